Background: an optimization exercise with open tools, aiming at small area, a short achievable clock period and few clock cycles per item. Do not read the settings as production practice.
Where RTL was checked, it was by simulation tests only, not by an equivalence proof against the original.
The runs stand in the order in which they began. Some may have run side by side, so a run need not build on the results above it, and the first need not be the original design.
Some runs may be left out. An edit can pass the tests and still lose a function that they never use.
No functional check of the RTL was part of runs 1 to 4, 7, 8 and 11 to 13.
No activity file was given, so power comes from the tool's default toggle rates.

### design.v
package kst_pkg;
	localparam int ENTRIES  = 16;
	localparam int KEY_BITS = 64;
	localparam int IDX_W    = $clog2(ENTRIES);
	localparam int CNT_W    = $clog2(ENTRIES + 1);
	typedef enum logic {
		FUNC_SET    = 1'b0,
		FUNC_LOOKUP = 1'b1
	} func_t;
	typedef enum logic [1:0] {
		RC_OK        = 2'd0,
		RC_FULL      = 2'd1,
		RC_NOT_FOUND = 2'd2
	} code_t;
	typedef struct packed {
		logic [KEY_BITS-1:0] key;
		logic [31:0]         addr;
		logic [15:0]         port;
		logic                flag;
	} entry_t;
endpackage
module keyed_status_table (
	input  logic           clk,
	input  logic           arst_n,
	input  logic           req_valid,
	output logic           req_ready,
	input  logic           req_func,
	input  logic [63:0]    req_key,
	input  logic           req_online,
	input  logic [31:0]    req_ip_addr,
	input  logic [15:0]    req_port_num,
	output logic           rsp_valid,
	input  logic           rsp_ready,
	output logic [1:0]     rsp_result_code,
	output logic [31:0]    rsp_found_ip,
	output logic [15:0]    rsp_found_port,
	output logic           rsp_found_online
);
	typedef enum logic [1:0] {
		ST_IDLE,
		ST_SCAN,
		ST_FINISH
	} state_t;
	state_t state_q;
	kst_pkg::func_t                  func_q;
	logic [kst_pkg::KEY_BITS-1:0]    key_q;
	logic                            online_q;
	logic [31:0]                     ip_q;
	logic [15:0]                     port_q;
	logic [kst_pkg::CNT_W-1:0]       fill_q;
	logic [kst_pkg::CNT_W-1:0]       idx_q;
	logic                            rd_vld_s1;
	logic [kst_pkg::IDX_W-1:0]       rd_idx_s1;
	kst_pkg::entry_t                 rd_data_s1;
	logic                            hit_q;
	logic [kst_pkg::IDX_W-1:0]       hit_idx_q;
	kst_pkg::entry_t                 hit_data_q;
	logic                            out_vld_q;
	kst_pkg::code_t                  code_q;
	logic [31:0]                     found_ip_q;
	logic [15:0]                     found_port_q;
	logic                            found_online_q;
	localparam int ENTRY_W = kst_pkg::KEY_BITS + 32 + 16 + 1;
	logic [ENTRY_W-1:0]              mem_q [0:kst_pkg::ENTRIES-1];
	logic                            issue;
	logic                            match;
	logic                            out_free;
	logic                            full;
	logic                            commit;
	logic                            wr_en;
	logic [kst_pkg::IDX_W-1:0]       wr_addr;
	kst_pkg::entry_t                 wr_data;
	logic [kst_pkg::IDX_W-1:0]       rd_addr;
	assign issue    = (state_q == ST_SCAN) && (idx_q < fill_q);
	assign rd_addr  = idx_q[kst_pkg::IDX_W-1:0];
	assign match    = rd_vld_s1 && (rd_data_s1.key == key_q);
	assign out_free = !out_vld_q || rsp_ready;
	assign full     = !hit_q && (fill_q == kst_pkg::CNT_W'(kst_pkg::ENTRIES));
	assign commit   = (state_q == ST_FINISH) && out_free;
	assign wr_en    = commit && (func_q == kst_pkg::FUNC_SET) && !full;
	assign wr_addr  = hit_q ? hit_idx_q : fill_q[kst_pkg::IDX_W-1:0];
	always_comb begin
		wr_data.key  = key_q;
		wr_data.addr = ip_q;
		wr_data.port = port_q;
		wr_data.flag = online_q;
	end
	always_ff @(posedge clk) begin
		if (wr_en) begin
			mem_q[wr_addr] <= wr_data;
		end
	end
	always_ff @(posedge clk) begin
		rd_data_s1 <= mem_q[rd_addr];
	end
	always_ff @(posedge clk or negedge arst_n) begin
		if (!arst_n) begin
			state_q        <= ST_IDLE;
			func_q         <= kst_pkg::FUNC_SET;
			key_q          <= '0;
			online_q       <= 1'b0;
			ip_q           <= '0;
			port_q         <= '0;
			fill_q         <= '0;
			idx_q          <= '0;
			rd_vld_s1      <= 1'b0;
			rd_idx_s1      <= '0;
			hit_q          <= 1'b0;
			hit_idx_q      <= '0;
			hit_data_q     <= '0;
			out_vld_q      <= 1'b0;
			code_q         <= kst_pkg::RC_OK;
			found_ip_q     <= '0;
			found_port_q   <= '0;
			found_online_q <= 1'b0;
		end else begin
			if (commit) begin
				out_vld_q <= 1'b1;
			end else if (rsp_ready) begin
				out_vld_q <= 1'b0;
			end
			unique case (state_q)
				ST_IDLE: begin
					if (req_valid) begin
						func_q    <= kst_pkg::func_t'(req_func);
						key_q     <= req_key[kst_pkg::KEY_BITS-1:0];
						online_q  <= req_online;
						ip_q      <= req_ip_addr;
						port_q    <= req_port_num;
						idx_q     <= '0;
						hit_q     <= 1'b0;
						rd_vld_s1 <= 1'b0;
						state_q   <= ST_SCAN;
					end
				end
				ST_SCAN: begin
					rd_vld_s1 <= issue && !match;
					rd_idx_s1 <= rd_addr;
					if (issue) begin
						idx_q <= idx_q + kst_pkg::CNT_W'(1);
					end
					if (match) begin
						hit_q      <= 1'b1;
						hit_idx_q  <= rd_idx_s1;
						hit_data_q <= rd_data_s1;
						state_q    <= ST_FINISH;
					end else if (!issue && !rd_vld_s1) begin
						state_q <= ST_FINISH;
					end
				end
				ST_FINISH: begin
					if (out_free) begin
						if (func_q == kst_pkg::FUNC_SET) begin
							code_q         <= full ? kst_pkg::RC_FULL : kst_pkg::RC_OK;
							found_ip_q     <= '0;
							found_port_q   <= '0;
							found_online_q <= 1'b0;
							if (!full && !hit_q) begin
								fill_q <= fill_q + kst_pkg::CNT_W'(1);
							end
						end else if (hit_q) begin
							code_q         <= kst_pkg::RC_OK;
							found_ip_q     <= hit_data_q.addr;
							found_port_q   <= hit_data_q.port;
							found_online_q <= hit_data_q.flag;
						end else begin
							code_q         <= kst_pkg::RC_NOT_FOUND;
							found_ip_q     <= '0;
							found_port_q   <= '0;
							found_online_q <= 1'b0;
						end
						state_q <= ST_IDLE;
					end
				end
				default: begin
					state_q <= ST_IDLE;
				end
			endcase
		end
	end
	assign req_ready        = (state_q == ST_IDLE);
	assign rsp_valid        = out_vld_q;
	assign rsp_result_code  = code_q;
	assign rsp_found_ip     = found_ip_q;
	assign rsp_found_port   = found_port_q;
	assign rsp_found_online = found_online_q;
endmodule
### run.sh
#!/bin/bash
# synth_recipe.tcl (not shown) runs the flow's synth.tcl, then flattens the netlist and writes it again
# the make line also repeats each setting of config.mk as NAME=value (left out here)
make -C /OpenROAD-flow-scripts/flow DESIGN_CONFIG=/design/flow/config.mk WORK_HOME=/design/flow/orfs CLKGATE_MAP_FILE= SYNTH_SCRIPT=/design/flow/synth_recipe.tcl finish
### config.mk
export PLATFORM = sky130hd
export DESIGN_NAME = keyed_status_table
export DESIGN_NICKNAME = keyed_status_table
export VERILOG_FILES = /design/flow/design.v
export SDC_FILE = /design/flow/constraint.sdc
export NUM_CORES = 4
export LEC_CHECK = 0
export CAP_MARGIN = 20
export CORE_MARGIN = 2
export CORE_UTILIZATION = 40
export SLEW_MARGIN = 20
### constraint.sdc
create_clock -name core_clock -period 4.0 [get_ports {clk}]
set_input_delay 0.8000 -clock core_clock [delete_from_list [all_inputs] [get_ports {clk}]]
set_output_delay 0.8000 -clock core_clock [all_outputs]
set_load 0.01 [all_outputs]
==> report_table.html, run 1 <==
<table>
<tr><th>Metric</th><th>Value</th></tr>
<tr><th colspan="2">Route</th></tr>
<tr><td>First DRT Iteration DRCs</td><td>3602</td></tr>
<tr><td>Highest routed layer</td><td>met4</td></tr>
<tr><td>Detailed-route DRC error count</td><td>0</td></tr>
<tr><td>Number of vias after detailed routing</td><td>37.01k</td></tr>
<tr><td>DRT Pass-1 Iters</td><td>7</td></tr>
<tr><td>Met2 wire length</td><td>94.30 mm</td></tr>
<tr><td>M1 WL</td><td>80.26 mm</td></tr>
<tr><td>Mean routed wirelength per cell</td><td>27.46 um</td></tr>
<tr><td>Number of nets with antenna violations after detailed routing</td><td>0</td></tr>
<tr><td>DR vias/cell</td><td>5.396</td></tr>
<tr><td>Met3 routed WL</td><td>9.509 mm</td></tr>
<tr><td>Total Routed Length</td><td>188.3 mm</td></tr>
<tr><th colspan="2">Worst setup path</th></tr>
<tr><td>Sort of element at the end of the critical path</td><td>output pin</td></tr>
<tr><td>Required time reported for the critical path endpoint</td><td>3.20 ns</td></tr>
<tr><td>Arrival time reported for the critical path endpoint</td><td>2.53 ns</td></tr>
<tr><td>Biggest fanout along the worst timing path</td><td>5</td></tr>
<tr><td>CP startpoint kind</td><td>register</td></tr>
<tr><td>Crit Path Category</td><td>register to output pin</td></tr>
<tr><th colspan="2">Global routing</th></tr>
<tr><td>Vias in the first global route</td><td>38.65k</td></tr>
<tr><td>Number of antenna violations at the first check in global routing</td><td>3</td></tr>
<tr><td>Total GRT Usage</td><td>18.55%</td></tr>
<tr><td>Overflow left after global routing</td><td>0</td></tr>
<tr><td>First-pass GRT wire length</td><td>275.2 mm</td></tr>
<tr><td>Largest net degree at the start of global routing</td><td>118</td></tr>
<tr><th colspan="2">Yosys</th></tr>
<tr><td>Part of the Yosys area used for sequential elements</td><td>78.10%</td></tr>
<tr><td>Number of flops mapped to enable cells by yosys</td><td>1808</td></tr>
<tr><td>Average cell area after synthesis</td><td>21.80 sq um</td></tr>
<tr><td>Mapped Nets</td><td>3795</td></tr>
<tr><td>Async S/R FF share, synth</td><td>10.98%</td></tr>
<tr><td>Mapped Cells</td><td>3670</td></tr>
<tr><td>Synth cell types</td><td>43</td></tr>
<tr><td>Post-Syn Area</td><td>0.08000 sq mm</td></tr>
<tr><td>Synth Warn #</td><td>1</td></tr>
<tr><td>Number of register bits inferred by synthesis</td><td>2158</td></tr>
<tr><td>Top flip-flop cell by instance count after synthesis</td><td>sky130_fd_sc_hd__edfxtp_1</td></tr>
<tr><th colspan="2">Clock network</th></tr>
<tr><td>Number of H-tree branching levels</td><td>4</td></tr>
<tr><td>Clock Sinks</td><td>2158</td></tr>
<tr><td>CTS tree</td><td>done</td></tr>
<tr><td>Worst skew pair latency</td><td>0.84 ns</td></tr>
<tr><td>Root Buffer</td><td>sky130_fd_sc_hd__clkbuf_16</td></tr>
<tr><td>Number of gates resized after CTS</td><td>0</td></tr>
<tr><td>Hold buffers post-CTS</td><td>0</td></tr>
<tr><td>Max Buffers Root-to-Sink</td><td>3</td></tr>
<tr><td>Total clock buffers created by CTS</td><td>206</td></tr>
<tr><td>Clock transition at the registers of the reported paths</td><td>0.06 ns</td></tr>
<tr><td>Total setup buffers inserted after CTS</td><td>0</td></tr>
<tr><th colspan="2">Pwr</th></tr>
<tr><td>Internal cell power</td><td>45.54 mW</td></tr>
<tr><td>Portion of total power attributed to sequential cells</td><td>49.7%</td></tr>
<tr><td>Areal power density over the cells</td><td>681.6 mW/mm^2</td></tr>
<tr><td>Leakage power</td><td>30.33 nW</td></tr>
<tr><td>Portion of total power attributed to combinational logic</td><td>19.6%</td></tr>
<tr><td>Switching power of the nets</td><td>18.04 mW</td></tr>
<tr><td>IR Drop Worst-Case VDD</td><td>0.0004638 V</td></tr>
<tr><td>Sw frac</td><td>28.37%</td></tr>
<tr><td>Clock share of power</td><td>30.7%</td></tr>
<tr><td>Overall Power</td><td>63.58 mW</td></tr>
<tr><th colspan="2">STA</th></tr>
<tr><td>Worst slew pin tran</td><td>1.005 ns</td></tr>
<tr><td>Unrepaired setup endpoints after global routing</td><td>false</td></tr>
<tr><td>Fin crit period</td><td>3.335 ns</td></tr>
<tr><td>Final cycle utilization of the critical path</td><td>83.37%</td></tr>
<tr><td>Worst Hold Slack</td><td>0.07859 ns</td></tr>
<tr><td>Worst slew margin relative to its limit</td><td>32.98%</td></tr>
<tr><td>Max frequency</td><td>299.9 MHz</td></tr>
<tr><td>Worst clock skew</td><td>0.05435 ns</td></tr>
<tr><td>Setup slack after layout</td><td>0.6653 ns</td></tr>
<tr><td># setup viols final</td><td>0</td></tr>
<tr><td>Max Slew Vio Count</td><td>0</td></tr>
<tr><td>Number of hold violations in the final report</td><td>0</td></tr>
<tr><th colspan="2">Floorplanning</th></tr>
<tr><td>Die Span Y</td><td>451.2 um</td></tr>
<tr><td>Top-Level Pins</td><td>171</td></tr>
<tr><td>Placeable core area</td><td>0.1992 sq mm</td></tr>
<tr><td>Die Width</td><td>451.2 um</td></tr>
<tr><td>Die area</td><td>0.2036 sq mm</td></tr>
<tr><td>Starting density of the core</td><td>40.15%</td></tr>
<tr><td>Number of placement rows</td><td>164</td></tr>
<tr><th colspan="2">Placed design</th></tr>
<tr><td>DP Wirelength</td><td>105.7 mm</td></tr>
<tr><td>Post-placement setup slack</td><td>0.3450 ns</td></tr>
<tr><td>Number of placed instances with taps included</td><td>6463</td></tr>
<tr><td>Final Wtd Congestion</td><td>0.7545</td></tr>
<tr><td>Quantity of I/O buffers inserted on ports</td><td>170</td></tr>
<tr><th colspan="2">Finish</th></tr>
<tr><td>Leading cell types in the layout, fill and taps excluded</td><td>1808 x sky130_fd_sc_hd__edfxtp_1, 565 x sky130_fd_sc_hd__mux4_2, 446 x sky130_fd_sc_hd__nand2_1</td></tr>
<tr><td>Final design utilization</td><td>46.82%</td></tr>
<tr><td>Net total in the final layout</td><td>4140</td></tr>
<tr><td>Fraction of final layout cells sized beyond drive strength 1</td><td>26.04%</td></tr>
<tr><td>Commonest non-fill, non-tap cell in the layout</td><td>sky130_fd_sc_hd__edfxtp_1</td></tr>
<tr><td>Fill cells</td><td>16.28k</td></tr>
<tr><td>Area growth from synthesis to layout</td><td>16.60%</td></tr>
<tr><td>Non-filler cells in the finished layout</td><td>6859</td></tr>
<tr><th colspan="2">Status</th></tr>
<tr><td>Run status</td><td>timing/DRC/antenna clean</td></tr>
<tr><th colspan="2">Hold path</th></tr>
<tr><td>Hold Path Class</td><td>primary input to async pin</td></tr>
<tr><th colspan="2">Run</th></tr>
<tr><td>Max-cap violation count</td><td>0</td></tr>
</table>
worst max-delay path, cell delays in order (launching register included):
cell and delay [ns]:
sky130_fd_sc_hd__dfrtp_1 0.45, sky130_fd_sc_hd__nor2_1 0.58, sky130_fd_sc_hd__clkdlybuf4s50_1 0.67
logic make-up (layout without fill, tap and decap cells):
| family | Yosys count | after routing | synth area share [%] |
|---|---|---|---|
| compound gates | 81 | 81 | 0.5756 |
| mux | 624 | 624 | 16.73 |
| xor+xnor | 59 | 59 | 0.6459 |
| buf+inv | 194 | 725 | 1.034 |
| flops | 2158 | 2158 | 78.10 |
| other cells | 0 | 2 | 0 |
| simple gates | 547 | 547 | 2.796 |
| fa+ha+maj | 7 | 7 | 0.1095 |
final timing paths:
check	start	endpoint	slack (ns)	cells past startpoint
worst max-delay path	state_q[1]	req_ready	0.67	2
worst min register to register	rd_data_s1[46]	hit_data_q[46]	0.44	1
worst max register to register	key_q[60]	hit_data_q[14]	0.75	7
min in group core_clock	rd_data_s1[46]	hit_data_q[46]	0.44	1
max in group asynchronous	arst_n	found_ip_q[3]	2.87	2
worst min-delay path	arst_n	ip_q[25]	0.08	1
layout make-up:
type                            count  area [sq um]  share of cell area [%]
Multi-Input combinational cell   1318         16830                   18.05
Tap cell                         2656          3323                   3.563
Clock inverter                     98          1021                   1.095
Timing Repair Buffer              315          3709                   3.976
Antenna cell                        2         5.005                0.005365
Clock buffer                      296          5827                   6.247
Inverter                           16         60.06                 0.06439
Sequential cell                  2158         62500                   67.00
layer usage:
layer | track usage (%) | up-vias
li1 | - | 15606
met1 | 25.88 | 20057
met2 | 30.69 | 1096
met3 | 2.765 | 253
met4 | 4.787 | 0
met5 | 0 | -
metrics by stage:
step / TNS, ns / area, sq um
floorplan: -1877.39 / 80040
global placement: 0 / 86430
detailed placement: 0 / 86430
CTS: 0 / 93270
global route: 0 / 93270
finish: 0 / 93280
power groups by stage:
stage	Clock, mW	Sequential (mW)	Combinational (mW)
finish	19.5	31.6	12.4
global route	20.8	31.9	13.3
CTS	19.9	31.6	12.8
detailed placement	0	32.1	12.7
global placement	0	31.9	12.7
floorplan	0	31.0	7.88
synth_stat cells (2+ instances only):
cell type,n,area [sq um]
sky130_fd_sc_hd__edfxtp_1,1808,54290
sky130_fd_sc_hd__mux4_2,565,12720
sky130_fd_sc_hd__nand2_1,447,1678
sky130_fd_sc_hd__dfrtp_1,237,5931
sky130_fd_sc_hd__clkbuf_1,116,435.4
sky130_fd_sc_hd__dfxtp_1,113,2262
sky130_fd_sc_hd__o21ai_0,59,295.3
sky130_fd_sc_hd__xnor2_1,56,490.5
sky130_fd_sc_hd__mux2_2,53,596.8
sky130_fd_sc_hd__buf_2,49,245.2
sky130_fd_sc_hd__nand4_1,27,168.9
sky130_fd_sc_hd__nor2_1,23,86.33
sky130_fd_sc_hd__nand2b_1,17,106.4
sky130_fd_sc_hd__inv_1,16,60.06
sky130_fd_sc_hd__nand3_1,12,60.06
sky130_fd_sc_hd__buf_1,8,30.03
sky130_fd_sc_hd__ha_1,7,87.58
sky130_fd_sc_hd__nor3_1,7,35.03
sky130_fd_sc_hd__nor4_1,6,37.54
sky130_fd_sc_hd__a21oi_1,5,25.02
sky130_fd_sc_hd__buf_6,5,56.30
sky130_fd_sc_hd__mux2_1,5,56.30
sky130_fd_sc_hd__o31a_1,3,26.28
sky130_fd_sc_hd__xor2_1,3,26.28
sky130_fd_sc_hd__a21o_1,2,15.01
sky130_fd_sc_hd__and2_1,2,12.51
sky130_fd_sc_hd__o221ai_1,2,17.52
sky130_fd_sc_hd__or3_1,2,12.51
registers in the layout (all words and copies together), names as in the netlist, 2 cells and up:
signal        count
mem_q          1808
rd_data_s1      113
key_q            64
hit_data_q       49
found_ip_q       32
ip_q             32
found_port_q     16
port_q           16
fill_q            5
idx_q             5
hit_idx_q         4
rd_idx_s1         4
code_q            2
state_q           2
==> run 2: changes to the inputs <==
==> design.v (replaced) <==
package kst_pkg;
	localparam int ENTRIES  = 16;
	localparam int KEY_BITS = 64;
	localparam int IDX_W    = $clog2(ENTRIES);
	localparam int CNT_W    = $clog2(ENTRIES + 1);
	typedef enum logic {
		FUNC_SET    = 1'b0,
		FUNC_LOOKUP = 1'b1
	} func_t;
	typedef enum logic [1:0] {
		RC_OK        = 2'd0,
		RC_FULL      = 2'd1,
		RC_NOT_FOUND = 2'd2
	} code_t;
	typedef struct packed {
		logic [KEY_BITS-1:0] key;
		logic [31:0]         addr;
		logic [15:0]         port;
		logic                flag;
	} entry_t;
endpackage
module keyed_status_table (
	input  logic           clk,
	input  logic           arst_n,
	input  logic           req_valid,
	output logic           req_ready,
	input  logic           req_func,
	input  logic [63:0]    req_key,
	input  logic           req_online,
	input  logic [31:0]    req_ip_addr,
	input  logic [15:0]    req_port_num,
	output logic           rsp_valid,
	input  logic           rsp_ready,
	output logic [1:0]     rsp_result_code,
	output logic [31:0]    rsp_found_ip,
	output logic [15:0]    rsp_found_port,
	output logic           rsp_found_online
);
	localparam int N  = kst_pkg::ENTRIES;
	localparam int KW = kst_pkg::KEY_BITS;
	localparam int RW = 32 + 16 + 1;           
	logic              r_vld;
	logic              r_func;
	logic [KW-1:0]     r_key;
	logic [RW-1:0]     r_rec;
	logic [N-1:0]      v_q;
	logic [KW-1:0]     k_q [N];
	logic [RW-1:0]     d_q [N];
	logic              o_vld, s_vld;
	logic [1:0]        o_code, s_code;
	logic [RW-1:0]     o_rec, s_rec;
	logic [N-1:0]      hit;
	logic              any_hit;
	logic              full;
	logic              is_set;
	logic              may_block;
	logic              done;
	logic              ins;
	logic [1:0]        new_code;
	logic [RW-1:0]     new_rec;
	logic              o_load;
	always_comb begin
		for (int p = 0; p < N; p++)
			hit[p] = v_q[p] && (k_q[p] == r_key);
	end
	assign any_hit   = |hit;
	assign full      = &v_q;
	assign is_set    = r_vld && (r_func == kst_pkg::FUNC_SET);
	assign may_block = is_set && !full && v_q[N-1];
	assign done      = r_vld && !may_block && (!s_vld || rsp_ready);
	assign ins       = is_set && !any_hit && !full && !v_q[N-1];
	assign req_ready = !r_vld || (!may_block && !s_vld);
	always_comb begin
		new_rec = '0;
		for (int p = 0; p < N; p++)
			new_rec = new_rec | (d_q[p] & {RW{hit[p]}});
		if (r_func == kst_pkg::FUNC_SET)
			new_rec = '0;
		if (r_func == kst_pkg::FUNC_LOOKUP)
			new_code = any_hit ? kst_pkg::RC_OK : kst_pkg::RC_NOT_FOUND;
		else
			new_code = (!any_hit && full) ? kst_pkg::RC_FULL : kst_pkg::RC_OK;
	end
	always_ff @(posedge clk or negedge arst_n) begin
		if (!arst_n)
			r_vld <= 1'b0;
		else if (!r_vld || done)
			r_vld <= req_valid && req_ready;
	end
	always_ff @(posedge clk) begin
		if (!r_vld || done) begin
			r_func <= req_func;
			r_key  <= req_key;
			r_rec  <= {req_ip_addr, req_port_num, req_online};
		end
	end
	always_ff @(posedge clk or negedge arst_n) begin
		if (!arst_n)
			v_q <= '0;
		else
			v_q <= {v_q[N-2:0], v_q[N-1] || ins};
	end
	always_ff @(posedge clk) begin
		k_q[0] <= v_q[N-1] ? k_q[N-1] : r_key;
		d_q[0] <= (!v_q[N-1] || (is_set && hit[N-1])) ? r_rec : d_q[N-1];
		for (int p = 1; p < N; p++) begin
			k_q[p] <= k_q[p-1];
			d_q[p] <= (is_set && hit[p-1]) ? r_rec : d_q[p-1];
		end
	end
	assign o_load = !o_vld || rsp_ready;
	always_ff @(posedge clk or negedge arst_n) begin
		if (!arst_n) begin
			o_vld <= 1'b0;
			s_vld <= 1'b0;
		end else begin
			if (o_load) begin
				o_vld <= s_vld || done;
				s_vld <= s_vld && done;
			end else if (done) begin
				s_vld <= 1'b1;
			end
		end
	end
	always_ff @(posedge clk) begin
		if (o_load) begin
			o_code <= s_vld ? s_code : new_code;
			o_rec  <= s_vld ? s_rec : new_rec;
		end
		if (done && (s_vld || !o_load)) begin
			s_code <= new_code;
			s_rec  <= new_rec;
		end
	end
	assign rsp_valid        = o_vld;
	assign rsp_result_code  = o_code;
	assign rsp_found_ip     = o_rec[RW-1:17];
	assign rsp_found_port   = o_rec[16:1];
	assign rsp_found_online = o_rec[0];
endmodule
==> run 2 against run 1 <==
Now fails the layout checks on negative setup slack; cell count grew 43%; design area shrank 0.88%; worst setup slack lost 0.75 ns; clock skew grew 0.0067 ns; critical path depth grew 9; critical path type is now register to register; synthesized cell count grew 85%; non-clock buffer count grew 354; clock power grew 7%.
==> report_table.html, run 2 <==
<table>
<tr><th>Metric</th><th>Value</th></tr>
<tr><th colspan="2">Floorplanning</th></tr>
<tr><td>Die area</td><td>0.1952 sq mm</td></tr>
<tr><td>Placeable core area</td><td>0.1904 sq mm</td></tr>
<tr><td>Die Span Y</td><td>441.8 um</td></tr>
<tr><td>Die Width</td><td>441.8 um</td></tr>
<tr><td>Starting density of the core</td><td>40.26%</td></tr>
<tr><td>Number of placement rows</td><td>160</td></tr>
<tr><td>Top-Level Pins</td><td>171</td></tr>
<tr><th colspan="2">Placed design</th></tr>
<tr><td>Quantity of I/O buffers inserted on ports</td><td>170</td></tr>
<tr><td>Placement-stage cell area</td><td>0.08484 sq mm</td></tr>
<tr><td>Number of placed instances with taps included</td><td>9391</td></tr>
<tr><td>Final Wtd Congestion</td><td>1.010</td></tr>
<tr><td>Post-placement setup slack</td><td>-0.06559 ns</td></tr>
<tr><td>DP Wirelength</td><td>255.9 mm</td></tr>
<tr><th colspan="2">Global routing</th></tr>
<tr><td>Number of antenna violations at the first check in global routing</td><td>27</td></tr>
<tr><td>Vias in the first global route</td><td>58.60k</td></tr>
<tr><td>Total GRT Usage</td><td>36.25%</td></tr>
<tr><td>Overflow left after global routing</td><td>0</td></tr>
<tr><td>First-pass GRT wire length</td><td>490.7 mm</td></tr>
<tr><td>Largest net degree at the start of global routing</td><td>120</td></tr>
<tr><th colspan="2">Yosys</th></tr>
<tr><td>Number of flops mapped to enable cells by yosys</td><td>216</td></tr>
<tr><td>Number of register bits inferred by synthesis</td><td>2043</td></tr>
<tr><td>Post-Syn Area</td><td>0.07665 sq mm</td></tr>
<tr><td>Commonest cells in the synthesized netlist</td><td>1808 x sky130_fd_sc_hd__dfxtp_1, 761 x sky130_fd_sc_hd__mux2_2, 539 x sky130_fd_sc_hd__xnor2_1</td></tr>
<tr><td>Top flip-flop cell by instance count after synthesis</td><td>sky130_fd_sc_hd__dfxtp_1</td></tr>
<tr><td>Area share of the leading cell type in the synthesized netlist</td><td>47.22%</td></tr>
<tr><td>Most area-consuming cells after synthesis</td><td>sky130_fd_sc_hd__dfxtp_1 47%, sky130_fd_sc_hd__mux2_2 11%, sky130_fd_sc_hd__edfxtp_1 8.5%, sky130_fd_sc_hd__xnor2_1 6.2%, sky130_fd_sc_hd__nor3_1 2.8%</td></tr>
<tr><td>Top-count cell post-synth</td><td>sky130_fd_sc_hd__dfxtp_1</td></tr>
<tr><td>Synth cell types</td><td>62</td></tr>
<tr><td>Average cell area after synthesis</td><td>11.28 sq um</td></tr>
<tr><td>Mapped Nets</td><td>6912</td></tr>
<tr><td>Async S/R FF share, synth</td><td>0.9300%</td></tr>
<tr><td>Mapped Cells</td><td>6794</td></tr>
<tr><td>Synth Warn #</td><td>3</td></tr>
<tr><td>Cell taking the most area after synthesis</td><td>sky130_fd_sc_hd__dfxtp_1</td></tr>
<tr><td>Part of the Yosys area used for sequential elements</td><td>56.30%</td></tr>
<tr><th colspan="2">STA</th></tr>
<tr><td>Max frequency</td><td>244.9 MHz</td></tr>
<tr><td>Worst slew margin relative to its limit</td><td>27.21%</td></tr>
<tr><td>Worst slew pin tran</td><td>1.082 ns</td></tr>
<tr><td>Fin crit period</td><td>4.083 ns</td></tr>
<tr><td>Worst clock skew</td><td>0.06110 ns</td></tr>
<tr><td>Final cycle utilization of the critical path</td><td>102.1%</td></tr>
<tr><td>Sum of negative setup slack</td><td>-2.174 ns</td></tr>
<tr><td>Unrepaired setup endpoints after global routing</td><td>false</td></tr>
<tr><td>Max Slew Vio Count</td><td>0</td></tr>
<tr><td>Number of hold violations in the final report</td><td>0</td></tr>
<tr><td>Setup slack after layout</td><td>-0.08291 ns</td></tr>
<tr><td># setup viols final</td><td>41</td></tr>
<tr><th colspan="2">Clock network</th></tr>
<tr><td>Number of H-tree branching levels</td><td>4</td></tr>
<tr><td>CTS tree</td><td>done</td></tr>
<tr><td>Root Buffer</td><td>sky130_fd_sc_hd__clkbuf_16</td></tr>
<tr><td>Max Buffers Root-to-Sink</td><td>3</td></tr>
<tr><td>Worst skew pair latency</td><td>0.91 ns</td></tr>
<tr><td>Hold buffers post-CTS</td><td>0</td></tr>
<tr><td>Clock Sinks</td><td>2043</td></tr>
<tr><td>Clock transition at the registers of the reported paths</td><td>0.06 ns</td></tr>
<tr><td>Total clock buffers created by CTS</td><td>212</td></tr>
<tr><th colspan="2">Worst setup path</th></tr>
<tr><td>Sort of element at the end of the critical path</td><td>register</td></tr>
<tr><td>Worst reg2reg startpoint</td><td>r_key[5]</td></tr>
<tr><td>Crit path depth</td><td>11</td></tr>
<tr><td>Number of cell instances on the worst register-to-register path</td><td>11</td></tr>
<tr><td>Arrival time reported for the critical path endpoint</td><td>4.84 ns</td></tr>
<tr><td>Biggest fanout along the worst timing path</td><td>13</td></tr>
<tr><td>CP max-delay cell</td><td>sky130_fd_sc_hd__edfxtp_1</td></tr>
<tr><td>Crit Path Category</td><td>register to register</td></tr>
<tr><td>Stage delay of the slowest cell on the critical path</td><td>0.70 ns</td></tr>
<tr><td>CP top delay family</td><td>simple AND/OR/NAND/NOR gates</td></tr>
<tr><td>Reg-to-Reg End</td><td>d_q[9][5]</td></tr>
<tr><td>Buf+Inv Stages, Crit Path</td><td>4</td></tr>
<tr><td>Required time reported for the critical path endpoint</td><td>4.76 ns</td></tr>
<tr><td>CP startpoint kind</td><td>register</td></tr>
<tr><td>List of cells traversed by the critical path</td><td>buf_4, nand2b_1, o2111ai_1, nor4_1, buf_4, nand4_1, buf_12, nor3b_1, and2_4, buf_12, mux2_2</td></tr>
<tr><td>Critical path endpoint</td><td>d_q[9][5]</td></tr>
<tr><td>Reg2Reg Setup Slack</td><td>-0.08 ns</td></tr>
<tr><td>Critical Path Start</td><td>r_key[5]</td></tr>
<tr><th colspan="2">Status</th></tr>
<tr><td>Run status</td><td>failed layout checks</td></tr>
<tr><td>Layout check fault list</td><td>negative setup slack</td></tr>
<tr><th colspan="2">Run</th></tr>
<tr><td>Max-cap violation count</td><td>0</td></tr>
<tr><th colspan="2">Route</th></tr>
<tr><td>Number of nets with antenna violations after detailed routing</td><td>0</td></tr>
<tr><td>Detailed-route DRC error count</td><td>0</td></tr>
<tr><td>Total Routed Length</td><td>365.6 mm</td></tr>
<tr><td>DR vias/cell</td><td>6.161</td></tr>
<tr><td>First DRT Iteration DRCs</td><td>8753</td></tr>
<tr><td>Mean routed wirelength per cell</td><td>37.19 um</td></tr>
<tr><td>Number of vias after detailed routing</td><td>60.57k</td></tr>
<tr><td>DRT Pass-1 Iters</td><td>14</td></tr>
<tr><th colspan="2">Finish</th></tr>
<tr><td>Top reg by flops</td><td>k_q</td></tr>
<tr><td>Fill cells</td><td>17.05k</td></tr>
<tr><td>Non-filler cells in the finished layout</td><td>9832</td></tr>
<tr><td>Multi-input logic area</td><td>0.03087 sq mm</td></tr>
<tr><td>Flip-flop count of the largest register, all copies and words added</td><td>1024</td></tr>
<tr><td>Final design utilization</td><td>48.56%</td></tr>
<tr><td>Net total in the final layout</td><td>7232</td></tr>
<tr><td>Commonest non-fill, non-tap cell in the layout</td><td>sky130_fd_sc_hd__dfxtp_1</td></tr>
<tr><td>Area used by sequential logic in the layout</td><td>0.04317 sq mm</td></tr>
<tr><td>Final std cell area, no fill</td><td>0.09246 sq mm</td></tr>
<tr><td>Area growth from synthesis to layout</td><td>20.62%</td></tr>
<tr><td>Largest regs</td><td>k_q x1024, d_q x784, r_key x64</td></tr>
<tr><td>Leading cell types in the layout, fill and taps excluded</td><td>1808 x sky130_fd_sc_hd__dfxtp_1, 761 x sky130_fd_sc_hd__mux2_2, 538 x sky130_fd_sc_hd__xnor2_1</td></tr>
<tr><td>Fraction of final layout cells sized beyond drive strength 1</td><td>22.90%</td></tr>
<tr><th colspan="2">Pwr</th></tr>
<tr><td>Areal power density over the cells</td><td>756.4 mW/mm^2</td></tr>
<tr><td>Leakage power</td><td>33.68 nW</td></tr>
<tr><td>IR Drop Worst-Case VDD</td><td>0.0004015 V</td></tr>
<tr><th colspan="2">Hold path</th></tr>
<tr><td>Hold Path Class</td><td>primary input to async pin</td></tr>
</table>
[run 2: cell types whose count changed after synthesis, sizes merged, moves of 254 or more]
| cell | change |
|---|---|
| nor4 | +254 |
| mux2 | +739 |
| dfxtp | +1695 |
| mux4 | -565 |
| xnor2 | +483 |
| edfxtp | -1592 |
| nor3 | +417 |
[run 2: cell type report]
cell class	instances	area share [%]
Inverter	100	0.4100
Timing Repair Buffer	669	8.106
Clock inverter	79	1.015
Sequential cell	2043	46.69
Multi-Input combinational cell	4088	33.39
Tap cell	2511	3.398
Clock buffer	322	6.944
Antenna cell	20	0.05413
[run 2: how the worst min path moves through the flow]
stage               startpoint          to  slack [ns]  cells past startpoint
finish                  arst_n     v_q[13]        0.30                      2
global route            arst_n     v_q[13]        0.32                      2
CTS                     arst_n     v_q[13]        0.27                      2
detailed placement   k_q[4][5]   k_q[5][5]        0.34                      0
global placement     k_q[4][5]   k_q[5][5]        0.33                      0
floorplan            k_q[9][0]  k_q[10][0]        0.33                      0
[run 2: power breakdown]
| group | leakage (nW) | switching (mW) | internal, mW |
|---|---|---|---|
| clock | 3.62 | 8.79 | 12.1 |
| combinational | 12.4 | 9.40 | 6.50 |
| sequential | 17.7 | 6.14 | 27.1 |
[run 2: stage by stage]
stage / power, mW / hold slack (ns)
4_1_cts: 69.14 / 0.2705
3_5_place_dp: 48.46 / 0.3364
3_3_place_gp: 48.44 / 0.3342
6_report: 69.94 / 0.3042
2_1_floorplan: 38.71 / 0.3308
5_1_grt: 71.39 / 0.3222
[run 2: logic make-up (layout without fill, tap and decap cells)]
family,Yosys count,count (layout),share of synthesized area (%)
other,0,20,0
flip-flops,2043,2043,56.30
multiplexers,797,797,11.71
buffers and inverters,663,1170,3.784
AND/OR/NAND/NOR,2021,2021,14.16
AO/OA/AOI/OAI,527,527,5.555
XOR/XNOR,743,743,8.489
[run 2: timing repair]
item | CTS | global route
gates resized for setup | 8 | 5
setup buffers | 1 | 19
pin swaps | 2 | 2
setup endpoints to repair | 50 | 128
[run 2: per-layer routing]
layer	GRT usage [%]	wire length, um
met5	0	41
met4	22.82	27460
met3	9.073	39590
met2	54.81	157400
met1	46.29	141200
[run 2: worst register-to-register path, delay by kind of cell (launching register included)]
family | cells | cell delay, ns
DFF | 1 | 0.70
and+or+nand+nor | 5 | 1.80
buffers and inverters | 4 | 0.95
muxes | 1 | 0.38
AOI/OAI and AO/OA | 1 | 0.13
==> run 3: changes to the inputs <==
==> design.v (replaced) <==
package kst_pkg;
	localparam int ENTRIES  = 16;
	localparam int KEY_BITS = 64;
	localparam int IDX_W    = $clog2(ENTRIES);
	localparam int CNT_W    = $clog2(ENTRIES + 1);
	typedef enum logic {
		FUNC_SET    = 1'b0,
		FUNC_LOOKUP = 1'b1
	} func_t;
	typedef enum logic [1:0] {
		RC_OK        = 2'd0,
		RC_FULL      = 2'd1,
		RC_NOT_FOUND = 2'd2
	} code_t;
	typedef struct packed {
		logic [KEY_BITS-1:0] key;
		logic [31:0]         addr;
		logic [15:0]         port;
		logic                flag;
	} entry_t;
endpackage
module keyed_status_table (
	input  logic           clk,
	input  logic           arst_n,
	input  logic           req_valid,
	output logic           req_ready,
	input  logic           req_func,
	input  logic [63:0]    req_key,
	input  logic           req_online,
	input  logic [31:0]    req_ip_addr,
	input  logic [15:0]    req_port_num,
	output logic           rsp_valid,
	input  logic           rsp_ready,
	output logic [1:0]     rsp_result_code,
	output logic [31:0]    rsp_found_ip,
	output logic [15:0]    rsp_found_port,
	output logic           rsp_found_online
);
	localparam int N  = kst_pkg::ENTRIES;
	localparam int KW = kst_pkg::KEY_BITS;
	localparam int RW = 32 + 16 + 1;           
	logic              a_vld;
	logic              a_func;
	logic [KW-1:0]     a_key;
	logic [RW-1:0]     a_rec;
	logic              b_vld;
	logic              b_func;
	logic [KW-1:0]     b_key;
	logic [RW-1:0]     b_rec;
	logic [N-1:0]      b_hv;                    
	logic              b_hit;
	logic [N-1:0]      v_q;
	logic [KW-1:0]     k_q [N];
	logic [RW-1:0]     d_q [N];
	logic              o_vld, s_vld;
	logic [1:0]        o_code, s_code;
	logic [RW-1:0]     o_rec, s_rec;
	logic              rdy_q;
	logic [N-1:0]      a_hv;
	logic              a_fwd;
	logic              a_hit;
	logic              full;
	logic              b_set;
	logic              b_ins;
	logic              b_block;
	logic              b_move;
	logic              a_move;
	logic              push;
	logic              o_load;
	logic [1:0]        new_code;
	logic [RW-1:0]     new_rec;
	logic              a_vld_n, b_vld_n, b_set_n, s_vld_n, full_n;
	always_comb begin
		for (int p = 0; p < N; p++)
			a_hv[(p + 1) % N] = v_q[p] && (k_q[p] == a_key);
		a_fwd = b_ins && (b_key == a_key);
		a_hv[0] = a_hv[0] || a_fwd;
		a_hit = |a_hv;
	end
	assign full    = &v_q;
	assign b_set   = b_vld && (b_func == kst_pkg::FUNC_SET);
	assign b_ins   = b_set && !b_hit && !v_q[N-1];
	assign b_block = b_set && !b_hit && !full && v_q[N-1];
	assign b_move  = !b_block && (!s_vld || rsp_ready);
	assign a_move  = !b_vld || b_move;
	assign push    = b_vld && b_move;
	assign o_load  = !o_vld || rsp_ready;
	always_comb begin
		new_rec = '0;
		for (int p = 0; p < N; p++)
			new_rec = new_rec | (d_q[p] & {RW{b_hv[p]}});
		if (b_func == kst_pkg::FUNC_SET)
			new_rec = '0;
		if (b_func == kst_pkg::FUNC_LOOKUP)
			new_code = b_hit ? kst_pkg::RC_OK : kst_pkg::RC_NOT_FOUND;
		else
			new_code = (!b_hit && full) ? kst_pkg::RC_FULL : kst_pkg::RC_OK;
	end
	always_ff @(posedge clk or negedge arst_n) begin
		if (!arst_n)
			a_vld <= 1'b0;
		else if (!a_vld || a_move)
			a_vld <= req_valid && req_ready;
	end
	always_ff @(posedge clk) begin
		if (!a_vld || a_move) begin
			a_func <= req_func;
			a_key  <= req_key;
			a_rec  <= {req_ip_addr, req_port_num, req_online};
		end
	end
	always_ff @(posedge clk or negedge arst_n) begin
		if (!arst_n)
			b_vld <= 1'b0;
		else if (a_move)
			b_vld <= a_vld;
	end
	always_ff @(posedge clk) begin
		if (a_move) begin
			b_func <= a_func;
			b_key  <= a_key;
			b_rec  <= a_rec;
			b_hv   <= a_hv;
			b_hit  <= a_hit;
		end else begin
			b_hv   <= {b_hv[N-2:0], b_hv[N-1]} | {{(N-1){1'b0}}, b_ins};
			b_hit  <= b_hit || b_ins;
		end
	end
	always_ff @(posedge clk or negedge arst_n) begin
		if (!arst_n)
			v_q <= '0;
		else
			v_q <= {v_q[N-2:0], v_q[N-1] || b_ins};
	end
	always_ff @(posedge clk) begin
		k_q[0] <= v_q[N-1] ? k_q[N-1] : b_key;
		d_q[0] <= (!v_q[N-1] || (b_set && b_hv[N-1])) ? b_rec : d_q[N-1];
		for (int p = 1; p < N; p++) begin
			k_q[p] <= k_q[p-1];
			d_q[p] <= (b_set && b_hv[p-1]) ? b_rec : d_q[p-1];
		end
	end
	always_ff @(posedge clk or negedge arst_n) begin
		if (!arst_n) begin
			o_vld <= 1'b0;
			s_vld <= 1'b0;
		end else begin
			o_vld <= o_load ? (s_vld || push) : 1'b1;
			s_vld <= s_vld_n;
		end
	end
	always_ff @(posedge clk) begin
		if (o_load) begin
			o_code <= s_vld ? s_code : new_code;
			o_rec  <= s_vld ? s_rec : new_rec;
		end
		if (push && (s_vld || !o_load)) begin
			s_code <= new_code;
			s_rec  <= new_rec;
		end
	end
	assign a_vld_n = (!a_vld || a_move) ? (req_valid && req_ready) : a_vld;
	assign b_vld_n = a_move ? a_vld : b_vld;
	assign b_set_n = a_move ? (a_vld && (a_func == kst_pkg::FUNC_SET)) : b_set;
	assign s_vld_n = o_load ? (s_vld && push) : (s_vld || push);
	assign full_n  = &{v_q[N-2:0], v_q[N-1] || b_ins};
	always_ff @(posedge clk or negedge arst_n) begin
		if (!arst_n)
			rdy_q <= 1'b1;
		else
			rdy_q <= !a_vld_n || !b_vld_n || (!s_vld_n && !(b_set_n && !full_n && v_q[N-2]));
	end
	assign req_ready        = rdy_q;
	assign rsp_valid        = o_vld;
	assign rsp_result_code  = o_code;
	assign rsp_found_ip     = o_rec[RW-1:17];
	assign rsp_found_port   = o_rec[16:1];
	assign rsp_found_online = o_rec[0];
endmodule
--- a/config.mk
+++ b/config.mk
@@ -8,4 +8,5 @@
 export CAP_MARGIN = 20
 export CORE_MARGIN = 2
 export CORE_UTILIZATION = 40
+export SETUP_SLACK_MARGIN = 1.5
 export SLEW_MARGIN = 20
==> run 3 against run 2 <==
The run now finishes clean; die area decreased by 1.9%; area after synthesis is 2.0% lower; first-iteration DRC count decreased by 24%; worst setup slack better by 1.3 ns; cell count down 11%; count of clock-buffer cells in the layout up 9; clock power up 2%; synthesized cell count is 16% lower; register-to-register slack better by 1.3 ns; clock skew increased by 0.018 ns; fmax increased by 48%; largest cell class unchanged.
==> report_table.html, run 3 <==
<table>
<tr><th>Metric</th><th>Value</th></tr>
<tr><th colspan="2">Yosys</th></tr>
<tr><td>Area share of the leading cell type in the synthesized netlist</td><td>48.61%</td></tr>
<tr><td>Average cell area after synthesis</td><td>13.24 sq um</td></tr>
<tr><td>Synth Warn #</td><td>3</td></tr>
<tr><td>Top flip-flop cell by instance count after synthesis</td><td>sky130_fd_sc_hd__dfxtp_1</td></tr>
<tr><td>Top-count cell post-synth</td><td>sky130_fd_sc_hd__dfxtp_1</td></tr>
<tr><td>Post-Syn Area</td><td>0.07516 sq mm</td></tr>
<tr><td>Part of the Yosys area used for sequential elements</td><td>62.50%</td></tr>
<tr><td>Async S/R FF share, synth</td><td>0.9651%</td></tr>
<tr><td>Number of flops mapped to enable cells by yosys</td><td>330</td></tr>
<tr><td>Cell taking the most area after synthesis</td><td>sky130_fd_sc_hd__dfxtp_1</td></tr>
<tr><td>Synth cell types</td><td>53</td></tr>
<tr><td>Mapped Cells</td><td>5676</td></tr>
<tr><td>Commonest cells in the synthesized netlist</td><td>1825 x sky130_fd_sc_hd__dfxtp_1, 902 x sky130_fd_sc_hd__mux2_2, 427 x sky130_fd_sc_hd__xor2_1</td></tr>
<tr><td>Number of register bits inferred by synthesis</td><td>2176</td></tr>
<tr><td>Most area-consuming cells after synthesis</td><td>sky130_fd_sc_hd__dfxtp_1 49%, sky130_fd_sc_hd__mux2_2 14%, sky130_fd_sc_hd__edfxtp_1 13%, sky130_fd_sc_hd__xor2_1 5.0%, sky130_fd_sc_hd__xnor2_1 4.6%</td></tr>
<tr><td>Mapped Nets</td><td>5794</td></tr>
<tr><th colspan="2">Global routing</th></tr>
<tr><td>First-pass GRT wire length</td><td>403.0 mm</td></tr>
<tr><td>Number of antenna violations at the first check in global routing</td><td>13</td></tr>
<tr><td>Total GRT Usage</td><td>30.04%</td></tr>
<tr><td>Overflow left after global routing</td><td>0</td></tr>
<tr><td>Vias in the first global route</td><td>50.59k</td></tr>
<tr><td>Largest net degree at the start of global routing</td><td>51</td></tr>
<tr><th colspan="2">Pwr</th></tr>
<tr><td>Areal power density over the cells</td><td>857.4 mW/mm^2</td></tr>
<tr><td>Leakage power</td><td>35.43 nW</td></tr>
<tr><td>IR Drop Worst-Case VDD</td><td>0.0004619 V</td></tr>
<tr><th colspan="2">Route</th></tr>
<tr><td>Number of nets with antenna violations after detailed routing</td><td>0</td></tr>
<tr><td>Total Routed Length</td><td>298.4 mm</td></tr>
<tr><td>First DRT Iteration DRCs</td><td>6626</td></tr>
<tr><td>Detailed-route DRC error count</td><td>0</td></tr>
<tr><td>DR vias/cell</td><td>5.873</td></tr>
<tr><td>Number of vias after detailed routing</td><td>51.39k</td></tr>
<tr><td>Mean routed wirelength per cell</td><td>34.10 um</td></tr>
<tr><td>DRT Pass-1 Iters</td><td>6</td></tr>
<tr><th colspan="2">Finish</th></tr>
<tr><td>Leading cell types in the layout, fill and taps excluded</td><td>1809 x sky130_fd_sc_hd__dfxtp_1, 902 x sky130_fd_sc_hd__mux2_2, 425 x sky130_fd_sc_hd__xor2_1</td></tr>
<tr><td>Fraction of final layout cells sized beyond drive strength 1</td><td>28.19%</td></tr>
<tr><td>Largest regs</td><td>k_q x1024, d_q x784</td></tr>
<tr><td>Top reg by flops</td><td>k_q</td></tr>
<tr><td>Area growth from synthesis to layout</td><td>20.79%</td></tr>
<tr><td>Commonest non-fill, non-tap cell in the layout</td><td>sky130_fd_sc_hd__dfxtp_1</td></tr>
<tr><td>Flip-flop count of the largest register, all copies and words added</td><td>1024</td></tr>
<tr><td>Net total in the final layout</td><td>6173</td></tr>
<tr><td>Non-filler cells in the finished layout</td><td>8750</td></tr>
<tr><th colspan="2">Worst setup path</th></tr>
<tr><td>Reg2Reg Setup Slack</td><td>1.24 ns</td></tr>
<tr><td>Biggest fanout along the worst timing path</td><td>6</td></tr>
<tr><td>Buf+Inv Stages, Crit Path</td><td>3</td></tr>
<tr><td>Required time reported for the critical path endpoint</td><td>4.80 ns</td></tr>
<tr><td>Library cell appearing most often on the critical path</td><td>sky130_fd_sc_hd__buf_4</td></tr>
<tr><td>Arrival time reported for the critical path endpoint</td><td>3.56 ns</td></tr>
<tr><td>Crit Path Category</td><td>register to register</td></tr>
<tr><td>Sort of element at the end of the critical path</td><td>register</td></tr>
<tr><td>CP max-delay cell</td><td>sky130_fd_sc_hd__edfxtp_1</td></tr>
<tr><td>Reg-to-Reg End</td><td>b_hit</td></tr>
<tr><td>Stage delay of the slowest cell on the critical path</td><td>0.53 ns</td></tr>
<tr><td>CP top delay family</td><td>simple AND/OR/NAND/NOR gates</td></tr>
<tr><td>Crit path depth</td><td>11</td></tr>
<tr><td>Number of cell instances on the worst register-to-register path</td><td>11</td></tr>
<tr><td>Worst reg2reg startpoint</td><td>a_key[26]</td></tr>
<tr><td>List of cells traversed by the critical path</td><td>buf_4, xnor2_1, nand4_1, nor4_1, nand2_1, nor4_4, buf_4, nor2_1, buf_4, nor4b_2, a31oi_1</td></tr>
<tr><td>CP startpoint kind</td><td>register</td></tr>
<tr><th colspan="2">Clock network</th></tr>
<tr><td>Number of H-tree branching levels</td><td>4</td></tr>
<tr><td>Root Buffer</td><td>sky130_fd_sc_hd__clkbuf_16</td></tr>
<tr><td>Clock transition at the registers of the reported paths</td><td>0.07 ns</td></tr>
<tr><td>Worst skew pair latency</td><td>0.90 ns</td></tr>
<tr><td>Hold buffers post-CTS</td><td>0</td></tr>
<tr><td>Max Buffers Root-to-Sink</td><td>3</td></tr>
<tr><td>Total clock buffers created by CTS</td><td>218</td></tr>
<tr><td>Clock Sinks</td><td>2176</td></tr>
<tr><td>CTS tree</td><td>done</td></tr>
<tr><th colspan="2">Floorplanning</th></tr>
<tr><td>Starting density of the core</td><td>40.15%</td></tr>
<tr><td>Number of placement rows</td><td>159</td></tr>
<tr><td>Top-Level Pins</td><td>171</td></tr>
<tr><td>Placeable core area</td><td>0.1872 sq mm</td></tr>
<tr><td>Die area</td><td>0.1914 sq mm</td></tr>
<tr><td>Die Width</td><td>437.5 um</td></tr>
<tr><td>Die Span Y</td><td>437.5 um</td></tr>
<tr><th colspan="2">STA</th></tr>
<tr><td># setup viols final</td><td>0</td></tr>
<tr><td>Number of hold violations in the final report</td><td>0</td></tr>
<tr><td>Fin crit period</td><td>2.758 ns</td></tr>
<tr><td>Worst clock skew</td><td>0.07877 ns</td></tr>
<tr><td>Max Slew Vio Count</td><td>0</td></tr>
<tr><td>Max frequency</td><td>362.6 MHz</td></tr>
<tr><td>Sum of negative setup slack</td><td>0 ns</td></tr>
<tr><td>Setup slack after layout</td><td>1.242 ns</td></tr>
<tr><td>Final cycle utilization of the critical path</td><td>68.95%</td></tr>
<tr><td>Worst slew margin relative to its limit</td><td>32.70%</td></tr>
<tr><td>Unrepaired setup endpoints after global routing</td><td>true</td></tr>
<tr><td>Worst slew pin tran</td><td>1.009 ns</td></tr>
<tr><th colspan="2">Placed design</th></tr>
<tr><td>Post-placement setup slack</td><td>0.4123 ns</td></tr>
<tr><td>Quantity of I/O buffers inserted on ports</td><td>170</td></tr>
<tr><td>Final Wtd Congestion</td><td>1.011</td></tr>
<tr><td>Number of placed instances with taps included</td><td>8177</td></tr>
<tr><td>DP Wirelength</td><td>193.2 mm</td></tr>
<tr><th colspan="2">Hold path</th></tr>
<tr><td>Hold Path Class</td><td>primary input to async pin</td></tr>
<tr><th colspan="2">Run</th></tr>
<tr><td>Max-cap violation count</td><td>0</td></tr>
<tr><th colspan="2">Status</th></tr>
<tr><td>Run status</td><td>timing/DRC/antenna clean</td></tr>
</table>
-- run 3: changes by cell type in the layout (fill, tap and decap cells not counted), moves of 118 or more --
cell                       change
sky130_fd_sc_hd__xor2_1      +221
sky130_fd_sc_hd__nand3_1     -118
sky130_fd_sc_hd__xnor2_1     -157
sky130_fd_sc_hd__mux2_2      +141
sky130_fd_sc_hd__nand2_1     -414
sky130_fd_sc_hd__nand2b_1    -157
sky130_fd_sc_hd__nor4_1      -136
sky130_fd_sc_hd__nor3_1      -396
sky130_fd_sc_hd__a22oi_1     +242
-- run 3: kinds of logic (layout without fill, tap and decap cells) --
logic type | after synthesis | count (layout) | synth area share [%]
other | 0 | 9 | 0
xor gates and xnor gates | 819 | 819 | 9.544
DFF | 2176 | 2176 | 62.50
AOI/OAI and AO/OA | 715 | 715 | 7.478
buffers and inverters | 491 | 1059 | 2.652
and+or+nand+nor | 573 | 575 | 4.313
muxes | 902 | 902 | 13.51
-- run 3: final cells by class --
cell class / instances / area (sq um)
multi-input cells: 3011 / 27020
repair buffers: 526 / 5503
clock inverters: 80 / 967.2
fillers: 16471 / 96420
diodes: 9 / 22.52
clock buffers: 331 / 6555
inverters: 119 / 523.0
flip-flops and latches: 2176 / 47040
well taps: 2495 / 3122
repair inverters: 3 / 28.78
-- run 3: report_power, final --
part	switching, mW	internal, mW
sequential	8.70	31.7
combinational	8.02	8.07
clock	9.05	12.3
total	25.8	52.1
-- run 3: what timing repair did --
item,in CTS,in global routing
hold endpoints to repair,0,0
gates resized for setup,159,129
setup buffers,58,80
pin swaps,18,51
gates cloned,9,6
endpoints found under the setup margin,987,216
-- run 3: layer usage --
layer,part of all wire [%],track usage (%),vias up
met4,5.9,15.96,4
met2,43,44.31,3331
met3,11,7.611,897
met5,0.0084,0.2016,-
met1,41,40.38,25823
li1,-,-,21338
-- run 3: how the worst max path moves through the flow --
| stage | from | end | slack, ns |
|---|---|---|---|
| final | a_key[26] | b_hit | 1.24 |
| after global routing | a_key[0] | b_hit | 1.15 |
| after CTS | a_key[42] | b_hit | 1.16 |
| after detailed placement | rsp_ready | b_key[59] | 0.41 |
| after global placement | rsp_ready | b_key[56] | 0.51 |
| after floorplan | rsp_ready | b_func | 1.51 |
-- run 3: per-stage QoR --
stage               area [sq um]  utilization, %  total power [mW]  hold slack [ns]
floorplan                  75200               -             45.93           0.3308
global placement           80670           43.09             54.54           0.3393
detailed placement         80670           43.09             54.53           0.3439
CTS                        89250           47.67             76.33           0.2712
global route               90760           48.48             80.04           0.3113
finish                     90780           48.49             77.84           0.2919
==> run 4: changes to the inputs <==
--- a/config.mk
+++ b/config.mk
@@ -5,8 +5,9 @@
 export SDC_FILE = /design/flow/constraint.sdc
 export NUM_CORES = 4
 export LEC_CHECK = 0
+export ABC_CLOCK_PERIOD_IN_PS = 2500
 export CAP_MARGIN = 20
 export CORE_MARGIN = 2
-export CORE_UTILIZATION = 40
+export CORE_UTILIZATION = 55
 export SETUP_SLACK_MARGIN = 1.5
 export SLEW_MARGIN = 20
==> run 4 against run 3 <==
Highest routed layer unchanged; sequential share of layout area is 0.38 points higher; count of clock-buffer cells in the layout fell by 13; first-iteration DRC count is 9.9% lower; clock skew is 0.050 ns lower; design area down 0.72%; cell count fell by 7.9%; non-clock buffer count increased by 38; worst setup slack worse by 0.060 ns; still clean on timing, DRC and antenna; synthesized cell count did not move; largest power group unchanged.
==> report_table.html, run 4 <==
<table>
<tr><th>Metric</th><th>Value</th></tr>
<tr><th colspan="2">Finish</th></tr>
<tr><td>Largest regs</td><td>k_q x1024, d_q x784</td></tr>
<tr><td>Area used by sequential logic in the layout</td><td>0.04704 sq mm</td></tr>
<tr><td>Fraction of final layout cells sized beyond drive strength 1</td><td>29.04%</td></tr>
<tr><td>Commonest non-fill, non-tap cell in the layout</td><td>sky130_fd_sc_hd__dfxtp_1</td></tr>
<tr><td>Top reg by flops</td><td>k_q</td></tr>
<tr><td>Multi-input logic area</td><td>0.02725 sq mm</td></tr>
<tr><td>Flip-flop count of the largest register, all copies and words added</td><td>1024</td></tr>
<tr><td>Fill cells</td><td>9940</td></tr>
<tr><td>Leading cell types in the layout, fill and taps excluded</td><td>1809 x sky130_fd_sc_hd__dfxtp_1, 901 x sky130_fd_sc_hd__mux2_2, 423 x sky130_fd_sc_hd__xor2_1</td></tr>
<tr><td>Area growth from synthesis to layout</td><td>19.92%</td></tr>
<tr><td>Net total in the final layout</td><td>6200</td></tr>
<tr><td>Final std cell area, no fill</td><td>0.09013 sq mm</td></tr>
<tr><th colspan="2">Yosys</th></tr>
<tr><td>Top-count cell post-synth</td><td>sky130_fd_sc_hd__dfxtp_1</td></tr>
<tr><td>Average cell area after synthesis</td><td>13.24 sq um</td></tr>
<tr><td>Area share of the leading cell type in the synthesized netlist</td><td>48.61%</td></tr>
<tr><td>Most area-consuming cells after synthesis</td><td>sky130_fd_sc_hd__dfxtp_1 49%, sky130_fd_sc_hd__mux2_2 14%, sky130_fd_sc_hd__edfxtp_1 13%, sky130_fd_sc_hd__xor2_1 5.0%, sky130_fd_sc_hd__xnor2_1 4.6%</td></tr>
<tr><td>Top flip-flop cell by instance count after synthesis</td><td>sky130_fd_sc_hd__dfxtp_1</td></tr>
<tr><td>Synth cell types</td><td>53</td></tr>
<tr><td>Cell taking the most area after synthesis</td><td>sky130_fd_sc_hd__dfxtp_1</td></tr>
<tr><td>Async S/R FF share, synth</td><td>0.9651%</td></tr>
<tr><td>Part of the Yosys area used for sequential elements</td><td>62.50%</td></tr>
<tr><td>Mapped Cells</td><td>5676</td></tr>
<tr><td>Commonest cells in the synthesized netlist</td><td>1825 x sky130_fd_sc_hd__dfxtp_1, 902 x sky130_fd_sc_hd__mux2_2, 427 x sky130_fd_sc_hd__xor2_1</td></tr>
<tr><td>Synth Warn #</td><td>3</td></tr>
<tr><td>Post-Syn Area</td><td>0.07516 sq mm</td></tr>
<tr><td>Number of register bits inferred by synthesis</td><td>2176</td></tr>
<tr><td>Mapped Nets</td><td>5794</td></tr>
<tr><td>Number of flops mapped to enable cells by yosys</td><td>330</td></tr>
<tr><th colspan="2">STA</th></tr>
<tr><td>Worst clock skew</td><td>0.02867 ns</td></tr>
<tr><td>Max Slew Vio Count</td><td>0</td></tr>
<tr><td>Unrepaired setup endpoints after global routing</td><td>true</td></tr>
<tr><td>Max frequency</td><td>354.8 MHz</td></tr>
<tr><td>Fin crit period</td><td>2.818 ns</td></tr>
<tr><td>Worst slew margin relative to its limit</td><td>20.73%</td></tr>
<tr><td>Final cycle utilization of the critical path</td><td>70.45%</td></tr>
<tr><td>Sum of negative setup slack</td><td>0 ns</td></tr>
<tr><td>Worst slew pin tran</td><td>1.189 ns</td></tr>
<tr><td>Number of hold violations in the final report</td><td>0</td></tr>
<tr><td># setup viols final</td><td>0</td></tr>
<tr><th colspan="2">Global routing</th></tr>
<tr><td>Met3 demand-to-capacity share in global routing</td><td>10.10%</td></tr>
<tr><td>Total GRT Usage</td><td>42.59%</td></tr>
<tr><td>Largest net degree at the start of global routing</td><td>65</td></tr>
<tr><td>Number of antenna violations at the first check in global routing</td><td>11</td></tr>
<tr><td>Overflow left after global routing</td><td>0</td></tr>
<tr><td>Vias in the first global route</td><td>50.84k</td></tr>
<tr><td>First-pass GRT wire length</td><td>410.7 mm</td></tr>
<tr><td>Global Route met2 Usage</td><td>65.84%</td></tr>
<tr><td>Met1 capacity usage during global routing</td><td>50.67%</td></tr>
<tr><td>Busiest layer in global routing</td><td>met2</td></tr>
<tr><th colspan="2">Placed design</th></tr>
<tr><td>DP Wirelength</td><td>193.0 mm</td></tr>
<tr><td>Placement-stage cell area</td><td>0.07939 sq mm</td></tr>
<tr><td>Final Wtd Congestion</td><td>1.034</td></tr>
<tr><td>Quantity of I/O buffers inserted on ports</td><td>170</td></tr>
<tr><th colspan="2">Floorplanning</th></tr>
<tr><td>Die Span Y</td><td>373.7 um</td></tr>
<tr><td>Starting density of the core</td><td>55.48%</td></tr>
<tr><td>Placeable core area</td><td>0.1355 sq mm</td></tr>
<tr><td>Die Width</td><td>373.7 um</td></tr>
<tr><td>Top-Level Pins</td><td>171</td></tr>
<tr><td>Die area</td><td>0.1396 sq mm</td></tr>
<tr><td>Number of placement rows</td><td>135</td></tr>
<tr><th colspan="2">Route</th></tr>
<tr><td>Detailed-route DRC error count</td><td>0</td></tr>
<tr><td>Number of nets with antenna violations after detailed routing</td><td>0</td></tr>
<tr><td>First DRT Iteration DRCs</td><td>5970</td></tr>
<tr><td>Total Routed Length</td><td>305.1 mm</td></tr>
<tr><td>Mean routed wirelength per cell</td><td>37.87 um</td></tr>
<tr><td>Number of vias after detailed routing</td><td>51.86k</td></tr>
<tr><td>DR vias/cell</td><td>6.439</td></tr>
<tr><td>DRT Pass-1 Iters</td><td>9</td></tr>
<tr><th colspan="2">Worst setup path</th></tr>
<tr><td>Biggest fanout along the worst timing path</td><td>14</td></tr>
<tr><td>Worst reg2reg startpoint</td><td>a_key[18]</td></tr>
<tr><td>Reg2Reg Setup Slack</td><td>1.18 ns</td></tr>
<tr><td>Library cell appearing most often on the critical path</td><td>sky130_fd_sc_hd__buf_4</td></tr>
<tr><td>List of cells traversed by the critical path</td><td>buf_6, buf_4, xnor2_1, nand4_1, nor4_1, nand2_1, nor4_2, buf_4, nor2_1, nor4b_4, a31oi_1</td></tr>
<tr><td>Sort of element at the end of the critical path</td><td>register</td></tr>
<tr><td>Crit Path Category</td><td>register to register</td></tr>
<tr><td>Reg-to-Reg End</td><td>b_hit</td></tr>
<tr><td>Required time reported for the critical path endpoint</td><td>4.77 ns</td></tr>
<tr><td>CP max-delay cell</td><td>sky130_fd_sc_hd__buf_6</td></tr>
<tr><td>Arrival time reported for the critical path endpoint</td><td>3.58 ns</td></tr>
<tr><td>Critical Path Start</td><td>a_key[18]</td></tr>
<tr><td>Critical path endpoint</td><td>b_hit</td></tr>
<tr><td>Number of cell instances on the worst register-to-register path</td><td>11</td></tr>
<tr><td>Stage delay of the slowest cell on the critical path</td><td>0.38 ns</td></tr>
<tr><td>CP startpoint kind</td><td>register</td></tr>
<tr><th colspan="2">Clock network</th></tr>
<tr><td>Clock transition at the registers of the reported paths</td><td>0.07 ns</td></tr>
<tr><td>Number of H-tree branching levels</td><td>4</td></tr>
<tr><td>Clock Sinks</td><td>2176</td></tr>
<tr><td>Worst skew pair latency</td><td>0.86 ns</td></tr>
<tr><td>CTS tree</td><td>done</td></tr>
<tr><td>Total clock buffers created by CTS</td><td>209</td></tr>
<tr><td>Max Buffers Root-to-Sink</td><td>3</td></tr>
<tr><td>Root Buffer</td><td>sky130_fd_sc_hd__clkbuf_16</td></tr>
<tr><th colspan="2">Pwr</th></tr>
<tr><td>Portion of total power attributed to sequential cells</td><td>52.8%</td></tr>
<tr><td>Leakage power</td><td>35.53 nW</td></tr>
<tr><td>Internal cell power</td><td>51.57 mW</td></tr>
<tr><td>Sw frac</td><td>33.30%</td></tr>
<tr><td>Portion of total power attributed to combinational logic</td><td>21.2%</td></tr>
<tr><td>Switching power of the nets</td><td>25.74 mW</td></tr>
<tr><td>Clock share of power</td><td>26.0%</td></tr>
<tr><td>IR Drop Worst-Case VDD</td><td>0.0006373 V</td></tr>
<tr><td>Areal power density over the cells</td><td>857.7 mW/mm^2</td></tr>
<tr><th colspan="2">Run</th></tr>
<tr><td>Max-cap violation count</td><td>0</td></tr>
<tr><th colspan="2">Hold path</th></tr>
<tr><td>Hold Path Class</td><td>register to register</td></tr>
<tr><th colspan="2">Status</th></tr>
<tr><td>Run status</td><td>timing/DRC/antenna clean</td></tr>
</table>
run 4: through the flow:
step	setup slack (ns)	hold WS, ns	util (%)	total power, mW	instances
2_1_floorplan	1.509	0.3308	-	45.93	5676
3_3_place_gp	0.3843	0.3356	58.61	54.53	7445
3_5_place_dp	0.4438	0.3427	58.60	54.50	7445
4_1_cts	1.285	0.3498	65.31	75.67	7954
5_1_grt	1.220	0.3513	66.51	79.27	8045
6_report	1.182	0.3472	66.53	77.30	8055
run 4: kinds of logic (layout without fill, tap and decap cells):
family / Yosys count / count (layout) / synth area share (%)
DFF: 2176 / 2176 / 62.50
xor gates and xnor gates: 819 / 819 / 9.544
other: 0 / 10 / 0
buffers and inverters: 491 / 1077 / 2.652
AOI/OAI and AO/OA: 715 / 715 / 7.478
and+or+nand+nor: 573 / 575 / 4.313
muxes: 902 / 902 / 13.51
run 4: cell type report:
cell class,instances,share of cell area [%]
Multi-Input combinational cell,3011,30.23
Clock buffer,318,6.966
Inverter,119,0.6303
Clock inverter,75,0.8052
Tap cell,1781,2.473
Sequential cell,2176,52.20
Timing Repair Buffer,564,6.661
Antenna cell,10,0.02777
Timing Repair inverter,1,0.006941
run 4: power groups by stage:
stage,Combinational [mW],Sequential (mW),Clock [mW]
after floorplan,10.1,35.9,0
after global placement,14.0,40.5,0
after detailed placement,14.1,40.4,0
after CTS,15.4,40.1,20.1
after global routing,17.0,41.2,21.0
final,16.4,40.8,20.1
run 4: what timing repair did:
action / in CTS / in global routing
pin swaps: 28 / 71
hold buffers: 1 / 0
setup buffers: 103 / 90
setup endpoints to repair: 846 / 324
gates cloned: 12 / 1
gates resized for setup: 226 / 179
hold endpoints to repair: 15 / 0
run 4: worst max-delay path: cells and delay by family (launching register included):
kind                      cells  cell delay [ns]
AOI/OAI and AO/OA             1             0.17
and+or+nand+nor               6             1.09
DFF                           1             0.35
xor gates and xnor gates      1             0.14
buffers and inverters         3             0.93
run 4: how the worst min path moves through the flow:
stage	startpoint	end	slack, ns	cells after the start
3_5_place_dp	k_q[13][6]	k_q[14][6]	0.34	0
3_3_place_gp	k_q[13][6]	k_q[14][6]	0.34	0
5_1_grt	k_q[9][43]	k_q[10][43]	0.35	0
6_report	k_q[9][43]	k_q[10][43]	0.35	0
4_1_cts	k_q[11][19]	k_q[12][19]	0.35	0
2_1_floorplan	k_q[9][12]	k_q[10][12]	0.33	0
run 4: per-layer routing:
metal,vias up,share of wire (%)
met5,-,0.0089
met1,25807,36
met3,1271,9.2
met4,4,10
li1,21368,-
met2,3414,44
==> run 5: changes to the inputs <==
--- a/design.v
+++ b/design.v
@@ -58,7 +58,6 @@
 	logic              rdy_q;
 	logic [N-1:0]      a_hv;
 	logic              a_fwd;
-	logic              a_hit;
 	logic              full;
 	logic              b_set;
 	logic              b_ins;
@@ -75,8 +74,8 @@
 			a_hv[(p + 1) % N] = v_q[p] && (k_q[p] == a_key);
 		a_fwd = b_ins && (b_key == a_key);
 		a_hv[0] = a_hv[0] || a_fwd;
-		a_hit = |a_hv;
 	end
+	assign b_hit   = |b_hv;
 	assign full    = &v_q;
 	assign b_set   = b_vld && (b_func == kst_pkg::FUNC_SET);
 	assign b_ins   = b_set && !b_hit && !v_q[N-1];
@@ -121,10 +120,8 @@
 			b_key  <= a_key;
 			b_rec  <= a_rec;
 			b_hv   <= a_hv;
-			b_hit  <= a_hit;
 		end else begin
 			b_hv   <= {b_hv[N-2:0], b_hv[N-1]} | {{(N-1){1'b0}}, b_ins};
-			b_hit  <= b_hit || b_ins;
 		end
 	end
 	always_ff @(posedge clk or negedge arst_n) begin
==> config.mk (replaced) <==
export PLATFORM = sky130hd
export DESIGN_NAME = keyed_status_table
export DESIGN_NICKNAME = keyed_status_table
export VERILOG_FILES = /design/flow/design.v
export SDC_FILE = /design/flow/constraint.sdc
export NUM_CORES = 4
export LEC_CHECK = 0
export CAP_MARGIN = 20
export CORE_MARGIN = 2
export CORE_UTILIZATION = 40
export CTS_CLUSTER_DIAMETER = 80
export CTS_CLUSTER_SIZE = 25
export SETUP_SLACK_MARGIN = 1.8
export SLEW_MARGIN = 20
==> run 5 against run 4 <==
Design area is 1.4% lower; largest power group unchanged; non-clock buffer count is 37 higher; still clean on timing, DRC and antenna; total power increased by 4.0%; largest cell class unchanged; combinational power grew 42%; synthesized cell count is 0.32% higher; area after synthesis is 0.20% higher; global-route usage shrank 12 points; critical path type unchanged.
==> report_table.html, run 5 <==
<table>
<tr><th>Metric</th><th>Value</th></tr>
<tr><th colspan="2">Yosys</th></tr>
<tr><td>Commonest cells in the synthesized netlist</td><td>1824 x sky130_fd_sc_hd__dfxtp_1, 861 x sky130_fd_sc_hd__mux2_2, 421 x sky130_fd_sc_hd__xor2_1</td></tr>
<tr><td>Number of flops mapped to enable cells by yosys</td><td>330</td></tr>
<tr><td>Mapped Nets</td><td>5812</td></tr>
<tr><td>Most area-consuming cells after synthesis</td><td>sky130_fd_sc_hd__dfxtp_1 48%, sky130_fd_sc_hd__edfxtp_1 13%, sky130_fd_sc_hd__mux2_2 13%, sky130_fd_sc_hd__xor2_1 4.9%, sky130_fd_sc_hd__xnor2_1 4.5%</td></tr>
<tr><td>Synth cell types</td><td>59</td></tr>
<tr><td>Average cell area after synthesis</td><td>13.23 sq um</td></tr>
<tr><td>Mapped Cells</td><td>5694</td></tr>
<tr><td>Combinational family with the most area after synthesis</td><td>multiplexers</td></tr>
<tr><td>Async S/R FF share, synth</td><td>0.9655%</td></tr>
<tr><td>Area share of the leading cell type in the synthesized netlist</td><td>48.49%</td></tr>
<tr><td>Share of synthesized area spent on multiplexers</td><td>13.47%</td></tr>
<tr><td>Simple-gate share of the synthesized area</td><td>4.453%</td></tr>
<tr><td>Part of the Yosys area used for sequential elements</td><td>62.34%</td></tr>
<tr><td>Compound-Gate Fraction of Synth Area</td><td>7.727%</td></tr>
<tr><td>Adder and majority gate portion of the synthesized area</td><td>0.01329%</td></tr>
<tr><td>Number of register bits inferred by synthesis</td><td>2175</td></tr>
<tr><td>Synth Warn #</td><td>3</td></tr>
<tr><td>Post-Syn Area</td><td>0.07531 sq mm</td></tr>
<tr><td>Cell taking the most area after synthesis</td><td>sky130_fd_sc_hd__dfxtp_1</td></tr>
<tr><td>Xor and xnor area share after synthesis</td><td>9.397%</td></tr>
<tr><td>Top-count cell post-synth</td><td>sky130_fd_sc_hd__dfxtp_1</td></tr>
<tr><td>Top flip-flop cell by instance count after synthesis</td><td>sky130_fd_sc_hd__dfxtp_1</td></tr>
<tr><th colspan="2">Floorplanning</th></tr>
<tr><td>Number of placement rows</td><td>159</td></tr>
<tr><td>Die area</td><td>0.1918 sq mm</td></tr>
<tr><td>Die Width</td><td>437.9 um</td></tr>
<tr><td>Die Span Y</td><td>437.9 um</td></tr>
<tr><td>Placeable core area</td><td>0.1874 sq mm</td></tr>
<tr><td>Top-Level Pins</td><td>171</td></tr>
<tr><td>Starting density of the core</td><td>40.19%</td></tr>
<tr><th colspan="2">Route</th></tr>
<tr><td>First DRT Iteration DRCs</td><td>6698</td></tr>
<tr><td>Number of vias after detailed routing</td><td>51.08k</td></tr>
<tr><td>Mean routed wirelength per cell</td><td>36.18 um</td></tr>
<tr><td>DR vias/cell</td><td>5.931</td></tr>
<tr><td>Number of nets with antenna violations after detailed routing</td><td>0</td></tr>
<tr><td>Detailed-route DRC error count</td><td>0</td></tr>
<tr><td>Total Routed Length</td><td>311.6 mm</td></tr>
<tr><td>DRT Pass-1 Iters</td><td>8</td></tr>
<tr><th colspan="2">STA</th></tr>
<tr><td>Worst slew pin tran</td><td>1.179 ns</td></tr>
<tr><td>Max frequency</td><td>394.8 MHz</td></tr>
<tr><td>Worst Hold Slack</td><td>0.3463 ns</td></tr>
<tr><td>Final cycle utilization of the critical path</td><td>63.32%</td></tr>
<tr><td>Worst clock skew</td><td>0.05223 ns</td></tr>
<tr><td>Fin crit period</td><td>2.533 ns</td></tr>
<tr><td># setup viols final</td><td>0</td></tr>
<tr><td>Worst slew margin relative to its limit</td><td>21.41%</td></tr>
<tr><td>Max Slew Vio Count</td><td>0</td></tr>
<tr><td>Number of hold violations in the final report</td><td>0</td></tr>
<tr><td>Unrepaired setup endpoints after global routing</td><td>true</td></tr>
<tr><td>Sum of negative setup slack</td><td>0 ns</td></tr>
<tr><th colspan="2">Finish</th></tr>
<tr><td>Final std cell area, no fill</td><td>0.08887 sq mm</td></tr>
<tr><td>Leading cell types in the layout, fill and taps excluded</td><td>1808 x sky130_fd_sc_hd__dfxtp_1, 860 x sky130_fd_sc_hd__mux2_2, 421 x sky130_fd_sc_hd__xor2_1</td></tr>
<tr><td>Top reg by flops</td><td>k_q</td></tr>
<tr><td>Non-filler cells in the finished layout</td><td>8612</td></tr>
<tr><td>Fill cells</td><td>16.67k</td></tr>
<tr><td>Commonest non-fill, non-tap cell in the layout</td><td>sky130_fd_sc_hd__dfxtp_1</td></tr>
<tr><td>Area growth from synthesis to layout</td><td>18.01%</td></tr>
<tr><td>Net total in the final layout</td><td>6144</td></tr>
<tr><td>Fraction of final layout cells sized beyond drive strength 1</td><td>28.60%</td></tr>
<tr><td>Flip-flop count of the largest register, all copies and words added</td><td>1024</td></tr>
<tr><td>Largest regs</td><td>k_q x1024, d_q x784</td></tr>
<tr><th colspan="2">Clock network</th></tr>
<tr><td>Clock Sinks</td><td>2175</td></tr>
<tr><td>Worst skew pair latency</td><td>0.81 ns</td></tr>
<tr><td>Hold buffers post-CTS</td><td>0</td></tr>
<tr><td>Number of H-tree branching levels</td><td>3</td></tr>
<tr><td>Root Buffer</td><td>sky130_fd_sc_hd__clkbuf_16</td></tr>
<tr><td>Clock transition at the registers of the reported paths</td><td>0.10 ns</td></tr>
<tr><td>Max Buffers Root-to-Sink</td><td>3</td></tr>
<tr><td>Total clock buffers created by CTS</td><td>108</td></tr>
<tr><td>CTS tree</td><td>done</td></tr>
<tr><th colspan="2">Worst setup path</th></tr>
<tr><td>Number of cell instances on the worst register-to-register path</td><td>7</td></tr>
<tr><td>Biggest fanout along the worst timing path</td><td>3</td></tr>
<tr><td>CP startpoint kind</td><td>register</td></tr>
<tr><td>Arrival time reported for the critical path endpoint</td><td>3.24 ns</td></tr>
<tr><td>Crit Path Category</td><td>register to register</td></tr>
<tr><td>Crit path depth</td><td>7</td></tr>
<tr><td>Sort of element at the end of the critical path</td><td>register</td></tr>
<tr><td>Stage delay of the slowest cell on the critical path</td><td>0.54 ns</td></tr>
<tr><td>CP max-delay cell</td><td>sky130_fd_sc_hd__or4_1</td></tr>
<tr><td>Buf+Inv Stages, Crit Path</td><td>1</td></tr>
<tr><td>Required time reported for the critical path endpoint</td><td>4.71 ns</td></tr>
<tr><td>List of cells traversed by the critical path</td><td>buf_4, xnor2_2, nand4_1, nor4_1, nand2_1, or4_1, o21ai_1</td></tr>
<tr><td>CP top delay family</td><td>simple AND/OR/NAND/NOR gates</td></tr>
<tr><th colspan="2">Pwr</th></tr>
<tr><td>Leakage power</td><td>34.11 nW</td></tr>
<tr><td>Areal power density over the cells</td><td>904.3 mW/mm^2</td></tr>
<tr><td>IR Drop Worst-Case VDD</td><td>0.0004778 V</td></tr>
<tr><td>Overall Power</td><td>80.37 mW</td></tr>
<tr><th colspan="2">Global routing</th></tr>
<tr><td>Number of antenna violations at the first check in global routing</td><td>18</td></tr>
<tr><td>First-pass GRT wire length</td><td>413.5 mm</td></tr>
<tr><td>Overflow left after global routing</td><td>0</td></tr>
<tr><td>Total GRT Usage</td><td>31.07%</td></tr>
<tr><td>Largest net degree at the start of global routing</td><td>66</td></tr>
<tr><td>Vias in the first global route</td><td>49.80k</td></tr>
<tr><th colspan="2">Hold path</th></tr>
<tr><td>Hold Path Class</td><td>register to register</td></tr>
<tr><td>Worst Hold Depth</td><td>0</td></tr>
<tr><th colspan="2">Placed design</th></tr>
<tr><td>Final Wtd Congestion</td><td>1.026</td></tr>
<tr><td>Number of placed instances with taps included</td><td>8160</td></tr>
<tr><td>Quantity of I/O buffers inserted on ports</td><td>170</td></tr>
<tr><td>Placement-stage cell area</td><td>0.08044 sq mm</td></tr>
<tr><td>DP Wirelength</td><td>201.6 mm</td></tr>
<tr><th colspan="2">Run</th></tr>
<tr><td>Max-cap violation count</td><td>0</td></tr>
<tr><th colspan="2">Status</th></tr>
<tr><td>Run status</td><td>timing/DRC/antenna clean</td></tr>
</table>
[run 5: changes by cell type after synthesis, sizes merged, moves of 27 or more]
cell | before | now
nand4 | 162 | 134
a22o | 108 | 146
nand3 | 91 | 118
nand2 | 75 | 44
nand2b | 20 | 53
a22oi | 249 | 206
[run 5: cell families (layout without fill, tap and decap cells)]
family / after synthesis / count (layout)
adders and majority gates: 1 / 1
xor gates and xnor gates: 808 / 808
buffers and inverters: 494 / 908
DFF: 2175 / 2175
other: 0 / 6
and+or+nand+nor: 582 / 585
muxes: 901 / 901
AOI/OAI and AO/OA: 733 / 733
[run 5: through the flow]
step	util, %	worst slack [ns]
3_5_place_dp	42.92	0.6469
2_1_floorplan	-	0.8418
5_1_grt	47.42	1.489
4_1_cts	46.54	1.558
6_report	47.42	1.467
3_3_place_gp	42.92	0.6082
[run 5: repair_timing]
| action | 4_1_cts | 5_1_grt |
|---|---|---|
| endpoints found under the setup margin | 1002 | 415 |
| pin swaps | 38 | 63 |
| setup buffers | 169 | 44 |
| resized for setup | 494 | 190 |
| cloned | 21 | 17 |
[run 5: area by class of cell]
| type | count | area (sq um) | share of cell area, % |
|---|---|---|---|
| sequential | 2175 | 47030 | 52.92 |
| multi-input combinational | 3028 | 27830 | 31.31 |
| timing repair buffer | 601 | 6830 | 7.685 |
| tap | 2495 | 3122 | 3.513 |
| clock buffer | 158 | 3014 | 3.392 |
| inverter | 112 | 581.8 | 0.6547 |
| clock inverter | 37 | 450.4 | 0.5068 |
| antenna | 6 | 15.01 | 0.01689 |
[run 5: routing by layer]
metal	global-route usage, %	share of wire, %	vias up
met3	6.401	8.9	966
met4	18.85	7.6	12
met2	48.36	44	3075
met5	0	0.026	-
met1	39.72	39	25809
li1	-	-	21218
[run 5: report_power, final]
| part | leakage (nW) | switching (mW) | internal, mW | total, mW |
|---|---|---|---|---|
| sequential | 19.0 | 10.6 | 33.4 | 44.0 |
| clock | 1.67 | 7.62 | 5.52 | 13.1 |
| combinational | 13.4 | 12.1 | 11.2 | 23.3 |
[run 5: final timing paths]
path / startpoint / endpoint / slack [ns]
min reg2reg: k_q[14][20] / k_q[15][20] / 0.35
max in group asynchronous: arst_n / v_q[5] / 3.30
max: a_key[16] / b_hv[13] / 1.47
min in group asynchronous: arst_n / a_vld / 0.38
min: k_q[14][20] / k_q[15][20] / 0.35
max reg2reg: a_key[16] / b_hv[13] / 1.47
Testbench counts for the RTL of run 5, summed over its fixed seeds: cycles 8,287, requests 8,000.
==> run 6: changes to the inputs <==
--- a/config.mk
+++ b/config.mk
@@ -10,5 +10,5 @@
 export CORE_UTILIZATION = 40
 export CTS_CLUSTER_DIAMETER = 80
 export CTS_CLUSTER_SIZE = 25
-export SETUP_SLACK_MARGIN = 1.8
+export SETUP_SLACK_MARGIN = 2.3
 export SLEW_MARGIN = 20
==> run 6 against run 5 <==
Still clean; total power up 3.0%; clock skew down 0.0031 ns; sequential share of layout area down 4.8 points; core utilization up 4.8 points; area after synthesis unchanged; die area unchanged; critical path type unchanged; highest routed layer unchanged.
==> report_table.html, run 6 <==
<table>
<tr><th>Metric</th><th>Value</th></tr>
<tr><th colspan="2">Clock network</th></tr>
<tr><td>Total clock buffers created by CTS</td><td>107</td></tr>
<tr><td>Root Buffer</td><td>sky130_fd_sc_hd__clkbuf_16</td></tr>
<tr><td>Clock transition at the registers of the reported paths</td><td>0.11 ns</td></tr>
<tr><td>Worst skew pair latency</td><td>0.83 ns</td></tr>
<tr><td>Max Buffers Root-to-Sink</td><td>3</td></tr>
<tr><td>Number of H-tree branching levels</td><td>3</td></tr>
<tr><td>Hold buffers post-CTS</td><td>0</td></tr>
<tr><td>CTS tree</td><td>done</td></tr>
<tr><td>Clock Sinks</td><td>2175</td></tr>
<tr><th colspan="2">Global routing</th></tr>
<tr><td>Total GRT Usage</td><td>35.06%</td></tr>
<tr><td>Largest net degree at the start of global routing</td><td>67</td></tr>
<tr><td>Vias in the first global route</td><td>53.40k</td></tr>
<tr><td>Overflow left after global routing</td><td>0</td></tr>
<tr><td>First-pass GRT wire length</td><td>460.7 mm</td></tr>
<tr><td>Number of antenna violations at the first check in global routing</td><td>26</td></tr>
<tr><th colspan="2">Worst setup path</th></tr>
<tr><td>CP max-delay cell</td><td>sky130_fd_sc_hd__edfxtp_1</td></tr>
<tr><td>Reg-to-Reg End</td><td>b_hv[3]</td></tr>
<tr><td>Critical Path Start</td><td>a_key[12]</td></tr>
<tr><td>List of cells traversed by the critical path</td><td>buf_4, xor2_1, nor4_1, nand4_1, or4_4, o31ai_2</td></tr>
<tr><td>Arrival time reported for the critical path endpoint</td><td>3.16 ns</td></tr>
<tr><td>Worst reg2reg startpoint</td><td>a_key[12]</td></tr>
<tr><td>CP startpoint kind</td><td>register</td></tr>
<tr><td>Sort of element at the end of the critical path</td><td>register</td></tr>
<tr><td>Biggest fanout along the worst timing path</td><td>4</td></tr>
<tr><td>Crit Path Category</td><td>register to register</td></tr>
<tr><td>Required time reported for the critical path endpoint</td><td>4.73 ns</td></tr>
<tr><td>Reg2Reg Setup Slack</td><td>1.57 ns</td></tr>
<tr><td>Stage delay of the slowest cell on the critical path</td><td>0.55 ns</td></tr>
<tr><td>Number of cell instances on the worst register-to-register path</td><td>6</td></tr>
<tr><th colspan="2">Yosys</th></tr>
<tr><td>Part of the Yosys area used for sequential elements</td><td>62.34%</td></tr>
<tr><td>Synth Warn #</td><td>3</td></tr>
<tr><td>Share of synthesized area spent on multiplexers</td><td>13.47%</td></tr>
<tr><td>Async S/R FF share, synth</td><td>0.9655%</td></tr>
<tr><td>Cell taking the most area after synthesis</td><td>sky130_fd_sc_hd__dfxtp_1</td></tr>
<tr><td>Adder and majority gate portion of the synthesized area</td><td>0.01329%</td></tr>
<tr><td>Number of register bits inferred by synthesis</td><td>2175</td></tr>
<tr><td>Commonest cells in the synthesized netlist</td><td>1824 x sky130_fd_sc_hd__dfxtp_1, 861 x sky130_fd_sc_hd__mux2_2, 421 x sky130_fd_sc_hd__xor2_1</td></tr>
<tr><td>Combinational family with the most area after synthesis</td><td>multiplexers</td></tr>
<tr><td>Mapped Cells</td><td>5694</td></tr>
<tr><td>Number of flops mapped to enable cells by yosys</td><td>330</td></tr>
<tr><td>Simple-gate share of the synthesized area</td><td>4.453%</td></tr>
<tr><td>Synth cell types</td><td>59</td></tr>
<tr><td>Mapped Nets</td><td>5812</td></tr>
<tr><td>Area share of the leading cell type in the synthesized netlist</td><td>48.49%</td></tr>
<tr><td>Most area-consuming cells after synthesis</td><td>sky130_fd_sc_hd__dfxtp_1 48%, sky130_fd_sc_hd__edfxtp_1 13%, sky130_fd_sc_hd__mux2_2 13%, sky130_fd_sc_hd__xor2_1 4.9%, sky130_fd_sc_hd__xnor2_1 4.5%</td></tr>
<tr><td>Post-Syn Area</td><td>0.07531 sq mm</td></tr>
<tr><td>Compound-Gate Fraction of Synth Area</td><td>7.727%</td></tr>
<tr><td>Xor and xnor area share after synthesis</td><td>9.397%</td></tr>
<tr><td>Average cell area after synthesis</td><td>13.23 sq um</td></tr>
<tr><td>Top flip-flop cell by instance count after synthesis</td><td>sky130_fd_sc_hd__dfxtp_1</td></tr>
<tr><td>Top-count cell post-synth</td><td>sky130_fd_sc_hd__dfxtp_1</td></tr>
<tr><th colspan="2">STA</th></tr>
<tr><td>Unrepaired setup endpoints after global routing</td><td>true</td></tr>
<tr><td>Worst slew margin relative to its limit</td><td>51.43%</td></tr>
<tr><td>Final cycle utilization of the critical path</td><td>60.70%</td></tr>
<tr><td>Worst clock skew</td><td>0.04915 ns</td></tr>
<tr><td>Setup slack after layout</td><td>1.572 ns</td></tr>
<tr><td>Max frequency</td><td>411.9 MHz</td></tr>
<tr><td>Worst Hold Slack</td><td>0.3525 ns</td></tr>
<tr><td>Worst slew pin tran</td><td>0.7285 ns</td></tr>
<tr><td>Max Slew Vio Count</td><td>0</td></tr>
<tr><td>Fin crit period</td><td>2.428 ns</td></tr>
<tr><td>Sum of negative setup slack</td><td>0 ns</td></tr>
<tr><td># setup viols final</td><td>0</td></tr>
<tr><td>Number of hold violations in the final report</td><td>0</td></tr>
<tr><th colspan="2">Pwr</th></tr>
<tr><td>Areal power density over the cells</td><td>846.2 mW/mm^2</td></tr>
<tr><td>Leakage power</td><td>38.21 nW</td></tr>
<tr><td>IR Drop Worst-Case VDD</td><td>0.0004196 V</td></tr>
<tr><th colspan="2">Route</th></tr>
<tr><td>Mean routed wirelength per cell</td><td>39.10 um</td></tr>
<tr><td>DR vias/cell</td><td>6.112</td></tr>
<tr><td>First DRT Iteration DRCs</td><td>7946</td></tr>
<tr><td>Detailed-route DRC error count</td><td>0</td></tr>
<tr><td>Total Routed Length</td><td>351.4 mm</td></tr>
<tr><td>DRT Pass-1 Iters</td><td>7</td></tr>
<tr><td>Number of vias after detailed routing</td><td>54.93k</td></tr>
<tr><td>Number of nets with antenna violations after detailed routing</td><td>0</td></tr>
<tr><th colspan="2">Floorplanning</th></tr>
<tr><td>Number of placement rows</td><td>159</td></tr>
<tr><td>Die Span Y</td><td>437.9 um</td></tr>
<tr><td>Top-Level Pins</td><td>171</td></tr>
<tr><td>Starting density of the core</td><td>40.19%</td></tr>
<tr><td>Die area</td><td>0.1918 sq mm</td></tr>
<tr><td>Die Width</td><td>437.9 um</td></tr>
<tr><td>Placeable core area</td><td>0.1874 sq mm</td></tr>
<tr><th colspan="2">Placed design</th></tr>
<tr><td>DP Wirelength</td><td>194.7 mm</td></tr>
<tr><td>Placement-stage cell area</td><td>0.08043 sq mm</td></tr>
<tr><td>Post-placement setup slack</td><td>0.6174 ns</td></tr>
<tr><td>Final Wtd Congestion</td><td>1.017</td></tr>
<tr><td>Quantity of I/O buffers inserted on ports</td><td>170</td></tr>
<tr><th colspan="2">Finish</th></tr>
<tr><td>Fraction of final layout cells sized beyond drive strength 1</td><td>35.65%</td></tr>
<tr><td>Top reg by flops</td><td>k_q</td></tr>
<tr><td>Area growth from synthesis to layout</td><td>29.83%</td></tr>
<tr><td>Final std cell area, no fill</td><td>0.09778 sq mm</td></tr>
<tr><td>Largest regs</td><td>k_q x1024, d_q x784</td></tr>
<tr><td>Fill cells</td><td>15.45k</td></tr>
<tr><td>Leading cell types in the layout, fill and taps excluded</td><td>1808 x sky130_fd_sc_hd__dfxtp_1, 822 x sky130_fd_sc_hd__mux2_2, 418 x sky130_fd_sc_hd__xor2_1</td></tr>
<tr><td>Net total in the final layout</td><td>6513</td></tr>
<tr><td>Commonest non-fill, non-tap cell in the layout</td><td>sky130_fd_sc_hd__dfxtp_1</td></tr>
<tr><td>Flip-flop count of the largest register, all copies and words added</td><td>1024</td></tr>
<tr><th colspan="2">Run</th></tr>
<tr><td>Max-cap violation count</td><td>0</td></tr>
<tr><th colspan="2">Status</th></tr>
<tr><td>Run status</td><td>timing/DRC/antenna clean</td></tr>
<tr><th colspan="2">Hold path</th></tr>
<tr><td>Hold Path Class</td><td>primary input to async pin</td></tr>
</table>
==> run 6: cell count changes in the layout (fill, tap and decap cells not counted), sizes merged <==
cell / previous run / this run
nand2: 47 / 52
clkinvlp: 18 / 22
clkinv: 20 / 18
diode: 6 / 9
buf: 470 / 821
bufbuf: 0 / 4
bufinv: 1 / 2
clkbuf: 172 / 170
inv: 110 / 121
==> run 6: where the power goes <==
group | internal, mW | switching [mW] | leakage [nW]
Sequential | 33.4 | 11.0 | 19.0
Clock | 5.62 | 7.67 | 1.69
Combinational | 12.5 | 12.7 | 17.5
==> run 6: worst max path at each step <==
stage | endpoint | cells after the start
2_1_floorplan | s_code[0] | 5
3_3_place_gp | b_hv[7] | 6
3_5_place_dp | b_hv[7] | 6
4_1_cts | rsp_found_ip[28] | 1
5_1_grt | b_hv[3] | 6
6_report | b_hv[3] | 6
==> run 6: what timing repair did <==
action | 4_1_cts | 5_1_grt
cloned | 156 | 13
gates resized for setup | 1106 | 260
pin swaps | 200 | 131
endpoints found under the setup margin | 1350 | 1226
setup buffers | 387 | 85
==> run 6: layout make-up <==
| class | instances | area [sq um] | area share (%) |
|---|---|---|---|
| antenna | 9 | 22.52 | 0.02303 |
| clock buffer | 160 | 3083 | 3.153 |
| clock inverter | 37 | 389.1 | 0.3980 |
| inverter | 112 | 595.6 | 0.6091 |
| multi-input combinational | 3033 | 29260 | 29.93 |
| sequential | 2175 | 47020 | 48.09 |
| tap | 2495 | 3122 | 3.193 |
| timing repair buffer | 952 | 14020 | 14.34 |
| timing repair inverter | 14 | 257.7 | 0.2636 |
==> run 6: cell families after synthesis <==
| kind of cell | count (synthesis) |
|---|---|
| adders and majority gates | 1 |
| muxes | 901 |
| and+or+nand+nor | 582 |
| xor gates and xnor gates | 808 |
| DFF | 2175 |
| buffers and inverters | 494 |
| AOI/OAI and AO/OA | 733 |
==> run 6: stage by stage <==
| stage | utilization (%) | total power [mW] | cells |
|---|---|---|---|
| 3_3_place_gp | 42.92 | 61.61 | 8140 |
| 2_1_floorplan | - | 51.16 | 5694 |
| 6_report | 52.18 | 82.74 | 8987 |
| 5_1_grt | 52.17 | 84.61 | 8980 |
| 4_1_cts | 50.90 | 79.83 | 8880 |
| 3_5_place_dp | 42.92 | 61.60 | 8140 |
==> run 6: per-layer routing <==
metal,up-vias,share of wire [%],GRT usage [%]
li1,22051,-,-
met5,-,0.036,0
met2,4056,42,52.61
met1,27326,36,43.07
met4,20,10,26.84
met3,1472,11,9.148
==> run 6: critical path: cells and delay by family, from the launching register on <==
family / cells / cell delay (ns)
AO/OA/AOI/OAI: 1 / 0.19
buffers and inverters: 1 / 0.27
AND/OR/NAND/NOR: 3 / 1.16
XOR/XNOR: 1 / 0.18
flip-flops: 1 / 0.55
==> run 7: changes to the inputs <==
==> design.v (replaced) <==
package kst_pkg;
	localparam int ENTRIES  = 16;
	localparam int KEY_BITS = 64;
	localparam int IDX_W    = $clog2(ENTRIES);
	localparam int CNT_W    = $clog2(ENTRIES + 1);
	typedef enum logic {
		FUNC_SET    = 1'b0,
		FUNC_LOOKUP = 1'b1
	} func_t;
	typedef enum logic [1:0] {
		RC_OK        = 2'd0,
		RC_FULL      = 2'd1,
		RC_NOT_FOUND = 2'd2
	} code_t;
	typedef struct packed {
		logic [KEY_BITS-1:0] key;
		logic [31:0]         addr;
		logic [15:0]         port;
		logic                flag;
	} entry_t;
endpackage
module keyed_status_table (
	input  logic           clk,
	input  logic           arst_n,
	input  logic           req_valid,
	output logic           req_ready,
	input  logic           req_func,
	input  logic [63:0]    req_key,
	input  logic           req_online,
	input  logic [31:0]    req_ip_addr,
	input  logic [15:0]    req_port_num,
	output logic           rsp_valid,
	input  logic           rsp_ready,
	output logic [1:0]     rsp_result_code,
	output logic [31:0]    rsp_found_ip,
	output logic [15:0]    rsp_found_port,
	output logic           rsp_found_online
);
	localparam int N  = kst_pkg::ENTRIES;
	localparam int KW = kst_pkg::KEY_BITS;
	localparam int RW = 32 + 16 + 1;           
	localparam int H  = N / 2;                 
	logic              a_vld;
	logic              a_func;
	logic [KW-1:0]     a_key;
	logic [RW-1:0]     a_rec;
	logic              b_vld;
	logic              b_func;
	logic [RW-1:0]     b_rec;
	logic [N-1:0]      b_hv;                    
	logic              b_sp0, b_sph;            
	logic [N-1:0]      v_q;
	logic [KW-1:0]     k_q [N];
	logic [RW-1:0]     d_q [N];                 
	logic [N-1:0]      d_wr;
	logic              o_vld, s_vld;
	logic [1:0]        o_code, s_code;
	logic [RW-1:0]     o_rec, s_rec;
	logic              rdy_q;
	logic [N-1:0]      v_eff;
	logic [N-1:0]      a_hv;                    
	logic              a_set;
	logic              a_wait;
	logic [N-1:0]      a_hv_q;                  
	logic              a_old;                   
	logic              a_known;
	logic              a_go;
	logic              a_load;
	logic              b_load;
	logic              full;
	logic              b_set;
	logic              b_hit;
	logic              b_ins0, b_insh;
	logic              b_move;
	logic              push;
	logic              o_load;
	logic [1:0]        new_code;
	logic [RW-1:0]     new_rec;
	logic              a_vld_n, a_set_n, b_vld_n, s_vld_n, full_n;
	logic [N-1:0]      v_n;
	always_comb begin
		v_eff    = v_q;
		v_eff[0] = v_q[0] || b_ins0;
		v_eff[H] = v_q[H] || b_insh;
		for (int p = 0; p < N; p++)
			a_hv[(p + 1) % N] = v_eff[p] && (k_q[p] == a_key);
	end
	assign full    = &v_q;
	assign a_set   = a_func == kst_pkg::FUNC_SET;
	assign a_known = a_old && (|a_hv_q);
	assign a_wait  = a_set && !full && v_q[N-1] && v_q[H-1] && !a_known;
	assign a_go    = a_vld && !a_wait;
	assign b_load  = !b_vld || b_move;
	assign a_load  = !a_vld || (!a_wait && b_load);
	assign b_hit   = |b_hv;
	assign b_set   = b_vld && (b_func == kst_pkg::FUNC_SET);
	assign b_ins0  = b_vld && b_sp0 && !b_hit;
	assign b_insh  = b_vld && b_sph && !b_hit;
	assign b_move  = !s_vld || rsp_ready;
	assign push    = b_vld && b_move;
	assign o_load  = !o_vld || rsp_ready;
	always_comb begin
		new_rec = '0;
		for (int p = 0; p < N; p++)
			new_rec = new_rec | ((d_q[p] ^ {RW{p % 2 == 1}}) & {RW{b_hv[p]}});
		if (b_func == kst_pkg::FUNC_SET)
			new_rec = '0;
		if (b_func == kst_pkg::FUNC_LOOKUP)
			new_code = b_hit ? kst_pkg::RC_OK : kst_pkg::RC_NOT_FOUND;
		else
			new_code = (!b_hit && !b_sp0 && !b_sph) ? kst_pkg::RC_FULL : kst_pkg::RC_OK;
	end
	always_ff @(posedge clk or negedge arst_n) begin
		if (!arst_n)
			a_vld <= 1'b0;
		else if (a_load)
			a_vld <= req_valid && req_ready;
	end
	always_ff @(posedge clk or negedge arst_n) begin
		if (!arst_n)
			a_old <= 1'b0;
		else
			a_old <= !a_load;
	end
	always_ff @(posedge clk) begin
		a_hv_q <= a_hv;
		if (a_load) begin
			a_func <= req_func;
			a_key  <= req_key;
			a_rec  <= {req_ip_addr, req_port_num, req_online};
		end
	end
	always_ff @(posedge clk or negedge arst_n) begin
		if (!arst_n)
			b_vld <= 1'b0;
		else if (b_load)
			b_vld <= a_go;
	end
	always_ff @(posedge clk) begin
		if (b_load) begin
			b_func <= a_func;
			b_rec  <= a_rec;
			b_hv   <= a_hv;
			b_sp0  <= a_set && !v_q[N-1];
			b_sph  <= a_set && v_q[N-1] && !v_q[H-1];
		end else begin
			b_hv   <= {b_hv[N-2:0], b_hv[N-1]} | (N'(b_ins0) << 1) | (N'(b_insh) << (H + 1));
			b_sp0  <= 1'b0;
			b_sph  <= 1'b0;
		end
	end
	assign v_n = {v_eff[N-2:0], v_eff[N-1]};
	always_ff @(posedge clk or negedge arst_n) begin
		if (!arst_n)
			v_q <= '0;
		else
			v_q <= v_n;
	end
	always_comb begin
		for (int p = 0; p < N; p++)
			d_wr[(p + 1) % N] = b_set && b_hv[p];
		d_wr[1]     = d_wr[1] || (b_vld && b_sp0);
		d_wr[H + 1] = d_wr[H + 1] || (b_vld && b_sph);
	end
	always_ff @(posedge clk) begin
		for (int p = 1; p < N; p++)
			k_q[p] <= k_q[p-1];
		k_q[0] <= v_q[N-1] ? k_q[N-1] : a_key;
		k_q[H] <= v_q[H-1] ? k_q[H-1] : a_key;
		for (int p = 0; p < N; p++)
			d_q[p] <= ~(({RW{d_wr[p]}} & ((p % 2 == 1) ? b_rec : ~b_rec))
			          | ({RW{!d_wr[p]}} & d_q[(p + N - 1) % N]));
	end
	always_ff @(posedge clk or negedge arst_n) begin
		if (!arst_n) begin
			o_vld <= 1'b0;
			s_vld <= 1'b0;
		end else begin
			o_vld <= o_load ? (s_vld || push) : 1'b1;
			s_vld <= s_vld_n;
		end
	end
	always_ff @(posedge clk) begin
		if (o_load) begin
			o_code <= s_vld ? s_code : new_code;
			o_rec  <= s_vld ? s_rec : new_rec;
		end
		if (push && (s_vld || !o_load)) begin
			s_code <= new_code;
			s_rec  <= new_rec;
		end
	end
	assign a_vld_n = a_load ? (req_valid && req_ready) : a_vld;
	assign a_set_n = a_load ? (req_func == kst_pkg::FUNC_SET) : a_set;
	assign b_vld_n = b_load ? a_go : b_vld;
	assign s_vld_n = o_load ? (s_vld && push) : (s_vld || push);
	assign full_n  = &v_n;
	always_ff @(posedge clk or negedge arst_n) begin
		if (!arst_n)
			rdy_q <= 1'b1;
		else
			rdy_q <= !a_vld_n || (!(a_set_n && !full_n && v_n[N-1] && v_n[H-1])
			                      && (!b_vld_n || !s_vld_n));
	end
	assign req_ready        = rdy_q;
	assign rsp_valid        = o_vld;
	assign rsp_result_code  = o_code;
	assign rsp_found_ip     = o_rec[RW-1:17];
	assign rsp_found_port   = o_rec[16:1];
	assign rsp_found_online = o_rec[0];
endmodule
--- a/config.mk
+++ b/config.mk
@@ -10,5 +10,5 @@
 export CORE_UTILIZATION = 40
 export CTS_CLUSTER_DIAMETER = 80
 export CTS_CLUSTER_SIZE = 25
-export SETUP_SLACK_MARGIN = 2.3
+export SETUP_SLACK_MARGIN = 2.0
 export SLEW_MARGIN = 20
==> run 7 against run 6 <==
Via count down 0.61%; largest cell class unchanged; hold slack worse by 0.018 ns; cell count up 3.2%; still clean on timing, DRC and antenna; sequential cell count down 45; die area down 3.5%; clock skew up 0.0068 ns; non-clock buffer count down 153; worst setup slack worse by 0.18 ns; critical endpoint is now b_hv[9]; synthesized cell count up 12%; register-to-register slack worse by 0.18 ns; global-route usage down 2.5 points; highest routed layer unchanged.
==> report_table.html, run 7 <==
<table>
<tr><th>Metric</th><th>Value</th></tr>
<tr><th colspan="2">Yosys</th></tr>
<tr><td>Async S/R FF share, synth</td><td>1.033%</td></tr>
<tr><td>Commonest cells in the synthesized netlist</td><td>1842 x sky130_fd_sc_hd__dfxtp_1, 464 x sky130_fd_sc_hd__nor2_1, 424 x sky130_fd_sc_hd__xnor2_1</td></tr>
<tr><td>Cell taking the most area after synthesis</td><td>sky130_fd_sc_hd__dfxtp_1</td></tr>
<tr><td>Mapped Cells</td><td>6352</td></tr>
<tr><td>Number of register bits inferred by synthesis</td><td>2130</td></tr>
<tr><td>Area share of the leading cell type in the synthesized netlist</td><td>50.76%</td></tr>
<tr><td>Number of flops mapped to enable cells by yosys</td><td>266</td></tr>
<tr><td>Synth Warn #</td><td>3</td></tr>
<tr><td>Synth cell types</td><td>61</td></tr>
<tr><td>Mapped Nets</td><td>6470</td></tr>
<tr><td>Post-Syn Area</td><td>0.07265 sq mm</td></tr>
<tr><td>Part of the Yosys area used for sequential elements</td><td>62.51%</td></tr>
<tr><td>Average cell area after synthesis</td><td>11.44 sq um</td></tr>
<tr><td>Top-count cell post-synth</td><td>sky130_fd_sc_hd__dfxtp_1</td></tr>
<tr><td>Most area-consuming cells after synthesis</td><td>sky130_fd_sc_hd__dfxtp_1 51%, sky130_fd_sc_hd__edfxtp_1 11%, sky130_fd_sc_hd__mux2i_1 5.4%, sky130_fd_sc_hd__xnor2_1 5.1%, sky130_fd_sc_hd__xor2_1 4.9%</td></tr>
<tr><td>Top flip-flop cell by instance count after synthesis</td><td>sky130_fd_sc_hd__dfxtp_1</td></tr>
<tr><th colspan="2">Worst setup path</th></tr>
<tr><td>Worst reg2reg startpoint</td><td>a_key[34]</td></tr>
<tr><td>Required time reported for the critical path endpoint</td><td>4.75 ns</td></tr>
<tr><td>Sort of element at the end of the critical path</td><td>register</td></tr>
<tr><td>List of cells traversed by the critical path</td><td>buf_12, xor2_4, nor4_4, nand4_1, nor4_2, buf_4, o21a_1</td></tr>
<tr><td>CP startpoint kind</td><td>register</td></tr>
<tr><td>CP top delay family</td><td>simple AND/OR/NAND/NOR gates</td></tr>
<tr><td>Arrival time reported for the critical path endpoint</td><td>3.35 ns</td></tr>
<tr><td>Critical Path Start</td><td>a_key[34]</td></tr>
<tr><td>Stage delay of the slowest cell on the critical path</td><td>0.54 ns</td></tr>
<tr><td>Number of cell instances on the worst register-to-register path</td><td>7</td></tr>
<tr><td>Biggest fanout along the worst timing path</td><td>8</td></tr>
<tr><td>Crit Path Category</td><td>register to register</td></tr>
<tr><td>Reg-to-Reg End</td><td>b_hv[9]</td></tr>
<tr><td>Reg2Reg Setup Slack</td><td>1.39 ns</td></tr>
<tr><td>Critical path endpoint</td><td>b_hv[9]</td></tr>
<tr><td>Crit path depth</td><td>7</td></tr>
<tr><td>Buf+Inv Stages, Crit Path</td><td>2</td></tr>
<tr><td>CP max-delay cell</td><td>sky130_fd_sc_hd__nand4_1</td></tr>
<tr><th colspan="2">Run</th></tr>
<tr><td>Max-cap violation count</td><td>0</td></tr>
<tr><th colspan="2">Pwr</th></tr>
<tr><td>Internal cell power</td><td>46.35 mW</td></tr>
<tr><td>Areal power density over the cells</td><td>830.7 mW/mm^2</td></tr>
<tr><td>Overall Power</td><td>75.27 mW</td></tr>
<tr><td>Sw frac</td><td>38.42%</td></tr>
<tr><td>IR Drop Worst-Case VDD</td><td>0.0004239 V</td></tr>
<tr><td>Leakage power</td><td>37.86 nW</td></tr>
<tr><td>Portion of total power attributed to combinational logic</td><td>27.1%</td></tr>
<tr><td>Clock share of power</td><td>18.8%</td></tr>
<tr><td>Switching power of the nets</td><td>28.92 mW</td></tr>
<tr><td>Portion of total power attributed to sequential cells</td><td>54.2%</td></tr>
<tr><th colspan="2">Placed design</th></tr>
<tr><td>Placement-stage cell area</td><td>0.07724 sq mm</td></tr>
<tr><td>DP Wirelength</td><td>205.0 mm</td></tr>
<tr><td>Quantity of I/O buffers inserted on ports</td><td>170</td></tr>
<tr><td>Final Wtd Congestion</td><td>1.041</td></tr>
<tr><th colspan="2">Finish</th></tr>
<tr><td>Multi-input logic area</td><td>0.02820 sq mm</td></tr>
<tr><td>Final std cell area, no fill</td><td>0.09062 sq mm</td></tr>
<tr><td>Fill cells</td><td>15.61k</td></tr>
<tr><td>Area growth from synthesis to layout</td><td>24.73%</td></tr>
<tr><td>Fraction of final layout cells sized beyond drive strength 1</td><td>19.96%</td></tr>
<tr><td>Commonest non-fill, non-tap cell in the layout</td><td>sky130_fd_sc_hd__dfxtp_1</td></tr>
<tr><td>Top reg by flops</td><td>k_q</td></tr>
<tr><td>Net total in the final layout</td><td>6915</td></tr>
<tr><td>Area used by sequential logic in the layout</td><td>0.04550 sq mm</td></tr>
<tr><td>Flip-flop count of the largest register, all copies and words added</td><td>1024</td></tr>
<tr><td>Leading cell types in the layout, fill and taps excluded</td><td>1825 x sky130_fd_sc_hd__dfxtp_1, 461 x sky130_fd_sc_hd__nor2_1, 398 x sky130_fd_sc_hd__a21oi_1</td></tr>
<tr><td>Largest regs</td><td>k_q x1024, d_q x784, a_key x64</td></tr>
<tr><th colspan="2">Route</th></tr>
<tr><td>Number of nets with antenna violations after detailed routing</td><td>0</td></tr>
<tr><td>Detailed-route DRC error count</td><td>0</td></tr>
<tr><td>First DRT Iteration DRCs</td><td>8681</td></tr>
<tr><td>DRT Pass-1 Iters</td><td>6</td></tr>
<tr><td>Total Routed Length</td><td>318.2 mm</td></tr>
<tr><td>Number of vias after detailed routing</td><td>54.59k</td></tr>
<tr><td>DR vias/cell</td><td>5.885</td></tr>
<tr><td>Mean routed wirelength per cell</td><td>34.31 um</td></tr>
<tr><th colspan="2">Clock network</th></tr>
<tr><td>Root Buffer</td><td>sky130_fd_sc_hd__clkbuf_16</td></tr>
<tr><td>Worst skew pair latency</td><td>0.82 ns</td></tr>
<tr><td>Clock transition at the registers of the reported paths</td><td>0.10 ns</td></tr>
<tr><td>CTS tree</td><td>done</td></tr>
<tr><td>Total clock buffers created by CTS</td><td>114</td></tr>
<tr><td>Clock Sinks</td><td>2130</td></tr>
<tr><td>Max Buffers Root-to-Sink</td><td>3</td></tr>
<tr><td>Number of H-tree branching levels</td><td>3</td></tr>
<tr><th colspan="2">Global routing</th></tr>
<tr><td>Total GRT Usage</td><td>32.53%</td></tr>
<tr><td>Number of antenna violations at the first check in global routing</td><td>30</td></tr>
<tr><td>Largest net degree at the start of global routing</td><td>124</td></tr>
<tr><td>Vias in the first global route</td><td>50.67k</td></tr>
<tr><td>First-pass GRT wire length</td><td>417.9 mm</td></tr>
<tr><td>Overflow left after global routing</td><td>0</td></tr>
<tr><th colspan="2">Floorplanning</th></tr>
<tr><td>Placeable core area</td><td>0.1805 sq mm</td></tr>
<tr><td>Number of placement rows</td><td>156</td></tr>
<tr><td>Die area</td><td>0.1850 sq mm</td></tr>
<tr><td>Die Span Y</td><td>430.2 um</td></tr>
<tr><td>Starting density of the core</td><td>40.24%</td></tr>
<tr><td>Die Width</td><td>430.2 um</td></tr>
<tr><td>Top-Level Pins</td><td>171</td></tr>
<tr><th colspan="2">STA</th></tr>
<tr><td>Max Slew Vio Count</td><td>0</td></tr>
<tr><td>Sum of negative setup slack</td><td>0 ns</td></tr>
<tr><td>Final cycle utilization of the critical path</td><td>65.16%</td></tr>
<tr><td>Number of hold violations in the final report</td><td>0</td></tr>
<tr><td>Max frequency</td><td>383.7 MHz</td></tr>
<tr><td>Fin crit period</td><td>2.606 ns</td></tr>
<tr><td># setup viols final</td><td>0</td></tr>
<tr><td>Worst clock skew</td><td>0.05596 ns</td></tr>
<tr><td>Worst slew pin tran</td><td>1.089 ns</td></tr>
<tr><td>Worst slew margin relative to its limit</td><td>26.65%</td></tr>
<tr><td>Unrepaired setup endpoints after global routing</td><td>true</td></tr>
<tr><th colspan="2">Hold path</th></tr>
<tr><td>Hold Path Class</td><td>register to register</td></tr>
<tr><th colspan="2">Status</th></tr>
<tr><td>Run status</td><td>timing/DRC/antenna clean</td></tr>
</table>
run 7: cell types whose count changed in the layout (fill, tap and decap cells not counted), sizes merged, moves of 64 or more:
cell    before  now
a22oi      206   44
nand3      118   16
a22o       146   14
mux2       901   65
nand2       52  295
nor2        22  464
a21oi        6  399
mux2i        0  392
o21ai       19  234
edfxtp     330  266
buf        821  666
run 7: logic make-up (layout without fill, tap and decap cells):
kind of cell	count (synthesis)	count (layout)	synth area share, %
buffers and inverters	591	1132	3.369
AND/OR/NAND/NOR	1203	1205	7.792
flip-flops	2130	2130	62.51
other	0	11	0
multiplexers	457	457	6.409
AO/OA/AOI/OAI	1143	1143	9.936
XOR/XNOR	828	828	9.982
run 7: worst register-to-register path, cell delays in order (launching register included):
cell and delay (ns):
sky130_fd_sc_hd__edfxtp_1 0.50, sky130_fd_sc_hd__buf_12 0.21, sky130_fd_sc_hd__xor2_4 0.24, sky130_fd_sc_hd__nor4_4 0.37
sky130_fd_sc_hd__nand4_1 0.54, sky130_fd_sc_hd__nor4_2 0.41, sky130_fd_sc_hd__buf_4 0.20, sky130_fd_sc_hd__o21a_1 0.11
run 7: layer usage:
metal / routed length, um / up-vias / GRT usage (%) / part of all wire, %
met4: 22740 / 8 / 18.86 / 7.1
met3: 36570 / 799 / 7.732 / 11
li1: - / 23054 / - / -
met1: 129500 / 27055 / 45.17 / 41
met5: 60 / - / 0 / 0.019
met2: 129400 / 3672 / 45.98 / 41
run 7: final cells by class:
type | count | area share (%)
flip-flops and latches | 2130 | 50.21
multi-input cells | 3633 | 31.12
repair buffers | 799 | 10.10
clock buffers | 154 | 3.533
well taps | 2370 | 3.272
clock inverters | 60 | 0.8381
inverters | 112 | 0.8119
repair inverters | 7 | 0.08699
diodes | 11 | 0.03038
run 7: what timing repair did:
item / 4_1_cts / 5_1_grt
hold buffers: 0 / 1
gates cloned: 32 / 15
pin swaps: 122 / 153
endpoints found under the setup margin: 914 / 420
hold endpoints to repair: 0 / 21
resized for setup: 808 / 360
setup buffers: 254 / 133
run 7: worst min-delay path by stage:
| stage | to | from | slack (ns) | cells after the start |
|---|---|---|---|---|
| floorplan | k_q[10][54] | k_q[9][54] | 0.33 | 0 |
| global placement | k_q[13][59] | k_q[12][59] | 0.34 | 0 |
| detailed placement | k_q[7][19] | k_q[6][19] | 0.34 | 0 |
| CTS | k_q[11][49] | k_q[10][49] | 0.34 | 0 |
| global route | k_q[5][38] | k_q[4][38] | 0.34 | 0 |
| finish | k_q[11][49] | k_q[10][49] | 0.33 | 0 |
run 7: through the flow:
stage / worst slack (ns) / cells / hold WS (ns) / utilization (%)
floorplan: 0.6159 / 6352 / 0.3308 / -
global placement: 0.1947 / 8616 / 0.3366 / 42.78
detailed placement: 0.1662 / 8616 / 0.3363 / 42.78
CTS: 1.470 / 9116 / 0.3390 / 48.29
global route: 1.390 / 9268 / 0.3447 / 50.18
finish: 1.394 / 9276 / 0.3343 / 50.19
run 7: power groups by stage:
| stage | Combinational, mW | Sequential [mW] | Clock [mW] |
|---|---|---|---|
| 3_3_place_gp | 15.5 | 40.6 | 0 |
| 4_1_cts | 18.6 | 40.0 | 14.1 |
| 6_report | 20.4 | 40.8 | 14.1 |
| 5_1_grt | 20.8 | 41.3 | 14.9 |
| 3_5_place_dp | 15.4 | 40.5 | 0 |
| 2_1_floorplan | 9.63 | 36.0 | 0 |
==> run 8: changes to the inputs <==
--- a/config.mk
+++ b/config.mk
@@ -7,8 +7,8 @@
 export LEC_CHECK = 0
 export CAP_MARGIN = 20
 export CORE_MARGIN = 2
-export CORE_UTILIZATION = 40
+export CORE_UTILIZATION = 55
 export CTS_CLUSTER_DIAMETER = 80
 export CTS_CLUSTER_SIZE = 25
-export SETUP_SLACK_MARGIN = 2.0
+export SETUP_SLACK_MARGIN = 1.8
 export SLEW_MARGIN = 20
==> run 8 against run 7 <==
Area after synthesis unchanged; die area down 27%; first-iteration DRC count fell by 15%; via count fell by 1.8%; sequential share of layout area is 3.2 points higher; sequential power is essentially flat; count of clock-buffer cells in the layout increased by 9; total power decreased by 1.4%; design area is 6.0% lower; worst setup slack got worse by 0.44 ns; critical path depth down 1.
==> report_table.html, run 8 <==
<table>
<tr><th>Metric</th><th>Value</th></tr>
<tr><th colspan="2">Placed design</th></tr>
<tr><td>Final Wtd Congestion</td><td>1.152</td></tr>
<tr><td>Number of placed instances with taps included</td><td>7976</td></tr>
<tr><td>Quantity of I/O buffers inserted on ports</td><td>170</td></tr>
<tr><td>Placement-stage cell area</td><td>0.07626 sq mm</td></tr>
<tr><td>DP Wirelength</td><td>208.6 mm</td></tr>
<tr><th colspan="2">Yosys</th></tr>
<tr><td>Adder and majority gate portion of the synthesized area</td><td>0%</td></tr>
<tr><td>Top flip-flop cell by instance count after synthesis</td><td>sky130_fd_sc_hd__dfxtp_1</td></tr>
<tr><td>Number of register bits inferred by synthesis</td><td>2130</td></tr>
<tr><td>Post-Syn Area</td><td>0.07265 sq mm</td></tr>
<tr><td>Share of synthesized area spent on multiplexers</td><td>6.409%</td></tr>
<tr><td>Part of the Yosys area used for sequential elements</td><td>62.51%</td></tr>
<tr><td>Compound-Gate Fraction of Synth Area</td><td>9.936%</td></tr>
<tr><td>Synth cell types</td><td>61</td></tr>
<tr><td>Xor and xnor area share after synthesis</td><td>9.982%</td></tr>
<tr><td>Most area-consuming cells after synthesis</td><td>sky130_fd_sc_hd__dfxtp_1 51%, sky130_fd_sc_hd__edfxtp_1 11%, sky130_fd_sc_hd__mux2i_1 5.4%, sky130_fd_sc_hd__xnor2_1 5.1%, sky130_fd_sc_hd__xor2_1 4.9%</td></tr>
<tr><td>Average cell area after synthesis</td><td>11.44 sq um</td></tr>
<tr><td>Mapped Cells</td><td>6352</td></tr>
<tr><td>Commonest cells in the synthesized netlist</td><td>1842 x sky130_fd_sc_hd__dfxtp_1, 464 x sky130_fd_sc_hd__nor2_1, 424 x sky130_fd_sc_hd__xnor2_1</td></tr>
<tr><td>Async S/R FF share, synth</td><td>1.033%</td></tr>
<tr><td>Simple-gate share of the synthesized area</td><td>7.792%</td></tr>
<tr><td>Area share of the leading cell type in the synthesized netlist</td><td>50.76%</td></tr>
<tr><td>Cell taking the most area after synthesis</td><td>sky130_fd_sc_hd__dfxtp_1</td></tr>
<tr><td>Number of flops mapped to enable cells by yosys</td><td>266</td></tr>
<tr><td>Synth Warn #</td><td>3</td></tr>
<tr><td>Top-count cell post-synth</td><td>sky130_fd_sc_hd__dfxtp_1</td></tr>
<tr><td>Mapped Nets</td><td>6470</td></tr>
<tr><td>Combinational family with the most area after synthesis</td><td>XOR/XNOR gates</td></tr>
<tr><th colspan="2">STA</th></tr>
<tr><td>Number of hold violations in the final report</td><td>0</td></tr>
<tr><td>Final cycle utilization of the critical path</td><td>76.13%</td></tr>
<tr><td>Sum of negative setup slack</td><td>0 ns</td></tr>
<tr><td>Worst slew pin tran</td><td>1.289 ns</td></tr>
<tr><td>Worst clock skew</td><td>0.04955 ns</td></tr>
<tr><td>Max frequency</td><td>328.4 MHz</td></tr>
<tr><td>Unrepaired setup endpoints after global routing</td><td>true</td></tr>
<tr><td>Max Slew Vio Count</td><td>0</td></tr>
<tr><td>Fin crit period</td><td>3.045 ns</td></tr>
<tr><td>Worst slew margin relative to its limit</td><td>13.47%</td></tr>
<tr><td># setup viols final</td><td>0</td></tr>
<tr><th colspan="2">Finish</th></tr>
<tr><td>Commonest non-fill, non-tap cell in the layout</td><td>sky130_fd_sc_hd__dfxtp_1</td></tr>
<tr><td>Final design utilization</td><td>64.88%</td></tr>
<tr><td>Fraction of final layout cells sized beyond drive strength 1</td><td>15.32%</td></tr>
<tr><td>Leading cell types in the layout, fill and taps excluded</td><td>1826 x sky130_fd_sc_hd__dfxtp_1, 463 x sky130_fd_sc_hd__nor2_1, 399 x sky130_fd_sc_hd__a21oi_1</td></tr>
<tr><td>Flip-flop count of the largest register, all copies and words added</td><td>1024</td></tr>
<tr><td>Fill cells</td><td>10.23k</td></tr>
<tr><td>Area growth from synthesis to layout</td><td>17.25%</td></tr>
<tr><td>Final std cell area, no fill</td><td>0.08518 sq mm</td></tr>
<tr><td>Net total in the final layout</td><td>6706</td></tr>
<tr><td>Top reg by flops</td><td>k_q</td></tr>
<tr><td>Non-filler cells in the finished layout</td><td>8455</td></tr>
<tr><td>Largest regs</td><td>k_q x1024, d_q x784, a_key x64</td></tr>
<tr><th colspan="2">Pwr</th></tr>
<tr><td>Areal power density over the cells</td><td>871.6 mW/mm^2</td></tr>
<tr><td>Sw frac</td><td>39.87%</td></tr>
<tr><td>Internal cell power</td><td>44.64 mW</td></tr>
<tr><td>Clock share of power</td><td>16.7%</td></tr>
<tr><td>Portion of total power attributed to combinational logic</td><td>28.5%</td></tr>
<tr><td>Switching power of the nets</td><td>29.60 mW</td></tr>
<tr><td>Portion of total power attributed to sequential cells</td><td>54.8%</td></tr>
<tr><td>IR Drop Worst-Case VDD</td><td>0.0005327 V</td></tr>
<tr><td>Overall Power</td><td>74.24 mW</td></tr>
<tr><td>Leakage power</td><td>35.74 nW</td></tr>
<tr><th colspan="2">Clock network</th></tr>
<tr><td>Root Buffer</td><td>sky130_fd_sc_hd__clkbuf_16</td></tr>
<tr><td>Clock transition at the registers of the reported paths</td><td>0.11 ns</td></tr>
<tr><td>Clock Sinks</td><td>2130</td></tr>
<tr><td>CTS tree</td><td>done</td></tr>
<tr><td>Number of H-tree branching levels</td><td>3</td></tr>
<tr><td>Max Buffers Root-to-Sink</td><td>3</td></tr>
<tr><td>Total clock buffers created by CTS</td><td>100</td></tr>
<tr><td>Worst skew pair latency</td><td>0.83 ns</td></tr>
<tr><th colspan="2">Worst setup path</th></tr>
<tr><td>Arrival time reported for the critical path endpoint</td><td>3.83 ns</td></tr>
<tr><td>Crit Path Category</td><td>register to register</td></tr>
<tr><td>Reg2Reg Setup Slack</td><td>0.95 ns</td></tr>
<tr><td>Reg-to-Reg End</td><td>b_hv[7]</td></tr>
<tr><td>Sort of element at the end of the critical path</td><td>register</td></tr>
<tr><td>Number of cell instances on the worst register-to-register path</td><td>6</td></tr>
<tr><td>Biggest fanout along the worst timing path</td><td>16</td></tr>
<tr><td>Worst reg2reg startpoint</td><td>a_key[34]</td></tr>
<tr><td>Required time reported for the critical path endpoint</td><td>4.78 ns</td></tr>
<tr><td>CP startpoint kind</td><td>register</td></tr>
<tr><th colspan="2">Global routing</th></tr>
<tr><td>Number of antenna violations at the first check in global routing</td><td>41</td></tr>
<tr><td>Overflow left after global routing</td><td>0</td></tr>
<tr><td>Vias in the first global route</td><td>50.10k</td></tr>
<tr><td>Largest net degree at the start of global routing</td><td>77</td></tr>
<tr><td>First-pass GRT wire length</td><td>427.8 mm</td></tr>
<tr><td>Total GRT Usage</td><td>46.78%</td></tr>
<tr><th colspan="2">Hold path</th></tr>
<tr><td>Min-Delay Endpoint</td><td>k_q[10][8]</td></tr>
<tr><td>Hold Path Class</td><td>register to register</td></tr>
<tr><td>Startpoint of the lowest-slack hold path</td><td>k_q[9][8]</td></tr>
<tr><td>Worst Hold Depth</td><td>0</td></tr>
<tr><th colspan="2">Floorplanning</th></tr>
<tr><td>Die Span Y</td><td>367.4 um</td></tr>
<tr><td>Die Width</td><td>367.4 um</td></tr>
<tr><td>Number of placement rows</td><td>133</td></tr>
<tr><td>Die area</td><td>0.1350 sq mm</td></tr>
<tr><td>Top-Level Pins</td><td>171</td></tr>
<tr><td>Starting density of the core</td><td>55.33%</td></tr>
<tr><td>Placeable core area</td><td>0.1313 sq mm</td></tr>
<tr><th colspan="2">Route</th></tr>
<tr><td>Number of vias after detailed routing</td><td>53.61k</td></tr>
<tr><td>Mean routed wirelength per cell</td><td>37.89 um</td></tr>
<tr><td>Detailed-route DRC error count</td><td>0</td></tr>
<tr><td>Total Routed Length</td><td>320.3 mm</td></tr>
<tr><td>First DRT Iteration DRCs</td><td>7392</td></tr>
<tr><td>Number of nets with antenna violations after detailed routing</td><td>0</td></tr>
<tr><td>DRT Pass-1 Iters</td><td>8</td></tr>
<tr><td>DR vias/cell</td><td>6.340</td></tr>
<tr><th colspan="2">Run</th></tr>
<tr><td>Max-cap violation count</td><td>0</td></tr>
<tr><th colspan="2">Status</th></tr>
<tr><td>Run status</td><td>timing/DRC/antenna clean</td></tr>
</table>
[run 8: per-stage QoR]
step | setup slack, ns | hold slack, ns
floorplan | 0.6159 | 0.3308
global placement | 0.5746 | 0.3360
detailed placement | 0.5982 | 0.3387
CTS | 1.359 | 0.3546
global route | 1.074 | 0.3512
finish | 0.9548 | 0.3346
[run 8: cells by family after synthesis]
| kind of cell | count (synthesis) |
|---|---|
| compound gates | 1143 |
| xor+xnor | 828 |
| buf+inv | 591 |
| flops | 2130 |
| mux | 457 |
| simple gates | 1203 |
[run 8: timing repair]
| item | 4_1_cts | 5_1_grt |
|---|---|---|
| gates cloned | 12 | 7 |
| hold buffers | 0 | 0 |
| pin swaps | 76 | 85 |
| endpoints found under the setup margin | 907 | 379 |
| resized for setup | 537 | 233 |
| setup buffers | 175 | 70 |
[run 8: per-layer routing]
layer  track usage (%)  wire length [um]  up-vias
li1                  -                 -    22597
met1             53.40            112200    26214
met2             68.21            137800     3573
met3             16.21             33370     1207
met4             44.07             36790       16
met5            0.6410               189        -
[run 8: worst max-delay path, stage by stage, from the launching register on]
cell                       delay, ns
sky130_fd_sc_hd__edfxtp_1       0.37
sky130_fd_sc_hd__buf_4          0.28
sky130_fd_sc_hd__xnor2_1        1.07
sky130_fd_sc_hd__nand4_1        0.51
sky130_fd_sc_hd__nor4_1         0.33
sky130_fd_sc_hd__and4_4         0.28
sky130_fd_sc_hd__mux2_4         0.13
[run 8: area by class of cell]
| class | instances | area (sq um) | area share, % |
|---|---|---|---|
| multi-input combinational | 3631 | 27340 | 32.10 |
| inverter | 112 | 624.3 | 0.7330 |
| clock inverter | 21 | 239.0 | 0.2806 |
| tap | 1755 | 2196 | 2.578 |
| timing repair inverter | 1 | 8.758 | 0.01028 |
| clock buffer | 163 | 2908 | 3.414 |
| timing repair buffer | 612 | 6304 | 7.400 |
| sequential | 2130 | 45480 | 53.40 |
| antenna | 30 | 75.07 | 0.08813 |
[run 8: worst max path at each step]
stage                         start  endpoint  slack [ns]
after floorplan             v_q[15]     rdy_q        0.62
after global placement    a_key[37]   b_hv[1]        0.57
after detailed placement  a_key[37]   b_hv[1]        0.60
after CTS                 a_key[21]   b_hv[7]        1.36
after global routing      a_key[21]   b_hv[7]        1.07
final                     a_key[34]   b_hv[7]        0.95
[run 8: power by group through the flow]
stage / logic, mW / registers (mW) / clock network [mW]
final: 21.1 / 40.7 / 12.4
after global routing: 21.3 / 41.3 / 13.1
after CTS: 18.4 / 39.9 / 12.3
after detailed placement: 16.3 / 40.5 / 0
after global placement: 16.3 / 40.4 / 0
after floorplan: 9.63 / 36.0 / 0
==> run 9: changes to the inputs <==
==> design.v (replaced) <==
package kst_pkg;
	localparam int ENTRIES  = 16;
	localparam int KEY_BITS = 64;
	localparam int IDX_W    = $clog2(ENTRIES);
	localparam int CNT_W    = $clog2(ENTRIES + 1);
	typedef enum logic {
		FUNC_SET    = 1'b0,
		FUNC_LOOKUP = 1'b1
	} func_t;
	typedef enum logic [1:0] {
		RC_OK        = 2'd0,
		RC_FULL      = 2'd1,
		RC_NOT_FOUND = 2'd2
	} code_t;
	typedef struct packed {
		logic [KEY_BITS-1:0] key;
		logic [31:0]         addr;
		logic [15:0]         port;
		logic                flag;
	} entry_t;
endpackage
module keyed_status_table (
	input  logic           clk,
	input  logic           arst_n,
	input  logic           req_valid,
	output logic           req_ready,
	input  logic           req_func,
	input  logic [63:0]    req_key,
	input  logic           req_online,
	input  logic [31:0]    req_ip_addr,
	input  logic [15:0]    req_port_num,
	output logic           rsp_valid,
	input  logic           rsp_ready,
	output logic [1:0]     rsp_result_code,
	output logic [31:0]    rsp_found_ip,
	output logic [15:0]    rsp_found_port,
	output logic           rsp_found_online
);
	localparam int N  = kst_pkg::ENTRIES;
	localparam int KW = kst_pkg::KEY_BITS;
	localparam int RW = 32 + 16 + 1;           
	localparam int H  = N / 2;                 
	logic              a_vld;
	logic              a_func;
	logic [KW-1:0]     a_key;
	logic [RW-1:0]     a_rec;
	logic [N-1:0]      a_hv;                    
	logic [N-1:0]      v_q;
	logic [KW-1:0]     k_q [N];
	logic [RW-1:0]     d_q [N];                 
	logic [N-1:0]      d_wr;
	logic              o_vld, s_vld;
	logic [1:0]        o_code, s_code;
	logic [RW-1:0]     o_rec;
	logic [N-1:0]      s_hv;
	logic [N-1:0]      a_rd;                    
	logic [N-1:0]      rd_hv;
	logic              rdy_q;
	logic [N-1:0]      i_hv;
	logic              i_fwd;
	logic              full;
	logic              a_set;
	logic              a_hit;
	logic              a_ins0, a_insh;
	logic              a_wait;
	logic              a_move;
	logic              a_load;
	logic              o_load;
	logic [1:0]        new_code;
	logic [RW-1:0]     new_rec;
	logic [N-1:0]      v_n;
	logic              full_n, a_vld_n, a_wait_n, s_vld_n;
	always_comb begin
		for (int p = 0; p < N; p++)
			i_hv[(p + 1) % N] = v_q[p] && (k_q[p] == req_key);
		i_fwd   = a_key == req_key;
		i_hv[0] = i_hv[0] || (a_ins0 && i_fwd);
		i_hv[H] = i_hv[H] || (a_insh && i_fwd);
	end
	assign full    = &v_q;
	assign a_set   = a_vld && (a_func == kst_pkg::FUNC_SET);
	assign a_hit   = |a_hv;
	assign a_ins0  = a_set && !a_hit && !v_q[N-1];
	assign a_insh  = a_set && !a_hit && v_q[N-1] && !v_q[H-1];
	assign a_wait  = a_set && !a_hit && !full && v_q[N-1] && v_q[H-1];
	assign a_move  = a_vld && !a_wait && (!s_vld || rsp_ready);
	assign a_load  = !a_vld || a_move;
	assign o_load  = !o_vld || rsp_ready;
	assign a_rd  = a_hv & {N{a_func == kst_pkg::FUNC_LOOKUP}};
	assign rd_hv = s_vld ? s_hv : a_rd;
	always_comb begin
		new_rec = '0;
		for (int p = 0; p < N; p++)
			new_rec = new_rec | ((d_q[p] ^ {RW{p % 2 == 1}}) & {RW{rd_hv[p]}});
		if (a_func == kst_pkg::FUNC_LOOKUP)
			new_code = a_hit ? kst_pkg::RC_OK : kst_pkg::RC_NOT_FOUND;
		else
			new_code = (!a_hit && full) ? kst_pkg::RC_FULL : kst_pkg::RC_OK;
	end
	always_ff @(posedge clk or negedge arst_n) begin
		if (!arst_n)
			a_vld <= 1'b0;
		else if (a_load)
			a_vld <= req_valid && req_ready;
	end
	always_ff @(posedge clk) begin
		if (a_load) begin
			a_func <= req_func;
			a_key  <= req_key;
			a_rec  <= {req_ip_addr, req_port_num, req_online};
			a_hv   <= i_hv;
		end else begin
			a_hv   <= {a_hv[N-2:0], a_hv[N-1]} | N'(a_ins0) | (N'(a_insh) << H);
		end
	end
	assign v_n = {v_q[N-2:H], v_q[H-1] || a_insh, v_q[H-2:0], v_q[N-1] || a_ins0};
	always_ff @(posedge clk or negedge arst_n) begin
		if (!arst_n)
			v_q <= '0;
		else
			v_q <= v_n;
	end
	always_comb begin
		for (int p = 0; p < N; p++)
			d_wr[(p + 1) % N] = a_set && a_hv[p] && (!s_vld || rsp_ready);
		d_wr[0] = d_wr[0] || !v_q[N-1];
		d_wr[H] = d_wr[H] || !v_q[H-1];
	end
	always_ff @(posedge clk) begin
		for (int p = 1; p < N; p++)
			k_q[p] <= k_q[p-1];
		k_q[0] <= v_q[N-1] ? k_q[N-1] : a_key;
		k_q[H] <= v_q[H-1] ? k_q[H-1] : a_key;
		for (int p = 0; p < N; p++)
			d_q[p] <= ~(({RW{d_wr[p]}} & ((p % 2 == 1) ? a_rec : ~a_rec))
			          | ({RW{!d_wr[p]}} & d_q[(p + N - 1) % N]));
	end
	always_ff @(posedge clk or negedge arst_n) begin
		if (!arst_n) begin
			o_vld <= 1'b0;
			s_vld <= 1'b0;
		end else begin
			o_vld <= o_load ? (s_vld || a_move) : 1'b1;
			s_vld <= s_vld_n;
		end
	end
	always_ff @(posedge clk) begin
		if (o_load) begin
			o_code <= s_vld ? s_code : new_code;
			o_rec  <= new_rec;
		end
		if (a_move && (s_vld || !o_load)) begin
			s_code <= new_code;
			s_hv   <= {a_rd[N-2:0], a_rd[N-1]};
		end else begin
			s_hv   <= {s_hv[N-2:0], s_hv[N-1]};
		end
	end
	assign full_n   = &v_n;
	assign a_vld_n  = a_load ? (req_valid && req_ready) : a_vld;
	assign a_wait_n = (a_load ? (req_func == kst_pkg::FUNC_SET)
	                          : (a_set && !a_hit && !a_ins0 && !a_insh))
	                  && !full_n && v_n[N-1] && v_n[H-1];
	assign s_vld_n  = o_load ? (s_vld && a_move) : (s_vld || a_move);
	always_ff @(posedge clk or negedge arst_n) begin
		if (!arst_n)
			rdy_q <= 1'b1;
		else
			rdy_q <= !a_vld_n || (!a_wait_n && !s_vld_n);
	end
	assign req_ready        = rdy_q;
	assign rsp_valid        = o_vld;
	assign rsp_result_code  = o_code;
	assign rsp_found_ip     = o_rec[RW-1:17];
	assign rsp_found_port   = o_rec[16:1];
	assign rsp_found_online = o_rec[0];
endmodule
--- a/config.mk
+++ b/config.mk
@@ -7,7 +7,7 @@
 export LEC_CHECK = 0
 export CAP_MARGIN = 20
 export CORE_MARGIN = 2
-export CORE_UTILIZATION = 55
+export CORE_UTILIZATION = 40
 export CTS_CLUSTER_DIAMETER = 80
 export CTS_CLUSTER_SIZE = 25
 export SETUP_SLACK_MARGIN = 1.8
==> run 9 against run 8 <==
Fmax increased by 21%; die area increased by 32%; first-iteration DRC count decreased by 0.50%; largest power group unchanged; total power decreased by 11%; largest cell class unchanged; clock power increased by 7%; routed wire length decreased by 0.40%; via count increased by 0.78%; area after synthesis decreased by 3.7%; cell count increased by 8.7%.
==> report_table.html, run 9 <==
<table>
<tr><th>Metric</th><th>Value</th></tr>
<tr><th colspan="2">STA</th></tr>
<tr><td>Worst clock skew</td><td>0.04169 ns</td></tr>
<tr><td>Max Slew Vio Count</td><td>0</td></tr>
<tr><td>Number of hold violations in the final report</td><td>0</td></tr>
<tr><td>Max frequency</td><td>398.7 MHz</td></tr>
<tr><td>Worst slew pin tran</td><td>1.071 ns</td></tr>
<tr><td># setup viols final</td><td>0</td></tr>
<tr><td>Worst slew margin relative to its limit</td><td>28.36%</td></tr>
<tr><td>Fin crit period</td><td>2.508 ns</td></tr>
<tr><td>Final cycle utilization of the critical path</td><td>62.70%</td></tr>
<tr><td>Unrepaired setup endpoints after global routing</td><td>true</td></tr>
<tr><td>Sum of negative setup slack</td><td>0 ns</td></tr>
<tr><td>Setup slack after layout</td><td>1.492 ns</td></tr>
<tr><th colspan="2">Finish</th></tr>
<tr><td>Area growth from synthesis to layout</td><td>26.34%</td></tr>
<tr><td>Fraction of final layout cells sized beyond drive strength 1</td><td>23.24%</td></tr>
<tr><td>Top reg by flops</td><td>k_q</td></tr>
<tr><td>Commonest non-fill, non-tap cell in the layout</td><td>sky130_fd_sc_hd__dfxtp_1</td></tr>
<tr><td>Non-filler cells in the finished layout</td><td>9187</td></tr>
<tr><td>Leading cell types in the layout, fill and taps excluded</td><td>1820 x sky130_fd_sc_hd__dfxtp_1, 503 x sky130_fd_sc_hd__nor2_1, 464 x sky130_fd_sc_hd__xnor2_1</td></tr>
<tr><td>Net total in the final layout</td><td>6893</td></tr>
<tr><td>Final std cell area, no fill</td><td>0.08838 sq mm</td></tr>
<tr><td>Largest regs</td><td>k_q x1024, d_q x784, a_key x64</td></tr>
<tr><td>Final design utilization</td><td>50.85%</td></tr>
<tr><td>Flip-flop count of the largest register, all copies and words added</td><td>1024</td></tr>
<tr><th colspan="2">Worst setup path</th></tr>
<tr><td>Sort of element at the end of the critical path</td><td>register</td></tr>
<tr><td>Arrival time reported for the critical path endpoint</td><td>2.99 ns</td></tr>
<tr><td>CP top delay family</td><td>compound AO/OA/AOI/OAI gates</td></tr>
<tr><td>CP startpoint kind</td><td>register</td></tr>
<tr><td>Buf+Inv Stages, Crit Path</td><td>2</td></tr>
<tr><td>Crit Path Category</td><td>register to register</td></tr>
<tr><td>CP max-delay cell</td><td>sky130_fd_sc_hd__dfrtp_4</td></tr>
<tr><td>Required time reported for the critical path endpoint</td><td>4.48 ns</td></tr>
<tr><td>Biggest fanout along the worst timing path</td><td>8</td></tr>
<tr><td>List of cells traversed by the critical path</td><td>buf_12, nand2_2, o21a_4, buf_4, o22ai_1, a221o_1, a2111oi_4, nand4_1</td></tr>
<tr><td>Stage delay of the slowest cell on the critical path</td><td>0.58 ns</td></tr>
<tr><th colspan="2">Clock network</th></tr>
<tr><td>Number of H-tree branching levels</td><td>3</td></tr>
<tr><td>Root Buffer</td><td>sky130_fd_sc_hd__clkbuf_16</td></tr>
<tr><td>Worst skew pair latency</td><td>0.83 ns</td></tr>
<tr><td>CTS tree</td><td>done</td></tr>
<tr><td>Clock transition at the registers of the reported paths</td><td>0.09 ns</td></tr>
<tr><td>Total clock buffers created by CTS</td><td>108</td></tr>
<tr><td>Clock Sinks</td><td>2027</td></tr>
<tr><td>Max Buffers Root-to-Sink</td><td>3</td></tr>
<tr><th colspan="2">Yosys</th></tr>
<tr><td>Most area-consuming cells after synthesis</td><td>sky130_fd_sc_hd__dfxtp_1 53%, sky130_fd_sc_hd__edfxtp_1 7.2%, sky130_fd_sc_hd__xnor2_1 6.2%, sky130_fd_sc_hd__mux2i_1 5.5%, sky130_fd_sc_hd__xor2_1 4.2%</td></tr>
<tr><td>Commonest cells in the synthesized netlist</td><td>1840 x sky130_fd_sc_hd__dfxtp_1, 525 x sky130_fd_sc_hd__nor2_1, 494 x sky130_fd_sc_hd__xnor2_1</td></tr>
<tr><td>Top flip-flop cell by instance count after synthesis</td><td>sky130_fd_sc_hd__dfxtp_1</td></tr>
<tr><td>Average cell area after synthesis</td><td>11.33 sq um</td></tr>
<tr><td>Part of the Yosys area used for sequential elements</td><td>60.54%</td></tr>
<tr><td>Post-Syn Area</td><td>0.06996 sq mm</td></tr>
<tr><td>Top-count cell post-synth</td><td>sky130_fd_sc_hd__dfxtp_1</td></tr>
<tr><td>Mapped Cells</td><td>6175</td></tr>
<tr><td>Simple-gate share of the synthesized area</td><td>7.751%</td></tr>
<tr><td>Area share of the leading cell type in the synthesized netlist</td><td>52.65%</td></tr>
<tr><td>Synth cell types</td><td>65</td></tr>
<tr><td>Xor and xnor area share after synthesis</td><td>10.39%</td></tr>
<tr><td>Share of synthesized area spent on multiplexers</td><td>7.615%</td></tr>
<tr><td>Compound-Gate Fraction of Synth Area</td><td>10.16%</td></tr>
<tr><td>Async S/R FF share, synth</td><td>0.9867%</td></tr>
<tr><td>Combinational family with the most area after synthesis</td><td>XOR/XNOR gates</td></tr>
<tr><td>Number of register bits inferred by synthesis</td><td>2027</td></tr>
<tr><td>Adder and majority gate portion of the synthesized area</td><td>0%</td></tr>
<tr><td>Cell taking the most area after synthesis</td><td>sky130_fd_sc_hd__dfxtp_1</td></tr>
<tr><td>Mapped Nets</td><td>6293</td></tr>
<tr><td>Number of flops mapped to enable cells by yosys</td><td>167</td></tr>
<tr><td>Synth Warn #</td><td>3</td></tr>
<tr><th colspan="2">Global routing</th></tr>
<tr><td>Overflow left after global routing</td><td>0</td></tr>
<tr><td>Number of antenna violations at the first check in global routing</td><td>14</td></tr>
<tr><td>Vias in the first global route</td><td>50.83k</td></tr>
<tr><td>Total GRT Usage</td><td>33.41%</td></tr>
<tr><td>Largest net degree at the start of global routing</td><td>99</td></tr>
<tr><td>First-pass GRT wire length</td><td>416.9 mm</td></tr>
<tr><th colspan="2">Run</th></tr>
<tr><td>Max-cap violation count</td><td>0</td></tr>
<tr><th colspan="2">Route</th></tr>
<tr><td>Mean routed wirelength per cell</td><td>34.73 um</td></tr>
<tr><td>DR vias/cell</td><td>5.881</td></tr>
<tr><td>Total Routed Length</td><td>319.1 mm</td></tr>
<tr><td>Detailed-route DRC error count</td><td>0</td></tr>
<tr><td>Number of vias after detailed routing</td><td>54.03k</td></tr>
<tr><td>First DRT Iteration DRCs</td><td>7355</td></tr>
<tr><td>DRT Pass-1 Iters</td><td>8</td></tr>
<tr><td>Number of nets with antenna violations after detailed routing</td><td>0</td></tr>
<tr><th colspan="2">Floorplanning</th></tr>
<tr><td>Placeable core area</td><td>0.1738 sq mm</td></tr>
<tr><td>Die Width</td><td>422.2 um</td></tr>
<tr><td>Top-Level Pins</td><td>171</td></tr>
<tr><td>Die Span Y</td><td>422.2 um</td></tr>
<tr><td>Starting density of the core</td><td>40.25%</td></tr>
<tr><td>Number of placement rows</td><td>153</td></tr>
<tr><td>Die area</td><td>0.1783 sq mm</td></tr>
<tr><th colspan="2">Pwr</th></tr>
<tr><td>Areal power density over the cells</td><td>748.5 mW/mm^2</td></tr>
<tr><td>IR Drop Worst-Case VDD</td><td>0.0004237 V</td></tr>
<tr><td>Leakage power</td><td>37.51 nW</td></tr>
<tr><th colspan="2">Placed design</th></tr>
<tr><td>DP Wirelength</td><td>208.0 mm</td></tr>
<tr><td>Placement-stage cell area</td><td>0.07523 sq mm</td></tr>
<tr><td>Post-placement setup slack</td><td>0.06752 ns</td></tr>
<tr><td>Number of placed instances with taps included</td><td>8462</td></tr>
<tr><td>Final Wtd Congestion</td><td>1.092</td></tr>
<tr><td>Quantity of I/O buffers inserted on ports</td><td>170</td></tr>
<tr><th colspan="2">Status</th></tr>
<tr><td>Run status</td><td>timing/DRC/antenna clean</td></tr>
<tr><th colspan="2">Hold path</th></tr>
<tr><td>Hold Path Class</td><td>register to register</td></tr>
</table>
[run 9: changes by cell type in the layout (fill, tap and decap cells not counted), sizes merged, moves of 61 or more]
| cell | before | now |
|---|---|---|
| a21oi | 399 | 460 |
| buf | 471 | 796 |
| clkdlybuf4s50 | 117 | 55 |
| edfxtp | 266 | 167 |
| mux2 | 65 | 130 |
| nand2 | 294 | 158 |
| nor2 | 464 | 525 |
| o21ai | 234 | 86 |
| xnor2 | 424 | 494 |
| xor2 | 404 | 336 |
[run 9: per-layer routing]
metal | routed length [um] | vias to the layer above | global-route usage, %
li1 | - | 22800 | -
met1 | 122500 | 26953 | 42.71
met2 | 137900 | 3370 | 50.95
met3 | 35060 | 892 | 9.420
met4 | 23460 | 10 | 18.17
met5 | 92 | - | 0
[run 9: cells by family after synthesis]
logic type,after synthesis
buf+inv,560
compound gates,1099
mux,516
flops,2027
xor+xnor,830
simple gates,1143
[run 9: layout make-up]
type,count,area (sq um)
clock inverter,54,691.9
timing repair inverter,4,47.55
tap,2325,2909
sequential,2027,42430
fill,15327,85440
inverter,102,501.7
timing repair buffer,940,10660
antenna,6,15.01
multi-input combinational,3592,28160
clock buffer,137,2958
[run 9: metrics by stage]
stage / hold slack (ns) / power, mW
2_1_floorplan: 0.3308 / 41.44
6_report: 0.3527 / 66.15
3_5_place_dp: 0.3387 / 49.87
3_3_place_gp: 0.3382 / 49.91
5_1_grt: 0.3534 / 67.78
4_1_cts: 0.3534 / 63.86
[run 9: final timing paths]
| check | slack (ns) | depth (start not counted) | endpoint | start |
|---|---|---|---|---|
| hold reg to reg | 0.35 | 0 | k_q[6][36] | k_q[5][36] |
| min in group asynchronous | 0.51 | 2 | v_q[2] | arst_n |
| hold / removal | 0.35 | 0 | k_q[6][36] | k_q[5][36] |
| setup reg to reg | 1.49 | 8 | o_rec[3] | s_vld |
| max in group asynchronous | 3.03 | 3 | v_q[1] | arst_n |
| setup / recovery | 1.49 | 8 | o_rec[3] | s_vld |
[run 9: power breakdown]
part / switching [mW] / internal (mW)
Combinational: 8.11 / 6.43
Clock: 7.42 / 5.86
Sequential: 8.84 / 29.5
[run 9: timing repair]
item                                     CTS  global route
resized for setup                        832           365
cloned                                    30            24
endpoints found under the setup margin  1036           606
endpoints found under the hold margin      0            16
hold buffers                               0             1
pin swaps                                131           152
setup buffers                            303           170
Testbench counts for the RTL of run 9, summed over its fixed seeds: cycles 8,178, requests 8,000.
==> run 10: changes to the inputs <==
--- a/config.mk
+++ b/config.mk
@@ -7,7 +7,7 @@
 export LEC_CHECK = 0
 export CAP_MARGIN = 20
 export CORE_MARGIN = 2
-export CORE_UTILIZATION = 40
+export CORE_UTILIZATION = 48
 export CTS_CLUSTER_DIAMETER = 80
 export CTS_CLUSTER_SIZE = 25
 export SETUP_SLACK_MARGIN = 1.8
==> run 10 against run 9 <==
Design area is 2.5% lower; die area is 17% lower; register-to-register slack better by 0.06 ns; highest routed layer unchanged; critical path type unchanged; first-iteration DRC count is 3.3% higher; cell count is 5.4% lower; routed wire length is 3.2% higher; clock power is 5% lower.
==> report_table.html, run 10 <==
<table>
<tr><th>Metric</th><th>Value</th></tr>
<tr><th colspan="2">STA</th></tr>
<tr><td>Final cycle utilization of the critical path</td><td>61.24%</td></tr>
<tr><td>Fin crit period</td><td>2.450 ns</td></tr>
<tr><td>Number of hold violations in the final report</td><td>0</td></tr>
<tr><td>Worst slew pin tran</td><td>0.7828 ns</td></tr>
<tr><td>Worst clock skew</td><td>0.04058 ns</td></tr>
<tr><td>Max frequency</td><td>408.2 MHz</td></tr>
<tr><td>Worst Hold Slack</td><td>0.3555 ns</td></tr>
<tr><td>Worst slew margin relative to its limit</td><td>47.63%</td></tr>
<tr><td>Max Slew Vio Count</td><td>0</td></tr>
<tr><td># setup viols final</td><td>0</td></tr>
<tr><td>Unrepaired setup endpoints after global routing</td><td>true</td></tr>
<tr><th colspan="2">Worst setup path</th></tr>
<tr><td>Crit Path Category</td><td>register to register</td></tr>
<tr><td>Biggest fanout along the worst timing path</td><td>7</td></tr>
<tr><td>Reg-to-Reg End</td><td>o_rec[14]</td></tr>
<tr><td>Number of cell instances on the worst register-to-register path</td><td>12</td></tr>
<tr><td>CP max-delay cell</td><td>sky130_fd_sc_hd__edfxtp_1</td></tr>
<tr><td>Library cell appearing most often on the critical path</td><td>sky130_fd_sc_hd__buf_6</td></tr>
<tr><td>List of cells traversed by the critical path</td><td>buf_4, buf_6, buf_8, nand2_4, o21a_4, buf_6, buf_6, buf_12, buf_16, o21ai_0, a221oi_1, nand3_1</td></tr>
<tr><td>CP startpoint kind</td><td>register</td></tr>
<tr><td>Arrival time reported for the critical path endpoint</td><td>2.92 ns</td></tr>
<tr><td>Reg2Reg Setup Slack</td><td>1.55 ns</td></tr>
<tr><td>Worst reg2reg startpoint</td><td>a_func</td></tr>
<tr><td>Stage delay of the slowest cell on the critical path</td><td>0.42 ns</td></tr>
<tr><td>Critical Path Start</td><td>a_func</td></tr>
<tr><td>Sort of element at the end of the critical path</td><td>register</td></tr>
<tr><td>CP top delay family</td><td>buffers and inverters</td></tr>
<tr><td>Buf+Inv Stages, Crit Path</td><td>7</td></tr>
<tr><td>Required time reported for the critical path endpoint</td><td>4.47 ns</td></tr>
<tr><th colspan="2">Route</th></tr>
<tr><td>Number of vias after detailed routing</td><td>54.34k</td></tr>
<tr><td>Number of nets with antenna violations after detailed routing</td><td>0</td></tr>
<tr><td>First DRT Iteration DRCs</td><td>7598</td></tr>
<tr><td>Mean routed wirelength per cell</td><td>37.90 um</td></tr>
<tr><td>DR vias/cell</td><td>6.251</td></tr>
<tr><td>DRT Pass-1 Iters</td><td>6</td></tr>
<tr><td>Total Routed Length</td><td>329.4 mm</td></tr>
<tr><td>Detailed-route DRC error count</td><td>0</td></tr>
<tr><th colspan="2">Hold path</th></tr>
<tr><td>Startpoint of the lowest-slack hold path</td><td>k_q[12][52]</td></tr>
<tr><td>Min-Delay Endpoint</td><td>k_q[13][52]</td></tr>
<tr><td>Hold Path Class</td><td>register to register</td></tr>
<tr><td>Worst Hold Depth</td><td>0</td></tr>
<tr><th colspan="2">Clock network</th></tr>
<tr><td>Clock transition at the registers of the reported paths</td><td>0.10 ns</td></tr>
<tr><td>Max Buffers Root-to-Sink</td><td>3</td></tr>
<tr><td>Hold buffers post-CTS</td><td>0</td></tr>
<tr><td>Root Buffer</td><td>sky130_fd_sc_hd__clkbuf_16</td></tr>
<tr><td>Number of H-tree branching levels</td><td>3</td></tr>
<tr><td>Total clock buffers created by CTS</td><td>102</td></tr>
<tr><td>CTS tree</td><td>done</td></tr>
<tr><td>Worst skew pair latency</td><td>0.79 ns</td></tr>
<tr><td>Clock Sinks</td><td>2027</td></tr>
<tr><th colspan="2">Floorplanning</th></tr>
<tr><td>Number of placement rows</td><td>140</td></tr>
<tr><td>Die Span Y</td><td>385.8 um</td></tr>
<tr><td>Placeable core area</td><td>0.1452 sq mm</td></tr>
<tr><td>Die Width</td><td>385.8 um</td></tr>
<tr><td>Top-Level Pins</td><td>171</td></tr>
<tr><td>Starting density of the core</td><td>48.18%</td></tr>
<tr><td>Die area</td><td>0.1488 sq mm</td></tr>
<tr><th colspan="2">Yosys</th></tr>
<tr><td>Commonest cells in the synthesized netlist</td><td>1840 x sky130_fd_sc_hd__dfxtp_1, 525 x sky130_fd_sc_hd__nor2_1, 494 x sky130_fd_sc_hd__xnor2_1</td></tr>
<tr><td>Part of the Yosys area used for sequential elements</td><td>60.54%</td></tr>
<tr><td>Most area-consuming cells after synthesis</td><td>sky130_fd_sc_hd__dfxtp_1 53%, sky130_fd_sc_hd__edfxtp_1 7.2%, sky130_fd_sc_hd__xnor2_1 6.2%, sky130_fd_sc_hd__mux2i_1 5.5%, sky130_fd_sc_hd__xor2_1 4.2%</td></tr>
<tr><td>Async S/R FF share, synth</td><td>0.9867%</td></tr>
<tr><td>Area share of the leading cell type in the synthesized netlist</td><td>52.65%</td></tr>
<tr><td>Top-count cell post-synth</td><td>sky130_fd_sc_hd__dfxtp_1</td></tr>
<tr><td>Number of register bits inferred by synthesis</td><td>2027</td></tr>
<tr><td>Synth cell types</td><td>65</td></tr>
<tr><td>Mapped Cells</td><td>6175</td></tr>
<tr><td>Top flip-flop cell by instance count after synthesis</td><td>sky130_fd_sc_hd__dfxtp_1</td></tr>
<tr><td>Cell taking the most area after synthesis</td><td>sky130_fd_sc_hd__dfxtp_1</td></tr>
<tr><td>Average cell area after synthesis</td><td>11.33 sq um</td></tr>
<tr><td>Mapped Nets</td><td>6293</td></tr>
<tr><td>Synth Warn #</td><td>3</td></tr>
<tr><td>Post-Syn Area</td><td>0.06996 sq mm</td></tr>
<tr><td>Number of flops mapped to enable cells by yosys</td><td>167</td></tr>
<tr><th colspan="2">Finish</th></tr>
<tr><td>Commonest non-fill, non-tap cell in the layout</td><td>sky130_fd_sc_hd__dfxtp_1</td></tr>
<tr><td>Multi-input logic area</td><td>0.02759 sq mm</td></tr>
<tr><td>Top reg by flops</td><td>k_q</td></tr>
<tr><td>Net total in the final layout</td><td>6813</td></tr>
<tr><td>Fraction of final layout cells sized beyond drive strength 1</td><td>21.36%</td></tr>
<tr><td>Fill cells</td><td>11.98k</td></tr>
<tr><td>Final std cell area, no fill</td><td>0.08616 sq mm</td></tr>
<tr><td>Leading cell types in the layout, fill and taps excluded</td><td>1826 x sky130_fd_sc_hd__dfxtp_1, 515 x sky130_fd_sc_hd__nor2_1, 457 x sky130_fd_sc_hd__a21oi_1</td></tr>
<tr><td>Largest regs</td><td>k_q x1024, d_q x784, a_key x64</td></tr>
<tr><td>Flip-flop count of the largest register, all copies and words added</td><td>1024</td></tr>
<tr><td>Area growth from synthesis to layout</td><td>23.16%</td></tr>
<tr><td>Area used by sequential logic in the layout</td><td>0.04239 sq mm</td></tr>
<tr><th colspan="2">Global routing</th></tr>
<tr><td>Largest net degree at the start of global routing</td><td>99</td></tr>
<tr><td>First-pass GRT wire length</td><td>427.1 mm</td></tr>
<tr><td>Number of antenna violations at the first check in global routing</td><td>31</td></tr>
<tr><td>Vias in the first global route</td><td>50.35k</td></tr>
<tr><td>Overflow left after global routing</td><td>0</td></tr>
<tr><td>Total GRT Usage</td><td>42.05%</td></tr>
<tr><th colspan="2">Pwr</th></tr>
<tr><td>Clock share of power</td><td>19.1%</td></tr>
<tr><td>Portion of total power attributed to sequential cells</td><td>58.5%</td></tr>
<tr><td>Areal power density over the cells</td><td>765.1 mW/mm^2</td></tr>
<tr><td>IR Drop Worst-Case VDD</td><td>0.0004716 V</td></tr>
<tr><td>Internal cell power</td><td>41.51 mW</td></tr>
<tr><td>Portion of total power attributed to combinational logic</td><td>22.4%</td></tr>
<tr><td>Switching power of the nets</td><td>24.41 mW</td></tr>
<tr><td>Sw frac</td><td>37.03%</td></tr>
<tr><td>Leakage power</td><td>36.66 nW</td></tr>
<tr><td>Overall Power</td><td>65.92 mW</td></tr>
<tr><th colspan="2">Status</th></tr>
<tr><td>Run status</td><td>timing/DRC/antenna clean</td></tr>
<tr><th colspan="2">Placed design</th></tr>
<tr><td>Final Wtd Congestion</td><td>1.052</td></tr>
<tr><td>Quantity of I/O buffers inserted on ports</td><td>170</td></tr>
<tr><td>DP Wirelength</td><td>221.5 mm</td></tr>
<tr><td>Placement-stage cell area</td><td>0.07480 sq mm</td></tr>
<tr><th colspan="2">Run</th></tr>
<tr><td>Max-cap violation count</td><td>0</td></tr>
</table>
==> run 10: cell counts after synthesis <==
Identical to the previous run, type by type.
==> run 10: final cells by class <==
class / count / area share, %
diodes: 10 / 0.02904
clock buffers: 135 / 3.315
clock inverters: 39 / 0.5620
repair inverters: 3 / 0.03630
multi-input cells: 3591 / 32.02
well taps: 1917 / 2.784
flip-flops and latches: 2027 / 49.20
inverters: 102 / 0.5678
repair buffers: 868 / 11.48
==> run 10: per-layer routing <==
metal	up-vias	share of wire, %	track usage, %	wire, um
li1	22638	-	-	-
met1	26902	38	54.03	125100
met2	3762	44	64.52	143500
met3	1010	11	9.231	35150
met4	26	7.7	25.99	25520
met5	-	0.054	0	177
==> run 10: power by group through the flow <==
stage	clock network [mW]	registers, mW	logic (mW)
5_1_grt	13.3	38.9	15.1
3_3_place_gp	0	38.4	11.9
4_1_cts	12.6	38.0	13.2
3_5_place_dp	0	38.3	11.8
6_report	12.6	38.6	14.7
2_1_floorplan	0	33.7	7.79
==> run 10: through the flow <==
stage | std cells | setup slack [ns] | setup TNS, ns | util, %
after floorplan | 6175 | 1.795 | 0 | -
after global placement | 8068 | -0.1137 | -0.1137 | 51.51
after detailed placement | 8068 | -0.04895 | -0.04895 | 51.51
after CTS | 8534 | 1.659 | 0 | 57.28
after global routing | 8682 | 1.529 | 0 | 59.32
final | 8692 | 1.550 | 0 | 59.33
==> run 10: cell families after synthesis <==
family / after synthesis / share of synthesized area (%)
flip-flops: 2027 / 60.54
AND/OR/NAND/NOR: 1143 / 7.751
AO/OA/AOI/OAI: 1099 / 10.16
XOR/XNOR: 830 / 10.39
buffers and inverters: 560 / 3.547
multiplexers: 516 / 7.615
==> run 10: what timing repair did <==
action,4_1_cts,5_1_grt
endpoints found under the setup margin,1038,379
resized for setup,758,311
setup buffers,261,123
pin swaps,98,133
cloned,31,25
==> run 10: worst max path at each step <==
stage	cells after the start	endpoint	slack (ns)
global placement	8	a_hv[12]	-0.11
global route	11	o_rec[23]	1.53
floorplan	7	a_hv[15]	1.79
finish	12	o_rec[14]	1.55
detailed placement	8	a_hv[12]	-0.05
CTS	8	a_hv[0]	1.66
==> run 11: changes to the inputs <==
--- a/design.v
+++ b/design.v
@@ -54,7 +54,9 @@
 	logic [RW-1:0]     o_rec;
 	logic [N-1:0]      s_hv;
 	logic [N-1:0]      a_rd;                    
-	logic [N-1:0]      rd_hv;
+	logic [N-1:0]      rd_q;                    
+	logic [N-1:0]      rd_n;
+	logic              s_push;
 	logic              rdy_q;
 	logic [N-1:0]      i_hv;
 	logic              i_fwd;
@@ -87,11 +89,10 @@
 	assign a_load  = !a_vld || a_move;
 	assign o_load  = !o_vld || rsp_ready;
 	assign a_rd  = a_hv & {N{a_func == kst_pkg::FUNC_LOOKUP}};
-	assign rd_hv = s_vld ? s_hv : a_rd;
 	always_comb begin
 		new_rec = '0;
 		for (int p = 0; p < N; p++)
-			new_rec = new_rec | ((d_q[p] ^ {RW{p % 2 == 1}}) & {RW{rd_hv[p]}});
+			new_rec = new_rec | ((d_q[p] ^ {RW{p % 2 == 1}}) & {RW{rd_q[p]}});
 		if (a_func == kst_pkg::FUNC_LOOKUP)
 			new_code = a_hit ? kst_pkg::RC_OK : kst_pkg::RC_NOT_FOUND;
 		else
@@ -149,7 +150,7 @@
 			o_code <= s_vld ? s_code : new_code;
 			o_rec  <= new_rec;
 		end
-		if (a_move && (s_vld || !o_load)) begin
+		if (s_push) begin
 			s_code <= new_code;
 			s_hv   <= {a_rd[N-2:0], a_rd[N-1]};
 		end else begin
@@ -162,6 +163,18 @@
 	                          : (a_set && !a_hit && !a_ins0 && !a_insh))
 	                  && !full_n && v_n[N-1] && v_n[H-1];
 	assign s_vld_n  = o_load ? (s_vld && a_move) : (s_vld || a_move);
+	assign s_push   = a_move && (s_vld || !o_load);
+	always_comb begin
+		if (s_vld_n)
+			rd_n = s_push ? {a_rd[N-2:0], a_rd[N-1]} : {s_hv[N-2:0], s_hv[N-1]};
+		else if (a_load)
+			rd_n = '0;
+		else
+			rd_n = {a_rd[N-2:0], a_rd[N-1]};
+		rd_n = rd_n | (i_hv & {N{!s_vld_n && a_load && (req_func == kst_pkg::FUNC_LOOKUP)}});
+	end
+	always_ff @(posedge clk)
+		rd_q <= rd_n;
 	always_ff @(posedge clk or negedge arst_n) begin
 		if (!arst_n)
 			rdy_q <= 1'b1;
--- a/config.mk
+++ b/config.mk
@@ -10,5 +10,5 @@
 export CORE_UTILIZATION = 48
 export CTS_CLUSTER_DIAMETER = 80
 export CTS_CLUSTER_SIZE = 25
-export SETUP_SLACK_MARGIN = 1.8
+export SETUP_SLACK_MARGIN = 1.7
 export SLEW_MARGIN = 20
==> run 11 against run 10 <==
Still clean; hold slack worse by 0.0033 ns; worst setup slack got worse by 0.070 ns; clock skew decreased by 0.011 ns; fmax down 2.8%; core utilization down 1.1 points; synthesized cell count up 1.3%; clock power is 4% lower; cell count decreased by 0.92%; global-route usage is 2.8 points lower; design area shrank 1.6%; critical path depth decreased by 3; sequential share of layout area up 1.2 points; highest routed layer unchanged.
==> report_table.html, run 11 <==
<table>
<tr><th>Metric</th><th>Value</th></tr>
<tr><th colspan="2">Status</th></tr>
<tr><td>Run status</td><td>timing/DRC/antenna clean</td></tr>
<tr><th colspan="2">Clock network</th></tr>
<tr><td>Root Buffer</td><td>sky130_fd_sc_hd__clkbuf_16</td></tr>
<tr><td>Clock Sinks</td><td>2043</td></tr>
<tr><td>Clock transition at the registers of the reported paths</td><td>0.10 ns</td></tr>
<tr><td>Total clock buffers created by CTS</td><td>100</td></tr>
<tr><td>Worst skew pair latency</td><td>0.78 ns</td></tr>
<tr><td>Number of H-tree branching levels</td><td>3</td></tr>
<tr><td>Max Buffers Root-to-Sink</td><td>3</td></tr>
<tr><td>CTS tree</td><td>done</td></tr>
<tr><th colspan="2">Placed design</th></tr>
<tr><td>Quantity of I/O buffers inserted on ports</td><td>170</td></tr>
<tr><td>Final Wtd Congestion</td><td>1.059</td></tr>
<tr><td>Post-placement setup slack</td><td>-0.06155 ns</td></tr>
<tr><td>Number of placed instances with taps included</td><td>8108</td></tr>
<tr><td>DP Wirelength</td><td>201.6 mm</td></tr>
<tr><th colspan="2">Run</th></tr>
<tr><td>Max-cap violation count</td><td>0</td></tr>
<tr><th colspan="2">Pwr</th></tr>
<tr><td>Portion of total power attributed to combinational logic</td><td>25.9%</td></tr>
<tr><td>Switching power of the nets</td><td>26.38 mW</td></tr>
<tr><td>Overall Power</td><td>69.98 mW</td></tr>
<tr><td>Leakage power</td><td>35.84 nW</td></tr>
<tr><td>Areal power density over the cells</td><td>825.2 mW/mm^2</td></tr>
<tr><td>Portion of total power attributed to sequential cells</td><td>56.8%</td></tr>
<tr><td>IR Drop Worst-Case VDD</td><td>0.0005947 V</td></tr>
<tr><td>Sw frac</td><td>37.70%</td></tr>
<tr><td>Internal cell power</td><td>43.59 mW</td></tr>
<tr><td>Clock share of power</td><td>17.3%</td></tr>
<tr><th colspan="2">STA</th></tr>
<tr><td>Setup slack after layout</td><td>1.480 ns</td></tr>
<tr><td>Final cycle utilization of the critical path</td><td>63.00%</td></tr>
<tr><td>Max Slew Vio Count</td><td>0</td></tr>
<tr><td>Max frequency</td><td>396.8 MHz</td></tr>
<tr><td>Number of hold violations in the final report</td><td>0</td></tr>
<tr><td># setup viols final</td><td>0</td></tr>
<tr><td>Worst slew margin relative to its limit</td><td>31.70%</td></tr>
<tr><td>Worst slew pin tran</td><td>1.024 ns</td></tr>
<tr><td>Fin crit period</td><td>2.520 ns</td></tr>
<tr><td>Worst clock skew</td><td>0.02985 ns</td></tr>
<tr><td>Unrepaired setup endpoints after global routing</td><td>true</td></tr>
<tr><th colspan="2">Yosys</th></tr>
<tr><td>Synth cell types</td><td>70</td></tr>
<tr><td>Mapped Cells</td><td>6253</td></tr>
<tr><td>Average cell area after synthesis</td><td>11.28 sq um</td></tr>
<tr><td>Cell taking the most area after synthesis</td><td>sky130_fd_sc_hd__dfxtp_1</td></tr>
<tr><td>Async S/R FF share, synth</td><td>0.9790%</td></tr>
<tr><td>Number of flops mapped to enable cells by yosys</td><td>167</td></tr>
<tr><td>Number of register bits inferred by synthesis</td><td>2043</td></tr>
<tr><td>Compound-Gate Fraction of Synth Area</td><td>9.697%</td></tr>
<tr><td>Share of synthesized area spent on multiplexers</td><td>7.943%</td></tr>
<tr><td>Mapped Nets</td><td>6371</td></tr>
<tr><td>Most area-consuming cells after synthesis</td><td>sky130_fd_sc_hd__dfxtp_1 53%, sky130_fd_sc_hd__edfxtp_1 7.1%, sky130_fd_sc_hd__xnor2_1 6.1%, sky130_fd_sc_hd__mux2i_1 5.6%, sky130_fd_sc_hd__xor2_1 4.3%</td></tr>
<tr><td>Simple-gate share of the synthesized area</td><td>8.206%</td></tr>
<tr><td>Post-Syn Area</td><td>0.07055 sq mm</td></tr>
<tr><td>Top-count cell post-synth</td><td>sky130_fd_sc_hd__dfxtp_1</td></tr>
<tr><td>Area share of the leading cell type in the synthesized netlist</td><td>52.66%</td></tr>
<tr><td>Top flip-flop cell by instance count after synthesis</td><td>sky130_fd_sc_hd__dfxtp_1</td></tr>
<tr><td>Xor and xnor area share after synthesis</td><td>10.33%</td></tr>
<tr><td>Combinational family with the most area after synthesis</td><td>XOR/XNOR gates</td></tr>
<tr><td>Part of the Yosys area used for sequential elements</td><td>60.48%</td></tr>
<tr><td>Synth Warn #</td><td>3</td></tr>
<tr><td>Adder and majority gate portion of the synthesized area</td><td>0%</td></tr>
<tr><td>Commonest cells in the synthesized netlist</td><td>1856 x sky130_fd_sc_hd__dfxtp_1, 488 x sky130_fd_sc_hd__xnor2_1, 481 x sky130_fd_sc_hd__nor2_1</td></tr>
<tr><th colspan="2">Finish</th></tr>
<tr><td>Final design utilization</td><td>58.19%</td></tr>
<tr><td>Largest regs</td><td>k_q x1024, d_q x784, a_key x64</td></tr>
<tr><td>Fill cells</td><td>12.08k</td></tr>
<tr><td>Leading cell types in the layout, fill and taps excluded</td><td>1833 x sky130_fd_sc_hd__dfxtp_1, 478 x sky130_fd_sc_hd__nor2_1, 396 x sky130_fd_sc_hd__a21oi_1</td></tr>
<tr><td>Area growth from synthesis to layout</td><td>20.20%</td></tr>
<tr><td>Top reg by flops</td><td>k_q</td></tr>
<tr><td>Fraction of final layout cells sized beyond drive strength 1</td><td>18.44%</td></tr>
<tr><td>Commonest non-fill, non-tap cell in the layout</td><td>sky130_fd_sc_hd__dfxtp_1</td></tr>
<tr><td>Non-filler cells in the finished layout</td><td>8612</td></tr>
<tr><td>Net total in the final layout</td><td>6740</td></tr>
<tr><td>Flip-flop count of the largest register, all copies and words added</td><td>1024</td></tr>
<tr><th colspan="2">Route</th></tr>
<tr><td>Total Routed Length</td><td>307.0 mm</td></tr>
<tr><td>First DRT Iteration DRCs</td><td>6752</td></tr>
<tr><td>Mean routed wirelength per cell</td><td>35.65 um</td></tr>
<tr><td>Number of nets with antenna violations after detailed routing</td><td>0</td></tr>
<tr><td>DR vias/cell</td><td>6.195</td></tr>
<tr><td>Detailed-route DRC error count</td><td>0</td></tr>
<tr><td>Number of vias after detailed routing</td><td>53.35k</td></tr>
<tr><td>DRT Pass-1 Iters</td><td>6</td></tr>
<tr><th colspan="2">Global routing</th></tr>
<tr><td>Overflow left after global routing</td><td>0</td></tr>
<tr><td>Vias in the first global route</td><td>50.36k</td></tr>
<tr><td>Number of antenna violations at the first check in global routing</td><td>17</td></tr>
<tr><td>Total GRT Usage</td><td>39.23%</td></tr>
<tr><td>First-pass GRT wire length</td><td>410.7 mm</td></tr>
<tr><td>Largest net degree at the start of global routing</td><td>99</td></tr>
<tr><th colspan="2">Worst setup path</th></tr>
<tr><td>Required time reported for the critical path endpoint</td><td>4.71 ns</td></tr>
<tr><td>Reg-to-Reg End</td><td>a_hv[12]</td></tr>
<tr><td>Sort of element at the end of the critical path</td><td>register</td></tr>
<tr><td>Reg2Reg Setup Slack</td><td>1.55 ns</td></tr>
<tr><td>Crit Path Category</td><td>primary input to register</td></tr>
<tr><td>Number of cell instances on the worst register-to-register path</td><td>9</td></tr>
<tr><td>Arrival time reported for the critical path endpoint</td><td>3.23 ns</td></tr>
<tr><td>CP startpoint kind</td><td>primary input</td></tr>
<tr><td>Worst reg2reg startpoint</td><td>a_hv[12]</td></tr>
<tr><td>Biggest fanout along the worst timing path</td><td>6</td></tr>
<tr><th colspan="2">Floorplanning</th></tr>
<tr><td>Die area</td><td>0.1501 sq mm</td></tr>
<tr><td>Top-Level Pins</td><td>171</td></tr>
<tr><td>Placeable core area</td><td>0.1457 sq mm</td></tr>
<tr><td>Starting density of the core</td><td>48.41%</td></tr>
<tr><td>Die Span Y</td><td>387.4 um</td></tr>
<tr><td>Number of placement rows</td><td>140</td></tr>
<tr><td>Die Width</td><td>387.4 um</td></tr>
<tr><th colspan="2">Hold path</th></tr>
<tr><td>Startpoint of the lowest-slack hold path</td><td>k_q[12][4]</td></tr>
<tr><td>Min-Delay Endpoint</td><td>k_q[13][4]</td></tr>
<tr><td>Hold Path Class</td><td>register to register</td></tr>
<tr><td>Worst Hold Depth</td><td>0</td></tr>
</table>
==> run 11: cell count changes after synthesis, moves of 26 or more <==
cell | previous run | this run
sky130_fd_sc_hd__o21ai_0 | 61 | 159
sky130_fd_sc_hd__a21oi_1 | 459 | 397
sky130_fd_sc_hd__nand2_1 | 156 | 215
sky130_fd_sc_hd__nor2_1 | 525 | 481
sky130_fd_sc_hd__buf_2 | 191 | 153
sky130_fd_sc_hd__clkbuf_1 | 187 | 220
sky130_fd_sc_hd__inv_1 | 64 | 96
sky130_fd_sc_hd__inv_2 | 35 | 4
sky130_fd_sc_hd__a2111oi_0 | 42 | 16
==> run 11: worst max-delay path: stages <==
cell and delay (ns):
sky130_fd_sc_hd__clkdlybuf4s15_1 0.36, sky130_fd_sc_hd__buf_4 0.29, sky130_fd_sc_hd__xor2_1 0.19, sky130_fd_sc_hd__nor4_2 0.54, sky130_fd_sc_hd__nand4_1 0.24, sky130_fd_sc_hd__nor4_4 0.36
sky130_fd_sc_hd__buf_4 0.18, sky130_fd_sc_hd__a22o_1 0.12, sky130_fd_sc_hd__mux2_2 0.13
==> run 11: timing repair <==
| item | CTS | global route |
|---|---|---|
| resized for setup | 515 | 287 |
| hold buffers | 1 | 0 |
| gates cloned | 26 | 9 |
| pin swaps | 84 | 110 |
| endpoints found under the hold margin | 4 | 0 |
| setup buffers | 248 | 45 |
| endpoints found under the setup margin | 715 | 331 |
==> run 11: worst max path at each step <==
stage                            to         from  slack [ns]  cells after the start
after floorplan             rd_q[7]  req_key[39]        1.68                      8
after global placement     rd_q[12]  req_key[26]       -0.13                      9
after detailed placement   rd_q[12]  req_key[26]       -0.06                      9
after CTS                  rd_q[12]  req_key[13]        1.52                     10
after global routing      a_key[36]     a_hv[12]        1.51                      9
final                      rd_q[12]  req_key[58]        1.48                      9
==> run 11: logic make-up (layout without fill, tap and decap cells) <==
| kind of cell | after synthesis | after routing |
|---|---|---|
| AOI/OAI and AO/OA | 1072 | 1072 |
| xor gates and xnor gates | 832 | 832 |
| buffers and inverters | 559 | 992 |
| DFF | 2043 | 2043 |
| muxes | 539 | 539 |
| other | 0 | 9 |
| and+or+nand+nor | 1208 | 1208 |
==> run 11: cell type report <==
| cell class | count | area [sq um] | area share (%) |
|---|---|---|---|
| Antenna cell | 9 | 22.52 | 0.02656 |
| Clock buffer | 135 | 2759 | 3.253 |
| Clock inverter | 31 | 352.8 | 0.4161 |
| Inverter | 102 | 528.0 | 0.6226 |
| Multi-Input combinational cell | 3651 | 27720 | 32.69 |
| Sequential cell | 2043 | 42740 | 50.41 |
| Tap cell | 1917 | 2399 | 2.828 |
| Timing Repair Buffer | 724 | 8277 | 9.760 |
==> run 11: stage by stage <==
step                      setup TNS, ns  cell area [sq um]  hold slack (ns)
after CTS                             0              83110           0.3535
after global routing                  0              84780           0.3531
after detailed placement       -0.06155              75390           0.3467
after global placement          -0.1261              75390           0.3390
final                                 0              84800           0.3522
after floorplan                       0              70930           0.3308
==> run 11: routing by layer <==
| layer | share of wire, % | global-route usage (%) | vias up |
|---|---|---|---|
| met5 | 0.022 | 0 | - |
| met4 | 8.1 | 24.30 | 10 |
| met3 | 11 | 9.982 | 1063 |
| met2 | 43 | 60.12 | 3676 |
| met1 | 38 | 49.61 | 26052 |
| li1 | - | - | 22551 |
==> run 11: power by group through the flow <==
| stage | combinational, mW | clock (mW) | sequential (mW) |
|---|---|---|---|
| after floorplan | 10.2 | 0 | 34.7 |
| after global placement | 15.4 | 0 | 39.4 |
| after detailed placement | 15.4 | 0 | 39.4 |
| after CTS | 16.8 | 12.1 | 39.1 |
| after global routing | 18.9 | 12.8 | 40.1 |
| final | 18.1 | 12.1 | 39.7 |
==> run 12: changes to the inputs <==
--- a/design.v
+++ b/design.v
@@ -48,7 +48,8 @@
 	logic [N-1:0]      v_q;
 	logic [KW-1:0]     k_q [N];
 	logic [RW-1:0]     d_q [N];                 
-	logic [N-1:0]      d_wr;
+	logic [N-1:0]      wr_q, keep_q;            
+	logic [N-1:0]      wr_n;
 	logic              o_vld, s_vld;
 	logic [1:0]        o_code, s_code;
 	logic [RW-1:0]     o_rec;
@@ -85,7 +86,7 @@
 	assign a_ins0  = a_set && !a_hit && !v_q[N-1];
 	assign a_insh  = a_set && !a_hit && v_q[N-1] && !v_q[H-1];
 	assign a_wait  = a_set && !a_hit && !full && v_q[N-1] && v_q[H-1];
-	assign a_move  = a_vld && !a_wait && (!s_vld || rsp_ready);
+	assign a_move  = a_vld && !a_wait && !s_vld;
 	assign a_load  = !a_vld || a_move;
 	assign o_load  = !o_vld || rsp_ready;
 	assign a_rd  = a_hv & {N{a_func == kst_pkg::FUNC_LOOKUP}};
@@ -121,20 +122,14 @@
 		else
 			v_q <= v_n;
 	end
-	always_comb begin
-		for (int p = 0; p < N; p++)
-			d_wr[(p + 1) % N] = a_set && a_hv[p] && (!s_vld || rsp_ready);
-		d_wr[0] = d_wr[0] || !v_q[N-1];
-		d_wr[H] = d_wr[H] || !v_q[H-1];
-	end
 	always_ff @(posedge clk) begin
 		for (int p = 1; p < N; p++)
 			k_q[p] <= k_q[p-1];
 		k_q[0] <= v_q[N-1] ? k_q[N-1] : a_key;
 		k_q[H] <= v_q[H-1] ? k_q[H-1] : a_key;
 		for (int p = 0; p < N; p++)
-			d_q[p] <= ~(({RW{d_wr[p]}} & ((p % 2 == 1) ? a_rec : ~a_rec))
-			          | ({RW{!d_wr[p]}} & d_q[(p + N - 1) % N]));
+			d_q[p] <= ~(({RW{wr_q[p]}} & ((p % 2 == 1) ? a_rec : ~a_rec))
+			          | ({RW{keep_q[p]}} & d_q[(p + N - 1) % N]));
 	end
 	always_ff @(posedge clk or negedge arst_n) begin
 		if (!arst_n) begin
@@ -165,6 +160,21 @@
 	assign s_vld_n  = o_load ? (s_vld && a_move) : (s_vld || a_move);
 	assign s_push   = a_move && (s_vld || !o_load);
 	always_comb begin
+		if (a_load || s_vld_n || !a_set)
+			wr_n = '0;
+		else
+			wr_n = {a_hv[N-3:0], a_hv[N-1:N-2]};
+		wr_n = wr_n | ({i_hv[N-2:0], i_hv[N-1]}
+		               & {N{a_load && !s_vld_n && req_valid && req_ready
+		                    && (req_func == kst_pkg::FUNC_SET)}});
+		wr_n[0] = wr_n[0] || !v_n[N-1];
+		wr_n[H] = wr_n[H] || !v_n[H-1];
+	end
+	always_ff @(posedge clk) begin
+		wr_q   <= wr_n;
+		keep_q <= ~wr_n;
+	end
+	always_comb begin
 		if (s_vld_n)
 			rd_n = s_push ? {a_rd[N-2:0], a_rd[N-1]} : {s_hv[N-2:0], s_hv[N-1]};
 		else if (a_load)
--- a/config.mk
+++ b/config.mk
@@ -10,5 +10,5 @@
 export CORE_UTILIZATION = 48
 export CTS_CLUSTER_DIAMETER = 80
 export CTS_CLUSTER_SIZE = 25
-export SETUP_SLACK_MARGIN = 1.7
+export SETUP_SLACK_MARGIN = 1.8
 export SLEW_MARGIN = 20
==> run 12 against run 11 <==
Clock power increased by 7%; worst setup slack improved by 0.015 ns; global-route usage increased by 4.9 points; sequential share of layout area increased by 0.23 points; critical endpoint is now keep_q[8]; largest power group unchanged.
==> report_table.html, run 12 <==
<table>
<tr><th>Metric</th><th>Value</th></tr>
<tr><th colspan="2">Route</th></tr>
<tr><td>Number of vias after detailed routing</td><td>55.65k</td></tr>
<tr><td>First DRT Iteration DRCs</td><td>9058</td></tr>
<tr><td>Total Routed Length</td><td>339.6 mm</td></tr>
<tr><td>DR vias/cell</td><td>6.624</td></tr>
<tr><td>Detailed-route DRC error count</td><td>0</td></tr>
<tr><td>Number of nets with antenna violations after detailed routing</td><td>0</td></tr>
<tr><td>Mean routed wirelength per cell</td><td>40.42 um</td></tr>
<tr><td>DRT Pass-1 Iters</td><td>8</td></tr>
<tr><th colspan="2">Global routing</th></tr>
<tr><td>Overflow left after global routing</td><td>0</td></tr>
<tr><td>Met3 demand-to-capacity share in global routing</td><td>10.63%</td></tr>
<tr><td>Number of antenna violations at the first check in global routing</td><td>22</td></tr>
<tr><td>Total GRT Usage</td><td>44.15%</td></tr>
<tr><td>Vias in the first global route</td><td>52.17k</td></tr>
<tr><td>Global Route met2 Usage</td><td>67.37%</td></tr>
<tr><td>First-pass GRT wire length</td><td>450.2 mm</td></tr>
<tr><td>Largest net degree at the start of global routing</td><td>54</td></tr>
<tr><td>Busiest layer in global routing</td><td>met2</td></tr>
<tr><td>Met1 capacity usage during global routing</td><td>56.16%</td></tr>
<tr><th colspan="2">Yosys</th></tr>
<tr><td>Cell taking the most area after synthesis</td><td>sky130_fd_sc_hd__dfxtp_1</td></tr>
<tr><td>Async S/R FF share, synth</td><td>0.9639%</td></tr>
<tr><td>Area share of the leading cell type in the synthesized netlist</td><td>53.96%</td></tr>
<tr><td>Part of the Yosys area used for sequential elements</td><td>61.84%</td></tr>
<tr><td>Synth cell types</td><td>60</td></tr>
<tr><td>Average cell area after synthesis</td><td>11.72 sq um</td></tr>
<tr><td>Most area-consuming cells after synthesis</td><td>sky130_fd_sc_hd__dfxtp_1 54%, sky130_fd_sc_hd__a22oi_1 9.0%, sky130_fd_sc_hd__edfxtp_1 7.2%, sky130_fd_sc_hd__xor2_1 6.3%, sky130_fd_sc_hd__xnor2_1 4.5%</td></tr>
<tr><td>Mapped Cells</td><td>5979</td></tr>
<tr><td>Number of flops mapped to enable cells by yosys</td><td>167</td></tr>
<tr><td>Synth Warn #</td><td>3</td></tr>
<tr><td>Commonest cells in the synthesized netlist</td><td>1888 x sky130_fd_sc_hd__dfxtp_1, 840 x sky130_fd_sc_hd__a22oi_1, 502 x sky130_fd_sc_hd__xor2_1</td></tr>
<tr><td>Mapped Nets</td><td>6097</td></tr>
<tr><td>Number of register bits inferred by synthesis</td><td>2075</td></tr>
<tr><td>Top flip-flop cell by instance count after synthesis</td><td>sky130_fd_sc_hd__dfxtp_1</td></tr>
<tr><td>Top-count cell post-synth</td><td>sky130_fd_sc_hd__dfxtp_1</td></tr>
<tr><td>Post-Syn Area</td><td>0.07004 sq mm</td></tr>
<tr><th colspan="2">STA</th></tr>
<tr><td>Max Slew Vio Count</td><td>0</td></tr>
<tr><td>Max frequency</td><td>399.2 MHz</td></tr>
<tr><td>Worst slew pin tran</td><td>1.147 ns</td></tr>
<tr><td>Worst slew margin relative to its limit</td><td>23.51%</td></tr>
<tr><td>Final cycle utilization of the critical path</td><td>62.62%</td></tr>
<tr><td># setup viols final</td><td>0</td></tr>
<tr><td>Worst clock skew</td><td>0.03272 ns</td></tr>
<tr><td>Setup slack after layout</td><td>1.495 ns</td></tr>
<tr><td>Worst Hold Slack</td><td>0.2098 ns</td></tr>
<tr><td>Sum of negative setup slack</td><td>0 ns</td></tr>
<tr><td>Number of hold violations in the final report</td><td>0</td></tr>
<tr><td>Unrepaired setup endpoints after global routing</td><td>true</td></tr>
<tr><td>Fin crit period</td><td>2.505 ns</td></tr>
<tr><th colspan="2">Pwr</th></tr>
<tr><td>Areal power density over the cells</td><td>843.1 mW/mm^2</td></tr>
<tr><td>IR Drop Worst-Case VDD</td><td>0.0004648 V</td></tr>
<tr><td>Leakage power</td><td>35.08 nW</td></tr>
<tr><td>Overall Power</td><td>72.44 mW</td></tr>
<tr><th colspan="2">Worst setup path</th></tr>
<tr><td>Reg2Reg Setup Slack</td><td>1.50 ns</td></tr>
<tr><td>Buf+Inv Stages, Crit Path</td><td>3</td></tr>
<tr><td>Biggest fanout along the worst timing path</td><td>4</td></tr>
<tr><td>List of cells traversed by the critical path</td><td>buf_2, buf_12, buf_4, xnor2_1, nand4_1, nor4_2, nand2_1, or4_4, o211a_1</td></tr>
<tr><td>CP startpoint kind</td><td>primary input</td></tr>
<tr><td>CP max-delay cell</td><td>sky130_fd_sc_hd__or4_4</td></tr>
<tr><td>Arrival time reported for the critical path endpoint</td><td>3.18 ns</td></tr>
<tr><td>Sort of element at the end of the critical path</td><td>register</td></tr>
<tr><td>Stage delay of the slowest cell on the critical path</td><td>0.59 ns</td></tr>
<tr><td>CP top delay family</td><td>simple AND/OR/NAND/NOR gates</td></tr>
<tr><td>Crit Path Category</td><td>primary input to register</td></tr>
<tr><td>Required time reported for the critical path endpoint</td><td>4.68 ns</td></tr>
<tr><th colspan="2">Run</th></tr>
<tr><td>Max-cap violation count</td><td>0</td></tr>
<tr><th colspan="2">Hold path</th></tr>
<tr><td>Hold Path Class</td><td>primary input to register</td></tr>
<tr><th colspan="2">Floorplanning</th></tr>
<tr><td>Top-Level Pins</td><td>171</td></tr>
<tr><td>Die area</td><td>0.1490 sq mm</td></tr>
<tr><td>Number of placement rows</td><td>140</td></tr>
<tr><td>Starting density of the core</td><td>48.24%</td></tr>
<tr><td>Placeable core area</td><td>0.1452 sq mm</td></tr>
<tr><td>Die Span Y</td><td>386.0 um</td></tr>
<tr><td>Die Width</td><td>386.0 um</td></tr>
<tr><th colspan="2">Finish</th></tr>
<tr><td>Non-filler cells in the finished layout</td><td>8401</td></tr>
<tr><td>Area growth from synthesis to layout</td><td>22.66%</td></tr>
<tr><td>Flip-flop count of the largest register, all copies and words added</td><td>1024</td></tr>
<tr><td>Leading cell types in the layout, fill and taps excluded</td><td>1827 x sky130_fd_sc_hd__dfxtp_1, 837 x sky130_fd_sc_hd__a22oi_1, 483 x sky130_fd_sc_hd__xor2_1</td></tr>
<tr><td>Commonest non-fill, non-tap cell in the layout</td><td>sky130_fd_sc_hd__dfxtp_1</td></tr>
<tr><td>Final std cell area, no fill</td><td>0.08592 sq mm</td></tr>
<tr><td>Top reg by flops</td><td>k_q</td></tr>
<tr><td>Final design utilization</td><td>59.17%</td></tr>
<tr><td>Net total in the final layout</td><td>6516</td></tr>
<tr><td>Fraction of final layout cells sized beyond drive strength 1</td><td>22.68%</td></tr>
<tr><td>Largest regs</td><td>k_q x1024, d_q x784, a_key x64</td></tr>
<tr><th colspan="2">Clock network</th></tr>
<tr><td>Hold buffers post-CTS</td><td>0</td></tr>
<tr><td>Root Buffer</td><td>sky130_fd_sc_hd__clkbuf_16</td></tr>
<tr><td>Number of H-tree branching levels</td><td>3</td></tr>
<tr><td>CTS tree</td><td>done</td></tr>
<tr><td>Worst skew pair latency</td><td>0.78 ns</td></tr>
<tr><td>Max Buffers Root-to-Sink</td><td>3</td></tr>
<tr><td>Clock transition at the registers of the reported paths</td><td>0.10 ns</td></tr>
<tr><td>Total clock buffers created by CTS</td><td>105</td></tr>
<tr><td>Clock Sinks</td><td>2075</td></tr>
<tr><th colspan="2">Placed design</th></tr>
<tr><td>DP Wirelength</td><td>215.7 mm</td></tr>
<tr><td>Quantity of I/O buffers inserted on ports</td><td>170</td></tr>
<tr><td>Post-placement setup slack</td><td>0.1283 ns</td></tr>
<tr><td>Final Wtd Congestion</td><td>1.056</td></tr>
<tr><td>Placement-stage cell area</td><td>0.07502 sq mm</td></tr>
<tr><td>Number of placed instances with taps included</td><td>7843</td></tr>
<tr><th colspan="2">Status</th></tr>
<tr><td>Run status</td><td>timing/DRC/antenna clean</td></tr>
</table>
[run 12: what timing repair did]
item | 4_1_cts | 5_1_grt
cloned | 46 | 4
pin swaps | 142 | 124
resized for setup | 848 | 319
setup buffers | 261 | 54
setup endpoints to repair | 282 | 210
[run 12: cells by family after synthesis]
kind of cell / count (synthesis) / synth area share [%]
multiplexers: 129 / 2.074
AO/OA/AOI/OAI: 1490 / 15.48
XOR/XNOR: 858 / 10.73
buffers and inverters: 594 / 3.483
AND/OR/NAND/NOR: 833 / 6.399
flip-flops: 2075 / 61.84
[run 12: routing by layer]
layer | vias to the layer above | wire [um]
met2 | 4494 | 147200
li1 | 22509 | -
met4 | 18 | 28550
met5 | - | 119
met1 | 27449 | 124400
met3 | 1179 | 39310
[run 12: worst paths after layout]
| check | from | to | cells after the start |
|---|---|---|---|
| worst max-delay path | req_key[63] | keep_q[8] | 9 |
| worst min-delay path | req_key[49] | a_key[49] | 1 |
| worst max register to register | v_q[10] | a_key[41] | 8 |
| worst min register to register | k_q[6][52] | k_q[7][52] | 0 |
| max in group asynchronous | arst_n | v_q[7] | 1 |
| min in group asynchronous | arst_n | v_q[11] | 1 |
[run 12: layout make-up]
class / count / area [sq um]
tap: 1917 / 2399
clock inverter: 42 / 536.8
inverter: 143 / 728.2
timing repair inverter: 5 / 105.1
multi-input combinational: 3312 / 27010
clock buffer: 143 / 2944
timing repair buffer: 756 / 8663
fill: 11853 / 59300
sequential: 2075 / 43510
antenna: 8 / 20.02
[run 12: worst register-to-register path, cell delays in order, from the launching register on]
cell and delay [ns]:
sky130_fd_sc_hd__dfrtp_1 0.37, sky130_fd_sc_hd__nand4_1 0.36, sky130_fd_sc_hd__or4_4 0.57, sky130_fd_sc_hd__a41o_4 0.30, sky130_fd_sc_hd__buf_12 0.15, sky130_fd_sc_hd__clkinv_16 0.07
sky130_fd_sc_hd__buf_12 0.15, sky130_fd_sc_hd__buf_12 0.11, sky130_fd_sc_hd__buf_16 0.13
[run 12: where the power goes]
part           switching (mW)  internal, mW
combinational            9.43          8.30
clock                    7.26          5.67
sequential               10.6          31.2
total                    27.3          45.2
==> run 13: changes to the inputs <==
--- a/design.v
+++ b/design.v
@@ -45,19 +45,17 @@
 	logic [KW-1:0]     a_key;
 	logic [RW-1:0]     a_rec;
 	logic [N-1:0]      a_hv;                    
+	logic [N-1:0]      a_hn;                    
 	logic [N-1:0]      v_q;
 	logic [KW-1:0]     k_q [N];
 	logic [RW-1:0]     d_q [N];                 
-	logic [N-1:0]      wr_q, keep_q;            
-	logic [N-1:0]      wr_n;
+	logic [N-1:0]      d_wr, d_keep;
 	logic              o_vld, s_vld;
 	logic [1:0]        o_code, s_code;
 	logic [RW-1:0]     o_rec;
 	logic [N-1:0]      s_hv;
 	logic [N-1:0]      a_rd;                    
-	logic [N-1:0]      rd_q;                    
-	logic [N-1:0]      rd_n;
-	logic              s_push;
+	logic [N-1:0]      rd_hv;
 	logic              rdy_q;
 	logic [N-1:0]      i_hv;
 	logic              i_fwd;
@@ -90,10 +88,11 @@
 	assign a_load  = !a_vld || a_move;
 	assign o_load  = !o_vld || rsp_ready;
 	assign a_rd  = a_hv & {N{a_func == kst_pkg::FUNC_LOOKUP}};
+	assign rd_hv = s_vld ? s_hv : a_rd;
 	always_comb begin
 		new_rec = '0;
 		for (int p = 0; p < N; p++)
-			new_rec = new_rec | ((d_q[p] ^ {RW{p % 2 == 1}}) & {RW{rd_q[p]}});
+			new_rec = new_rec | ((d_q[p] ^ {RW{p % 2 == 1}}) & {RW{rd_hv[p]}});
 		if (a_func == kst_pkg::FUNC_LOOKUP)
 			new_code = a_hit ? kst_pkg::RC_OK : kst_pkg::RC_NOT_FOUND;
 		else
@@ -111,8 +110,10 @@
 			a_key  <= req_key;
 			a_rec  <= {req_ip_addr, req_port_num, req_online};
 			a_hv   <= i_hv;
+			a_hn   <= ~i_hv;
 		end else begin
 			a_hv   <= {a_hv[N-2:0], a_hv[N-1]} | N'(a_ins0) | (N'(a_insh) << H);
+			a_hn   <= {a_hn[N-2:0], a_hn[N-1]} & ~(N'(a_ins0) | (N'(a_insh) << H));
 		end
 	end
 	assign v_n = {v_q[N-2:H], v_q[H-1] || a_insh, v_q[H-2:0], v_q[N-1] || a_ins0};
@@ -122,14 +123,24 @@
 		else
 			v_q <= v_n;
 	end
+	always_comb begin
+		for (int p = 0; p < N; p++) begin
+			d_wr[(p + 1) % N]   = a_set && a_hv[p] && !s_vld;
+			d_keep[(p + 1) % N] = !a_set || a_hn[p] || s_vld;
+		end
+		d_wr[0]   = d_wr[0] || !v_q[N-1];
+		d_wr[H]   = d_wr[H] || !v_q[H-1];
+		d_keep[0] = d_keep[0] && v_q[N-1];
+		d_keep[H] = d_keep[H] && v_q[H-1];
+	end
 	always_ff @(posedge clk) begin
 		for (int p = 1; p < N; p++)
 			k_q[p] <= k_q[p-1];
 		k_q[0] <= v_q[N-1] ? k_q[N-1] : a_key;
 		k_q[H] <= v_q[H-1] ? k_q[H-1] : a_key;
 		for (int p = 0; p < N; p++)
-			d_q[p] <= ~(({RW{wr_q[p]}} & ((p % 2 == 1) ? a_rec : ~a_rec))
-			          | ({RW{keep_q[p]}} & d_q[(p + N - 1) % N]));
+			d_q[p] <= ~(({RW{d_wr[p]}} & ((p % 2 == 1) ? a_rec : ~a_rec))
+			          | ({RW{d_keep[p]}} & d_q[(p + N - 1) % N]));
 	end
 	always_ff @(posedge clk or negedge arst_n) begin
 		if (!arst_n) begin
@@ -145,7 +156,7 @@
 			o_code <= s_vld ? s_code : new_code;
 			o_rec  <= new_rec;
 		end
-		if (s_push) begin
+		if (a_move && (s_vld || !o_load)) begin
 			s_code <= new_code;
 			s_hv   <= {a_rd[N-2:0], a_rd[N-1]};
 		end else begin
@@ -158,33 +169,6 @@
 	                          : (a_set && !a_hit && !a_ins0 && !a_insh))
 	                  && !full_n && v_n[N-1] && v_n[H-1];
 	assign s_vld_n  = o_load ? (s_vld && a_move) : (s_vld || a_move);
-	assign s_push   = a_move && (s_vld || !o_load);
-	always_comb begin
-		if (a_load || s_vld_n || !a_set)
-			wr_n = '0;
-		else
-			wr_n = {a_hv[N-3:0], a_hv[N-1:N-2]};
-		wr_n = wr_n | ({i_hv[N-2:0], i_hv[N-1]}
-		               & {N{a_load && !s_vld_n && req_valid && req_ready
-		                    && (req_func == kst_pkg::FUNC_SET)}});
-		wr_n[0] = wr_n[0] || !v_n[N-1];
-		wr_n[H] = wr_n[H] || !v_n[H-1];
-	end
-	always_ff @(posedge clk) begin
-		wr_q   <= wr_n;
-		keep_q <= ~wr_n;
-	end
-	always_comb begin
-		if (s_vld_n)
-			rd_n = s_push ? {a_rd[N-2:0], a_rd[N-1]} : {s_hv[N-2:0], s_hv[N-1]};
-		else if (a_load)
-			rd_n = '0;
-		else
-			rd_n = {a_rd[N-2:0], a_rd[N-1]};
-		rd_n = rd_n | (i_hv & {N{!s_vld_n && a_load && (req_func == kst_pkg::FUNC_LOOKUP)}});
-	end
-	always_ff @(posedge clk)
-		rd_q <= rd_n;
 	always_ff @(posedge clk or negedge arst_n) begin
 		if (!arst_n)
 			rdy_q <= 1'b1;
--- a/config.mk
+++ b/config.mk
@@ -10,5 +10,6 @@
 export CORE_UTILIZATION = 48
 export CTS_CLUSTER_DIAMETER = 80
 export CTS_CLUSTER_SIZE = 25
+export PLACE_DENSITY = 0.7
 export SETUP_SLACK_MARGIN = 1.8
 export SLEW_MARGIN = 20
==> run 13 against run 12 <==
The run now fails in 5_1_grt; area after synthesis shrank 0.63%; synthesized cell count grew 5.7%.
==> report_table.html, run 13 <==
<table>
<tr><th>Metric</th><th>Value</th></tr>
<tr><th colspan="2">Yosys</th></tr>
<tr><td>Async S/R FF share, synth</td><td>0.9790%</td></tr>
<tr><td>Area share of the leading cell type in the synthesized netlist</td><td>53.38%</td></tr>
<tr><td>Synth cell types</td><td>54</td></tr>
<tr><td>Average cell area after synthesis</td><td>11.01 sq um</td></tr>
<tr><td>Mapped Nets</td><td>6439</td></tr>
<tr><td>Post-Syn Area</td><td>0.06960 sq mm</td></tr>
<tr><td>Synth Warn #</td><td>3</td></tr>
<tr><td>Commonest cells in the synthesized netlist</td><td>1856 x sky130_fd_sc_hd__dfxtp_1, 547 x sky130_fd_sc_hd__nor2_1, 531 x sky130_fd_sc_hd__xnor2_1</td></tr>
<tr><td>Top-count cell post-synth</td><td>sky130_fd_sc_hd__dfxtp_1</td></tr>
<tr><td>Cell taking the most area after synthesis</td><td>sky130_fd_sc_hd__dfxtp_1</td></tr>
<tr><td>Number of register bits inferred by synthesis</td><td>2043</td></tr>
<tr><td>Top flip-flop cell by instance count after synthesis</td><td>sky130_fd_sc_hd__dfxtp_1</td></tr>
<tr><td>Most area-consuming cells after synthesis</td><td>sky130_fd_sc_hd__dfxtp_1 53%, sky130_fd_sc_hd__edfxtp_1 7.2%, sky130_fd_sc_hd__xnor2_1 6.7%, sky130_fd_sc_hd__a22oi_1 4.7%, sky130_fd_sc_hd__xor2_1 3.6%</td></tr>
<tr><td>Mapped Cells</td><td>6321</td></tr>
<tr><td>Part of the Yosys area used for sequential elements</td><td>61.31%</td></tr>
<tr><td>Number of flops mapped to enable cells by yosys</td><td>167</td></tr>
<tr><th colspan="2">Floorplanning</th></tr>
<tr><td>Die Span Y</td><td>384.8 um</td></tr>
<tr><td>Number of placement rows</td><td>139</td></tr>
<tr><td>Top-Level Pins</td><td>171</td></tr>
<tr><td>Starting density of the core</td><td>48.39%</td></tr>
<tr><td>Die Width</td><td>384.8 um</td></tr>
<tr><th colspan="2">Placed design</th></tr>
<tr><td>Post-placement setup slack</td><td>-0.02221 ns</td></tr>
<tr><td>Number of placed instances with taps included</td><td>8202</td></tr>
<tr><td>Placement-stage cell area</td><td>0.07538 sq mm</td></tr>
<tr><td>DP Wirelength</td><td>229.4 mm</td></tr>
<tr><td>Final Wtd Congestion</td><td>1.055</td></tr>
<tr><td>Quantity of I/O buffers inserted on ports</td><td>170</td></tr>
<tr><th colspan="2">Status</th></tr>
<tr><td>Error that halted the flow</td><td>[ERROR GRT-0232] Routing congestion too high. Check the congestion heatmap in the GUI.</td></tr>
<tr><td>Run status</td><td>did not finish</td></tr>
<tr><td>Last stage reached</td><td>5_1_grt</td></tr>
<tr><th colspan="2">Global routing</th></tr>
<tr><td>Largest net degree at the start of global routing</td><td>57</td></tr>
<tr><td>Overflow left after global routing</td><td>2</td></tr>
<tr><td>Total GRT Usage</td><td>70.89%</td></tr>
<tr><th colspan="2">Clock network</th></tr>
<tr><td>Max Buffers Root-to-Sink</td><td>3</td></tr>
<tr><td>Root Buffer</td><td>sky130_fd_sc_hd__clkbuf_16</td></tr>
<tr><td>Number of H-tree branching levels</td><td>3</td></tr>
<tr><td>Hold buffers post-CTS</td><td>0</td></tr>
<tr><td>Clock Sinks</td><td>2043</td></tr>
<tr><td>Total clock buffers created by CTS</td><td>102</td></tr>
</table>
==> run 13: changes by cell type after synthesis, sizes merged, moves of 32 or more <==
cell / change
xnor2: +175
xor2: -213
nand2: -73
buf: -52
o21ai: -107
a21oi: +435
clkbuf: +106
nor2: +460
dfxtp: -32
inv: -46
a22oi: -406
a211oi: +39
nand4: +45
==> run 13: how the worst max path moves through the flow <==
stage,end,slack [ns],start
after CTS,a_hn[5],1.51,v_q[9]
after floorplan,a_hn[0],1.63,req_key[7]
after global placement,a_hn[5],-0.10,req_key[43]
after detailed placement,a_hn[5],-0.02,req_key[43]
==> run 13: cells by family after synthesis <==
| logic type | count (synthesis) | share of synthesized area, % |
|---|---|---|
| AO/OA/AOI/OAI | 1482 | 14.32 |
| flip-flops | 2043 | 61.31 |
| AND/OR/NAND/NOR | 1237 | 8.564 |
| multiplexers | 130 | 2.103 |
| adder cells (fa/ha/maj) | 1 | 0.01438 |
| XOR/XNOR | 820 | 10.32 |
| buffers and inverters | 608 | 3.369 |
==> run 13: per-stage QoR <==
stage          power, mW  hold WS, ns
3_3_place_gp       54.44       0.3388
2_1_floorplan      44.14       0.3308
4_1_cts            68.86       0.3572
3_5_place_dp       54.40       0.3441
==> run 13: power groups by stage <==
stage                     registers (mW)  logic [mW]  clock network (mW)
after global placement              40.3        14.1                   0
after floorplan                     35.1        9.02                   0
after CTS                           40.0        16.6                12.3
after detailed placement            40.3        14.1                   0
==> run 13: repair_timing <==
| item | 4_1_cts |
|---|---|
| cloned | 71 |
| setup buffers | 374 |
| setup endpoints to repair | 1060 |
| pin swaps | 147 |
| resized for setup | 839 |
==> run 13: routing by layer <==
layer	GRT usage, %	GRT overflow
met3	63.72	0
met4	64.60	1
met5	52.99	0
met2	80.96	1
met1	70.98	0
==> run 14: changes to the inputs <==
--- a/design.v
+++ b/design.v
@@ -45,11 +45,10 @@
 	logic [KW-1:0]     a_key;
 	logic [RW-1:0]     a_rec;
 	logic [N-1:0]      a_hv;                    
-	logic [N-1:0]      a_hn;                    
 	logic [N-1:0]      v_q;
 	logic [KW-1:0]     k_q [N];
 	logic [RW-1:0]     d_q [N];                 
-	logic [N-1:0]      d_wr, d_keep;
+	logic [N-1:0]      d_wr;
 	logic              o_vld, s_vld;
 	logic [1:0]        o_code, s_code;
 	logic [RW-1:0]     o_rec;
@@ -84,7 +83,7 @@
 	assign a_ins0  = a_set && !a_hit && !v_q[N-1];
 	assign a_insh  = a_set && !a_hit && v_q[N-1] && !v_q[H-1];
 	assign a_wait  = a_set && !a_hit && !full && v_q[N-1] && v_q[H-1];
-	assign a_move  = a_vld && !a_wait && !s_vld;
+	assign a_move  = a_vld && !a_wait && (!s_vld || rsp_ready);
 	assign a_load  = !a_vld || a_move;
 	assign o_load  = !o_vld || rsp_ready;
 	assign a_rd  = a_hv & {N{a_func == kst_pkg::FUNC_LOOKUP}};
@@ -110,10 +109,8 @@
 			a_key  <= req_key;
 			a_rec  <= {req_ip_addr, req_port_num, req_online};
 			a_hv   <= i_hv;
-			a_hn   <= ~i_hv;
 		end else begin
 			a_hv   <= {a_hv[N-2:0], a_hv[N-1]} | N'(a_ins0) | (N'(a_insh) << H);
-			a_hn   <= {a_hn[N-2:0], a_hn[N-1]} & ~(N'(a_ins0) | (N'(a_insh) << H));
 		end
 	end
 	assign v_n = {v_q[N-2:H], v_q[H-1] || a_insh, v_q[H-2:0], v_q[N-1] || a_ins0};
@@ -124,14 +121,10 @@
 			v_q <= v_n;
 	end
 	always_comb begin
-		for (int p = 0; p < N; p++) begin
-			d_wr[(p + 1) % N]   = a_set && a_hv[p] && !s_vld;
-			d_keep[(p + 1) % N] = !a_set || a_hn[p] || s_vld;
-		end
-		d_wr[0]   = d_wr[0] || !v_q[N-1];
-		d_wr[H]   = d_wr[H] || !v_q[H-1];
-		d_keep[0] = d_keep[0] && v_q[N-1];
-		d_keep[H] = d_keep[H] && v_q[H-1];
+		for (int p = 0; p < N; p++)
+			d_wr[(p + 1) % N] = a_set && a_hv[p] && (!s_vld || rsp_ready);
+		d_wr[0] = d_wr[0] || !v_q[N-1];
+		d_wr[H] = d_wr[H] || !v_q[H-1];
 	end
 	always_ff @(posedge clk) begin
 		for (int p = 1; p < N; p++)
@@ -140,7 +133,7 @@
 		k_q[H] <= v_q[H-1] ? k_q[H-1] : a_key;
 		for (int p = 0; p < N; p++)
 			d_q[p] <= ~(({RW{d_wr[p]}} & ((p % 2 == 1) ? a_rec : ~a_rec))
-			          | ({RW{d_keep[p]}} & d_q[(p + N - 1) % N]));
+			          | ({RW{!d_wr[p]}} & d_q[(p + N - 1) % N]));
 	end
 	always_ff @(posedge clk or negedge arst_n) begin
 		if (!arst_n) begin
--- a/config.mk
+++ b/config.mk
@@ -10,6 +10,5 @@
 export CORE_UTILIZATION = 48
 export CTS_CLUSTER_DIAMETER = 80
 export CTS_CLUSTER_SIZE = 25
-export PLACE_DENSITY = 0.7
-export SETUP_SLACK_MARGIN = 1.8
+export SETUP_SLACK_MARGIN = 1.6
 export SLEW_MARGIN = 20
==> run 14 against run 13 <==
Now clean on timing, DRC and antenna; area after synthesis up 0.52%; synthesized cell count is 2.3% lower.
==> report_table.html, run 14 <==
<table>
<tr><th>Metric</th><th>Value</th></tr>
<tr><th colspan="2">Worst setup path</th></tr>
<tr><td>Reg2Reg Setup Slack</td><td>1.53 ns</td></tr>
<tr><td>Stage delay of the slowest cell on the critical path</td><td>0.54 ns</td></tr>
<tr><td>Crit Path Category</td><td>primary input to register</td></tr>
<tr><td>Buf+Inv Stages, Crit Path</td><td>2</td></tr>
<tr><td>CP max-delay cell</td><td>sky130_fd_sc_hd__nor4_1</td></tr>
<tr><td>CP top delay family</td><td>simple AND/OR/NAND/NOR gates</td></tr>
<tr><td>Crit path depth</td><td>7</td></tr>
<tr><td>Worst reg2reg startpoint</td><td>s_vld</td></tr>
<tr><td>CP startpoint kind</td><td>primary input</td></tr>
<tr><td>Sort of element at the end of the critical path</td><td>register</td></tr>
<tr><td>Library cell appearing most often on the critical path</td><td>sky130_fd_sc_hd__nand4_1</td></tr>
<tr><td>List of cells traversed by the critical path</td><td>dlygate4sd2_1, buf_4, xnor2_1, nand4_1, nor4_1, nand4_1, o31ai_1</td></tr>
<tr><td>Arrival time reported for the critical path endpoint</td><td>3.26 ns</td></tr>
<tr><td>Required time reported for the critical path endpoint</td><td>4.67 ns</td></tr>
<tr><td>Critical Path Start</td><td>req_key[21]</td></tr>
<tr><td>Critical path endpoint</td><td>a_hv[9]</td></tr>
<tr><td>Reg-to-Reg End</td><td>o_rec[11]</td></tr>
<tr><td>Biggest fanout along the worst timing path</td><td>8</td></tr>
<tr><td>Number of cell instances on the worst register-to-register path</td><td>8</td></tr>
<tr><th colspan="2">Global routing</th></tr>
<tr><td>First-pass GRT wire length</td><td>401.5 mm</td></tr>
<tr><td>Largest net degree at the start of global routing</td><td>99</td></tr>
<tr><td>Total GRT Usage</td><td>39.18%</td></tr>
<tr><td>Number of antenna violations at the first check in global routing</td><td>19</td></tr>
<tr><td>Overflow left after global routing</td><td>0</td></tr>
<tr><td>Vias in the first global route</td><td>48.63k</td></tr>
<tr><th colspan="2">Route</th></tr>
<tr><td>Mean routed wirelength per cell</td><td>35.79 um</td></tr>
<tr><td>Detailed-route DRC error count</td><td>0</td></tr>
<tr><td>Total Routed Length</td><td>303.2 mm</td></tr>
<tr><td>DRT Pass-1 Iters</td><td>6</td></tr>
<tr><td>Number of vias after detailed routing</td><td>51.86k</td></tr>
<tr><td>First DRT Iteration DRCs</td><td>6223</td></tr>
<tr><td>Number of nets with antenna violations after detailed routing</td><td>0</td></tr>
<tr><td>DR vias/cell</td><td>6.122</td></tr>
<tr><th colspan="2">Floorplanning</th></tr>
<tr><td>Number of placement rows</td><td>140</td></tr>
<tr><td>Die area</td><td>0.1488 sq mm</td></tr>
<tr><td>Starting density of the core</td><td>48.18%</td></tr>
<tr><td>Die Span Y</td><td>385.8 um</td></tr>
<tr><td>Placeable core area</td><td>0.1452 sq mm</td></tr>
<tr><td>Top-Level Pins</td><td>171</td></tr>
<tr><td>Die Width</td><td>385.8 um</td></tr>
<tr><th colspan="2">Yosys</th></tr>
<tr><td>Most area-consuming cells after synthesis</td><td>sky130_fd_sc_hd__dfxtp_1 53%, sky130_fd_sc_hd__edfxtp_1 7.2%, sky130_fd_sc_hd__xnor2_1 6.2%, sky130_fd_sc_hd__mux2i_1 5.5%, sky130_fd_sc_hd__xor2_1 4.2%</td></tr>
<tr><td>Mapped Cells</td><td>6175</td></tr>
<tr><td>Top-count cell post-synth</td><td>sky130_fd_sc_hd__dfxtp_1</td></tr>
<tr><td>Synth cell types</td><td>65</td></tr>
<tr><td>Synth Warn #</td><td>3</td></tr>
<tr><td>Commonest cells in the synthesized netlist</td><td>1840 x sky130_fd_sc_hd__dfxtp_1, 525 x sky130_fd_sc_hd__nor2_1, 494 x sky130_fd_sc_hd__xnor2_1</td></tr>
<tr><td>Average cell area after synthesis</td><td>11.33 sq um</td></tr>
<tr><td>Area share of the leading cell type in the synthesized netlist</td><td>52.65%</td></tr>
<tr><td>Part of the Yosys area used for sequential elements</td><td>60.54%</td></tr>
<tr><td>Number of register bits inferred by synthesis</td><td>2027</td></tr>
<tr><td>Top flip-flop cell by instance count after synthesis</td><td>sky130_fd_sc_hd__dfxtp_1</td></tr>
<tr><td>Number of flops mapped to enable cells by yosys</td><td>167</td></tr>
<tr><td>Post-Syn Area</td><td>0.06996 sq mm</td></tr>
<tr><td>Cell taking the most area after synthesis</td><td>sky130_fd_sc_hd__dfxtp_1</td></tr>
<tr><td>Mapped Nets</td><td>6293</td></tr>
<tr><td>Async S/R FF share, synth</td><td>0.9867%</td></tr>
<tr><th colspan="2">STA</th></tr>
<tr><td>Sum of negative setup slack</td><td>0 ns</td></tr>
<tr><td>Max Slew Vio Count</td><td>0</td></tr>
<tr><td>Setup slack after layout</td><td>1.410 ns</td></tr>
<tr><td># setup viols final</td><td>0</td></tr>
<tr><td>Fin crit period</td><td>2.590 ns</td></tr>
<tr><td>Final cycle utilization of the critical path</td><td>64.75%</td></tr>
<tr><td>Worst clock skew</td><td>0.03049 ns</td></tr>
<tr><td>Max frequency</td><td>386.1 MHz</td></tr>
<tr><td>Worst slew pin tran</td><td>0.8672 ns</td></tr>
<tr><td>Unrepaired setup endpoints after global routing</td><td>true</td></tr>
<tr><td>Number of hold violations in the final report</td><td>0</td></tr>
<tr><td>Worst slew margin relative to its limit</td><td>41.99%</td></tr>
<tr><th colspan="2">Status</th></tr>
<tr><td>Run status</td><td>timing/DRC/antenna clean</td></tr>
<tr><th colspan="2">Placed design</th></tr>
<tr><td>Post-placement setup slack</td><td>-0.06681 ns</td></tr>
<tr><td>Quantity of I/O buffers inserted on ports</td><td>170</td></tr>
<tr><td>Placement-stage cell area</td><td>0.07482 sq mm</td></tr>
<tr><td>DP Wirelength</td><td>207.7 mm</td></tr>
<tr><td>Final Wtd Congestion</td><td>1.063</td></tr>
<tr><th colspan="2">Finish</th></tr>
<tr><td>Flip-flop count of the largest register, all copies and words added</td><td>1024</td></tr>
<tr><td>Fraction of final layout cells sized beyond drive strength 1</td><td>15.36%</td></tr>
<tr><td>Area growth from synthesis to layout</td><td>17.10%</td></tr>
<tr><td>Final std cell area, no fill</td><td>0.08192 sq mm</td></tr>
<tr><td>Top reg by flops</td><td>k_q</td></tr>
<tr><td>Leading cell types in the layout, fill and taps excluded</td><td>1829 x sky130_fd_sc_hd__dfxtp_1, 523 x sky130_fd_sc_hd__nor2_1, 472 x sky130_fd_sc_hd__xnor2_1</td></tr>
<tr><td>Commonest non-fill, non-tap cell in the layout</td><td>sky130_fd_sc_hd__dfxtp_1</td></tr>
<tr><td>Largest regs</td><td>k_q x1024, d_q x784, a_key x64</td></tr>
<tr><td>Net total in the final layout</td><td>6589</td></tr>
<tr><td>Final design utilization</td><td>56.42%</td></tr>
<tr><th colspan="2">Clock network</th></tr>
<tr><td>Total clock buffers created by CTS</td><td>101</td></tr>
<tr><td>Max Buffers Root-to-Sink</td><td>3</td></tr>
<tr><td>CTS tree</td><td>done</td></tr>
<tr><td>Number of H-tree branching levels</td><td>3</td></tr>
<tr><td>Worst skew pair latency</td><td>0.77 ns</td></tr>
<tr><td>Clock Sinks</td><td>2027</td></tr>
<tr><td>Clock transition at the registers of the reported paths</td><td>0.10 ns</td></tr>
<tr><td>Root Buffer</td><td>sky130_fd_sc_hd__clkbuf_16</td></tr>
<tr><th colspan="2">Pwr</th></tr>
<tr><td>Areal power density over the cells</td><td>774.8 mW/mm^2</td></tr>
<tr><td>Overall Power</td><td>63.47 mW</td></tr>
<tr><td>IR Drop Worst-Case VDD</td><td>0.0004780 V</td></tr>
<tr><td>Leakage power</td><td>34.83 nW</td></tr>
<tr><th colspan="2">Run</th></tr>
<tr><td>Max-cap violation count</td><td>0</td></tr>
<tr><th colspan="2">Hold path</th></tr>
<tr><td>Hold Path Class</td><td>register to register</td></tr>
</table>
==> run 14: cell types whose count changed after synthesis, moves of 37 or more <==
cell                       before  now
sky130_fd_sc_hd__a22oi_1      434   47
sky130_fd_sc_hd__buf_1        108   50
sky130_fd_sc_hd__buf_2         50  191
sky130_fd_sc_hd__clkbuf_1     347  187
sky130_fd_sc_hd__mux2i_1        0  386
sky130_fd_sc_hd__nand2b_1      95   40
sky130_fd_sc_hd__xnor2_1      531  494
sky130_fd_sc_hd__xor2_1       289  336
==> run 14: what timing repair did <==
| item | 4_1_cts | 5_1_grt |
|---|---|---|
| cloned | 13 | 11 |
| endpoints found under the setup margin | 753 | 187 |
| setup buffers | 96 | 112 |
| hold buffers | 0 | 0 |
| pin swaps | 35 | 69 |
| gates resized for setup | 251 | 203 |
==> run 14: worst register-to-register path, delay by kind of cell (launching register included) <==
family	cells	cell delay, ns
compound gates	4	0.83
buf+inv	2	0.39
flops	1	0.56
simple gates	2	0.38
==> run 14: cell families (layout without fill, tap and decap cells) <==
group | Yosys count | count (layout) | share of synthesized area, %
buffers and inverters | 560 | 925 | 3.547
AO/OA/AOI/OAI | 1099 | 1102 | 10.16
flip-flops | 2027 | 2027 | 60.54
other | 0 | 11 | 0
AND/OR/NAND/NOR | 1143 | 1143 | 7.751
XOR/XNOR | 830 | 830 | 10.39
multiplexers | 516 | 516 | 7.615
==> run 14: how the worst min path moves through the flow <==
stage	from	end	slack (ns)	cells past startpoint
final	k_q[11][41]	k_q[12][41]	0.36	0
after global routing	k_q[6][49]	k_q[7][49]	0.36	0
after CTS	k_q[12][52]	k_q[13][52]	0.35	0
after detailed placement	k_q[4][5]	k_q[5][5]	0.34	0
after global placement	k_q[13][0]	k_q[14][0]	0.34	0
after floorplan	k_q[9][49]	k_q[10][49]	0.33	0
==> run 14: cell type report <==
type | count | area (sq um)
Timing Repair inverter | 1 | 8.758
Clock inverter | 44 | 489.2
Inverter | 102 | 420.4
Antenna cell | 11 | 27.53
Tap cell | 1917 | 2399
Sequential cell | 2027 | 42380
Timing Repair Buffer | 647 | 6942
Fill cell | 12400 | 63290
Multi-Input combinational cell | 3591 | 26540
Clock buffer | 131 | 2713
==> run 14: power by group <==
part	switching, mW	leakage [nW]	total, mW	internal (mW)
combinational	7.36	15.8	13.2	5.84
clock	7.02	1.57	12.2	5.20
sequential	8.57	17.5	38.1	29.5
total	23.0	34.8	63.5	40.5
==> run 14: metrics by stage <==
step                hold WS (ns)  cells
CTS                       0.3498   8337
floorplan                 0.3308   6175
global route              0.3600   8461
detailed placement        0.3364   8053
global placement          0.3367   8053
finish                    0.3570   8471
==> run 14: per-layer routing <==
layer | vias up | wire length, um | global-route usage, %
met2 | 3253 | 132700 | 60.33
met4 | 8 | 22130 | 21.55
met3 | 903 | 30010 | 8.964
li1 | 22182 | - | -
met1 | 25512 | 118400 | 50.97
met5 | - | 46 | 0
Testbench counts for the RTL of run 14, summed over its fixed seeds: cycles 8,178, requests 8,000.
==> run 15: changes to the inputs <==
--- a/config.mk
+++ b/config.mk
@@ -10,5 +10,6 @@
 export CORE_UTILIZATION = 48
 export CTS_CLUSTER_DIAMETER = 80
 export CTS_CLUSTER_SIZE = 25
-export SETUP_SLACK_MARGIN = 1.6
+export PLACE_DENSITY = 0.65
+export SETUP_SLACK_MARGIN = 1.8
 export SLEW_MARGIN = 20
==> run 15 against run 14 <==
Clock skew barely moved; worst setup slack improved by 0.061 ns; register-to-register slack got worse by 0.06 ns; largest cell class unchanged; core utilization rose by 4.1 points; via count rose by 9.2%.
==> report_table.html, run 15 <==
<table>
<tr><th>Metric</th><th>Value</th></tr>
<tr><th colspan="2">Status</th></tr>
<tr><td>Run status</td><td>timing/DRC/antenna clean</td></tr>
<tr><th colspan="2">Clock network</th></tr>
<tr><td>Clock Sinks</td><td>2027</td></tr>
<tr><td>Hold buffers post-CTS</td><td>0</td></tr>
<tr><td>Max Buffers Root-to-Sink</td><td>3</td></tr>
<tr><td>CTS tree</td><td>done</td></tr>
<tr><td>Root Buffer</td><td>sky130_fd_sc_hd__clkbuf_16</td></tr>
<tr><td>Number of H-tree branching levels</td><td>3</td></tr>
<tr><td>Total clock buffers created by CTS</td><td>103</td></tr>
<tr><td>Clock transition at the registers of the reported paths</td><td>0.11 ns</td></tr>
<tr><td>Worst skew pair latency</td><td>0.78 ns</td></tr>
<tr><th colspan="2">Placed design</th></tr>
<tr><td>Quantity of I/O buffers inserted on ports</td><td>170</td></tr>
<tr><td>DP Wirelength</td><td>231.0 mm</td></tr>
<tr><td>Final Wtd Congestion</td><td>1.073</td></tr>
<tr><th colspan="2">Yosys</th></tr>
<tr><td>Mapped Nets</td><td>6293</td></tr>
<tr><td>Mapped Cells</td><td>6175</td></tr>
<tr><td>Top flip-flop cell by instance count after synthesis</td><td>sky130_fd_sc_hd__dfxtp_1</td></tr>
<tr><td>Synth cell types</td><td>65</td></tr>
<tr><td>Synth Warn #</td><td>3</td></tr>
<tr><td>Post-Syn Area</td><td>0.06996 sq mm</td></tr>
<tr><td>Part of the Yosys area used for sequential elements</td><td>60.54%</td></tr>
<tr><td>Number of register bits inferred by synthesis</td><td>2027</td></tr>
<tr><td>Async S/R FF share, synth</td><td>0.9867%</td></tr>
<tr><td>Commonest cells in the synthesized netlist</td><td>1840 x sky130_fd_sc_hd__dfxtp_1, 525 x sky130_fd_sc_hd__nor2_1, 494 x sky130_fd_sc_hd__xnor2_1</td></tr>
<tr><td>Average cell area after synthesis</td><td>11.33 sq um</td></tr>
<tr><td>Top-count cell post-synth</td><td>sky130_fd_sc_hd__dfxtp_1</td></tr>
<tr><td>Number of flops mapped to enable cells by yosys</td><td>167</td></tr>
<tr><td>Area share of the leading cell type in the synthesized netlist</td><td>52.65%</td></tr>
<tr><td>Cell taking the most area after synthesis</td><td>sky130_fd_sc_hd__dfxtp_1</td></tr>
<tr><td>Most area-consuming cells after synthesis</td><td>sky130_fd_sc_hd__dfxtp_1 53%, sky130_fd_sc_hd__edfxtp_1 7.2%, sky130_fd_sc_hd__xnor2_1 6.2%, sky130_fd_sc_hd__mux2i_1 5.5%, sky130_fd_sc_hd__xor2_1 4.2%</td></tr>
<tr><th colspan="2">STA</th></tr>
<tr><td>Max frequency</td><td>395.5 MHz</td></tr>
<tr><td>Number of hold violations in the final report</td><td>0</td></tr>
<tr><td># setup viols final</td><td>0</td></tr>
<tr><td>Worst slew pin tran</td><td>0.9840 ns</td></tr>
<tr><td>Worst clock skew</td><td>0.03038 ns</td></tr>
<tr><td>Max Slew Vio Count</td><td>0</td></tr>
<tr><td>Sum of negative setup slack</td><td>0 ns</td></tr>
<tr><td>Unrepaired setup endpoints after global routing</td><td>true</td></tr>
<tr><td>Fin crit period</td><td>2.529 ns</td></tr>
<tr><td>Final cycle utilization of the critical path</td><td>63.21%</td></tr>
<tr><td>Worst slew margin relative to its limit</td><td>33.71%</td></tr>
<tr><th colspan="2">Route</th></tr>
<tr><td>Detailed-route DRC error count</td><td>0</td></tr>
<tr><td>DR vias/cell</td><td>6.420</td></tr>
<tr><td>First DRT Iteration DRCs</td><td>7912</td></tr>
<tr><td>DRT Pass-1 Iters</td><td>8</td></tr>
<tr><td>Number of vias after detailed routing</td><td>56.62k</td></tr>
<tr><td>Total Routed Length</td><td>355.2 mm</td></tr>
<tr><td>Mean routed wirelength per cell</td><td>40.28 um</td></tr>
<tr><td>Number of nets with antenna violations after detailed routing</td><td>0</td></tr>
<tr><th colspan="2">Worst setup path</th></tr>
<tr><td>Critical path endpoint</td><td>o_rec[5]</td></tr>
<tr><td>Required time reported for the critical path endpoint</td><td>4.48 ns</td></tr>
<tr><td>Number of cell instances on the worst register-to-register path</td><td>12</td></tr>
<tr><td>Arrival time reported for the critical path endpoint</td><td>3.01 ns</td></tr>
<tr><td>Reg-to-Reg End</td><td>o_rec[5]</td></tr>
<tr><td>CP startpoint kind</td><td>register</td></tr>
<tr><td>Worst reg2reg startpoint</td><td>s_vld</td></tr>
<tr><td>Reg2Reg Setup Slack</td><td>1.47 ns</td></tr>
<tr><td>Critical Path Start</td><td>s_vld</td></tr>
<tr><td>Sort of element at the end of the critical path</td><td>register</td></tr>
<tr><td>Crit Path Category</td><td>register to register</td></tr>
<tr><td>Biggest fanout along the worst timing path</td><td>7</td></tr>
<tr><th colspan="2">Floorplanning</th></tr>
<tr><td>Die Width</td><td>385.8 um</td></tr>
<tr><td>Die Span Y</td><td>385.8 um</td></tr>
<tr><td>Starting density of the core</td><td>48.18%</td></tr>
<tr><td>Placeable core area</td><td>0.1452 sq mm</td></tr>
<tr><td>Top-Level Pins</td><td>171</td></tr>
<tr><td>Die area</td><td>0.1488 sq mm</td></tr>
<tr><td>Number of placement rows</td><td>140</td></tr>
<tr><th colspan="2">Global routing</th></tr>
<tr><td>Vias in the first global route</td><td>52.09k</td></tr>
<tr><td>First-pass GRT wire length</td><td>448.2 mm</td></tr>
<tr><td>Largest net degree at the start of global routing</td><td>68</td></tr>
<tr><td>Number of antenna violations at the first check in global routing</td><td>32</td></tr>
<tr><td>Total GRT Usage</td><td>44.38%</td></tr>
<tr><td>Overflow left after global routing</td><td>0</td></tr>
<tr><th colspan="2">Pwr</th></tr>
<tr><td>Internal cell power</td><td>41.85 mW</td></tr>
<tr><td>Leakage power</td><td>37.57 nW</td></tr>
<tr><td>Portion of total power attributed to combinational logic</td><td>22.6%</td></tr>
<tr><td>IR Drop Worst-Case VDD</td><td>0.0004413 V</td></tr>
<tr><td>Switching power of the nets</td><td>25.29 mW</td></tr>
<tr><td>Areal power density over the cells</td><td>764.5 mW/mm^2</td></tr>
<tr><td>Clock share of power</td><td>18.9%</td></tr>
<tr><td>Sw frac</td><td>37.67%</td></tr>
<tr><td>Portion of total power attributed to sequential cells</td><td>58.5%</td></tr>
<tr><th colspan="2">Finish</th></tr>
<tr><td>Leading cell types in the layout, fill and taps excluded</td><td>1819 x sky130_fd_sc_hd__dfxtp_1, 505 x sky130_fd_sc_hd__nor2_1, 457 x sky130_fd_sc_hd__a21oi_1</td></tr>
<tr><td>Largest regs</td><td>k_q x1024, d_q x784, a_key x64</td></tr>
<tr><td>Top reg by flops</td><td>k_q</td></tr>
<tr><td>Final design utilization</td><td>60.47%</td></tr>
<tr><td>Net total in the final layout</td><td>6924</td></tr>
<tr><td>Area growth from synthesis to layout</td><td>25.52%</td></tr>
<tr><td>Flip-flop count of the largest register, all copies and words added</td><td>1024</td></tr>
<tr><td>Fraction of final layout cells sized beyond drive strength 1</td><td>22.81%</td></tr>
<tr><td>Commonest non-fill, non-tap cell in the layout</td><td>sky130_fd_sc_hd__dfxtp_1</td></tr>
<tr><th colspan="2">Hold path</th></tr>
<tr><td>Hold Path Class</td><td>register to register</td></tr>
<tr><th colspan="2">Run</th></tr>
<tr><td>Max-cap violation count</td><td>0</td></tr>
</table>
-- run 15: cell counts after synthesis --
Identical to the previous run, type by type.
-- run 15: stage by stage --
step	hold slack [ns]	cell area [sq um]	power (mW)	instances	setup slack, ns
3_3_place_gp	0.3365	75380	50.78	8107	0.05453
5_1_grt	0.3428	87770	68.39	8802	1.498
3_5_place_dp	0.3434	75420	50.73	8109	0.02591
6_report	0.3546	87810	67.14	8819	1.471
2_1_floorplan	0.3308	70200	41.44	6175	1.795
4_1_cts	0.3487	84810	64.42	8660	1.589
-- run 15: worst min path at each step --
stage | start | end | depth (start not counted)
6_report | k_q[12][43] | k_q[13][43] | 0
5_1_grt | k_q[12][41] | k_q[13][41] | 0
4_1_cts | k_q[12][41] | k_q[13][41] | 0
3_5_place_dp | k_q[11][23] | k_q[12][23] | 0
3_3_place_gp | k_q[4][7] | k_q[5][7] | 0
2_1_floorplan | k_q[9][49] | k_q[10][49] | 0
-- run 15: final cells by class --
type	count	area, sq um
Timing Repair Buffer	974	11430
Sequential cell	2027	42410
Inverter	102	513.0
Tap cell	1917	2399
Fill cell	11546	57400
Timing Repair inverter	3	51.30
Clock inverter	37	442.9
Clock buffer	145	2955
Antenna cell	19	47.55
Multi-Input combinational cell	3595	27560
-- run 15: repair_timing --
item	4_1_cts	5_1_grt
setup buffers	339	96
endpoints found under the hold margin	0	0
resized for setup	747	333
gates cloned	30	44
endpoints found under the setup margin	1037	495
pin swaps	136	122
-- run 15: layer usage --
layer / track usage (%) / wire length [um] / vias to the layer above
met5: 0 / 179 / -
met3: 10.60 / 40100 / 1423
met4: 31.57 / 36710 / 24
li1: - / - / 22942
met2: 67.50 / 150300 / 4269
met1: 55.35 / 127900 / 27958
-- run 15: power by group through the flow --
stage | registers [mW] | logic, mW | clock network [mW]
after floorplan | 33.7 | 7.79 | 0
after global placement | 38.8 | 12.0 | 0
after detailed placement | 38.7 | 12.0 | 0
after CTS | 38.4 | 13.3 | 12.7
after global routing | 39.5 | 15.5 | 13.4
final | 39.3 | 15.2 | 12.7
-- run 15: critical path, stage by stage (launching register included) --
cell	delay, ns
sky130_fd_sc_hd__dfrtp_4	0.47
sky130_fd_sc_hd__buf_12	0.13
sky130_fd_sc_hd__buf_12	0.13
sky130_fd_sc_hd__buf_6	0.10
sky130_fd_sc_hd__buf_6	0.09
sky130_fd_sc_hd__o21ai_4	0.08
sky130_fd_sc_hd__buf_6	0.13
sky130_fd_sc_hd__buf_12	0.14
sky130_fd_sc_hd__buf_4	0.17
sky130_fd_sc_hd__nand2_1	0.07
sky130_fd_sc_hd__o21ai_0	0.18
sky130_fd_sc_hd__a221oi_1	0.31
sky130_fd_sc_hd__nand4_1	0.23
-- run 15: logic make-up (layout without fill, tap and decap cells) --
| kind of cell | count (synthesis) | count (layout) | share of synthesized area, % |
|---|---|---|---|
| compound gates | 1099 | 1101 | 10.16 |
| buf+inv | 560 | 1261 | 3.547 |
| flops | 2027 | 2027 | 60.54 |
| mux | 516 | 516 | 7.615 |
| xor+xnor | 830 | 830 | 10.39 |
| other cells | 0 | 19 | 0 |
| simple gates | 1143 | 1148 | 7.751 |
==> run 16: changes to the inputs <==
--- a/config.mk
+++ b/config.mk
@@ -7,9 +7,8 @@
 export LEC_CHECK = 0
 export CAP_MARGIN = 20
 export CORE_MARGIN = 2
-export CORE_UTILIZATION = 48
+export CORE_UTILIZATION = 44
 export CTS_CLUSTER_DIAMETER = 80
 export CTS_CLUSTER_SIZE = 25
-export PLACE_DENSITY = 0.65
-export SETUP_SLACK_MARGIN = 1.8
+export SETUP_SLACK_MARGIN = 1.9
 export SLEW_MARGIN = 20
==> run 16 against run 15 <==
Core utilization decreased by 2.5 points; hold slack worse by 0.027 ns; routed wire length rose by 7.9%; critical path type unchanged; largest power group unchanged; highest routed layer unchanged.
==> report_table.html, run 16 <==
<table>
<tr><th>Metric</th><th>Value</th></tr>
<tr><th colspan="2">Clock network</th></tr>
<tr><td>Max Buffers Root-to-Sink</td><td>3</td></tr>
<tr><td>Clock Sinks</td><td>2027</td></tr>
<tr><td>Worst skew pair latency</td><td>0.82 ns</td></tr>
<tr><td>Total clock buffers created by CTS</td><td>105</td></tr>
<tr><td>Number of H-tree branching levels</td><td>3</td></tr>
<tr><td>Hold buffers post-CTS</td><td>0</td></tr>
<tr><td>Clock transition at the registers of the reported paths</td><td>0.10 ns</td></tr>
<tr><td>CTS tree</td><td>done</td></tr>
<tr><td>Root Buffer</td><td>sky130_fd_sc_hd__clkbuf_16</td></tr>
<tr><th colspan="2">Worst setup path</th></tr>
<tr><td>Crit Path Category</td><td>register to register</td></tr>
<tr><td>Reg2Reg Setup Slack</td><td>1.44 ns</td></tr>
<tr><td>Arrival time reported for the critical path endpoint</td><td>2.99 ns</td></tr>
<tr><td>Sort of element at the end of the critical path</td><td>register</td></tr>
<tr><td>CP startpoint kind</td><td>register</td></tr>
<tr><td>Stage delay of the slowest cell on the critical path</td><td>0.54 ns</td></tr>
<tr><td>Required time reported for the critical path endpoint</td><td>4.43 ns</td></tr>
<tr><td>Library cell appearing most often on the critical path</td><td>sky130_fd_sc_hd__buf_16</td></tr>
<tr><td>Biggest fanout along the worst timing path</td><td>8</td></tr>
<tr><td>List of cells traversed by the critical path</td><td>buf_6, buf_16, nand2_4, o21a_4, buf_12, buf_16, o22ai_1, a2111oi_2, nand4_1</td></tr>
<tr><td>CP max-delay cell</td><td>sky130_fd_sc_hd__dfrtp_4</td></tr>
<tr><th colspan="2">Global routing</th></tr>
<tr><td>Total GRT Usage</td><td>39.07%</td></tr>
<tr><td>Largest net degree at the start of global routing</td><td>99</td></tr>
<tr><td>Number of antenna violations at the first check in global routing</td><td>26</td></tr>
<tr><td>Busiest layer in global routing</td><td>met2</td></tr>
<tr><td>Met3 demand-to-capacity share in global routing</td><td>8.795%</td></tr>
<tr><td>Overflow left after global routing</td><td>0</td></tr>
<tr><td>Vias in the first global route</td><td>51.10k</td></tr>
<tr><td>Global Route met2 Usage</td><td>59.88%</td></tr>
<tr><td>Met1 capacity usage during global routing</td><td>50.95%</td></tr>
<tr><td>First-pass GRT wire length</td><td>436.1 mm</td></tr>
<tr><th colspan="2">Finish</th></tr>
<tr><td>Net total in the final layout</td><td>6958</td></tr>
<tr><td>Area used by sequential logic in the layout</td><td>0.04240 sq mm</td></tr>
<tr><td>Multi-input logic area</td><td>0.02947 sq mm</td></tr>
<tr><td>Non-filler cells in the finished layout</td><td>9005</td></tr>
<tr><td>Leading cell types in the layout, fill and taps excluded</td><td>1827 x sky130_fd_sc_hd__dfxtp_1, 448 x sky130_fd_sc_hd__xnor2_1, 389 x sky130_fd_sc_hd__buf_4</td></tr>
<tr><td>Largest regs</td><td>k_q x1024, d_q x784, a_key x64</td></tr>
<tr><td>Area growth from synthesis to layout</td><td>31.02%</td></tr>
<tr><td>Final std cell area, no fill</td><td>0.09166 sq mm</td></tr>
<tr><td>Commonest non-fill, non-tap cell in the layout</td><td>sky130_fd_sc_hd__dfxtp_1</td></tr>
<tr><td>Top reg by flops</td><td>k_q</td></tr>
<tr><td>Fraction of final layout cells sized beyond drive strength 1</td><td>27.15%</td></tr>
<tr><td>Flip-flop count of the largest register, all copies and words added</td><td>1024</td></tr>
<tr><td>Fill cells</td><td>12.55k</td></tr>
<tr><th colspan="2">Hold path</th></tr>
<tr><td>Hold Path Class</td><td>register to register</td></tr>
<tr><th colspan="2">STA</th></tr>
<tr><td>Unrepaired setup endpoints after global routing</td><td>true</td></tr>
<tr><td>Max Slew Vio Count</td><td>0</td></tr>
<tr><td>Worst slew pin tran</td><td>0.9583 ns</td></tr>
<tr><td>Worst slew margin relative to its limit</td><td>35.91%</td></tr>
<tr><td>Number of hold violations in the final report</td><td>0</td></tr>
<tr><td>Fin crit period</td><td>2.562 ns</td></tr>
<tr><td># setup viols final</td><td>0</td></tr>
<tr><td>Sum of negative setup slack</td><td>0 ns</td></tr>
<tr><td>Final cycle utilization of the critical path</td><td>64.06%</td></tr>
<tr><td>Worst clock skew</td><td>0.05264 ns</td></tr>
<tr><td>Max frequency</td><td>390.3 MHz</td></tr>
<tr><th colspan="2">Pwr</th></tr>
<tr><td>Clock share of power</td><td>19.2%</td></tr>
<tr><td>Portion of total power attributed to combinational logic</td><td>23.1%</td></tr>
<tr><td>Switching power of the nets</td><td>25.77 mW</td></tr>
<tr><td>Portion of total power attributed to sequential cells</td><td>57.8%</td></tr>
<tr><td>Leakage power</td><td>38.39 nW</td></tr>
<tr><td>Internal cell power</td><td>41.71 mW</td></tr>
<tr><td>IR Drop Worst-Case VDD</td><td>0.0005469 V</td></tr>
<tr><td>Areal power density over the cells</td><td>736.1 mW/mm^2</td></tr>
<tr><td>Sw frac</td><td>38.19%</td></tr>
<tr><th colspan="2">Yosys</th></tr>
<tr><td>Mapped Nets</td><td>6293</td></tr>
<tr><td>Post-Syn Area</td><td>0.06996 sq mm</td></tr>
<tr><td>Commonest cells in the synthesized netlist</td><td>1840 x sky130_fd_sc_hd__dfxtp_1, 525 x sky130_fd_sc_hd__nor2_1, 494 x sky130_fd_sc_hd__xnor2_1</td></tr>
<tr><td>Synth Warn #</td><td>3</td></tr>
<tr><td>Async S/R FF share, synth</td><td>0.9867%</td></tr>
<tr><td>Most area-consuming cells after synthesis</td><td>sky130_fd_sc_hd__dfxtp_1 53%, sky130_fd_sc_hd__edfxtp_1 7.2%, sky130_fd_sc_hd__xnor2_1 6.2%, sky130_fd_sc_hd__mux2i_1 5.5%, sky130_fd_sc_hd__xor2_1 4.2%</td></tr>
<tr><td>Top-count cell post-synth</td><td>sky130_fd_sc_hd__dfxtp_1</td></tr>
<tr><td>Number of flops mapped to enable cells by yosys</td><td>167</td></tr>
<tr><td>Number of register bits inferred by synthesis</td><td>2027</td></tr>
<tr><td>Part of the Yosys area used for sequential elements</td><td>60.54%</td></tr>
<tr><td>Top flip-flop cell by instance count after synthesis</td><td>sky130_fd_sc_hd__dfxtp_1</td></tr>
<tr><td>Area share of the leading cell type in the synthesized netlist</td><td>52.65%</td></tr>
<tr><td>Mapped Cells</td><td>6175</td></tr>
<tr><td>Average cell area after synthesis</td><td>11.33 sq um</td></tr>
<tr><td>Cell taking the most area after synthesis</td><td>sky130_fd_sc_hd__dfxtp_1</td></tr>
<tr><td>Synth cell types</td><td>65</td></tr>
<tr><th colspan="2">Placed design</th></tr>
<tr><td>DP Wirelength</td><td>219.4 mm</td></tr>
<tr><td>Final Wtd Congestion</td><td>1.037</td></tr>
<tr><td>Quantity of I/O buffers inserted on ports</td><td>170</td></tr>
<tr><td>Placement-stage cell area</td><td>0.07531 sq mm</td></tr>
<tr><td>Number of placed instances with taps included</td><td>8238</td></tr>
<tr><th colspan="2">Route</th></tr>
<tr><td>DR vias/cell</td><td>6.530</td></tr>
<tr><td>First DRT Iteration DRCs</td><td>9609</td></tr>
<tr><td>DRT Pass-1 Iters</td><td>8</td></tr>
<tr><td>Number of vias after detailed routing</td><td>58.80k</td></tr>
<tr><td>Mean routed wirelength per cell</td><td>42.56 um</td></tr>
<tr><td>Total Routed Length</td><td>383.2 mm</td></tr>
<tr><td>Number of nets with antenna violations after detailed routing</td><td>0</td></tr>
<tr><td>Detailed-route DRC error count</td><td>0</td></tr>
<tr><th colspan="2">Floorplanning</th></tr>
<tr><td>Placeable core area</td><td>0.1582 sq mm</td></tr>
<tr><td>Top-Level Pins</td><td>171</td></tr>
<tr><td>Number of placement rows</td><td>146</td></tr>
<tr><td>Die Span Y</td><td>402.7 um</td></tr>
<tr><td>Starting density of the core</td><td>44.22%</td></tr>
<tr><td>Die area</td><td>0.1622 sq mm</td></tr>
<tr><td>Die Width</td><td>402.7 um</td></tr>
<tr><th colspan="2">Status</th></tr>
<tr><td>Run status</td><td>timing/DRC/antenna clean</td></tr>
<tr><th colspan="2">Run</th></tr>
<tr><td>Max-cap violation count</td><td>0</td></tr>
</table>
run 16: layer usage:
layer	up-vias	part of all wire (%)
met5	-	0.078
met4	34	11
met3	2005	13
met2	5159	41
met1	28570	35
li1	23032	-
run 16: through the flow:
stage	utilization, %	worst slack (ns)	power [mW]	hold slack [ns]
after floorplan	-	1.807	41.54	0.3308
after global placement	47.61	-0.1910	50.51	0.3396
after detailed placement	47.61	-0.1844	50.43	0.3382
after CTS	53.44	1.646	64.17	0.3252
after global routing	57.92	1.475	68.65	0.3364
final	57.94	1.438	67.48	0.3279
run 16: power by group through the flow:
stage / sequential, mW / clock (mW) / combinational [mW]
after CTS: 37.8 / 12.8 / 13.5
after global routing: 39.3 / 13.6 / 15.8
after floorplan: 33.7 / 0 / 7.88
after global placement: 38.1 / 0 / 12.4
after detailed placement: 38.1 / 0 / 12.3
final: 39.0 / 12.9 / 15.6
run 16: path summary, 6_finish.rpt:
path,to,start,depth (start not counted)
max in group asynchronous,s_vld,arst_n,1
setup / recovery,o_rec[1],s_vld,9
setup reg to reg,o_rec[1],s_vld,9
hold / removal,k_q[13][28],k_q[12][28],0
hold reg to reg,k_q[13][28],k_q[12][28],0
min in group asynchronous,v_q[4],arst_n,1
run 16: timing repair:
action	in CTS	in global routing
setup endpoints to repair	1041	752
setup buffers	284	116
pin swaps	118	134
resized for setup	824	776
gates cloned	40	127
run 16: area by class of cell:
class                           instances  area share (%)
Timing Repair inverter                  2         0.02184
Antenna cell                           15         0.04095
Clock inverter                         55          0.6839
Tap cell                             2072           2.828
Sequential cell                      2027           46.25
Timing Repair Buffer                 1005           14.39
Multi-Input combinational cell       3597           32.15
Inverter                              102          0.5446
Clock buffer                          130           3.094
run 16: cell families after synthesis:
kind of cell,count (synthesis),synth area share [%]
AOI/OAI and AO/OA,1099,10.16
xor gates and xnor gates,830,10.39
buffers and inverters,560,3.547
DFF,2027,60.54
muxes,516,7.615
and+or+nand+nor,1143,7.751
run 16: critical path, delay by kind of cell, from the launching register on:
family                 cells  cell delay [ns]
AOI/OAI and AO/OA          3             0.65
DFF                        1             0.54
and+or+nand+nor            2             0.44
buffers and inverters      4             0.57
==> run 17: changes to the inputs <==
--- a/config.mk
+++ b/config.mk
@@ -7,8 +7,8 @@
 export LEC_CHECK = 0
 export CAP_MARGIN = 20
 export CORE_MARGIN = 2
-export CORE_UTILIZATION = 44
+export CORE_UTILIZATION = 51
 export CTS_CLUSTER_DIAMETER = 80
 export CTS_CLUSTER_SIZE = 25
-export SETUP_SLACK_MARGIN = 1.9
+export SETUP_SLACK_MARGIN = 1.8
 export SLEW_MARGIN = 20
==> run 17 against run 16 <==
Still clean on timing, DRC and antenna; design area down 5.3%; clock skew down 0.019 ns; area after synthesis unchanged; critical path depth is 1 higher; hold slack better by 0.0099 ns; critical path type unchanged; first-iteration DRC count is 17% lower; core utilization grew 6.0 points; register-to-register slack gained 0.08 ns.
==> report_table.html, run 17 <==
<table>
<tr><th>Metric</th><th>Value</th></tr>
<tr><th colspan="2">Clock network</th></tr>
<tr><td>Clock transition at the registers of the reported paths</td><td>0.11 ns</td></tr>
<tr><td>Clock Sinks</td><td>2027</td></tr>
<tr><td>Max Buffers Root-to-Sink</td><td>3</td></tr>
<tr><td>Root Buffer</td><td>sky130_fd_sc_hd__clkbuf_16</td></tr>
<tr><td>CTS tree</td><td>done</td></tr>
<tr><td>Number of H-tree branching levels</td><td>3</td></tr>
<tr><td>Total clock buffers created by CTS</td><td>98</td></tr>
<tr><td>Worst skew pair latency</td><td>0.77 ns</td></tr>
<tr><th colspan="2">Yosys</th></tr>
<tr><td>Most area-consuming cells after synthesis</td><td>sky130_fd_sc_hd__dfxtp_1 53%, sky130_fd_sc_hd__edfxtp_1 7.2%, sky130_fd_sc_hd__xnor2_1 6.2%, sky130_fd_sc_hd__mux2i_1 5.5%, sky130_fd_sc_hd__xor2_1 4.2%</td></tr>
<tr><td>Number of flops mapped to enable cells by yosys</td><td>167</td></tr>
<tr><td>Mapped Nets</td><td>6293</td></tr>
<tr><td>Average cell area after synthesis</td><td>11.33 sq um</td></tr>
<tr><td>Post-Syn Area</td><td>0.06996 sq mm</td></tr>
<tr><td>Top flip-flop cell by instance count after synthesis</td><td>sky130_fd_sc_hd__dfxtp_1</td></tr>
<tr><td>Number of register bits inferred by synthesis</td><td>2027</td></tr>
<tr><td>Top-count cell post-synth</td><td>sky130_fd_sc_hd__dfxtp_1</td></tr>
<tr><td>Synth Warn #</td><td>3</td></tr>
<tr><td>Cell taking the most area after synthesis</td><td>sky130_fd_sc_hd__dfxtp_1</td></tr>
<tr><td>Async S/R FF share, synth</td><td>0.9867%</td></tr>
<tr><td>Commonest cells in the synthesized netlist</td><td>1840 x sky130_fd_sc_hd__dfxtp_1, 525 x sky130_fd_sc_hd__nor2_1, 494 x sky130_fd_sc_hd__xnor2_1</td></tr>
<tr><td>Area share of the leading cell type in the synthesized netlist</td><td>52.65%</td></tr>
<tr><td>Synth cell types</td><td>65</td></tr>
<tr><td>Mapped Cells</td><td>6175</td></tr>
<tr><td>Part of the Yosys area used for sequential elements</td><td>60.54%</td></tr>
<tr><th colspan="2">Global routing</th></tr>
<tr><td>Overflow left after global routing</td><td>0</td></tr>
<tr><td>Largest net degree at the start of global routing</td><td>99</td></tr>
<tr><td>First-pass GRT wire length</td><td>425.4 mm</td></tr>
<tr><td>Total GRT Usage</td><td>43.96%</td></tr>
<tr><td>Vias in the first global route</td><td>50.97k</td></tr>
<tr><td>Number of antenna violations at the first check in global routing</td><td>17</td></tr>
<tr><th colspan="2">Route</th></tr>
<tr><td>Detailed-route DRC error count</td><td>0</td></tr>
<tr><td>DRT Pass-1 Iters</td><td>9</td></tr>
<tr><td>DR vias/cell</td><td>6.408</td></tr>
<tr><td>Number of nets with antenna violations after detailed routing</td><td>0</td></tr>
<tr><td>Mean routed wirelength per cell</td><td>38.39 um</td></tr>
<tr><td>Total Routed Length</td><td>330.0 mm</td></tr>
<tr><td>First DRT Iteration DRCs</td><td>8002</td></tr>
<tr><td>Number of vias after detailed routing</td><td>55.08k</td></tr>
<tr><th colspan="2">Pwr</th></tr>
<tr><td>IR Drop Worst-Case VDD</td><td>0.0005411 V</td></tr>
<tr><td>Leakage power</td><td>37.08 nW</td></tr>
<tr><td>Overall Power</td><td>64.81 mW</td></tr>
<tr><td>Areal power density over the cells</td><td>746.3 mW/mm^2</td></tr>
<tr><th colspan="2">Finish</th></tr>
<tr><td>Multi-input logic area</td><td>0.02808 sq mm</td></tr>
<tr><td>Fill cells</td><td>10.60k</td></tr>
<tr><td>Non-filler cells in the finished layout</td><td>8596</td></tr>
<tr><td>Fraction of final layout cells sized beyond drive strength 1</td><td>22.33%</td></tr>
<tr><td>Flip-flop count of the largest register, all copies and words added</td><td>1024</td></tr>
<tr><td>Final design utilization</td><td>63.95%</td></tr>
<tr><td>Top reg by flops</td><td>k_q</td></tr>
<tr><td>Largest regs</td><td>k_q x1024, d_q x784, a_key x64</td></tr>
<tr><td>Net total in the final layout</td><td>6860</td></tr>
<tr><td>Leading cell types in the layout, fill and taps excluded</td><td>1828 x sky130_fd_sc_hd__dfxtp_1, 512 x sky130_fd_sc_hd__nor2_1, 458 x sky130_fd_sc_hd__xnor2_1</td></tr>
<tr><td>Area growth from synthesis to layout</td><td>24.14%</td></tr>
<tr><td>Area used by sequential logic in the layout</td><td>0.04238 sq mm</td></tr>
<tr><td>Commonest non-fill, non-tap cell in the layout</td><td>sky130_fd_sc_hd__dfxtp_1</td></tr>
<tr><th colspan="2">Floorplanning</th></tr>
<tr><td>Placeable core area</td><td>0.1358 sq mm</td></tr>
<tr><td>Die area</td><td>0.1402 sq mm</td></tr>
<tr><td>Number of placement rows</td><td>135</td></tr>
<tr><td>Die Width</td><td>374.4 um</td></tr>
<tr><td>Die Span Y</td><td>374.4 um</td></tr>
<tr><td>Starting density of the core</td><td>51.51%</td></tr>
<tr><td>Top-Level Pins</td><td>171</td></tr>
<tr><th colspan="2">Worst setup path</th></tr>
<tr><td>Stage delay of the slowest cell on the critical path</td><td>0.47 ns</td></tr>
<tr><td>CP max-delay cell</td><td>sky130_fd_sc_hd__dfrtp_4</td></tr>
<tr><td>Reg2Reg Setup Slack</td><td>1.52 ns</td></tr>
<tr><td>Sort of element at the end of the critical path</td><td>register</td></tr>
<tr><td>Crit Path Category</td><td>register to register</td></tr>
<tr><td>Biggest fanout along the worst timing path</td><td>4</td></tr>
<tr><td>Required time reported for the critical path endpoint</td><td>4.44 ns</td></tr>
<tr><td>CP startpoint kind</td><td>register</td></tr>
<tr><td>Library cell appearing most often on the critical path</td><td>sky130_fd_sc_hd__buf_6</td></tr>
<tr><td>List of cells traversed by the critical path</td><td>buf_6, buf_6, buf_6, buf_6, o21a_4, buf_8, buf_4, o22ai_1, a2111oi_2, nand4_1</td></tr>
<tr><td>Arrival time reported for the critical path endpoint</td><td>2.92 ns</td></tr>
<tr><th colspan="2">Placed design</th></tr>
<tr><td>Quantity of I/O buffers inserted on ports</td><td>170</td></tr>
<tr><td>DP Wirelength</td><td>211.9 mm</td></tr>
<tr><td>Number of placed instances with taps included</td><td>7925</td></tr>
<tr><td>Final Wtd Congestion</td><td>1.037</td></tr>
<tr><td>Post-placement setup slack</td><td>0.3172 ns</td></tr>
<tr><th colspan="2">Run</th></tr>
<tr><td>Max-cap violation count</td><td>0</td></tr>
<tr><th colspan="2">STA</th></tr>
<tr><td>Max frequency</td><td>402.5 MHz</td></tr>
<tr><td>Worst clock skew</td><td>0.03361 ns</td></tr>
<tr><td>Setup slack after layout</td><td>1.515 ns</td></tr>
<tr><td>Final cycle utilization of the critical path</td><td>62.12%</td></tr>
<tr><td>Max Slew Vio Count</td><td>0</td></tr>
<tr><td>Unrepaired setup endpoints after global routing</td><td>true</td></tr>
<tr><td># setup viols final</td><td>0</td></tr>
<tr><td>Number of hold violations in the final report</td><td>0</td></tr>
<tr><td>Worst slew margin relative to its limit</td><td>34.35%</td></tr>
<tr><td>Fin crit period</td><td>2.485 ns</td></tr>
<tr><td>Sum of negative setup slack</td><td>0 ns</td></tr>
<tr><td>Worst slew pin tran</td><td>0.9815 ns</td></tr>
<tr><th colspan="2">Hold path</th></tr>
<tr><td>Hold Path Class</td><td>register to register</td></tr>
<tr><th colspan="2">Status</th></tr>
<tr><td>Run status</td><td>timing/DRC/antenna clean</td></tr>
</table>
## run 17: critical path: cells and delay by family, from the launching register on
kind | cells | cell delay (ns)
AND/OR/NAND/NOR | 1 | 0.29
buffers and inverters | 6 | 0.72
flip-flops | 1 | 0.47
AO/OA/AOI/OAI | 3 | 0.66
## run 17: per-stage QoR
stage | area [sq um] | hold WS (ns)
floorplan | 70200 | 0.3308
global placement | 74690 | 0.3373
detailed placement | 74690 | 0.3396
CTS | 83670 | 0.3249
global route | 86830 | 0.3461
finish | 86850 | 0.3377
## run 17: layout make-up
class	instances	share of cell area [%]
tap	1781	2.566
clock buffer	135	3.105
clock inverter	29	0.3861
antenna	9	0.02593
multi-input combinational	3597	32.33
sequential	2027	48.80
inverter	102	0.5330
timing repair inverter	3	0.06051
timing repair buffer	913	12.20
## run 17: what timing repair did
action,CTS,global route
endpoints found under the setup margin,1041,287
pin swaps,154,154
gates cloned,45,30
gates resized for setup,822,341
hold endpoints to repair,0,0
setup buffers,297,126
hold buffers,0,0
## run 17: report_power, final
part           internal (mW)  switching, mW
logic                   6.44           7.85
registers               29.5           9.11
clock network           5.05           6.87
total                   41.0           23.8
## run 17: kinds of logic after synthesis
kind of cell | after synthesis | share of synthesized area (%)
AO/OA/AOI/OAI | 1099 | 10.16
XOR/XNOR | 830 | 10.39
AND/OR/NAND/NOR | 1143 | 7.751
buffers and inverters | 560 | 3.547
multiplexers | 516 | 7.615
flip-flops | 2027 | 60.54
## run 17: final timing paths
kind,cells past startpoint,to,start
hold reg to reg,0,k_q[13][52],k_q[12][52]
setup reg to reg,10,o_rec[16],s_vld
setup / recovery,10,o_rec[16],s_vld
hold / removal,0,k_q[13][52],k_q[12][52]
min in group asynchronous,2,v_q[12],arst_n
max in group asynchronous,2,rdy_q,arst_n
## run 17: per-layer routing
layer / part of all wire, % / GRT usage, %
met3: 11 / 10.62
met5: 0.029 / 0
met1: 37 / 55.27
met4: 9.0 / 28.58
met2: 43 / 67.54

-- static timing again, ports no longer ideal --
In the flow no input, the clock included, has a driving cell. The finished layouts below were timed again as built, in two steps. Step 1, drivers: a clkbuf_16 drives clk and a buf_2 each remaining input, both assumed. Step 2, shift: input delay + t, output delay - t, t = (earliest + latest rising clock arrival at the registers) / 2. This alone moves slack from input paths to output paths. Three values: ideal ports, drivers, drivers and shift; two values: the first two.
run | shift t [ns] | setup WS [ns] | worst hold slack (ns) | worst setup path after step 2 | worst data-port slew with drivers (ns)
run 1 | 0.903 | 0.665 / 0.578 / 0.384 | 0.079 / 0.039 / 0.443 | input to register | 0.07
run 2 | 0.968 | -0.083 / -0.083 / -0.083 | 0.304 / 0.248 / 0.318 | register to register | 0.12
run 3 | 0.956 | 1.242 / 1.242 / 1.049 | 0.292 / 0.226 / 0.344 | input to register | 0.07
run 4 | 0.926 | 1.182 / 1.182 / 0.958 | 0.347 / 0.347 / 0.347 | input to register | 0.05
run 5 | 0.868 | 1.467 / 1.467 / 0.954 | 0.346 / 0.321 / 0.346 | input to register | 0.07
run 6 | 0.889 | 1.572 / 1.572 / 1.046 | 0.353 / 0.324 / 0.353 | input to register | 0.07
run 7 | 0.879 | 1.394 / 1.394 / 1.140 | 0.334 / 0.334 / 0.334 | input to register | 0.23
run 8 | 0.893 | 0.955 / 0.955 / 0.954 | 0.335 / 0.335 / 0.335 | input to register | 0.08
run 9 | 0.893 | 1.492 / 1.492 / 0.893 | 0.353 / 0.353 / 0.353 | input to register | 0.13
run 10 | 0.855 | 1.550 / 1.550 / 0.813 | 0.356 / 0.327 / 0.356 | input to register | 0.21
run 11 | 0.837 | 1.480 / 1.472 / 0.665 | 0.352 / 0.343 / 0.352 | input to register | 0.18
run 12 | 0.862 | 1.495 / 1.502 / 0.710 | 0.210 / 0.178 / 0.355 | input to register | 0.17
run 14 | 0.841 | 1.410 / 1.480 / 0.640 | 0.357 / 0.348 / 0.357 | input to register | 0.17
run 15 | 0.846 | 1.471 / 1.471 / 0.846 | 0.355 / 0.332 / 0.355 | input to register | 0.17
run 16 | 0.879 | 1.438 / 1.438 / 0.730 | 0.328 / 0.328 / 0.328 | input to register | 0.22
run 17 | 0.832 | 1.515 / 1.504 / 0.794 | 0.338 / 0.328 / 0.338 | input to register | 0.16
The setup slack of run 11, which loses most, moves by -0.008 ns with the drivers and by -0.815 ns with both steps.
